Context: an optimization exercise on an open-source flow, tuned for small area, a short achievable clock period and few clock cycles per item. The choices shown serve that exercise and are no tape-out recipe. RTL that was checked went through simulation tests only; none was proved equivalent to the original. Runs are listed by start time; runs that overlapped did not see each other's results, and the first one shown may already differ from the original design. The series may have gaps, and a smaller design here may also do less where the tests do not look. Only the layout flow was run in runs 2 to 9, 12 and 13; the RTL was not checked for function there. Power and IR drop assume default switching activity.

==> design/flow/design.v <==
package mao_pkg;
	localparam int WindowDepth = 32;
	localparam int AddrW       = (WindowDepth > 1) ? $clog2(WindowDepth) : 1;
	localparam int PosW        = $clog2(WindowDepth + 1);
	localparam int SampleW     = 32;
	localparam int TapW        = 6;
	localparam int FactorW     = 16;
	localparam int CfgDataW    = 16;
	localparam int SumW        = SampleW + $clog2(WindowDepth);
	localparam int AluW        = SumW + 1;
	localparam int RemW        = FactorW + 1;
	localparam int CntMax      = (SumW > WindowDepth) ? SumW : WindowDepth;
	localparam int CntW        = $clog2(CntMax + 1);
	localparam logic [TapW-1:0]    TapCountReset = TapW'(32);
	localparam logic [FactorW-1:0] FactorReset   = FactorW'(1);
	typedef enum logic [2:0] {
		StIdle,
		StFill,
		StDivc,
		StSum,
		StAbs,
		StDiv,
		StNeg,
		StDone
	} state_t;
	typedef enum logic {
		CfgTapCount   = 1'b0,
		CfgOversample = 1'b1
	} cfg_reg_t;
endpackage
module mao_addsub (
	input  logic signed [mao_pkg::AluW-1:0] a,
	input  logic signed [mao_pkg::AluW-1:0] b,
	input  logic                            sub,
	output logic signed [mao_pkg::AluW-1:0] y
);
	always_comb begin
		if (sub) begin
			y = a - b;
		end else begin
			y = a + b;
		end
	end
endmodule
module mao_window_ram (
	input  logic                        clk,
	input  logic                        wr_en,
	input  logic [mao_pkg::AddrW-1:0]   wr_addr,
	input  logic [mao_pkg::SampleW-1:0] wr_data,
	input  logic [mao_pkg::AddrW-1:0]   rd_addr,
	output logic [mao_pkg::SampleW-1:0] rd_data
);
	logic [mao_pkg::SampleW-1:0] mem [mao_pkg::WindowDepth];
	always_ff @(posedge clk) begin
		if (wr_en) begin
			mem[wr_addr] <= wr_data;
		end
	end
	always_ff @(posedge clk) begin
		rd_data <= mem[rd_addr];
	end
endmodule
module moving_average_oversampled (
	input  logic                                clk,
	input  logic                                arst_n,
	input  logic                                sample_valid,
	output logic                                sample_stall,
	input  logic signed [mao_pkg::SampleW-1:0]  sample,
	output logic                                result_valid,
	input  logic                                result_stall,
	output logic signed [mao_pkg::SampleW-1:0]  filtered,
	output logic                                clipped,
	input  logic                                cfg_valid,
	output logic                                cfg_ready,
	input  logic                                cfg_index,
	input  logic [mao_pkg::CfgDataW-1:0]        cfg_data
);
	mao_pkg::state_t state_q, state_d;
	logic [mao_pkg::TapW-1:0]              tap_count_q;
	logic [mao_pkg::FactorW-1:0]           factor_q;
	logic [mao_pkg::FactorW-1:0]           held_factor_q;
	logic                                  primed_q;
	logic [mao_pkg::PosW-1:0]              wpos_q;
	logic [mao_pkg::CntW-1:0]              cnt_q;
	logic [mao_pkg::TapW-1:0]              taps_q;
	logic [mao_pkg::TapW-1:0]              divisor_q;
	logic [mao_pkg::RemW-1:0]              rem_q;
	logic signed [mao_pkg::AluW-1:0]       acc_q;
	logic                                  neg_q;
	logic                                  rd_vld_q;
	logic                                  result_valid_q;
	logic signed [mao_pkg::SampleW-1:0]    filtered_q;
	logic                                  clipped_q;
	logic                                  accept;
	logic                                  out_free;
	logic [mao_pkg::TapW-1:0]              taps;
	logic [mao_pkg::PosW-1:0]              wpos_eff;
	logic                                  wr_en;
	logic [mao_pkg::AddrW-1:0]             wr_addr;
	logic [mao_pkg::SampleW-1:0]           rd_data;
	logic signed [mao_pkg::AluW-1:0]       alu_a;
	logic signed [mao_pkg::AluW-1:0]       alu_b;
	logic                                  alu_sub;
	logic signed [mao_pkg::AluW-1:0]       alu_y;
	logic                                  step_ok;
	logic [mao_pkg::RemW-1:0]              divc_shift;
	logic [mao_pkg::RemW-1:0]              div_shift;
	logic [mao_pkg::TapW-1:0]              div_next;
	logic                                  sum_more;
	logic [mao_pkg::AluW-mao_pkg::SampleW:0] upper;
	logic                                  in_range;
	logic signed [mao_pkg::SampleW-1:0]    sat_value;
	assign sample_stall = (state_q != mao_pkg::StIdle);
	assign accept       = sample_valid && !sample_stall;
	assign out_free     = !result_valid_q || !result_stall;
	assign cfg_ready    = 1'b1;
	assign result_valid = result_valid_q;
	assign filtered     = filtered_q;
	assign clipped      = clipped_q;
	assign taps = (32'(tap_count_q) > mao_pkg::WindowDepth) ?
		mao_pkg::TapW'(mao_pkg::WindowDepth) : tap_count_q;
	assign wpos_eff = (32'(wpos_q) >= 32'(taps)) ? '0 : wpos_q;
	assign wr_en   = (accept && primed_q) || (state_q == mao_pkg::StFill);
	assign wr_addr = (state_q == mao_pkg::StFill) ?
		cnt_q[mao_pkg::AddrW-1:0] : wpos_eff[mao_pkg::AddrW-1:0];
	mao_window_ram u_ram (
		.clk     (clk),
		.wr_en   (wr_en),
		.wr_addr (wr_addr),
		.wr_data ((state_q == mao_pkg::StFill) ? acc_q[mao_pkg::SampleW-1:0] : sample),
		.rd_addr (cnt_q[mao_pkg::AddrW-1:0]),
		.rd_data (rd_data)
	);
	assign divc_shift = {rem_q[mao_pkg::RemW-2:0], divisor_q[mao_pkg::TapW-1]};
	assign div_shift  = {rem_q[mao_pkg::RemW-2:0], acc_q[mao_pkg::SumW-1]};
	assign sum_more   = (32'(cnt_q) < 32'(taps_q));
	always_comb begin
		alu_a   = acc_q;
		alu_b   = '0;
		alu_sub = 1'b0;
		unique case (state_q)
			mao_pkg::StSum: begin
				alu_a = acc_q;
				alu_b = mao_pkg::AluW'(signed'(rd_data));
			end
			mao_pkg::StDivc: begin
				alu_a   = mao_pkg::AluW'(divc_shift);
				alu_b   = mao_pkg::AluW'(held_factor_q);
				alu_sub = 1'b1;
			end
			mao_pkg::StDiv: begin
				alu_a   = mao_pkg::AluW'(div_shift);
				alu_b   = mao_pkg::AluW'(divisor_q);
				alu_sub = 1'b1;
			end
			mao_pkg::StAbs, mao_pkg::StNeg: begin
				alu_a   = '0;
				alu_b   = acc_q;
				alu_sub = 1'b1;
			end
			default: begin
				alu_a   = acc_q;
				alu_b   = '0;
				alu_sub = 1'b0;
			end
		endcase
	end
	mao_addsub u_alu (
		.a   (alu_a),
		.b   (alu_b),
		.sub (alu_sub),
		.y   (alu_y)
	);
	assign step_ok  = !alu_y[mao_pkg::AluW-1];
	assign div_next = {divisor_q[mao_pkg::TapW-2:0], step_ok};
	assign upper     = acc_q[mao_pkg::AluW-1:mao_pkg::SampleW-1];
	assign in_range  = (&upper) || !(|upper);
	assign sat_value = in_range ? acc_q[mao_pkg::SampleW-1:0] :
		(acc_q[mao_pkg::AluW-1] ? {1'b1, {(mao_pkg::SampleW-1){1'b0}}} :
		{1'b0, {(mao_pkg::SampleW-1){1'b1}}});
	always_ff @(posedge clk or negedge arst_n) begin
		if (!arst_n) begin
			state_q <= mao_pkg::StIdle;
		end else begin
			state_q <= state_d;
		end
	end
	always_comb begin
		state_d = state_q;
		unique case (state_q)
			mao_pkg::StIdle: begin
				if (accept) begin
					state_d = primed_q ? mao_pkg::StDivc : mao_pkg::StFill;
				end
			end
			mao_pkg::StFill: begin
				if (32'(cnt_q) == mao_pkg::WindowDepth - 1) begin
					state_d = mao_pkg::StDone;
				end
			end
			mao_pkg::StDivc: begin
				if (32'(cnt_q) == mao_pkg::TapW - 1) begin
					state_d = mao_pkg::StSum;
				end
			end
			mao_pkg::StSum: begin
				if (!sum_more && !rd_vld_q) begin
					state_d = mao_pkg::StAbs;
				end
			end
			mao_pkg::StAbs: begin
				state_d = mao_pkg::StDiv;
			end
			mao_pkg::StDiv: begin
				if (32'(cnt_q) == mao_pkg::SumW - 1) begin
					state_d = mao_pkg::StNeg;
				end
			end
			mao_pkg::StNeg: begin
				state_d = mao_pkg::StDone;
			end
			mao_pkg::StDone: begin
				if (out_free) begin
					state_d = mao_pkg::StIdle;
				end
			end
			default: begin
				state_d = mao_pkg::StIdle;
			end
		endcase
	end
	always_ff @(posedge clk or negedge arst_n) begin
		if (!arst_n) begin
			tap_count_q   <= mao_pkg::TapCountReset;
			factor_q      <= mao_pkg::FactorReset;
			held_factor_q <= mao_pkg::FactorReset;
			primed_q      <= 1'b0;
			wpos_q        <= '0;
			cnt_q         <= '0;
			rd_vld_q      <= 1'b0;
		end else begin
			if (cfg_valid && cfg_ready) begin
				unique case (cfg_index)
					mao_pkg::CfgTapCount:   tap_count_q <= cfg_data[mao_pkg::TapW-1:0];
					mao_pkg::CfgOversample: factor_q    <= cfg_data[mao_pkg::FactorW-1:0];
				endcase
			end
			unique case (state_q)
				mao_pkg::StIdle: begin
					cnt_q    <= '0;
					rd_vld_q <= 1'b0;
					if (accept && !primed_q) begin
						held_factor_q <= (factor_q == '0) ? mao_pkg::FactorReset : factor_q;
					end
					if (accept && primed_q) begin
						wpos_q <= wpos_eff + mao_pkg::PosW'(1);
					end
				end
				mao_pkg::StFill: begin
					cnt_q <= cnt_q + mao_pkg::CntW'(1);
					if (32'(cnt_q) == mao_pkg::WindowDepth - 1) begin
						primed_q <= 1'b1;
					end
				end
				mao_pkg::StDivc: begin
					if (32'(cnt_q) == mao_pkg::TapW - 1) begin
						cnt_q    <= '0;
						rd_vld_q <= 1'b0;
					end else begin
						cnt_q <= cnt_q + mao_pkg::CntW'(1);
					end
				end
				mao_pkg::StSum: begin
					rd_vld_q <= sum_more;
					if (sum_more) begin
						cnt_q <= cnt_q + mao_pkg::CntW'(1);
					end
				end
				mao_pkg::StAbs: begin
					cnt_q <= '0;
				end
				mao_pkg::StDiv: begin
					cnt_q <= cnt_q + mao_pkg::CntW'(1);
				end
				mao_pkg::StNeg, mao_pkg::StDone: begin
					cnt_q <= '0;
				end
				default: begin
					cnt_q <= '0;
				end
			endcase
		end
	end
	always_ff @(posedge clk) begin
		unique case (state_q)
			mao_pkg::StIdle: begin
				if (accept) begin
					acc_q     <= primed_q ? '0 : mao_pkg::AluW'(sample);
					taps_q    <= taps;
					divisor_q <= taps;
					rem_q     <= '0;
				end
			end
			mao_pkg::StDivc: begin
				rem_q <= step_ok ? alu_y[mao_pkg::RemW-1:0] : divc_shift;
				if (32'(cnt_q) == mao_pkg::TapW - 1 && div_next == '0) begin
					divisor_q <= mao_pkg::TapW'(1);
				end else begin
					divisor_q <= div_next;
				end
			end
			mao_pkg::StSum: begin
				if (rd_vld_q) begin
					acc_q <= alu_y;
				end
			end
			mao_pkg::StAbs: begin
				neg_q <= acc_q[mao_pkg::AluW-1];
				rem_q <= '0;
				if (acc_q[mao_pkg::AluW-1]) begin
					acc_q <= alu_y;
				end
			end
			mao_pkg::StDiv: begin
				rem_q <= step_ok ? alu_y[mao_pkg::RemW-1:0] : div_shift;
				acc_q <= {1'b0, acc_q[mao_pkg::SumW-2:0], step_ok};
			end
			mao_pkg::StNeg: begin
				if (neg_q) begin
					acc_q <= alu_y;
				end
			end
			mao_pkg::StFill, mao_pkg::StDone: begin
				acc_q <= acc_q;
			end
			default: begin
				acc_q <= acc_q;
			end
		endcase
	end
	always_ff @(posedge clk or negedge arst_n) begin
		if (!arst_n) begin
			result_valid_q <= 1'b0;
		end else begin
			if (state_q == mao_pkg::StDone && out_free) begin
				result_valid_q <= 1'b1;
			end else if (result_valid_q && !result_stall) begin
				result_valid_q <= 1'b0;
			end
		end
	end
	always_ff @(posedge clk) begin
		if (state_q == mao_pkg::StDone && out_free) begin
			filtered_q <= sat_value;
			clipped_q  <= !in_range;
		end
	end
endmodule
==> design/flow/run.sh <==
#!/bin/bash
# synth_recipe.tcl (not shown) runs the flow's synth.tcl, then flattens the netlist and writes it again
# the make line also repeats each setting of config.mk as NAME=value (left out here)
make -C /OpenROAD-flow-scripts/flow DESIGN_CONFIG=/design/flow/config.mk WORK_HOME=/design/flow/orfs CLKGATE_MAP_FILE= SYNTH_SCRIPT=/design/flow/synth_recipe.tcl finish
==> design/flow/config.mk <==
export PLATFORM = sky130hd
export DESIGN_NAME = moving_average_oversampled
export DESIGN_NICKNAME = moving_average_oversampled
export VERILOG_FILES = /design/flow/design.v
export SDC_FILE = /design/flow/constraint.sdc
export NUM_CORES = 4
export LEC_CHECK = 0
export CAP_MARGIN = 20
export CORE_MARGIN = 2
export CORE_UTILIZATION = 40
export SLEW_MARGIN = 20
==> design/flow/constraint.sdc <==
create_clock -name core_clock -period 8.0 [get_ports {clk}]
set_input_delay 1.6000 -clock core_clock [delete_from_list [all_inputs] [get_ports {clk}]]
set_output_delay 1.6000 -clock core_clock [all_outputs]
set_load 0.01 [all_outputs]
==> flow_metrics.py, run 1 <==
metrics = {
    "synth": {
        "yosysTopAreaCell": "edfxtp_1",
        "syn_nets": 3013,
        "synthCells": 2905,
        "synth_area_sq_um": 51000,
        "synth_common_cells": "edfxtp_1 (1124), nand2_1 (325), mux4_2 (320), clkbuf_1 (126), nor2_1 (113)",
        "synth-adder-area-share": 0.0134,
        "post_synth_xor_area_fraction": 0.0103,
        "ys.flop_type": "edfxtp_1",
        "synth_warnings": 3,
        "synth_edf_count": 1124,
        "yosys.area_share.simple": 0.0499,
        "ys_ff_latch": 1212,
        "avgSynthCellArea_sq_um": 17.6,
        "synth_comb_area_leader": "multiplexers",
        "yosysMostFrequentCell": "edfxtp_1",
        "yosysSeqAreaShare": 0.702,
        "synth_compound_area_frac": 0.0569,
        "synthTopCellsByArea": "edfxtp_1 (66%), mux4_2 (14%), dfrtp_1 (2.6%)",
        "synth_top_area_share": 0.662,
        "synth.area.mux_share": 0.152,
        "ys_types": 78,
        "synthArstFlopShare": 0.0462,
    },
    "global_routing": {
        "globalRouteTotalUtil": 0.206,
        "grt_start_max_net_pins": 148,
        "grt_pass1_vias": 28436,
        "grt_overflow": 0,
        "grt_pass1_wl_mm": 196,
        "antenna_found_initial": 4,
    },
    "clock_tree": {
        "htreeDepth": 3,
        "cts_sinks": 1212,
        "clk_latency_ns": 0.75,
        "cts-root-buf": "clkbuf_16",
        "cts-buffers-inserted": 118,
        "ctsResizeCount": 0,
        "clk_pin_slew_worst_paths_ns": 0.06,
        "cts_tree": "built",
        "postCtsSetupRepairBufs": 0,
        "clockBufferDepth": 3,
        "holdBufCountCts": 0,
    },
    "drt": {
        "wl_per_cell_microns": 28.2,
        "drc": 0,
        "dr.pass1.iters": 6,
        "vias_per_cell": 5.82,
        "drt_wl_total_mm": 135,
        "drt_iter0_drc": 3181,
        "ant_nets": 0,
        "vias": 27902,
    },
    "timing": {
        "max-slew-margin-rel": 0.255,
        "maxSlewViolCount": 0,
        "skew_ns": 0.0316,
        "period_share": 0.872,
        "fin_setup_tns_ns": 0,
        "finalHoldViolCount": 0,
        "rsz0062_at_grt": "no",
        "worst_pin_slew_ns": 1.12,
        "max_freq_mhz": 143,
        "report.final.setup_viol": 0,
        "finalCriticalPeriod_ns": 6.97,
        "holdWs_ns": 0.502,
        "worst_slack_ns": 1.03,
    },
    "floorplanning": {
        "die_w_microns": 361,
        "ios": 90,
        "rows": 131,
        "dieArea_sq_um": 130000,
        "initial_core_util": 0.402,
        "coreArea_sq_um": 127000,
        "die_y_microns": 361,
    },
    "critical_path": {
        "cp.required_ns": 8.58,
        "crit_fanout": 19,
        "worstSetupPathType": "flip-flop to flip-flop",
        "crit_path_start_kind": "flip-flop",
        "crit_arrival_ns": 7.56,
        "cp-end-kind": "flip-flop",
    },
    "place": {
        "post-place-ws_ns": 1.14,
        "placed_cell_area_sq_um": 54300,
        "detailed_place_hpwl_mm": 83.2,
        "gp_congestion": 0.907,
        "port_buffers": 88,
    },
    "layout": {
        "seqCellArea_sq_um": 35800,
        "finish.utilization": 0.460,
        "design_area_sq_um": 58400,
        "n_fill_cell": 10594,
        "fin_nets": 3137,
        "drive_gt1_frac": 0.226,
        "area_growth_syn_to_layout_pct": 14.5,
        "multi_input_area_sq_um": 14800,
    },
    "pwr": {
        "ir_drop_v": 0.000235,
        "pwr_density_cell_nw_per_um2": 415,
        "p_leak_nw": 19.2,
    },
    "status": {
        "status": "finished clean",
    },
    "min_path": {
        "hp-class": "flip-flop to flip-flop",
    },
    "flow_run": {
        "max_cap_violations": 0,
    },
}
[cell type report]
type / instances / share of cell area
Sequential cell: 1212 / 0.613
Multi-Input combinational cell: 1486 / 0.253
Clock buffer: 166 / 0.0568
Tap cell: 1662 / 0.0356
Timing Repair Buffer: 167 / 0.0272
Clock inverter: 56 / 0.0111
Inverter: 44 / 0.00283
Antenna cell: 2 / 0.0000857
[power by group]
part / internal, W / switching [W]
Sequential: 0.00819 / 0.000671
Combinational: 0.00384 / 0.00587
Clock: 0.00328 / 0.00239
[flip-flops by register name, indices dropped and copies added (netlist names)]
register,count
u_ram.mem,1024
taps_q,6
clipped_q,1
held_factor_q,16
rd_vld_q,1
acc_q,38
state_q,3
tap_count_q,6
primed_q,1
u_ram.rd_data,32
wpos_q,6
rem_q,16
factor_q,16
divisor_q,6
cnt_q,6
filtered_q,32
result_valid_q,1
neg_q,1
[stage by stage]
step	total power (W)	std cells
after global placement	0.0185	4565
after detailed placement	0.0186	4567
after CTS	0.0243	4789
after global routing	0.0255	4793
after floorplan	0.0155	2905
final	0.0243	4795
[cell usage in the layout (no fill, tap or decap), types with 49 or more instances in the layout]
cell type        instances
clkdlybuf4s50_1         87
mux4_2                 320
buf_4                   71
a21oi_1                 75
o21ai_0                 70
nor2_1                  78
ha_1                    53
edfxtp_1              1124
clkbuf_16              120
a21o_1                  49
nand2_1                304
[cell families (layout without fill, tap and decap cells)]
kind of cell               count (synthesis)  in the layout
and+or+nand+nor                          586            586
xor gates and xnor gates                  60             60
other                                      1              3
muxes                                    369            369
AOI/OAI and AO/OA                        416            416
DFF                                     1212           1212
buffers and inverters                    207            433
adders and majority gates                 54             54
[path summary, 6_finish.rpt]
path                                   startpoint                         end  slack, ns  cells after the start
min reg2reg                 wpos_q[5]$_DFFE_PN0P_       wpos_q[5]$_DFFE_PN0P_       0.50                      1
max in group asynchronous                  arst_n        cnt_q[2]$_DFFE_PN0P_       6.37                      2
min                         wpos_q[5]$_DFFE_PN0P_       wpos_q[5]$_DFFE_PN0P_       0.50                      1
max reg2reg                state_q[0]$_DFFE_PN0P_          rem_q[4]$_DFFE_PP_       1.03                     18
min in group asynchronous                  arst_n  result_valid_q$_DFFE_PN0P_       1.01                      2
max                        state_q[0]$_DFFE_PN0P_          rem_q[4]$_DFFE_PP_       1.03                     18
[critical path, stage by stage (launching register included)]
cell,delay (ns)
dfrtp_1,0.80
buf_4,0.33
mux2_2,0.37
a221oi_1,0.40
nand2_1,0.15
or3_1,0.37
or3_1,0.55
nand2b_1,0.21
a21oi_1,0.20
xor2_1,0.20
ha_1,0.32
nand2_1,0.18
o21ai_0,0.14
o41ai_1,0.50
a21boi_0,0.24
a2111oi_2,0.78
o21a_1,0.65
o211ai_1,0.19
a21oi_1,0.21
[per-layer routing]
| layer | wire length [microns] | GRT usage | vias up |
|---|---|---|---|
| met5 | 0 | 0 | - |
| met4 | 4110 | 0.0699 | 0 |
| met3 | 8180 | 0.0284 | 219 |
| met2 | 66900 | 0.345 | 1088 |
| met1 | 55900 | 0.278 | 14713 |
| li1 | - | - | 11882 |
Testbench counts, summed over its fixed seeds: cycles 142,048, items 1,920.
==> inputs of run 2 (changes only) <==
==> design/flow/design.v (replaced) <==
package mao_pkg;
	localparam int WindowDepth = 32;
	localparam int AddrW       = 5;
	localparam int SampleW     = 32;
	localparam int TapW        = 6;
	localparam int FactorW     = 16;
	localparam int CfgDataW    = 16;
	localparam int SumW        = SampleW + $clog2(WindowDepth);
	localparam int RemW        = 5;
	localparam int QuoW        = SampleW - 1;
	localparam logic [TapW-1:0] TapCountReset = TapW'(32);
endpackage
module mao_addsub (
	input  logic signed [mao_pkg::SumW-1:0] a,
	input  logic signed [mao_pkg::SumW-1:0] b,
	input  logic signed [mao_pkg::SumW-1:0] c,
	input  logic                            cin,
	output logic signed [mao_pkg::SumW-1:0] y
);
	assign y = a + b + c + mao_pkg::SumW'(cin);
endmodule
module mao_window_ram (
	input  logic                        clk,
	input  logic                        wr_en,
	input  logic                        wr_all,
	input  logic [mao_pkg::AddrW-1:0]   wr_addr,
	input  logic [mao_pkg::SampleW-1:0] wr_data,
	input  logic [mao_pkg::AddrW-1:0]   rd_addr,
	output logic [mao_pkg::SampleW-1:0] rd_data
);
	logic [mao_pkg::SampleW-1:0] mem [mao_pkg::WindowDepth];
	always_ff @(posedge clk) begin
		for (int i = 0; i < mao_pkg::WindowDepth; i++) begin
			if (wr_all || (wr_en && wr_addr == mao_pkg::AddrW'(i))) begin
				mem[i] <= wr_data;
			end
		end
	end
	assign rd_data = mem[rd_addr];
endmodule
module moving_average_oversampled (
	input  logic                                clk,
	input  logic                                arst_n,
	input  logic                                sample_valid,
	output logic                                sample_stall,
	input  logic signed [mao_pkg::SampleW-1:0]  sample,
	output logic                                result_valid,
	input  logic                                result_stall,
	output logic signed [mao_pkg::SampleW-1:0]  filtered,
	output logic                                clipped,
	input  logic                                cfg_valid,
	output logic                                cfg_ready,
	input  logic                                cfg_index,
	input  logic [mao_pkg::CfgDataW-1:0]        cfg_data
);
	localparam int SW = mao_pkg::SumW;    
	localparam int NU = 16;               
	localparam logic [NU-1:0] CUT = 16'b1001_0010_0100_1000;
	logic [5:0] tap_count_q;
	logic [5:0] fac_q;       
	logic [5:0] held_q;
	logic [5:0] tcur;
	logic [5:0] tcur_n;
	logic [5:0] cfg_fac;
	logic       cfg_taps_we;
	assign cfg_ready   = 1'b1;
	assign cfg_taps_we = cfg_valid && !cfg_index;
	assign cfg_fac = (cfg_data == '0) ? 6'd1 :
		((|cfg_data[15:6]) || (cfg_data[5:0] > 6'd33)) ? 6'd33 : cfg_data[5:0];
	assign tcur   = (tap_count_q > 6'd32) ? 6'd32 : tap_count_q;
	assign tcur_n = cfg_taps_we ? ((cfg_data[5:0] > 6'd32) ? 6'd32 : cfg_data[5:0]) : tcur;
	always_ff @(posedge clk or negedge arst_n) begin
		if (!arst_n) begin
			tap_count_q <= mao_pkg::TapCountReset;
			fac_q       <= 6'd1;
		end else if (cfg_valid) begin
			if (!cfg_index) tap_count_q <= cfg_data[5:0];
			else            fac_q       <= cfg_fac;
		end
	end
	logic        primed_q;
	logic [5:0]  teff_q;      
	logic [5:0]  p_q;         
	logic [4:0]  pe_q;        
	logic        alleq_q;     
	logic [4:0]  ra_q;        
	logic        stp_q, up_q, hlv_q;
	logic        sstall_q;
	logic [5:0]  d_q;
	logic [6:0]  d2_q, d3_q;
	logic [4:0]  dm1_q;
	logic        dq_ok_q;
	logic [2:0]  dc_cnt_q;
	logic [5:0]  dc_r_q;
	logic [5:0]  dc_quo_q;
	logic        f_sv_q, f_item_q, f_wr_q, f_wall_q;
	logic        f_azero_q, f_ahlv_q, f_bs_q, f_bsh_q, f_cw_q, f_neg_q;
	logic [31:0] f_s_q, f_w_q;
	logic [4:0]  f_wa_q;
	logic signed [SW-1:0] s_q;
	logic        v0_q;
	logic        or_v_q, os_v_q;
	logic [31:0] or_f_q, os_f_q;
	logic        or_c_q, os_c_q;
	logic        adv;
	logic        accept, prime_op, samp_op, step_op;
	logic [31:0] rd_data;
	assign adv          = !os_v_q;
	assign sample_stall = sstall_q;
	assign accept       = sample_valid && !sstall_q;
	assign prime_op     = accept && !primed_q;
	assign samp_op      = accept && primed_q;
	assign step_op      = adv && primed_q && stp_q && (hlv_q || (!f_wr_q && !f_wall_q));
	mao_window_ram u_ram (
		.clk     (clk),
		.wr_en   (f_wr_q),
		.wr_all  (f_wall_q),
		.wr_addr (f_wa_q),
		.wr_data (f_s_q),
		.rd_addr (ra_q),
		.rd_data (rd_data)
	);
	logic [5:0] teff_n, p_n, pe_inc;
	logic [4:0] pe_n, ra_n;
	logic       alleq_n, primed_n, stp_n, up_n, hlv_n;
	logic       teq_n;
	logic       dq_ok_n, adv_n, os_v_n, can_n, pipe_busy;
	assign pe_inc = {1'b0, pe_q} + 6'd1;
	always_comb begin
		teff_n   = teff_q;
		p_n      = p_q;
		pe_n     = pe_q;
		alleq_n  = alleq_q;
		primed_n = primed_q;
		if (prime_op) begin
			teff_n   = 6'd32;
			pe_n     = p_q[5] ? 5'd0 : p_q[4:0];
			alleq_n  = 1'b1;
			primed_n = 1'b1;
		end else if (samp_op) begin
			p_n     = pe_inc;
			pe_n    = (pe_inc >= teff_q) ? 5'd0 : pe_inc[4:0];
			alleq_n = 1'b0;
		end else if (step_op) begin
			if (hlv_q)     teff_n = {1'b0, teff_q[5:1]};
			else if (up_q) teff_n = teff_q + 6'd1;
			else           teff_n = teff_q - 6'd1;
			pe_n = (p_q >= teff_n) ? 5'd0 : p_q[4:0];
		end
	end
	assign stp_n = primed_n && (teff_n != tcur_n);
	assign up_n  = teff_n < tcur_n;
	assign hlv_n = alleq_n && !teff_n[0] && (teff_n != 6'd0) &&
		({tcur_n, 2'b00} < ({1'b0, teff_n, 1'b0} + {2'b00, teff_n}));
	assign teq_n = (teff_n == tcur_n);
	assign ra_n  = teq_n ? pe_n : (up_n ? teff_n[4:0] : 5'(teff_n - 6'd1));
	always_ff @(posedge clk or negedge arst_n) begin
		if (!arst_n) begin
			primed_q <= 1'b0;
			teff_q   <= '0;
			p_q      <= '0;
			pe_q     <= '0;
			alleq_q  <= 1'b0;
			ra_q     <= '0;
			stp_q    <= 1'b0;
			up_q     <= 1'b0;
			hlv_q    <= 1'b0;
			sstall_q <= 1'b0;
		end else begin
			primed_q <= primed_n;
			teff_q   <= teff_n;
			p_q      <= p_n;
			pe_q     <= pe_n;
			alleq_q  <= alleq_n;
			ra_q     <= ra_n;
			stp_q    <= stp_n;
			up_q     <= up_n;
			hlv_q    <= hlv_n;
			sstall_q <= !can_n;
		end
	end
	always_ff @(posedge clk or negedge arst_n) begin
		if (!arst_n) begin
			held_q <= 6'd1;
		end else if (prime_op) begin
			held_q <= fac_q;
		end
	end
	logic [6:0] dc_t, dc_diff;
	logic       dc_ge;
	logic [5:0] dc_res;
	logic       dc_restart, d_load;
	assign dc_restart = cfg_taps_we || prime_op;
	assign d_load     = !dq_ok_q && (dc_cnt_q == 3'd6) && (teff_q == tcur) && !pipe_busy;
	assign dc_t    = {dc_r_q, tcur[3'd5 - dc_cnt_q]};
	assign dc_diff = dc_t - {1'b0, held_q};
	assign dc_ge   = !dc_diff[6];
	assign dc_res  = (dc_quo_q == '0) ? 6'd1 : dc_quo_q;
	always_ff @(posedge clk or negedge arst_n) begin
		if (!arst_n) begin
			d_q      <= 6'd1;
			d2_q     <= 7'd2;
			d3_q     <= 7'd3;
			dm1_q    <= 5'd0;
			dq_ok_q  <= 1'b0;
			dc_cnt_q <= '0;
			dc_r_q   <= '0;
			dc_quo_q <= '0;
		end else begin
			if (dc_restart) begin
				dc_cnt_q <= '0;
				dc_r_q   <= '0;
				dc_quo_q <= '0;
			end else if (dc_cnt_q != 3'd6) begin
				dc_cnt_q <= dc_cnt_q + 3'd1;
				dc_r_q   <= dc_ge ? dc_diff[5:0] : dc_t[5:0];
				dc_quo_q <= {dc_quo_q[4:0], dc_ge};
			end
			if (prime_op) begin
				d_q     <= 6'd32;
				d2_q    <= 7'd64;
				d3_q    <= 7'd96;
				dm1_q   <= 5'd31;
				dq_ok_q <= (fac_q == 6'd1);
			end else if (step_op) begin
				dq_ok_q <= 1'b0;
			end else if (d_load) begin
				d_q     <= dc_res;
				d2_q    <= {dc_res, 1'b0};
				d3_q    <= {dc_res, 1'b0} + {1'b0, dc_res};
				dm1_q   <= 5'(dc_res - 6'd1);
				dq_ok_q <= 1'b1;
			end
		end
	end
	always_comb begin
		dq_ok_n = dq_ok_q;
		if (prime_op) dq_ok_n = (fac_q == 6'd1);
		else if (step_op) dq_ok_n = 1'b0;
		else if (d_load) dq_ok_n = 1'b1;
	end
	assign can_n = adv_n && (!primed_n ||
		(teq_n && dq_ok_n && !prime_op && !(samp_op && teff_q == 6'd1)));
	always_ff @(posedge clk or negedge arst_n) begin
		if (!arst_n) begin
			f_sv_q   <= 1'b0;
			f_item_q <= 1'b0;
			f_wr_q   <= 1'b0;
			f_wall_q <= 1'b0;
		end else if (adv) begin
			f_sv_q   <= prime_op || samp_op || step_op;
			f_item_q <= prime_op || samp_op;
			f_wr_q   <= samp_op;
			f_wall_q <= prime_op;
		end
	end
	always_ff @(posedge clk) begin
		if (adv) begin
			f_s_q     <= sample;
			f_w_q     <= rd_data;
			f_wa_q    <= pe_q;
			f_azero_q <= prime_op;
			f_ahlv_q  <= !accept && hlv_q;
			f_bs_q    <= samp_op && teff_q != 6'd0;
			f_bsh_q   <= prime_op;
			f_cw_q    <= (samp_op && teff_q != 6'd0) || (!accept && !hlv_q);
			f_neg_q   <= samp_op || !up_q;
		end
	end
	logic signed [SW-1:0] add_a, add_b, add_c, add_y;
	assign add_a = f_azero_q ? '0 : (f_ahlv_q ? {s_q[SW-1], s_q[SW-1:1]} : s_q);
	assign add_b = f_bs_q ? SW'($signed(f_s_q)) : (f_bsh_q ? {f_s_q, 5'd0} : '0);
	assign add_c = f_cw_q ? (SW'($signed(f_w_q)) ^ {SW{f_neg_q}}) : '0;
	mao_addsub u_add (
		.a   (add_a),
		.b   (add_b),
		.c   (add_c),
		.cin (f_cw_q && f_neg_q),
		.y   (add_y)
	);
	always_ff @(posedge clk or negedge arst_n) begin
		if (!arst_n) begin
			v0_q <= 1'b0;
		end else if (adv) begin
			v0_q <= f_item_q;
		end
	end
	always_ff @(posedge clk) begin
		if (adv && f_sv_q) begin
			s_q <= add_y;
		end
	end
	logic [NU:0]       b_v, b_sg, b_sat, b_clp;
	logic [NU:0][4:0]  b_r;
	logic [NU:0][30:0] b_d;
	logic              x_sg;
	logic [35:0]       x_m;
	logic              x_eq, x_small;
	assign x_sg    = s_q[SW-1];
	assign x_m     = s_q[35:0] ^ {36{x_sg}};
	assign x_eq    = ({1'b0, x_m[35:31]} == d_q);
	assign x_small = (x_m[30:5] == '0) && (x_m[4:0] < dm1_q);
	assign b_v[0]   = v0_q;
	assign b_sg[0]  = x_sg;
	assign b_sat[0] = ({1'b0, x_m[35:31]} >= d_q);
	assign b_clp[0] = b_sat[0] && !(x_sg && x_eq && x_small);
	assign b_r[0]   = x_m[35:31];
	assign b_d[0]   = x_m[30:0];
	for (genvar u = 0; u < NU; u++) begin : g_unit
		logic [4:0]  r_o;
		logic [30:0] d_o;
		if (u == 0) begin : g_r2
			logic [5:0] t;
			logic [6:0] df;
			assign t   = {b_r[u], b_d[u][30]};
			assign df  = {1'b0, t} - {1'b0, d_q};
			assign r_o = df[6] ? t[4:0] : df[4:0];
			assign d_o = {b_d[u][29:0], !df[6]};
		end else begin : g_r4
			logic [6:0] t;
			logic [7:0] e1, e2, e3;
			logic       g1, g2, g3;
			assign t   = {b_r[u], b_d[u][30:29]};
			assign e1  = {1'b0, t} - {2'b0, d_q};
			assign e2  = {1'b0, t} - {1'b0, d2_q};
			assign e3  = {1'b0, t} - {1'b0, d3_q};
			assign g1  = !e1[7];
			assign g2  = !e2[7];
			assign g3  = !e3[7];
			assign r_o = g3 ? e3[4:0] : (g2 ? e2[4:0] : (g1 ? e1[4:0] : t[4:0]));
			assign d_o = {b_d[u][28:0], g2, g3 || (g1 && !g2)};
		end
		if (CUT[u]) begin : g_reg
			always_ff @(posedge clk or negedge arst_n) begin
				if (!arst_n) begin
					b_v[u+1] <= 1'b0;
				end else if (adv) begin
					b_v[u+1] <= b_v[u];
				end
			end
			always_ff @(posedge clk) begin
				if (adv) begin
					b_sg[u+1]  <= b_sg[u];
					b_sat[u+1] <= b_sat[u];
					b_clp[u+1] <= b_clp[u];
					b_r[u+1]   <= r_o;
					b_d[u+1]   <= d_o;
				end
			end
		end else begin : g_wire
			assign b_v[u+1]   = b_v[u];
			assign b_sg[u+1]  = b_sg[u];
			assign b_sat[u+1] = b_sat[u];
			assign b_clp[u+1] = b_clp[u];
			assign b_r[u+1]   = r_o;
			assign b_d[u+1]   = d_o;
		end
	end
	assign pipe_busy = f_item_q || (|b_v);
	logic [31:0] fmt_f;
	logic        fmt_c;
	logic [31:0] neg_q;
	assign neg_q = {1'b1, ~b_d[NU]} + {31'd0, (b_r[NU] != dm1_q)};
	assign fmt_f = b_sat[NU] ? (b_sg[NU] ? 32'h8000_0000 : 32'h7fff_ffff) :
		(b_sg[NU] ? neg_q : {1'b0, b_d[NU]});
	assign fmt_c = b_clp[NU];
	logic take, in_v;
	assign take = or_v_q && !result_stall;
	assign in_v = adv && b_v[NU];
	always_comb begin
		os_v_n = os_v_q;
		if (os_v_q) begin
			if (take) os_v_n = 1'b0;
		end else if (or_v_q && !take && in_v) begin
			os_v_n = 1'b1;
		end
	end
	assign adv_n = !os_v_n;
	always_ff @(posedge clk or negedge arst_n) begin
		if (!arst_n) begin
			or_v_q <= 1'b0;
			os_v_q <= 1'b0;
		end else begin
			os_v_q <= os_v_n;
			if (os_v_q) begin
				if (take) or_v_q <= 1'b1;
			end else if (!or_v_q || take) begin
				or_v_q <= in_v;
			end
		end
	end
	always_ff @(posedge clk) begin
		if (os_v_q) begin
			if (take) begin
				or_f_q <= os_f_q;
				or_c_q <= os_c_q;
			end
		end else if (!or_v_q || take) begin
			or_f_q <= fmt_f;
			or_c_q <= fmt_c;
		end else begin
			os_f_q <= fmt_f;
			os_c_q <= fmt_c;
		end
	end
	assign result_valid = or_v_q;
	assign filtered     = or_f_q;
	assign clipped      = or_c_q;
endmodule
--- a/design/flow/config.mk
+++ b/design/flow/config.mk
@@ -5,6 +5,7 @@
 export SDC_FILE = /design/flow/constraint.sdc
 export NUM_CORES = 4
 export LEC_CHECK = 0
+export ABC_CLOCK_PERIOD_IN_PS = 3000
 export CAP_MARGIN = 20
 export CORE_MARGIN = 2
 export CORE_UTILIZATION = 40
==> run 2 against run 1 <==
Compared with the run above: worst setup slack lost 0.58 ns; clock skew grew 0.061 ns; hold slack lost 0.11 ns; critical path depth grew 15; sequential share of layout area shrank 6.5 points; non-clock buffer count grew 92; first-iteration DRC count grew 63%; register-to-register slack lost 0.58 ns; clock-buffer cell count grew 37; via count grew 63%; highest routed layer is now met5.
==> flow_metrics.py, run 2 <==
metrics = {
    "status": {
        "status": "finished clean",
    },
    "clock_tree": {
        "holdBufCountCts": 0,
        "clk_latency_ns": 0.84,
        "cts-buffers-inserted": 160,
        "cts_tree": "built",
        "cts_sinks": 1487,
        "clk_pin_slew_worst_paths_ns": 0.06,
        "clockBufferDepth": 3,
        "htreeDepth": 4,
        "cts-root-buf": "clkbuf_16",
    },
    "synth": {
        "synthCells": 5045,
        "syn_nets": 5566,
        "ys_types": 83,
        "synth_top_area_share": 0.596,
        "yosysSeqAreaShare": 0.628,
        "synth_warnings": 51,
        "synthTopCellsByArea": "edfxtp_1 (60%), ha_1 (6.8%), dfrtp_1 (3.1%)",
        "synthArstFlopShare": 0.0612,
        "yosysMostFrequentCell": "edfxtp_1",
        "ys_ff_latch": 1487,
        "synth_common_cells": "edfxtp_1 (1396), ha_1 (382), a22oi_1 (254), a21oi_1 (234), inv_1 (227)",
        "ys.flop_type": "edfxtp_1",
        "synth_edf_count": 1396,
        "yosysTopAreaCell": "edfxtp_1",
        "avgSynthCellArea_sq_um": 13.9,
        "synth_area_sq_um": 70400,
    },
    "critical_path": {
        "crit_path_start": "s_q[30]$_DFFE_PP_",
        "rr_worst_depth": 33,
        "crit_fanout": 9,
        "crit_top_cell": "ha_1",
        "cp.required_ns": 8.52,
        "worstSetupPathType": "flip-flop to flip-flop",
        "max_stage_delay_ns": 0.45,
        "cp-end-kind": "flip-flop",
        "rrSetupSlack_ns": 0.45,
        "crit_slowest_cell": "edfxtp_1",
        "worstReg2RegStart": "s_q[30]$_DFFE_PP_",
        "r2r_end": "b_r[20]$_DFFE_PN_",
        "cp-endpoint": "b_r[20]$_DFFE_PN_",
        "crit_path_start_kind": "flip-flop",
        "crit_arrival_ns": 8.07,
    },
    "place": {
        "port_buffers": 88,
        "detailed_place_hpwl_mm": 121,
        "gp_congestion": 0.818,
        "post-place-ws_ns": 0.0230,
    },
    "global_routing": {
        "grt_pass1_vias": 44412,
        "antenna_found_initial": 5,
        "grt_pass1_wl_mm": 307,
        "globalRouteTotalUtil": 0.234,
        "grt_overflow": 0,
        "grt_start_max_net_pins": 75,
    },
    "timing": {
        "skew_ns": 0.0923,
        "max_freq_mhz": 132,
        "worst_pin_slew_ns": 1.15,
        "holdWs_ns": 0.396,
        "worst_slack_ns": 0.449,
        "report.final.setup_viol": 0,
        "fin_setup_tns_ns": 0,
        "max-slew-margin-rel": 0.233,
        "finalCriticalPeriod_ns": 7.55,
        "maxSlewViolCount": 0,
        "period_share": 0.944,
        "finalHoldViolCount": 0,
    },
    "drt": {
        "wl_per_cell_microns": 27.7,
        "vias_per_cell": 5.89,
        "dr.pass1.iters": 8,
        "ant_nets": 0,
        "drc": 0,
        "vias": 45554,
        "drt_iter0_drc": 5184,
        "drt_wl_total_mm": 214,
    },
    "layout": {
        "fin_nets": 5796,
        "final_cell_mix": "edfxtp_1 (1396), ha_1 (381), a22oi_1 (254)",
        "n_fill_cell": 15216,
        "area_growth_syn_to_layout_pct": 14.7,
        "top_regs": "u_ram.mem x1024, b_d x155, s_q x37",
        "final_common_cell": "edfxtp_1",
        "top_register": "u_ram.mem",
        "largest_register_ffs": 1024,
        "drive_gt1_frac": 0.113,
    },
    "flow_run": {
        "max_cap_violations": 0,
    },
    "floorplanning": {
        "die_w_microns": 423,
        "die_y_microns": 423,
        "rows": 153,
        "initial_core_util": 0.403,
        "dieArea_sq_um": 179000,
        "ios": 90,
        "coreArea_sq_um": 174000,
    },
    "min_path": {
        "hp-class": "flip-flop to flip-flop",
        "whs_path_depth": 0,
    },
}
[run 2: cell types whose count changed after synthesis, moves of 124 or more]
cell | previous run | this run
inv_1 | 41 | 227
ha_1 | 53 | 382
nand2_1 | 325 | 201
a21oi_1 | 76 | 234
a22oi_1 | 33 | 254
mux4_2 | 320 | 0
edfxtp_1 | 1124 | 1396
a22o_1 | 7 | 132
[run 2: how the worst min path moves through the flow]
stage	slack, ns	end	from
floorplan	0.40	b_clp[10]$_DFFE_PN_	b_clp[7]$_DFFE_PN_
global placement	0.40	b_d[337]$_DFFE_PN_	b_d[238]$_DFFE_PN_
detailed placement	0.40	b_d[339]$_DFFE_PN_	b_d[240]$_DFFE_PN_
CTS	0.40	b_d[232]$_DFFE_PN_	b_d[133]$_DFFE_PN_
global route	0.41	b_d[331]$_DFFE_PN_	b_d[232]$_DFFE_PN_
finish	0.40	b_d[232]$_DFFE_PN_	b_d[133]$_DFFE_PN_
[run 2: cell families after synthesis]
kind of cell | share of synthesized area
AND/OR/NAND/NOR | 0.0668
flip-flops | 0.628
adder cells (fa/ha/maj) | 0.0921
buffers and inverters | 0.0227
other | 0.0000533
XOR/XNOR | 0.0322
multiplexers | 0.0254
AO/OA/AOI/OAI | 0.132
[run 2: timing repair]
| item | 4_1_cts | 5_1_grt |
|---|---|---|
| gates resized for setup | 0 | 27 |
| hold endpoints to repair | 0 | 0 |
| setup endpoints to repair | 0 | 7 |
| setup buffers | 0 | 6 |
[run 2: cell type report]
class	count	area, sq um	share of cell area
repair buffers	259	2310	0.0286
clock buffers	203	4190	0.0519
flip-flops and latches	1487	44200	0.548
diodes	1	2.50	0.0000310
inverters	230	875	0.0108
well taps	2325	2910	0.0361
clock inverters	94	1050	0.0131
multi-input cells	3137	25100	0.312
[run 2: per-layer routing]
metal | wire length, microns | vias up | track usage | part of all wire
li1 | - | 20103 | - | -
met1 | 81900 | 22770 | 0.294 | 0.38
met2 | 106000 | 2202 | 0.404 | 0.49
met3 | 18200 | 477 | 0.0399 | 0.085
met4 | 8270 | 2 | 0.0869 | 0.039
met5 | 103 | - | 0.00403 | 0.00048
[run 2: worst max-delay path: cells and delay by family (launching register included)]
family,cells,cell delay (ns)
and+or+nand+nor,6,1.23
buffers and inverters,3,0.43
AOI/OAI and AO/OA,15,2.79
DFF,1,0.45
muxes,3,0.76
adders and majority gates,5,1.44
xor gates and xnor gates,1,0.18
[run 2: through the flow]
step           utilization  std cells  instance area (sq um)
3_5_place_dp         0.431       7419                  75100
6_report             0.463       7736                  80700
4_1_cts              0.461       7716                  80300
2_1_floorplan            -       5045                  70400
5_1_grt              0.463       7735                  80700
3_3_place_gp         0.430       7416                  75100
Power of run 2 is left out: the tool's default activity adds up to more than one toggle a clock period on the data nets, which glitch-free logic cannot reach.
==> inputs of run 3 (changes only) <==
--- a/design/flow/config.mk
+++ b/design/flow/config.mk
@@ -9,4 +9,5 @@
 export CAP_MARGIN = 20
 export CORE_MARGIN = 2
 export CORE_UTILIZATION = 40
+export SETUP_SLACK_MARGIN = 5
 export SLEW_MARGIN = 20
==> run 3 against run 2 <==
Compared with the run above: via count rose by 4.9%; die area did not move; clock skew fell by 0.036 ns; largest cell class unchanged; critical path depth rose by 1.
==> flow_metrics.py, run 3 <==
metrics = {
    "critical_path": {
        "cp-end-kind": "flip-flop",
        "max_stage_delay_ns": 0.47,
        "cp.required_ns": 8.52,
        "crit_path_start_kind": "flip-flop",
        "worstSetupPathType": "flip-flop to flip-flop",
        "crit_slowest_cell": "edfxtp_1",
        "crit_arrival_ns": 7.59,
        "crit_top_cell": "o21ai_4",
        "cp_top_family": "compound AO/OA/AOI/OAI gates",
        "cp.buffers_inverters": 2,
        "crit_fanout": 5,
    },
    "global_routing": {
        "grt_pass1_vias": 46336,
        "antenna_found_initial": 6,
        "grt_pass1_wl_mm": 320,
        "grt_start_max_net_pins": 144,
        "grt_overflow": 0,
        "globalRouteTotalUtil": 0.244,
    },
    "clock_tree": {
        "htreeDepth": 4,
        "clockBufferDepth": 3,
        "cts_tree": "built",
        "clk_latency_ns": 0.82,
        "cts-root-buf": "clkbuf_16",
        "clk_pin_slew_worst_paths_ns": 0.06,
        "cts-buffers-inserted": 158,
        "holdBufCountCts": 0,
        "cts_sinks": 1487,
    },
    "timing": {
        "fin_setup_tns_ns": 0,
        "worst_pin_slew_ns": 1.11,
        "report.final.setup_viol": 0,
        "max_freq_mhz": 142,
        "maxSlewViolCount": 0,
        "period_share": 0.883,
        "rsz0062_at_grt": "yes",
        "holdWs_ns": 0.385,
        "finalCriticalPeriod_ns": 7.07,
        "finalHoldViolCount": 0,
        "skew_ns": 0.0568,
        "max-slew-margin-rel": 0.253,
    },
    "synth": {
        "synth_edf_count": 1396,
        "synthTopCellsByArea": "edfxtp_1 (60%), ha_1 (6.8%), dfrtp_1 (3.1%)",
        "synth_top_area_share": 0.596,
        "synth_warnings": 51,
        "yosysSeqAreaShare": 0.628,
        "synth_area_sq_um": 70400,
        "ys_ff_latch": 1487,
        "ys.flop_type": "edfxtp_1",
        "yosysTopAreaCell": "edfxtp_1",
        "ys_types": 83,
        "yosysMostFrequentCell": "edfxtp_1",
        "synthCells": 5045,
        "synthArstFlopShare": 0.0612,
        "syn_nets": 5566,
        "avgSynthCellArea_sq_um": 13.9,
        "synth_common_cells": "edfxtp_1 (1396), ha_1 (382), a22oi_1 (254), a21oi_1 (234), inv_1 (227)",
    },
    "drt": {
        "drc": 0,
        "dr.pass1.iters": 7,
        "vias": 47793,
        "wl_per_cell_microns": 27.8,
        "ant_nets": 0,
        "drt_iter0_drc": 5336,
        "vias_per_cell": 5.88,
        "drt_wl_total_mm": 226,
    },
    "status": {
        "status": "finished clean",
    },
    "layout": {
        "top_regs": "u_ram.mem x1024, b_d x155, s_q x37",
        "design_area_sq_um": 88100,
        "area_growth_syn_to_layout_pct": 25.3,
        "final_common_cell": "edfxtp_1",
        "layoutNonFillerInstCount": 8130,
        "final_cell_mix": "edfxtp_1 (1396), buf_4 (424), ha_1 (291)",
        "top_register": "u_ram.mem",
        "fin_nets": 6192,
        "largest_register_ffs": 1024,
        "drive_gt1_frac": 0.268,
    },
    "place": {
        "dp_cells": 7399,
        "detailed_place_hpwl_mm": 121,
        "gp_congestion": 0.847,
        "placed_cell_area_sq_um": 75800,
        "port_buffers": 88,
    },
    "floorplanning": {
        "initial_core_util": 0.403,
        "dieArea_sq_um": 179000,
        "die_y_microns": 423,
        "ios": 90,
        "die_w_microns": 423,
        "rows": 153,
        "coreArea_sq_um": 174000,
    },
    "flow_run": {
        "max_cap_violations": 0,
    },
    "min_path": {
        "hp-class": "flip-flop to flip-flop",
    },
}
-- run 3: cell counts after synthesis --
Identical to the previous run, type by type.
-- run 3: cell families (layout without fill, tap and decap cells) --
| group | after synthesis | in the layout | share of synthesized area |
|---|---|---|---|
| other | 1 | 2 | 0.0000533 |
| buffers and inverters | 421 | 1179 | 0.0227 |
| flip-flops | 1487 | 1487 | 0.628 |
| multiplexers | 171 | 171 | 0.0254 |
| adder cells (fa/ha/maj) | 467 | 467 | 0.0921 |
| AO/OA/AOI/OAI | 1305 | 1305 | 0.132 |
| XOR/XNOR | 259 | 259 | 0.0322 |
| AND/OR/NAND/NOR | 934 | 935 | 0.0668 |
-- run 3: cell type report --
type                       instances  area [sq um]
fill                           14469         86300
timing repair inverter             3          26.3
clock buffer                     194          4140
clock inverter                    99          1210
sequential                      1487         44200
multi-input combinational       3138         28800
timing repair buffer             653          5900
inverter                         230           930
tap                             2325          2910
antenna                            1          2.50
-- run 3: worst paths after layout --
check / start / to / slack (ns) / cells past startpoint
worst max register to register: s_q[36]$_DFFE_PP_ / b_r[20]$_DFFE_PN_ / 0.93 / 34
worst max-delay path: s_q[36]$_DFFE_PP_ / b_r[20]$_DFFE_PN_ / 0.93 / 34
worst min-delay path: b_d[125]$_DFFE_PN_ / b_d[224]$_DFFE_PN_ / 0.38 / 0
min in group asynchronous: arst_n / ra_q[0]$_DFF_PN0_ / 0.81 / 1
worst min register to register: b_d[125]$_DFFE_PN_ / b_d[224]$_DFFE_PN_ / 0.38 / 0
max in group asynchronous: arst_n / os_v_q$_DFF_PN0_ / 6.02 / 2
-- run 3: metrics by stage --
stage               setup WS [ns]  utilization
floorplan                   0.608            -
global placement            0.293        0.434
detailed placement          0.206        0.435
CTS                          1.01        0.492
global route                0.666        0.505
finish                      0.933        0.505
-- run 3: repair_timing --
item | CTS | global route
gates cloned | 10 | 2
pin swaps | 193 | 186
setup buffers | 304 | 118
gates resized for setup | 610 | 279
hold endpoints to repair | 0 | 0
setup endpoints to repair | 293 | 145
-- run 3: routing by layer --
metal | vias to the layer above | global-route usage | wire length, microns
li1 | 20888 | - | -
met1 | 24052 | 0.307 | 86000
met2 | 2295 | 0.414 | 110000
met3 | 556 | 0.0385 | 18500
met4 | 2 | 0.109 | 11000
met5 | - | 0 | 9
Power of run 3 is left out for the same reason.
==> inputs of run 4 (changes only) <==
--- a/design/flow/design.v
+++ b/design/flow/design.v
@@ -13,11 +13,9 @@
 module mao_addsub (
 	input  logic signed [mao_pkg::SumW-1:0] a,
 	input  logic signed [mao_pkg::SumW-1:0] b,
-	input  logic signed [mao_pkg::SumW-1:0] c,
-	input  logic                            cin,
 	output logic signed [mao_pkg::SumW-1:0] y
 );
-	assign y = a + b + c + mao_pkg::SumW'(cin);
+	assign y = a + b;
 endmodule
 module mao_window_ram (
 	input  logic                        clk,
@@ -54,8 +52,9 @@
 	input  logic [mao_pkg::CfgDataW-1:0]        cfg_data
 );
 	localparam int SW = mao_pkg::SumW;    
+	localparam int CW = SW + 5;           
 	localparam int NU = 16;               
-	localparam logic [NU-1:0] CUT = 16'b1001_0010_0100_1000;
+	localparam logic [NU-1:0] CUT = 16'b0101_0101_0101_0101;
 	logic [5:0] tap_count_q;
 	logic [5:0] fac_q;       
 	logic [5:0] held_q;
@@ -97,6 +96,8 @@
 	logic        f_azero_q, f_ahlv_q, f_bs_q, f_bsh_q, f_cw_q, f_neg_q;
 	logic [31:0] f_s_q, f_w_q;
 	logic [4:0]  f_wa_q;
+	logic [CW-1:0] cs_s_q, cs_c_q;
+	logic        vs_q;
 	logic signed [SW-1:0] s_q;
 	logic        v0_q;
 	logic        or_v_q, os_v_q;
@@ -110,7 +111,7 @@
 	assign accept       = sample_valid && !sstall_q;
 	assign prime_op     = accept && !primed_q;
 	assign samp_op      = accept && primed_q;
-	assign step_op      = adv && primed_q && stp_q && (hlv_q || (!f_wr_q && !f_wall_q));
+	assign step_op      = !accept && step_b;
 	mao_window_ram u_ram (
 		.clk     (clk),
 		.wr_en   (f_wr_q),
@@ -126,34 +127,68 @@
 	logic       teq_n;
 	logic       dq_ok_n, adv_n, os_v_n, can_n, pipe_busy;
 	assign pe_inc = {1'b0, pe_q} + 6'd1;
+	function automatic logic [9:0] front_flags(input logic [5:0] teff, input logic [4:0] pe,
+		input logic alleq, input logic primed, input logic [5:0] tc);
+		logic stp, up, hlv, teq;
+		logic [4:0] ra;
+		stp = primed && (teff != tc);
+		up  = teff < tc;
+		hlv = alleq && !teff[0] && (teff != 6'd0) &&
+			({tc, 2'b00} < ({1'b0, teff, 1'b0} + {2'b00, teff}));
+		teq = (teff == tc);
+		ra  = teq ? pe : (up ? teff[4:0] : 5'(teff - 6'd1));
+		front_flags = {stp, up, hlv, teq, ra, 1'b0};
+	endfunction
+	logic [5:0] teff_a, teff_b, p_a;
+	logic [4:0] pe_a, pe_b;
+	logic       alleq_a, dq_ok_a, dq_ok_b, step_b;
+	logic [9:0] fl_a, fl_b, fl_n;
+	logic       can_a, can_b;
+	assign step_b = adv && primed_q && stp_q && (hlv_q || (!f_wr_q && !f_wall_q));
 	always_comb begin
-		teff_n   = teff_q;
-		p_n      = p_q;
-		pe_n     = pe_q;
-		alleq_n  = alleq_q;
-		primed_n = primed_q;
-		if (prime_op) begin
-			teff_n   = 6'd32;
-			pe_n     = p_q[5] ? 5'd0 : p_q[4:0];
-			alleq_n  = 1'b1;
-			primed_n = 1'b1;
-		end else if (samp_op) begin
-			p_n     = pe_inc;
-			pe_n    = (pe_inc >= teff_q) ? 5'd0 : pe_inc[4:0];
-			alleq_n = 1'b0;
-		end else if (step_op) begin
-			if (hlv_q)     teff_n = {1'b0, teff_q[5:1]};
-			else if (up_q) teff_n = teff_q + 6'd1;
-			else           teff_n = teff_q - 6'd1;
-			pe_n = (p_q >= teff_n) ? 5'd0 : p_q[4:0];
-		end
-	end
-	assign stp_n = primed_n && (teff_n != tcur_n);
-	assign up_n  = teff_n < tcur_n;
-	assign hlv_n = alleq_n && !teff_n[0] && (teff_n != 6'd0) &&
-		({tcur_n, 2'b00} < ({1'b0, teff_n, 1'b0} + {2'b00, teff_n}));
-	assign teq_n = (teff_n == tcur_n);
-	assign ra_n  = teq_n ? pe_n : (up_n ? teff_n[4:0] : 5'(teff_n - 6'd1));
+		if (!primed_q) begin
+			teff_a  = 6'd32;
+			p_a     = p_q;
+			pe_a    = p_q[5] ? 5'd0 : p_q[4:0];
+			alleq_a = 1'b1;
+			dq_ok_a = (fac_q == 6'd1);
+		end else begin
+			teff_a  = teff_q;
+			p_a     = pe_inc;
+			pe_a    = (pe_inc >= teff_q) ? 5'd0 : pe_inc[4:0];
+			alleq_a = 1'b0;
+			dq_ok_a = dq_ok_q;
+		end
+		teff_b  = teff_q;
+		pe_b    = pe_q;
+		dq_ok_b = dq_ok_q;
+		if (step_b) begin
+			if (hlv_q)     teff_b = {1'b0, teff_q[5:1]};
+			else if (up_q) teff_b = teff_q + 6'd1;
+			else           teff_b = teff_q - 6'd1;
+			pe_b    = (p_q >= teff_b) ? 5'd0 : p_q[4:0];
+			dq_ok_b = 1'b0;
+		end else if (d_load) begin
+			dq_ok_b = 1'b1;
+		end
+	end
+	assign fl_a  = front_flags(teff_a, pe_a, alleq_a, 1'b1, tcur_n);
+	assign fl_b  = front_flags(teff_b, pe_b, alleq_q, primed_q, tcur_n);
+	assign can_a = adv_n && primed_q && fl_a[6] && dq_ok_a && (teff_q != 6'd1);
+	assign can_b = adv_n && (!primed_q || (fl_b[6] && dq_ok_b));
+	assign fl_n  = accept ? fl_a : fl_b;
+	assign can_n = accept ? can_a : can_b;
+	assign teff_n   = accept ? teff_a : teff_b;
+	assign p_n      = accept ? p_a : p_q;
+	assign pe_n     = accept ? pe_a : pe_b;
+	assign alleq_n  = accept ? alleq_a : alleq_q;
+	assign primed_n = primed_q || accept;
+	assign dq_ok_n  = accept ? dq_ok_a : dq_ok_b;
+	assign stp_n    = fl_n[9];
+	assign up_n     = fl_n[8];
+	assign hlv_n    = fl_n[7];
+	assign teq_n    = fl_n[6];
+	assign ra_n     = fl_n[5:1];
 	always_ff @(posedge clk or negedge arst_n) begin
 		if (!arst_n) begin
 			primed_q <= 1'b0;
@@ -198,10 +233,6 @@
 	assign dc_res  = (dc_quo_q == '0) ? 6'd1 : dc_quo_q;
 	always_ff @(posedge clk or negedge arst_n) begin
 		if (!arst_n) begin
-			d_q      <= 6'd1;
-			d2_q     <= 7'd2;
-			d3_q     <= 7'd3;
-			dm1_q    <= 5'd0;
 			dq_ok_q  <= 1'b0;
 			dc_cnt_q <= '0;
 			dc_r_q   <= '0;
@@ -217,30 +248,27 @@
 				dc_quo_q <= {dc_quo_q[4:0], dc_ge};
 			end
 			if (prime_op) begin
-				d_q     <= 6'd32;
-				d2_q    <= 7'd64;
-				d3_q    <= 7'd96;
-				dm1_q   <= 5'd31;
 				dq_ok_q <= (fac_q == 6'd1);
 			end else if (step_op) begin
 				dq_ok_q <= 1'b0;
 			end else if (d_load) begin
-				d_q     <= dc_res;
-				d2_q    <= {dc_res, 1'b0};
-				d3_q    <= {dc_res, 1'b0} + {1'b0, dc_res};
-				dm1_q   <= 5'(dc_res - 6'd1);
 				dq_ok_q <= 1'b1;
 			end
 		end
 	end
-	always_comb begin
-		dq_ok_n = dq_ok_q;
-		if (prime_op) dq_ok_n = (fac_q == 6'd1);
-		else if (step_op) dq_ok_n = 1'b0;
-		else if (d_load) dq_ok_n = 1'b1;
+	always_ff @(posedge clk) begin
+		if (prime_op) begin
+			d_q   <= 6'd32;
+			d2_q  <= 7'd64;
+			d3_q  <= 7'd96;
+			dm1_q <= 5'd31;
+		end else if (d_load) begin
+			d_q   <= dc_res;
+			d2_q  <= {dc_res, 1'b0};
+			d3_q  <= {dc_res, 1'b0} + {1'b0, dc_res};
+			dm1_q <= 5'(dc_res - 6'd1);
+		end
 	end
-	assign can_n = adv_n && (!primed_n ||
-		(teq_n && dq_ok_n && !prime_op && !(samp_op && teff_q == 6'd1)));
 	always_ff @(posedge clk or negedge arst_n) begin
 		if (!arst_n) begin
 			f_sv_q   <= 1'b0;
@@ -267,32 +295,46 @@
 			f_neg_q   <= samp_op || !up_q;
 		end
 	end
-	logic signed [SW-1:0] add_a, add_b, add_c, add_y;
-	assign add_a = f_azero_q ? '0 : (f_ahlv_q ? {s_q[SW-1], s_q[SW-1:1]} : s_q);
-	assign add_b = f_bs_q ? SW'($signed(f_s_q)) : (f_bsh_q ? {f_s_q, 5'd0} : '0);
-	assign add_c = f_cw_q ? (SW'($signed(f_w_q)) ^ {SW{f_neg_q}}) : '0;
-	mao_addsub u_add (
-		.a   (add_a),
-		.b   (add_b),
-		.c   (add_c),
-		.cin (f_cw_q && f_neg_q),
-		.y   (add_y)
-	);
+	logic [CW-1:0] cs_a1, cs_a2, cs_b, cs_cc, cs_x1, cs_y1, cs_x2, cs_y2;
+	assign cs_a1 = f_azero_q ? '0 : (f_ahlv_q ? {cs_s_q[CW-1], cs_s_q[CW-1:1]} : cs_s_q);
+	assign cs_a2 = f_azero_q ? '0 : (f_ahlv_q ? {cs_c_q[CW-1], cs_c_q[CW-1:1]} : cs_c_q);
+	assign cs_b  = f_bs_q ? CW'($signed(f_s_q)) : (f_bsh_q ? {{(CW-37){f_s_q[31]}}, f_s_q, 5'd0} : '0);
+	assign cs_cc = f_cw_q ? (CW'($signed(f_w_q)) ^ {CW{f_neg_q}}) : '0;
+	assign cs_x1 = cs_a1 ^ cs_a2 ^ cs_b;
+	assign cs_y1 = {(cs_a1[CW-2:0] & cs_a2[CW-2:0]) | (cs_a1[CW-2:0] & cs_b[CW-2:0]) |
+		(cs_a2[CW-2:0] & cs_b[CW-2:0]), f_ahlv_q & cs_s_q[0] & cs_c_q[0]};
+	assign cs_x2 = cs_x1 ^ cs_y1 ^ cs_cc;
+	assign cs_y2 = {(cs_x1[CW-2:0] & cs_y1[CW-2:0]) | (cs_x1[CW-2:0] & cs_cc[CW-2:0]) |
+		(cs_y1[CW-2:0] & cs_cc[CW-2:0]), f_cw_q & f_neg_q};
 	always_ff @(posedge clk or negedge arst_n) begin
 		if (!arst_n) begin
+			vs_q <= 1'b0;
 			v0_q <= 1'b0;
 		end else if (adv) begin
-			v0_q <= f_item_q;
+			vs_q <= f_item_q;
+			v0_q <= vs_q;
 		end
 	end
 	always_ff @(posedge clk) begin
 		if (adv && f_sv_q) begin
-			s_q <= add_y;
+			cs_s_q <= cs_x2;
+			cs_c_q <= cs_y2;
+		end
+	end
+	logic signed [SW-1:0] s_res;
+	mao_addsub u_add (
+		.a   (cs_s_q[SW-1:0]),
+		.b   (cs_c_q[SW-1:0]),
+		.y   (s_res)
+	);
+	always_ff @(posedge clk) begin
+		if (adv) begin
+			s_q <= s_res;
 		end
 	end
 	logic [NU:0]       b_v, b_sg, b_sat, b_clp;
 	logic [NU:0][4:0]  b_r;
-	logic [NU:0][30:0] b_d;
+	logic [NU:0][31:0] b_d;
 	logic              x_sg;
 	logic [35:0]       x_m;
 	logic              x_eq, x_small;
@@ -304,32 +346,23 @@
 	assign b_sg[0]  = x_sg;
 	assign b_sat[0] = ({1'b0, x_m[35:31]} >= d_q);
 	assign b_clp[0] = b_sat[0] && !(x_sg && x_eq && x_small);
-	assign b_r[0]   = x_m[35:31];
-	assign b_d[0]   = x_m[30:0];
+	assign b_r[0]   = {1'b0, x_m[35:32]};
+	assign b_d[0]   = x_m[31:0];
 	for (genvar u = 0; u < NU; u++) begin : g_unit
 		logic [4:0]  r_o;
-		logic [30:0] d_o;
-		if (u == 0) begin : g_r2
-			logic [5:0] t;
-			logic [6:0] df;
-			assign t   = {b_r[u], b_d[u][30]};
-			assign df  = {1'b0, t} - {1'b0, d_q};
-			assign r_o = df[6] ? t[4:0] : df[4:0];
-			assign d_o = {b_d[u][29:0], !df[6]};
-		end else begin : g_r4
-			logic [6:0] t;
-			logic [7:0] e1, e2, e3;
-			logic       g1, g2, g3;
-			assign t   = {b_r[u], b_d[u][30:29]};
-			assign e1  = {1'b0, t} - {2'b0, d_q};
-			assign e2  = {1'b0, t} - {1'b0, d2_q};
-			assign e3  = {1'b0, t} - {1'b0, d3_q};
-			assign g1  = !e1[7];
-			assign g2  = !e2[7];
-			assign g3  = !e3[7];
-			assign r_o = g3 ? e3[4:0] : (g2 ? e2[4:0] : (g1 ? e1[4:0] : t[4:0]));
-			assign d_o = {b_d[u][28:0], g2, g3 || (g1 && !g2)};
-		end
+		logic [31:0] d_o;
+		logic [6:0]  t;
+		logic [7:0]  e1, e2, e3;
+		logic        g1, g2, g3;
+		assign t   = {b_r[u], b_d[u][31:30]};
+		assign e1  = {1'b0, t} - {2'b0, d_q};
+		assign e2  = {1'b0, t} - {1'b0, d2_q};
+		assign e3  = {1'b0, t} - {1'b0, d3_q};
+		assign g1  = !e1[7];
+		assign g2  = !e2[7];
+		assign g3  = !e3[7];
+		assign r_o = g3 ? e3[4:0] : (g2 ? e2[4:0] : (g1 ? e1[4:0] : t[4:0]));
+		assign d_o = {b_d[u][29:0], g2, g3 || (g1 && !g2)};
 		if (CUT[u]) begin : g_reg
 			always_ff @(posedge clk or negedge arst_n) begin
 				if (!arst_n) begin
@@ -356,17 +389,34 @@
 			assign b_d[u+1]   = d_o;
 		end
 	end
-	assign pipe_busy = f_item_q || (|b_v);
+	assign pipe_busy = f_item_q || vs_q || (|b_v) || fm_v_q;
+	logic        fm_v_q, fm_sat_q, fm_sg_q, fm_clp_q, fm_inc_q;
+	logic [30:0] fm_q_q;
+	always_ff @(posedge clk or negedge arst_n) begin
+		if (!arst_n) begin
+			fm_v_q <= 1'b0;
+		end else if (adv) begin
+			fm_v_q <= b_v[NU];
+		end
+	end
+	always_ff @(posedge clk) begin
+		if (adv) begin
+			fm_sat_q <= b_sat[NU];
+			fm_sg_q  <= b_sg[NU];
+			fm_clp_q <= b_clp[NU];
+			fm_inc_q <= b_sg[NU] && (b_r[NU] != dm1_q);
+			fm_q_q   <= b_d[NU][30:0] ^ {31{b_sg[NU]}};
+		end
+	end
 	logic [31:0] fmt_f;
 	logic        fmt_c;
-	logic [31:0] neg_q;
-	assign neg_q = {1'b1, ~b_d[NU]} + {31'd0, (b_r[NU] != dm1_q)};
-	assign fmt_f = b_sat[NU] ? (b_sg[NU] ? 32'h8000_0000 : 32'h7fff_ffff) :
-		(b_sg[NU] ? neg_q : {1'b0, b_d[NU]});
-	assign fmt_c = b_clp[NU];
+	logic [31:0] fm_sum;
+	assign fm_sum = {fm_sg_q, fm_q_q} + {31'd0, fm_inc_q};
+	assign fmt_f  = fm_sat_q ? (fm_sg_q ? 32'h8000_0000 : 32'h7fff_ffff) : fm_sum;
+	assign fmt_c  = fm_clp_q;
 	logic take, in_v;
 	assign take = or_v_q && !result_stall;
-	assign in_v = adv && b_v[NU];
+	assign in_v = adv && fm_v_q;
 	always_comb begin
 		os_v_n = os_v_q;
 		if (os_v_q) begin
--- a/design/flow/config.mk
+++ b/design/flow/config.mk
@@ -5,9 +5,8 @@
 export SDC_FILE = /design/flow/constraint.sdc
 export NUM_CORES = 4
 export LEC_CHECK = 0
-export ABC_CLOCK_PERIOD_IN_PS = 3000
+export ABC_CLOCK_PERIOD_IN_PS = 3500
 export CAP_MARGIN = 20
 export CORE_MARGIN = 2
 export CORE_UTILIZATION = 40
-export SETUP_SLACK_MARGIN = 5
 export SLEW_MARGIN = 20
==> run 4 against run 3 <==
Compared with the run above: hold slack better by 0.0054 ns; non-clock buffer count down 446; final cell count up 5.4%; flip-flop and latch count up 241; clock-buffer cell count up 28.
==> flow_metrics.py, run 4 <==
metrics = {
    "critical_path": {
        "cp.required_ns": 8.64,
        "worstSetupPathType": "flip-flop to flip-flop",
        "cp-end-kind": "flip-flop",
        "crit_fanout": 19,
        "crit_path_start_kind": "flip-flop",
        "crit_arrival_ns": 6.10,
    },
    "synth": {
        "synth_area_sq_um": 80400,
        "ys_ff_latch": 1728,
        "yosysTopAreaCell": "edfxtp_1",
        "synth-adder-area-share": 0.0972,
        "synthTopCellsByArea": "edfxtp_1 (61%), ha_1 (6.4%), fa_1 (3.3%)",
        "synth_top_area_share": 0.609,
        "synth_comb_area_leader": "compound AO/OA/AOI/OAI gates",
        "avgSynthCellArea_sq_um": 14.4,
        "syn_nets": 6175,
        "synthCells": 5577,
        "synth_warnings": 51,
        "ys_types": 90,
        "synth_compound_area_frac": 0.124,
        "synthArstFlopShare": 0.0457,
        "yosysMostFrequentCell": "edfxtp_1",
        "synth.area.mux_share": 0.0265,
        "ys.flop_type": "edfxtp_1",
        "synth_edf_count": 1632,
        "yosysSeqAreaShare": 0.638,
        "post_synth_xor_area_fraction": 0.0332,
        "synth_common_cells": "edfxtp_1 (1632), ha_1 (410), nand2_1 (258), nor2_1 (245), o21ai_0 (238)",
        "yosys.area_share.simple": 0.0613,
    },
    "timing": {
        "rsz0062_at_grt": "no",
        "skew_ns": 0.0754,
        "maxSlewViolCount": 0,
        "max_freq_mhz": 183,
        "finalCriticalPeriod_ns": 5.46,
        "holdWs_ns": 0.390,
        "finalHoldViolCount": 0,
        "worst_pin_slew_ns": 1.12,
        "max-slew-margin-rel": 0.251,
        "period_share": 0.682,
        "report.final.setup_viol": 0,
        "fin_setup_tns_ns": 0,
    },
    "drt": {
        "ant_nets": 0,
        "vias": 49604,
        "vias_per_cell": 5.79,
        "drt_iter0_drc": 5477,
        "wl_per_cell_microns": 26.6,
        "drt_wl_total_mm": 228,
        "drc": 0,
        "dr.pass1.iters": 6,
    },
    "layout": {
        "n_fill_cell": 17602,
        "top_regs": "u_ram.mem x1024, b_d x248",
        "drive_gt1_frac": 0.0954,
        "fin_nets": 6365,
        "finish.utilization": 0.457,
        "n_antenna_cell": 0,
        "final_common_cell": "edfxtp_1",
        "largest_register_ffs": 1024,
        "area_growth_syn_to_layout_pct": 13.5,
        "top_register": "u_ram.mem",
        "final_cell_mix": "edfxtp_1 (1632), ha_1 (410), nand2_1 (258)",
    },
    "floorplanning": {
        "die_y_microns": 452,
        "initial_core_util": 0.403,
        "die_w_microns": 452,
        "dieArea_sq_um": 205000,
        "ios": 90,
        "rows": 164,
        "coreArea_sq_um": 200000,
    },
    "global_routing": {
        "grt_pass1_vias": 48821,
        "globalRouteTotalUtil": 0.220,
        "grt_start_max_net_pins": 84,
        "grt_pass1_wl_mm": 332,
        "antenna_found_initial": 1,
        "grt_overflow": 0,
    },
    "clock_tree": {
        "postCtsSetupRepairBufs": 0,
        "cts-buffers-inserted": 180,
        "cts-root-buf": "clkbuf_16",
        "cts_tree": "built",
        "htreeDepth": 4,
        "clockBufferDepth": 3,
        "clk_pin_slew_worst_paths_ns": 0.06,
        "cts_sinks": 1728,
        "ctsResizeCount": 0,
        "clk_latency_ns": 0.86,
        "holdBufCountCts": 0,
    },
    "status": {
        "status": "finished clean",
    },
    "place": {
        "detailed_place_hpwl_mm": 124,
        "port_buffers": 88,
        "gp_congestion": 0.843,
    },
    "min_path": {
        "hp-class": "flip-flop to flip-flop",
    },
    "flow_run": {
        "max_cap_violations": 0,
    },
}
[run 4: final cells by class]
| type | instances | area [sq um] | area share |
|---|---|---|---|
| multi-input cells | 3446 | 28100 | 0.308 |
| inverters | 204 | 773 | 0.00847 |
| flip-flops and latches | 1728 | 51300 | 0.562 |
| repair buffers | 207 | 1880 | 0.0206 |
| clock inverters | 108 | 1140 | 0.0125 |
| clock buffers | 222 | 4700 | 0.0515 |
| well taps | 2656 | 3320 | 0.0364 |
[run 4: logic make-up (layout without fill, tap and decap cells)]
| logic type | after synthesis | in the layout |
|---|---|---|
| adders and majority gates | 545 | 545 |
| xor gates and xnor gates | 305 | 305 |
| DFF | 1728 | 1728 |
| other | 1 | 1 |
| muxes | 206 | 206 |
| buffers and inverters | 403 | 741 |
| and+or+nand+nor | 995 | 995 |
| AOI/OAI and AO/OA | 1394 | 1394 |
[run 4: layer usage]
metal  track usage  vias up  routed length (microns)
met5             0        -                        0
met3        0.0345      471                    18600
met4        0.0794        0                     8230
li1              -    22032                        -
met1         0.288    24897                    90800
met2         0.369     2204                   110000
[run 4: metrics by stage]
stage / area [sq um] / setup WS, ns / std cells
global route: 91300 / 2.12 / 8571
detailed placement: 85300 / 2.62 / 8231
finish: 91300 / 2.54 / 8571
CTS: 91100 / 2.56 / 8561
global placement: 85300 / 2.73 / 8231
floorplan: 80500 / 0.158 / 5577
[run 4: path summary, 6_finish.rpt]
path                                     start             endpoint  slack [ns]  cells past startpoint
max                        d_q[0]$_SDFFE_PP0P_    b_r[57]$_DFFE_PN_        2.54                     19
min                         b_clp[7]$_DFFE_PN_   b_clp[9]$_DFFE_PN_        0.39                      0
max reg2reg                d_q[0]$_SDFFE_PP0P_    b_r[57]$_DFFE_PN_        2.54                     19
min reg2reg                 b_clp[7]$_DFFE_PN_   b_clp[9]$_DFFE_PN_        0.39                      0
max in group asynchronous               arst_n  teff_q[3]$_DFF_PN0_        6.22                      2
min in group asynchronous               arst_n      hlv_q$_DFF_PN0_        0.70                      1
[run 4: critical path, cell delays in order (launching register included)]
cell and delay (ns):
dfxtp_2 0.62, buf_4 0.42, ha_1 0.24, inv_1 0.06, fa_1 0.40, a21o_1 0.17
a21oi_1 0.14, o21ai_1 0.22, o21ai_0 0.38, nor2_1 0.07, a21oi_1 0.45, ha_1 0.37
o21ai_0 0.13, a21boi_0 0.18, o21a_1 0.19, o21ai_0 0.15, nand2b_1 0.07, a21oi_1 0.51
mux2_2 0.40, o21ai_0 0.07
Power of run 4 is not shown: the default activity estimate is doubtful for this run.
==> inputs of run 5 (changes only) <==
--- a/design/flow/config.mk
+++ b/design/flow/config.mk
@@ -8,5 +8,5 @@
 export ABC_CLOCK_PERIOD_IN_PS = 3500
 export CAP_MARGIN = 20
 export CORE_MARGIN = 2
-export CORE_UTILIZATION = 40
+export CORE_UTILIZATION = 60
 export SLEW_MARGIN = 20
==> run 5 against run 4 <==
Compared with the run above: area after synthesis unchanged; core utilization is 22 points higher; critical path depth unchanged; maximum frequency shrank 0.24%; hold slack improved by 0.0043 ns; first-iteration DRC count up 20%; clock skew is 0.014 ns lower; via count grew 2.5%; clock-buffer cell count shrank 9; critical endpoint is now b_r[19]$_DFFE_PN_; largest cell class unchanged.
==> flow_metrics.py, run 5 <==
metrics = {
    "drt": {
        "dr.pass1.iters": 5,
        "vias": 50827,
        "wl_per_cell_microns": 30.6,
        "drc": 0,
        "ant_nets": 0,
        "drt_wl_total_mm": 236,
        "vias_per_cell": 6.61,
        "drt_iter0_drc": 6555,
    },
    "clock_tree": {
        "htreeDepth": 4,
        "clockBufferDepth": 3,
        "postCtsSetupRepairBufs": 0,
        "clk_latency_ns": 0.83,
        "holdBufCountCts": 0,
        "cts_tree": "built",
        "cts-root-buf": "clkbuf_16",
        "ctsResizeCount": 0,
        "cts-buffers-inserted": 176,
        "cts_sinks": 1728,
        "clk_pin_slew_worst_paths_ns": 0.06,
    },
    "critical_path": {
        "worstReg2RegStart": "d_q[0]$_SDFFE_PP0P_",
        "crit_arrival_ns": 5.98,
        "cp-end-kind": "flip-flop",
        "rr_worst_depth": 19,
        "rrSetupSlack_ns": 2.53,
        "worstSetupPathType": "flip-flop to flip-flop",
        "cp.required_ns": 8.51,
        "r2r_end": "b_r[19]$_DFFE_PN_",
        "crit_path_start": "d_q[0]$_SDFFE_PP0P_",
        "cp-endpoint": "b_r[19]$_DFFE_PN_",
        "crit_path_start_kind": "flip-flop",
        "crit_fanout": 20,
    },
    "timing": {
        "skew_ns": 0.0616,
        "report.final.setup_viol": 0,
        "maxSlewViolCount": 0,
        "rsz0062_at_grt": "no",
        "finalHoldViolCount": 0,
        "fin_setup_tns_ns": 0,
        "worst_pin_slew_ns": 1.27,
        "period_share": 0.684,
        "max-slew-margin-rel": 0.154,
        "max_freq_mhz": 183,
        "finalCriticalPeriod_ns": 5.47,
        "holdWs_ns": 0.394,
    },
    "layout": {
        "fin_nets": 6370,
        "final_cell_mix": "edfxtp_1 (1632), ha_1 (410), nand2_1 (258)",
        "drive_gt1_frac": 0.0959,
        "top_regs": "u_ram.mem x1024, b_d x248",
        "n_fill_cell": 9416,
        "final_common_cell": "edfxtp_1",
        "largest_register_ffs": 1024,
        "area_growth_syn_to_layout_pct": 12.1,
        "top_register": "u_ram.mem",
    },
    "synth": {
        "synth_top_area_share": 0.609,
        "synth_common_cells": "edfxtp_1 (1632), ha_1 (410), nand2_1 (258), nor2_1 (245), o21ai_0 (238)",
        "yosysMostFrequentCell": "edfxtp_1",
        "yosysSeqAreaShare": 0.638,
        "synth_warnings": 51,
        "synth_area_sq_um": 80400,
        "synthArstFlopShare": 0.0457,
        "synth_edf_count": 1632,
        "yosysTopAreaCell": "edfxtp_1",
        "synthCells": 5577,
        "synthTopCellsByArea": "edfxtp_1 (61%), ha_1 (6.4%), fa_1 (3.3%)",
        "ys_ff_latch": 1728,
        "avgSynthCellArea_sq_um": 14.4,
        "ys_types": 90,
        "ys.flop_type": "edfxtp_1",
        "syn_nets": 6175,
    },
    "place": {
        "gp_congestion": 0.878,
        "port_buffers": 88,
        "detailed_place_hpwl_mm": 131,
    },
    "min_path": {
        "hp-class": "flip-flop to flip-flop",
    },
    "global_routing": {
        "grt_start_max_net_pins": 156,
        "grt_pass1_wl_mm": 339,
        "grt_overflow": 0,
        "grt_pass1_vias": 48666,
        "antenna_found_initial": 2,
        "globalRouteTotalUtil": 0.345,
    },
    "floorplanning": {
        "rows": 134,
        "dieArea_sq_um": 137000,
        "coreArea_sq_um": 133000,
        "die_y_microns": 370,
        "ios": 90,
        "die_w_microns": 370,
        "initial_core_util": 0.604,
    },
    "status": {
        "status": "finished clean",
    },
    "flow_run": {
        "max_cap_violations": 0,
    },
}
-- run 5: per-layer routing --
layer | vias to the layer above | wire, microns | GRT usage
li1 | 22062 | - | -
met1 | 25295 | 91700 | 0.479
met3 | 535 | 25000 | 0.0681
met2 | 2931 | 109000 | 0.538
met5 | - | 24 | 0
met4 | 4 | 10200 | 0.138
-- run 5: through the flow --
stage	instances	utilization	setup slack [ns]	cell area, sq um
floorplan	5577	-	0.158	80500
global placement	7349	0.632	2.72	84200
detailed placement	7352	0.632	2.61	84200
CTS	7678	0.676	2.57	90100
global route	7688	0.677	2.02	90200
finish	7690	0.677	2.53	90200
-- run 5: logic make-up (layout without fill, tap and decap cells) --
group / Yosys count / in the layout / share of synthesized area
other: 1 / 3 / 0.0000466
AND/OR/NAND/NOR: 995 / 995 / 0.0613
multiplexers: 206 / 206 / 0.0265
adder cells (fa/ha/maj): 545 / 545 / 0.0972
AO/OA/AOI/OAI: 1394 / 1394 / 0.124
XOR/XNOR: 305 / 305 / 0.0332
buffers and inverters: 403 / 746 / 0.0192
flip-flops: 1728 / 1728 / 0.638
-- run 5: worst max-delay path, stage by stage, from the launching register on --
cell and delay, ns:
dfxtp_2 0.76, buf_4 0.38, ha_1 0.22, inv_1 0.06
fa_1 0.40, a21o_1 0.17, a21oi_1 0.13, o21ai_1 0.22
o21ai_0 0.34, nor2_1 0.07, a21oi_1 0.45, ha_1 0.37
o21ai_0 0.13, a21boi_0 0.17, o21a_1 0.20, o21ai_0 0.17
nand2b_1 0.07, a21oi_1 0.49, mux2i_1 0.25, o21ai_0 0.12
-- run 5: how the worst min path moves through the flow --
| stage | start | end | slack [ns] | depth (start not counted) |
|---|---|---|---|---|
| floorplan | b_clp[9]$_DFFE_PN_ | b_clp[11]$_DFFE_PN_ | 0.40 | 0 |
| global placement | b_d[369]$_DFFE_PN_ | b_d[437]$_DFFE_PN_ | 0.40 | 0 |
| detailed placement | b_d[36]$_DFFE_PN_ | b_d[104]$_DFFE_PN_ | 0.40 | 0 |
| CTS | b_d[359]$_DFFE_PN_ | b_d[427]$_DFFE_PN_ | 0.40 | 0 |
| global route | b_d[359]$_DFFE_PN_ | b_d[427]$_DFFE_PN_ | 0.40 | 0 |
| finish | b_d[37]$_DFFE_PN_ | b_d[105]$_DFFE_PN_ | 0.39 | 0 |
-- run 5: area by class of cell --
class	count	area, sq um	area share
sequential	1728	51300	0.569
multi-input combinational	3446	28100	0.311
clock buffer	213	4620	0.0512
tap	1768	2210	0.0245
timing repair buffer	216	1970	0.0218
clock inverter	113	1210	0.0135
inverter	204	773	0.00857
antenna	2	5.00	0.0000555
Power of run 5 is not shown: the default activity estimate is doubtful for this run.
==> inputs of run 6 (changes only) <==
--- a/design/flow/design.v
+++ b/design/flow/design.v
@@ -53,8 +53,7 @@
 );
 	localparam int SW = mao_pkg::SumW;    
 	localparam int CW = SW + 5;           
-	localparam int NU = 16;               
-	localparam logic [NU-1:0] CUT = 16'b0101_0101_0101_0101;
+	localparam int NU = 21;
 	logic [5:0] tap_count_q;
 	logic [5:0] fac_q;       
 	logic [5:0] held_q;
@@ -84,6 +83,7 @@
 	logic        alleq_q;     
 	logic [4:0]  ra_q;        
 	logic        stp_q, up_q, hlv_q;
+	logic        stale_q;     
 	logic        sstall_q;
 	logic [5:0]  d_q;
 	logic [6:0]  d2_q, d3_q;
@@ -136,15 +136,14 @@
 		hlv = alleq && !teff[0] && (teff != 6'd0) &&
 			({tc, 2'b00} < ({1'b0, teff, 1'b0} + {2'b00, teff}));
 		teq = (teff == tc);
-		ra  = teq ? pe : (up ? teff[4:0] : 5'(teff - 6'd1));
-		front_flags = {stp, up, hlv, teq, ra, 1'b0};
+		front_flags = {stp, up, hlv, teq, 5'd0, 1'b0};
 	endfunction
 	logic [5:0] teff_a, teff_b, p_a;
 	logic [4:0] pe_a, pe_b;
 	logic       alleq_a, dq_ok_a, dq_ok_b, step_b;
 	logic [9:0] fl_a, fl_b, fl_n;
 	logic       can_a, can_b;
-	assign step_b = adv && primed_q && stp_q && (hlv_q || (!f_wr_q && !f_wall_q));
+	assign step_b = adv && primed_q && stp_q && !stale_q && (hlv_q || (!f_wr_q && !f_wall_q));
 	always_comb begin
 		if (!primed_q) begin
 			teff_a  = 6'd32;
@@ -172,10 +171,16 @@
 			dq_ok_b = 1'b1;
 		end
 	end
-	assign fl_a  = front_flags(teff_a, pe_a, alleq_a, 1'b1, tcur_n);
-	assign fl_b  = front_flags(teff_b, pe_b, alleq_q, primed_q, tcur_n);
-	assign can_a = adv_n && primed_q && fl_a[6] && dq_ok_a && (teff_q != 6'd1);
-	assign can_b = adv_n && (!primed_q || (fl_b[6] && dq_ok_b));
+	logic       teq_a, teq_b;
+	logic [4:0] ra_a, ra_b;
+	assign fl_a  = front_flags(teff_a, pe_a, alleq_a, 1'b1, tcur);
+	assign fl_b  = front_flags(teff_b, pe_b, alleq_q, primed_q, tcur);
+	assign teq_a = (teff_a == tcur_n);
+	assign teq_b = (teff_b == tcur_n);
+	assign ra_a  = teq_a ? pe_a : (fl_a[8] ? teff_a[4:0] : 5'(teff_a - 6'd1));
+	assign ra_b  = teq_b ? pe_b : (fl_b[8] ? teff_b[4:0] : 5'(teff_b - 6'd1));
+	assign can_a = adv_n && primed_q && teq_a && dq_ok_a && (teff_q != 6'd1);
+	assign can_b = adv_n && (!primed_q || (teq_b && dq_ok_b));
 	assign fl_n  = accept ? fl_a : fl_b;
 	assign can_n = accept ? can_a : can_b;
 	assign teff_n   = accept ? teff_a : teff_b;
@@ -187,8 +192,8 @@
 	assign stp_n    = fl_n[9];
 	assign up_n     = fl_n[8];
 	assign hlv_n    = fl_n[7];
-	assign teq_n    = fl_n[6];
-	assign ra_n     = fl_n[5:1];
+	assign teq_n    = accept ? teq_a : teq_b;
+	assign ra_n     = accept ? ra_a : ra_b;
 	always_ff @(posedge clk or negedge arst_n) begin
 		if (!arst_n) begin
 			primed_q <= 1'b0;
@@ -200,6 +205,7 @@
 			stp_q    <= 1'b0;
 			up_q     <= 1'b0;
 			hlv_q    <= 1'b0;
+			stale_q  <= 1'b0;
 			sstall_q <= 1'b0;
 		end else begin
 			primed_q <= primed_n;
@@ -211,6 +217,7 @@
 			stp_q    <= stp_n;
 			up_q     <= up_n;
 			hlv_q    <= hlv_n;
+			stale_q  <= cfg_taps_we;
 			sstall_q <= !can_n;
 		end
 	end
@@ -226,11 +233,16 @@
 	logic [5:0] dc_res;
 	logic       dc_restart, d_load;
 	assign dc_restart = cfg_taps_we || prime_op;
-	assign d_load     = !dq_ok_q && (dc_cnt_q == 3'd6) && (teff_q == tcur) && !pipe_busy;
+	logic       dc_fast;
+	logic [5:0] dc_fast_q;
+	assign dc_fast    = (held_q == 6'd1) || (held_q == 6'd2);
+	assign dc_fast_q  = held_q[0] ? tcur : {1'b0, tcur[5:1]};
+	assign d_load     = !dq_ok_q && (dc_fast || dc_cnt_q == 3'd6) && (teff_q == tcur) && !pipe_busy;
 	assign dc_t    = {dc_r_q, tcur[3'd5 - dc_cnt_q]};
 	assign dc_diff = dc_t - {1'b0, held_q};
 	assign dc_ge   = !dc_diff[6];
-	assign dc_res  = (dc_quo_q == '0) ? 6'd1 : dc_quo_q;
+	assign dc_res  = dc_fast ? ((dc_fast_q == '0) ? 6'd1 : dc_fast_q) :
+		((dc_quo_q == '0) ? 6'd1 : dc_quo_q);
 	always_ff @(posedge clk or negedge arst_n) begin
 		if (!arst_n) begin
 			dq_ok_q  <= 1'b0;
@@ -351,19 +363,28 @@
 	for (genvar u = 0; u < NU; u++) begin : g_unit
 		logic [4:0]  r_o;
 		logic [31:0] d_o;
-		logic [6:0]  t;
-		logic [7:0]  e1, e2, e3;
-		logic        g1, g2, g3;
-		assign t   = {b_r[u], b_d[u][31:30]};
-		assign e1  = {1'b0, t} - {2'b0, d_q};
-		assign e2  = {1'b0, t} - {1'b0, d2_q};
-		assign e3  = {1'b0, t} - {1'b0, d3_q};
-		assign g1  = !e1[7];
-		assign g2  = !e2[7];
-		assign g3  = !e3[7];
-		assign r_o = g3 ? e3[4:0] : (g2 ? e2[4:0] : (g1 ? e1[4:0] : t[4:0]));
-		assign d_o = {b_d[u][29:0], g2, g3 || (g1 && !g2)};
-		if (CUT[u]) begin : g_reg
+		if (u == 0 || u % 2 == 1) begin : g_r4
+			logic [6:0] t;
+			logic [7:0] e1, e2, e3;
+			logic       g1, g2, g3;
+			assign t   = {b_r[u], b_d[u][31:30]};
+			assign e1  = {1'b0, t} - {2'b0, d_q};
+			assign e2  = {1'b0, t} - {1'b0, d2_q};
+			assign e3  = {1'b0, t} - {1'b0, d3_q};
+			assign g1  = !e1[7];
+			assign g2  = !e2[7];
+			assign g3  = !e3[7];
+			assign r_o = g3 ? e3[4:0] : (g2 ? e2[4:0] : (g1 ? e1[4:0] : t[4:0]));
+			assign d_o = {b_d[u][29:0], g2, g3 || (g1 && !g2)};
+		end else begin : g_r2
+			logic [5:0] t;
+			logic [6:0] e1;
+			assign t   = {b_r[u], b_d[u][31]};
+			assign e1  = {1'b0, t} - {1'b0, d_q};
+			assign r_o = e1[6] ? t[4:0] : e1[4:0];
+			assign d_o = {b_d[u][30:0], !e1[6]};
+		end
+		if (u % 2 == 0) begin : g_reg
 			always_ff @(posedge clk or negedge arst_n) begin
 				if (!arst_n) begin
 					b_v[u+1] <= 1'b0;
==> run 6 against run 5 <==
Compared with the run above: non-clock buffer count fell by 7; hold slack lost 0.0030 ns; register-to-register slack improved by 0.37 ns; core utilization is essentially flat; maximum frequency rose by 7.3%; synthesized cell count decreased by 3.9%; highest routed layer unchanged; design area is 2.9% higher; first-iteration DRC count shrank 9.1%; via count shrank 4.0%.
==> flow_metrics.py, run 6 <==
metrics = {
    "status": {
        "status": "finished clean",
    },
    "critical_path": {
        "crit_arrival_ns": 5.63,
        "cp.required_ns": 8.53,
        "cp-end-kind": "flip-flop",
        "crit_fanout": 33,
        "crit_path_start_kind": "flip-flop",
        "worstSetupPathType": "flip-flop to flip-flop",
    },
    "synth": {
        "synthCells": 5361,
        "synth_area_sq_um": 82700,
        "ys_types": 79,
        "synthTopCellsByArea": "edfxtp_1 (63%), ha_1 (5.8%), fa_1 (3.1%)",
        "synth_common_cells": "edfxtp_1 (1749), ha_1 (382), a21oi_1 (221), a21o_1 (216), a22o_1 (203)",
        "synth_warnings": 63,
        "ys.flop_type": "edfxtp_1",
        "yosysSeqAreaShare": 0.664,
        "synthArstFlopShare": 0.0449,
        "synth_top_area_share": 0.635,
        "ys_ff_latch": 1849,
        "synth_edf_count": 1749,
        "yosysMostFrequentCell": "edfxtp_1",
        "syn_nets": 5927,
        "avgSynthCellArea_sq_um": 15.4,
        "yosysTopAreaCell": "edfxtp_1",
    },
    "layout": {
        "top_register": "u_ram.mem",
        "top_regs": "u_ram.mem x1024, b_d x341, b_r x55",
        "n_fill_cell": 9505,
        "seqCellArea_sq_um": 54900,
        "fin_nets": 6127,
        "area_growth_syn_to_layout_pct": 12.2,
        "finish.utilization": 0.677,
        "final_cell_mix": "edfxtp_1 (1749), ha_1 (382), a21oi_1 (221)",
        "design_area_sq_um": 92800,
        "drive_gt1_frac": 0.109,
        "layoutNonFillerInstCount": 7512,
        "final_common_cell": "edfxtp_1",
        "multi_input_area_sq_um": 26900,
        "largest_register_ffs": 1024,
    },
    "timing": {
        "max_freq_mhz": 196,
        "report.final.setup_viol": 0,
        "fin_setup_tns_ns": 0,
        "worst_pin_slew_ns": 1.18,
        "finalHoldViolCount": 0,
        "period_share": 0.637,
        "skew_ns": 0.0601,
        "finalCriticalPeriod_ns": 5.10,
        "maxSlewViolCount": 0,
        "rsz0062_at_grt": "no",
        "max-slew-margin-rel": 0.210,
    },
    "clock_tree": {
        "cts_sinks": 1849,
        "clockBufferDepth": 3,
        "holdBufCountCts": 0,
        "ctsResizeCount": 0,
        "cts-root-buf": "clkbuf_16",
        "postCtsSetupRepairBufs": 0,
        "cts-buffers-inserted": 184,
        "clk_latency_ns": 0.85,
        "cts_tree": "built",
        "htreeDepth": 4,
        "clk_pin_slew_worst_paths_ns": 0.06,
    },
    "floorplanning": {
        "die_w_microns": 375,
        "coreArea_sq_um": 137000,
        "initial_core_util": 0.603,
        "die_y_microns": 375,
        "ios": 90,
        "dieArea_sq_um": 141000,
        "rows": 136,
    },
    "global_routing": {
        "globalRouteTotalUtil": 0.322,
        "grt_pass1_wl_mm": 328,
        "antenna_found_initial": 2,
        "grt_pass1_vias": 47483,
        "grt_start_max_net_pins": 164,
        "grt_overflow": 0,
    },
    "drt": {
        "vias_per_cell": 6.50,
        "drc": 0,
        "ant_nets": 0,
        "vias": 48813,
        "dr.pass1.iters": 5,
        "drt_iter0_drc": 5957,
        "wl_per_cell_microns": 30.1,
        "drt_wl_total_mm": 226,
    },
    "pwr": {
        "pwr_density_cell_nw_per_um2": 460,
        "power_w": 0.0427,
        "ir_drop_v": 0.000276,
        "p_leak_nw": 34.5,
    },
    "place": {
        "port_buffers": 88,
        "gp_congestion": 0.834,
        "detailed_place_hpwl_mm": 125,
        "dp_cells": 7163,
        "placed_cell_area_sq_um": 86500,
    },
    "flow_run": {
        "max_cap_violations": 0,
    },
    "min_path": {
        "hp-class": "flip-flop to flip-flop",
    },
}
-- run 6: changes by cell type after synthesis, sizes merged, moves of 35 or more --
cell	delta
o21ai	-121
a21o	+117
edfxtp	+117
nand2	-95
mux2	+73
nor2	-46
nor2b	-39
nand3	-35
o21a	-35
-- run 6: final timing paths --
kind | slack [ns] | endpoint | startpoint | cells after the start
hold / removal | 0.39 | b_d[498]$_DFFE_PN_ | b_d[431]$_DFFE_PN_ | 0
max in group asynchronous | 6.48 | dc_r_q[5]$_DFFE_PN0P_ | arst_n | 2
min in group asynchronous | 0.58 | pe_q[2]$_DFF_PN0_ | arst_n | 1
setup / recovery | 2.90 | b_r[28]$_DFFE_PN_ | d_q[0]$_SDFFE_PP0P_ | 17
setup reg to reg | 2.90 | b_r[28]$_DFFE_PN_ | d_q[0]$_SDFFE_PP0P_ | 17
hold reg to reg | 0.39 | b_d[498]$_DFFE_PN_ | b_d[431]$_DFFE_PN_ | 0
-- run 6: critical path, stage by stage, from the launching register on --
cell	delay, ns
dfxtp_2	1.08
ha_1	0.28
inv_1	0.07
fa_1	0.42
a21oi_1	0.16
nor2b_1	0.05
o21ai_0	0.13
nand2b_1	0.07
a21oi_1	0.46
mux2i_1	0.14
mux2_2	0.31
ha_1	0.33
a21o_1	0.19
a21oi_1	0.21
o21bai_1	0.09
a21oi_1	0.36
inv_1	0.17
mux2_2	0.30
-- run 6: layout make-up --
type,count,area share
well taps,1794,0.0242
multi-input cells,3137,0.289
flip-flops and latches,1849,0.592
clock buffers,230,0.0519
repair buffers,209,0.0200
inverters,180,0.00739
clock inverters,110,0.0149
diodes,3,0.0000809
-- run 6: kinds of logic (layout without fill, tap and decap cells) --
kind of cell / after synthesis / in the layout / share of synthesized area
buffers and inverters: 375 / 729 / 0.0173
xor gates and xnor gates: 337 / 337 / 0.0357
adders and majority gates: 512 / 512 / 0.0893
AOI/OAI and AO/OA: 1272 / 1272 / 0.113
muxes: 293 / 293 / 0.0375
and+or+nand+nor: 722 / 722 / 0.0430
other: 1 / 4 / 0.0000453
DFF: 1849 / 1849 / 0.664
-- run 6: routing by layer --
layer	vias to the layer above	global-route usage	routed length (microns)
li1	21289	-	-
met1	24329	0.442	87500
met2	2655	0.514	106000
met3	538	0.0615	22800
met4	2	0.128	10000
met5	-	0	13
-- run 6: metrics by stage --
stage,hold WS (ns),setup WS (ns)
2_1_floorplan,0.400,2.18
3_3_place_gp,0.400,3.07
3_5_place_dp,0.405,3.00
4_1_cts,0.387,2.95
5_1_grt,0.390,2.58
6_report,0.391,2.90
-- run 6: where the power goes --
part	internal, W	switching (W)
Clock	0.00504	0.00377
Sequential	0.0140	0.00136
Combinational	0.00825	0.0102
==> inputs of run 7 (changes only) <==
==> design/flow/design.v: back to that of run 4 <==
--- a/design/flow/config.mk
+++ b/design/flow/config.mk
@@ -9,4 +9,5 @@
 export CAP_MARGIN = 20
 export CORE_MARGIN = 2
 export CORE_UTILIZATION = 60
+export SETUP_SLACK_MARGIN = 3.5
 export SLEW_MARGIN = 20
==> run 7 against run 6 <==
Compared with the run above: register-to-register slack better by 0.85 ns; largest cell class unchanged; maximum frequency up 20%; sequential share of layout area down 2.7 points; clock skew down 0.015 ns; final cell count up 2.6%; design area down 2.1%.
==> flow_metrics.py, run 7 <==
metrics = {
    "critical_path": {
        "crit_arrival_ns": 4.79,
        "worstReg2RegStart": "d3_q[6]$_SDFFE_PP1P_",
        "worstSetupPathType": "flip-flop to flip-flop",
        "cp-end-kind": "flip-flop",
        "crit_fanout": 14,
        "crit_path_start": "d3_q[6]$_SDFFE_PP1P_",
        "crit_path_start_kind": "flip-flop",
        "cp.required_ns": 8.54,
    },
    "drt": {
        "vias": 50633,
        "drt_wl_total_mm": 230,
        "drt_iter0_drc": 6008,
        "wl_per_cell_microns": 29.9,
        "vias_per_cell": 6.57,
        "dr.pass1.iters": 6,
        "ant_nets": 0,
        "drc": 0,
    },
    "timing": {
        "report.final.setup_viol": 0,
        "skew_ns": 0.0454,
        "worst_pin_slew_ns": 1.15,
        "maxSlewViolCount": 0,
        "max-slew-margin-rel": 0.232,
        "finalCriticalPeriod_ns": 4.25,
        "period_share": 0.531,
        "rsz0062_at_grt": "yes",
        "max_freq_mhz": 236,
        "fin_setup_tns_ns": 0,
        "finalHoldViolCount": 0,
    },
    "floorplanning": {
        "ios": 90,
        "rows": 134,
        "initial_core_util": 0.604,
        "die_w_microns": 370,
        "dieArea_sq_um": 137000,
        "die_y_microns": 370,
        "coreArea_sq_um": 133000,
    },
    "layout": {
        "layoutNonFillerInstCount": 7709,
        "final_common_cell": "edfxtp_1",
        "drive_gt1_frac": 0.114,
        "top_register": "u_ram.mem",
        "area_growth_syn_to_layout_pct": 12.9,
        "fin_nets": 6396,
        "design_area_sq_um": 90800,
        "final_cell_mix": "edfxtp_1 (1632), ha_1 (409), nand2_1 (258)",
        "top_regs": "u_ram.mem x1024, b_d x248",
        "largest_register_ffs": 1024,
    },
    "global_routing": {
        "grt_util_met1": 0.466,
        "antenna_found_initial": 0,
        "globalRouteTotalUtil": 0.338,
        "grt_pass1_vias": 49259,
        "gr-usage-met2": 0.544,
        "grt_overflow": 0,
        "grt_start_max_net_pins": 86,
        "grt_pass1_wl_mm": 335,
        "gr-usage-met3": 0.0541,
        "grt-busiest-layer": "met2",
    },
    "synth": {
        "ys_ff_latch": 1728,
        "synthArstFlopShare": 0.0457,
        "synth_common_cells": "edfxtp_1 (1632), ha_1 (410), nand2_1 (258), nor2_1 (245), o21ai_0 (238)",
        "ys_types": 90,
        "synthCells": 5577,
        "yosysTopAreaCell": "edfxtp_1",
        "synth_edf_count": 1632,
        "synth_top_area_share": 0.609,
        "synth_warnings": 51,
        "syn_nets": 6175,
        "yosysSeqAreaShare": 0.638,
        "avgSynthCellArea_sq_um": 14.4,
        "yosysMostFrequentCell": "edfxtp_1",
        "synth_area_sq_um": 80400,
        "ys.flop_type": "edfxtp_1",
        "synthTopCellsByArea": "edfxtp_1 (61%), ha_1 (6.4%), fa_1 (3.3%)",
    },
    "flow_run": {
        "max_cap_violations": 0,
    },
    "clock_tree": {
        "clockBufferDepth": 3,
        "cts_sinks": 1728,
        "clk_latency_ns": 0.81,
        "clk_pin_slew_worst_paths_ns": 0.06,
        "cts-buffers-inserted": 172,
        "cts-root-buf": "clkbuf_16",
        "htreeDepth": 4,
        "cts_tree": "built",
    },
    "min_path": {
        "hp-class": "flip-flop to flip-flop",
        "min_from": "b_d[295]$_DFFE_PN_",
    },
    "place": {
        "gp_congestion": 0.879,
        "dp_cells": 7350,
        "detailed_place_hpwl_mm": 129,
        "placed_cell_area_sq_um": 84500,
        "port_buffers": 88,
    },
    "status": {
        "status": "finished clean",
    },
}
==> run 7: cell types whose count changed in the layout (fill, tap and decap cells not counted), sizes merged, moves of 46 or more <==
| cell | delta |
|---|---|
| a21o | -117 |
| edfxtp | -117 |
| mux2 | -73 |
| nand2 | +95 |
| nor2 | +46 |
| o21ai | +121 |
==> run 7: cell families (layout without fill, tap and decap cells) <==
kind of cell,Yosys count,in the layout,share of synthesized area
flops,1728,1728,0.638
compound gates,1394,1394,0.124
simple gates,995,995,0.0613
fa+ha+maj,545,545,0.0972
buf+inv,403,764,0.0192
xor+xnor,305,305,0.0332
mux,206,206,0.0265
other cells,1,4,0.0000466
==> run 7: what timing repair did <==
action,4_1_cts,5_1_grt
pin swaps,2,6
hold buffers,0,0
cloned,0,0
endpoints found under the setup margin,45,45
resized for setup,16,48
setup buffers,4,31
==> run 7: worst max-delay path, stage by stage (launching register included) <==
cell	delay, ns
dfxtp_1	0.50
inv_1	0.10
buf_4	0.27
ha_1	0.29
or3_1	0.41
o22ai_2	0.31
o21ai_2	0.14
mux2i_4	0.23
fa_1	0.43
a21oi_1	0.17
nor2b_1	0.05
o21ai_0	0.13
nand2b_1	0.10
a21oi_2	0.19
inv_2	0.08
or2_2	0.34
o221a_2	0.23
==> run 7: area by class of cell <==
cell class	instances	area, sq um
fillers	9314	42500
repair buffers	246	2220
inverters	204	797
clock buffers	213	4550
well taps	1768	2210
diodes	3	7.51
clock inverters	101	1090
multi-input cells	3446	28600
flip-flops and latches	1728	51300
==> run 7: through the flow <==
stage / hold WS, ns / worst slack, ns / util
6_report: 0.399 / 3.75 / 0.681
2_1_floorplan: 0.400 / 3.18 / -
4_1_cts: 0.400 / 3.50 / 0.677
3_3_place_gp: 0.400 / 2.85 / 0.634
3_5_place_dp: 0.405 / 2.76 / 0.634
5_1_grt: 0.402 / 3.49 / 0.681
==> run 7: metal layers <==
metal	wire (microns)	vias to the layer above
met1	90500	25163
li1	-	22108
met2	108000	2805
met5	0	-
met4	10100	0
met3	22000	557
==> run 7: path summary, 6_finish.rpt <==
kind / endpoint / slack (ns) / cells past startpoint
min in group asynchronous: f_wall_q$_DFFE_PN0N_ / 0.65 / 1
max in group asynchronous: teff_q[1]$_DFF_PN0_ / 6.21 / 2
worst min register to register: b_d[363]$_DFFE_PN_ / 0.40 / 0
worst max register to register: b_r[76]$_DFFE_PN_ / 3.75 / 16
worst min-delay path: b_d[363]$_DFFE_PN_ / 0.40 / 0
worst max-delay path: b_r[76]$_DFFE_PN_ / 3.75 / 16
Power of run 7 is not shown: the default activity estimate is doubtful for this run.
==> inputs of run 8 (changes only) <==
--- a/design/flow/design.v
+++ b/design/flow/design.v
@@ -53,8 +53,7 @@
 );
 	localparam int SW = mao_pkg::SumW;    
 	localparam int CW = SW + 5;           
-	localparam int NU = 16;               
-	localparam logic [NU-1:0] CUT = 16'b0101_0101_0101_0101;
+	localparam int NU = 21;
 	logic [5:0] tap_count_q;
 	logic [5:0] fac_q;       
 	logic [5:0] held_q;
@@ -84,10 +83,10 @@
 	logic        alleq_q;     
 	logic [4:0]  ra_q;        
 	logic        stp_q, up_q, hlv_q;
+	logic        stale_q;     
 	logic        sstall_q;
 	logic [5:0]  d_q;
-	logic [6:0]  d2_q, d3_q;
-	logic [4:0]  dm1_q;
+	logic [6:0]  d3_q;
 	logic        dq_ok_q;
 	logic [2:0]  dc_cnt_q;
 	logic [5:0]  dc_r_q;
@@ -107,6 +106,20 @@
 	logic        accept, prime_op, samp_op, step_op;
 	logic [31:0] rd_data;
 	assign adv          = !os_v_q;
+	logic        en_f_q, en_s_q, en_r_q, en_fm_q;
+	always_ff @(posedge clk or negedge arst_n) begin
+		if (!arst_n) begin
+			en_f_q  <= 1'b0;
+			en_s_q  <= 1'b0;
+			en_r_q  <= 1'b0;
+			en_fm_q <= 1'b0;
+		end else begin
+			en_f_q  <= adv_n;
+			en_s_q  <= adv_n && (adv ? (prime_op || samp_op || step_op) : f_sv_q);
+			en_r_q  <= adv_n && (adv ? f_item_q : vs_q);
+			en_fm_q <= adv_n && (adv ? b_v[NU-1] : b_v[NU]);
+		end
+	end
 	assign sample_stall = sstall_q;
 	assign accept       = sample_valid && !sstall_q;
 	assign prime_op     = accept && !primed_q;
@@ -125,26 +138,25 @@
 	logic [4:0] pe_n, ra_n;
 	logic       alleq_n, primed_n, stp_n, up_n, hlv_n;
 	logic       teq_n;
-	logic       dq_ok_n, adv_n, os_v_n, can_n, pipe_busy;
+	logic       dq_ok_n, adv_n, os_v_n, can_n;
 	assign pe_inc = {1'b0, pe_q} + 6'd1;
-	function automatic logic [9:0] front_flags(input logic [5:0] teff, input logic [4:0] pe,
-		input logic alleq, input logic primed, input logic [5:0] tc);
+	function automatic logic [8:0] cand(input logic [5:0] teff, input logic [4:0] pe,
+		input logic alleq, input logic [5:0] tc, input logic [5:0] tcn);
 		logic stp, up, hlv, teq;
 		logic [4:0] ra;
-		stp = primed && (teff != tc);
+		stp = (teff != tc);
 		up  = teff < tc;
-		hlv = alleq && !teff[0] && (teff != 6'd0) &&
-			({tc, 2'b00} < ({1'b0, teff, 1'b0} + {2'b00, teff}));
-		teq = (teff == tc);
+		hlv = alleq && !teff[0] && (teff != 6'd0) && ({1'b0, teff[5:1]} >= tc);
+		teq = (teff == tcn);
 		ra  = teq ? pe : (up ? teff[4:0] : 5'(teff - 6'd1));
-		front_flags = {stp, up, hlv, teq, ra, 1'b0};
+		cand = {stp, up, hlv, teq, ra};
 	endfunction
-	logic [5:0] teff_a, teff_b, p_a;
-	logic [4:0] pe_a, pe_b;
+	logic [5:0] teff_a, teff_b, p_a, t_up, t_dn, t_hv;
+	logic [4:0] pe_a, pe_b, pe_up, pe_dn, pe_hv;
 	logic       alleq_a, dq_ok_a, dq_ok_b, step_b;
-	logic [9:0] fl_a, fl_b, fl_n;
+	logic [8:0] c_a, c_b, c_0, c_up, c_dn, c_hv, c_n;
 	logic       can_a, can_b;
-	assign step_b = adv && primed_q && stp_q && (hlv_q || (!f_wr_q && !f_wall_q));
+	assign step_b = adv && primed_q && stp_q && !stale_q && (hlv_q || (!f_wr_q && !f_wall_q));
 	always_comb begin
 		if (!primed_q) begin
 			teff_a  = 6'd32;
@@ -159,24 +171,43 @@
 			alleq_a = 1'b0;
 			dq_ok_a = dq_ok_q;
 		end
+	end
+	assign t_up  = teff_q + 6'd1;
+	assign t_dn  = teff_q - 6'd1;
+	assign t_hv  = {1'b0, teff_q[5:1]};
+	assign pe_up = (p_q >= t_up) ? 5'd0 : p_q[4:0];
+	assign pe_dn = (p_q >= t_dn) ? 5'd0 : p_q[4:0];
+	assign pe_hv = (p_q >= t_hv) ? 5'd0 : p_q[4:0];
+	assign c_a  = cand(teff_a, pe_a, alleq_a, tcur, tcur_n);
+	assign c_0  = cand(teff_q, pe_q, alleq_q, tcur, tcur_n);
+	assign c_up = cand(t_up, pe_up, alleq_q, tcur, tcur_n);
+	assign c_dn = cand(t_dn, pe_dn, alleq_q, tcur, tcur_n);
+	assign c_hv = cand(t_hv, pe_hv, alleq_q, tcur, tcur_n);
+	always_comb begin
 		teff_b  = teff_q;
 		pe_b    = pe_q;
-		dq_ok_b = dq_ok_q;
+		c_b     = c_0;
+		dq_ok_b = dq_ok_q || d_load;
 		if (step_b) begin
-			if (hlv_q)     teff_b = {1'b0, teff_q[5:1]};
-			else if (up_q) teff_b = teff_q + 6'd1;
-			else           teff_b = teff_q - 6'd1;
-			pe_b    = (p_q >= teff_b) ? 5'd0 : p_q[4:0];
 			dq_ok_b = 1'b0;
-		end else if (d_load) begin
-			dq_ok_b = 1'b1;
+			if (hlv_q) begin
+				teff_b = t_hv;
+				pe_b   = pe_hv;
+				c_b    = c_hv;
+			end else if (up_q) begin
+				teff_b = t_up;
+				pe_b   = pe_up;
+				c_b    = c_up;
+			end else begin
+				teff_b = t_dn;
+				pe_b   = pe_dn;
+				c_b    = c_dn;
+			end
 		end
 	end
-	assign fl_a  = front_flags(teff_a, pe_a, alleq_a, 1'b1, tcur_n);
-	assign fl_b  = front_flags(teff_b, pe_b, alleq_q, primed_q, tcur_n);
-	assign can_a = adv_n && primed_q && fl_a[6] && dq_ok_a && (teff_q != 6'd1);
-	assign can_b = adv_n && (!primed_q || (fl_b[6] && dq_ok_b));
-	assign fl_n  = accept ? fl_a : fl_b;
+	assign can_a = adv_n && primed_q && c_a[5] && dq_ok_a && (teff_q != 6'd1);
+	assign can_b = adv_n && (!primed_q || (!step_b && c_0[5] && (dq_ok_q || d_load)));
+	assign c_n   = accept ? c_a : c_b;
 	assign can_n = accept ? can_a : can_b;
 	assign teff_n   = accept ? teff_a : teff_b;
 	assign p_n      = accept ? p_a : p_q;
@@ -184,11 +215,11 @@
 	assign alleq_n  = accept ? alleq_a : alleq_q;
 	assign primed_n = primed_q || accept;
 	assign dq_ok_n  = accept ? dq_ok_a : dq_ok_b;
-	assign stp_n    = fl_n[9];
-	assign up_n     = fl_n[8];
-	assign hlv_n    = fl_n[7];
-	assign teq_n    = fl_n[6];
-	assign ra_n     = fl_n[5:1];
+	assign stp_n    = primed_n && c_n[8];
+	assign up_n     = c_n[7];
+	assign hlv_n    = c_n[6];
+	assign teq_n    = c_n[5];
+	assign ra_n     = c_n[4:0];
 	always_ff @(posedge clk or negedge arst_n) begin
 		if (!arst_n) begin
 			primed_q <= 1'b0;
@@ -200,6 +231,7 @@
 			stp_q    <= 1'b0;
 			up_q     <= 1'b0;
 			hlv_q    <= 1'b0;
+			stale_q  <= 1'b0;
 			sstall_q <= 1'b0;
 		end else begin
 			primed_q <= primed_n;
@@ -211,6 +243,7 @@
 			stp_q    <= stp_n;
 			up_q     <= up_n;
 			hlv_q    <= hlv_n;
+			stale_q  <= cfg_taps_we;
 			sstall_q <= !can_n;
 		end
 	end
@@ -226,11 +259,17 @@
 	logic [5:0] dc_res;
 	logic       dc_restart, d_load;
 	assign dc_restart = cfg_taps_we || prime_op;
-	assign d_load     = !dq_ok_q && (dc_cnt_q == 3'd6) && (teff_q == tcur) && !pipe_busy;
+	logic       dc_fast;
+	logic [5:0] dc_fast_q;
+	assign dc_fast    = (held_q == 6'd1) || (held_q == 6'd2);
+	assign dc_fast_q  = held_q[0] ? tcur : {1'b0, tcur[5:1]};
+	assign d_load     = !dq_ok_q && (dc_fast || dc_cnt_q == 3'd6) && (teff_q == tcur) &&
+		!f_item_q && !vs_q;
 	assign dc_t    = {dc_r_q, tcur[3'd5 - dc_cnt_q]};
 	assign dc_diff = dc_t - {1'b0, held_q};
 	assign dc_ge   = !dc_diff[6];
-	assign dc_res  = (dc_quo_q == '0) ? 6'd1 : dc_quo_q;
+	assign dc_res  = dc_fast ? ((dc_fast_q == '0) ? 6'd1 : dc_fast_q) :
+		((dc_quo_q == '0) ? 6'd1 : dc_quo_q);
 	always_ff @(posedge clk or negedge arst_n) begin
 		if (!arst_n) begin
 			dq_ok_q  <= 1'b0;
@@ -259,14 +298,10 @@
 	always_ff @(posedge clk) begin
 		if (prime_op) begin
 			d_q   <= 6'd32;
-			d2_q  <= 7'd64;
 			d3_q  <= 7'd96;
-			dm1_q <= 5'd31;
 		end else if (d_load) begin
 			d_q   <= dc_res;
-			d2_q  <= {dc_res, 1'b0};
 			d3_q  <= {dc_res, 1'b0} + {1'b0, dc_res};
-			dm1_q <= 5'(dc_res - 6'd1);
 		end
 	end
 	always_ff @(posedge clk or negedge arst_n) begin
@@ -283,7 +318,7 @@
 		end
 	end
 	always_ff @(posedge clk) begin
-		if (adv) begin
+		if (en_f_q) begin
 			f_s_q     <= sample;
 			f_w_q     <= rd_data;
 			f_wa_q    <= pe_q;
@@ -316,7 +351,7 @@
 		end
 	end
 	always_ff @(posedge clk) begin
-		if (adv && f_sv_q) begin
+		if (en_s_q) begin
 			cs_s_q <= cs_x2;
 			cs_c_q <= cs_y2;
 		end
@@ -327,52 +362,74 @@
 		.b   (cs_c_q[SW-1:0]),
 		.y   (s_res)
 	);
+	logic [5:0] r_d_q;
+	logic [6:0] r_d3_q;
 	always_ff @(posedge clk) begin
-		if (adv) begin
-			s_q <= s_res;
+		if (en_r_q) begin
+			s_q    <= s_res;
+			r_d_q  <= d_q;
+			r_d3_q <= d3_q;
 		end
 	end
 	logic [NU:0]       b_v, b_sg, b_sat, b_clp;
 	logic [NU:0][4:0]  b_r;
 	logic [NU:0][31:0] b_d;
+	logic [NU:0][5:0]  b_dd;
+	logic [NU:0][6:0]  b_d3;
 	logic              x_sg;
 	logic [35:0]       x_m;
 	logic              x_eq, x_small;
 	assign x_sg    = s_q[SW-1];
 	assign x_m     = s_q[35:0] ^ {36{x_sg}};
-	assign x_eq    = ({1'b0, x_m[35:31]} == d_q);
-	assign x_small = (x_m[30:5] == '0) && (x_m[4:0] < dm1_q);
+	assign x_eq    = ({1'b0, x_m[35:31]} == r_d_q);
+	assign x_small = (x_m[30:5] == '0) && (({1'b0, x_m[4:0]} + 6'd1) < r_d_q);
 	assign b_v[0]   = v0_q;
 	assign b_sg[0]  = x_sg;
-	assign b_sat[0] = ({1'b0, x_m[35:31]} >= d_q);
+	assign b_sat[0] = ({1'b0, x_m[35:31]} >= r_d_q);
 	assign b_clp[0] = b_sat[0] && !(x_sg && x_eq && x_small);
 	assign b_r[0]   = {1'b0, x_m[35:32]};
 	assign b_d[0]   = x_m[31:0];
+	assign b_dd[0]  = r_d_q;
+	assign b_d3[0]  = r_d3_q;
 	for (genvar u = 0; u < NU; u++) begin : g_unit
 		logic [4:0]  r_o;
 		logic [31:0] d_o;
-		logic [6:0]  t;
-		logic [7:0]  e1, e2, e3;
-		logic        g1, g2, g3;
-		assign t   = {b_r[u], b_d[u][31:30]};
-		assign e1  = {1'b0, t} - {2'b0, d_q};
-		assign e2  = {1'b0, t} - {1'b0, d2_q};
-		assign e3  = {1'b0, t} - {1'b0, d3_q};
-		assign g1  = !e1[7];
-		assign g2  = !e2[7];
-		assign g3  = !e3[7];
-		assign r_o = g3 ? e3[4:0] : (g2 ? e2[4:0] : (g1 ? e1[4:0] : t[4:0]));
-		assign d_o = {b_d[u][29:0], g2, g3 || (g1 && !g2)};
-		if (CUT[u]) begin : g_reg
+		if (u == 0 || u % 2 == 1) begin : g_r4
+			logic [6:0] t;
+			logic [7:0] e1, e2, e3;
+			logic       g1, g2, g3;
+			assign t   = {b_r[u], b_d[u][31:30]};
+			assign e1  = {1'b0, t} - {2'b0, b_dd[u]};
+			assign e2  = {1'b0, t} - {1'b0, b_dd[u], 1'b0};
+			assign e3  = {1'b0, t} - {1'b0, b_d3[u]};
+			assign g1  = !e1[7];
+			assign g2  = !e2[7];
+			assign g3  = !e3[7];
+			assign r_o = g3 ? e3[4:0] : (g2 ? e2[4:0] : (g1 ? e1[4:0] : t[4:0]));
+			assign d_o = {b_d[u][29:0], g2, g3 || (g1 && !g2)};
+		end else begin : g_r2
+			logic [5:0] t;
+			logic [6:0] e1;
+			assign t   = {b_r[u], b_d[u][31]};
+			assign e1  = {1'b0, t} - {1'b0, b_dd[u]};
+			assign r_o = e1[6] ? t[4:0] : e1[4:0];
+			assign d_o = {b_d[u][30:0], !e1[6]};
+		end
+		if (u % 2 == 0) begin : g_reg
+			logic en_q;
 			always_ff @(posedge clk or negedge arst_n) begin
 				if (!arst_n) begin
 					b_v[u+1] <= 1'b0;
-				end else if (adv) begin
-					b_v[u+1] <= b_v[u];
+					en_q     <= 1'b0;
+				end else begin
+					if (adv) b_v[u+1] <= b_v[u];
+					en_q <= adv_n && (adv ? ((u == 0) ? vs_q : b_v[(u >= 2) ? u - 2 : 0]) : b_v[u]);
 				end
 			end
 			always_ff @(posedge clk) begin
-				if (adv) begin
+				if (en_q) begin
+					b_dd[u+1]  <= b_dd[u];
+					b_d3[u+1]  <= b_d3[u];
 					b_sg[u+1]  <= b_sg[u];
 					b_sat[u+1] <= b_sat[u];
 					b_clp[u+1] <= b_clp[u];
@@ -387,9 +444,10 @@
 			assign b_clp[u+1] = b_clp[u];
 			assign b_r[u+1]   = r_o;
 			assign b_d[u+1]   = d_o;
+			assign b_dd[u+1]  = b_dd[u];
+			assign b_d3[u+1]  = b_d3[u];
 		end
 	end
-	assign pipe_busy = f_item_q || vs_q || (|b_v) || fm_v_q;
 	logic        fm_v_q, fm_sat_q, fm_sg_q, fm_clp_q, fm_inc_q;
 	logic [30:0] fm_q_q;
 	always_ff @(posedge clk or negedge arst_n) begin
@@ -400,11 +458,11 @@
 		end
 	end
 	always_ff @(posedge clk) begin
-		if (adv) begin
+		if (en_fm_q) begin
 			fm_sat_q <= b_sat[NU];
 			fm_sg_q  <= b_sg[NU];
 			fm_clp_q <= b_clp[NU];
-			fm_inc_q <= b_sg[NU] && (b_r[NU] != dm1_q);
+			fm_inc_q <= b_sg[NU] && (({1'b0, b_r[NU]} + 6'd1) != b_dd[NU]);
 			fm_q_q   <= b_d[NU][30:0] ^ {31{b_sg[NU]}};
 		end
 	end
--- a/design/flow/config.mk
+++ b/design/flow/config.mk
@@ -9,5 +9,5 @@
 export CAP_MARGIN = 20
 export CORE_MARGIN = 2
 export CORE_UTILIZATION = 60
-export SETUP_SLACK_MARGIN = 3.5
+export SETUP_SLACK_MARGIN = 4.0
 export SLEW_MARGIN = 20
==> run 8 against run 7 <==
Compared with the run above: worst setup slack better by 0.35 ns; global-route usage is 2.0 points lower; flip-flop and latch count is 269 higher; maximum frequency is 8.9% higher; design area is 11% higher; die area is 10% higher; wire length is 4.7% higher; critical path depth is 6 lower; critical path type is now primary input to flip-flop; final cell count is 8.5% higher.
==> flow_metrics.py, run 8 <==
metrics = {
    "critical_path": {
        "crit_arrival_ns": 4.57,
        "max_stage_delay_ns": 0.78,
        "cp.required_ns": 8.67,
        "crit_path_start_kind": "primary input",
        "crit_fanout": 14,
        "worstSetupPathType": "primary input to flip-flop",
        "worstReg2RegStart": "b_d[575]$_DFFE_PP_",
        "rr_worst_depth": 18,
        "cp-end-kind": "flip-flop",
        "cp.buffers_inverters": 2,
        "crit_slowest_cell": "a2111oi_1",
        "r2r_end": "b_r[97]$_DFFE_PP_",
        "path_cells": "clkdlybuf4s50_1, nand2b_4, inv_2, mux2i_4, xnor2_1, nor2_1, and3_1, a2111oi_1, a311oi_1, o311ai_1",
        "rrSetupSlack_ns": 4.12,
        "cp.depth": 10,
        "cp_top_family": "compound AO/OA/AOI/OAI gates",
    },
    "timing": {
        "period_share": 0.487,
        "finalCriticalPeriod_ns": 3.90,
        "maxSlewViolCount": 0,
        "max-slew-margin-rel": 0.286,
        "rsz0062_at_grt": "yes",
        "finalHoldViolCount": 0,
        "fin_setup_tns_ns": 0,
        "holdWs_ns": 0.378,
        "worst_pin_slew_ns": 1.07,
        "skew_ns": 0.0733,
        "max_freq_mhz": 256,
        "worst_slack_ns": 4.10,
        "report.final.setup_viol": 0,
    },
    "layout": {
        "final_common_cell": "edfxtp_1",
        "n_fill_cell": 10203,
        "largest_register_ffs": 1024,
        "top_regs": "u_ram.mem x1024, b_d x341, b_dd x66",
        "final_cell_mix": "edfxtp_1 (1887), ha_1 (390), inv_1 (271)",
        "drive_gt1_frac": 0.147,
        "area_growth_syn_to_layout_pct": 13.5,
        "top_register": "u_ram.mem",
        "fin_nets": 6854,
    },
    "synth": {
        "synthArstFlopShare": 0.0491,
        "synth_common_cells": "edfxtp_1 (1887), ha_1 (392), inv_1 (306), nor2_1 (296), a21oi_1 (229)",
        "synth_area_sq_um": 88900,
        "synthTopCellsByArea": "edfxtp_1 (64%), ha_1 (5.5%), fa_1 (2.9%)",
        "synth_top_area_share": 0.637,
        "ys_ff_latch": 1997,
        "ys_types": 88,
        "yosysMostFrequentCell": "edfxtp_1",
        "synth_edf_count": 1887,
        "synthCells": 5929,
        "avgSynthCellArea_sq_um": 15.0,
        "yosysTopAreaCell": "edfxtp_1",
        "ys.flop_type": "edfxtp_1",
        "synth_warnings": 83,
        "yosysSeqAreaShare": 0.668,
        "syn_nets": 6503,
    },
    "clock_tree": {
        "cts_tree": "built",
        "cts-root-buf": "clkbuf_16",
        "htreeDepth": 4,
        "clockBufferDepth": 3,
        "clk_pin_slew_worst_paths_ns": 0.06,
        "clk_latency_ns": 0.85,
        "cts_sinks": 1997,
        "cts-buffers-inserted": 194,
    },
    "floorplanning": {
        "ios": 90,
        "initial_core_util": 0.603,
        "coreArea_sq_um": 147000,
        "die_w_microns": 389,
        "dieArea_sq_um": 151000,
        "rows": 141,
        "die_y_microns": 389,
    },
    "drt": {
        "drc": 0,
        "vias_per_cell": 6.39,
        "wl_per_cell_microns": 28.8,
        "drt_wl_total_mm": 241,
        "drt_iter0_drc": 5520,
        "vias": 53487,
        "dr.pass1.iters": 6,
        "ant_nets": 0,
    },
    "min_path": {
        "min_to": "b_sat[19]$_DFFE_PP_",
        "hp-class": "flip-flop to flip-flop",
        "whs_path_depth": 0,
        "min_from": "b_sat[17]$_DFFE_PP_",
    },
    "global_routing": {
        "globalRouteTotalUtil": 0.317,
        "antenna_found_initial": 2,
        "grt_start_max_net_pins": 74,
        "grt_overflow": 0,
        "grt_pass1_vias": 51988,
        "grt_pass1_wl_mm": 349,
    },
    "place": {
        "post-place-ws_ns": 3.20,
        "detailed_place_hpwl_mm": 139,
        "gp_congestion": 0.927,
        "port_buffers": 88,
    },
    "pwr": {
        "ir_drop_v": 0.000237,
        "pwr_density_cell_nw_per_um2": 291,
        "p_leak_nw": 36.3,
        "power_w": 0.0293,
    },
    "status": {
        "status": "finished clean",
    },
    "flow_run": {
        "max_cap_violations": 0,
    },
}
[run 8: what timing repair did]
item | in CTS | in global routing
pin swaps | 27 | 62
setup endpoints to repair | 72 | 74
gates resized for setup | 68 | 118
hold buffers | 0 | 0
setup buffers | 47 | 100
[run 8: logic make-up (layout without fill, tap and decap cells)]
family,after synthesis,in the layout,share of synthesized area
compound gates,1252,1252,0.101
xor+xnor,345,345,0.0344
fa+ha+maj,520,520,0.0840
buf+inv,518,1023,0.0222
flops,1997,1997,0.668
mux,293,293,0.0349
other cells,1,2,0.0000422
simple gates,1003,1003,0.0561
[run 8: stage by stage]
| step | util | std cells | area, sq um |
|---|---|---|---|
| floorplan | - | 5929 | 89000 |
| global placement | 0.630 | 7865 | 93000 |
| detailed placement | 0.630 | 7865 | 93000 |
| CTS | 0.677 | 8262 | 99800 |
| global route | 0.684 | 8364 | 101000 |
| finish | 0.684 | 8365 | 101000 |
[run 8: layer usage]
metal | track usage | wire length [microns] | vias up
met5 | 0 | 0 | -
met4 | 0.126 | 10300 | 0
met3 | 0.0529 | 21700 | 594
met2 | 0.531 | 118000 | 2654
met1 | 0.418 | 90700 | 26733
li1 | - | - | 23506
[run 8: power breakdown]
group          leakage (nW)  total, W  internal, W  switching (W)
Sequential             18.5    0.0129       0.0123       0.000529
Clock                  2.98   0.00896      0.00499        0.00397
Combinational          14.8   0.00752      0.00291        0.00461
Total                  36.3    0.0293       0.0202        0.00911
[run 8: area by class of cell]
cell class                 instances  area [sq um]  share of cell area
sequential                      1997         59400               0.589
multi-input combinational       3414         28700               0.285
clock buffer                     240          5070              0.0502
timing repair buffer             358          2940              0.0291
tap                             1930          2410              0.0239
inverter                         315          1190              0.0118
clock inverter                   110          1190              0.0118
antenna                            1          2.50           0.0000248
[run 8: worst max-delay path by stage]
stage                                   from  slack [ns]                  to
after global placement             cfg_index        3.23   ra_q[1]$_DFF_PN0_
final                              cfg_index        4.10   ra_q[1]$_DFF_PN0_
after detailed placement           cfg_index        3.20   ra_q[1]$_DFF_PN0_
after global routing      b_d[575]$_DFFE_PP_        3.88   b_r[99]$_DFFE_PP_
after CTS                 b_d[191]$_DFFE_PP_        4.00   b_r[37]$_DFFE_PP_
after floorplan           b_d[639]$_DFFE_PP_        4.05  b_r[107]$_DFFE_PP_
==> inputs of run 9 (changes only) <==
--- a/design/flow/config.mk
+++ b/design/flow/config.mk
@@ -5,9 +5,9 @@
 export SDC_FILE = /design/flow/constraint.sdc
 export NUM_CORES = 4
 export LEC_CHECK = 0
-export ABC_CLOCK_PERIOD_IN_PS = 3500
+export ABC_CLOCK_PERIOD_IN_PS = 2500
 export CAP_MARGIN = 20
 export CORE_MARGIN = 2
 export CORE_UTILIZATION = 60
-export SETUP_SLACK_MARGIN = 4.0
+export SETUP_SLACK_MARGIN = 4.5
 export SLEW_MARGIN = 20
==> run 9 against run 8 <==
Compared with the run above: clock skew increased by 0.0038 ns; design area up 1.9%; register-to-register slack better by 0.08 ns; clock-buffer cell count is 15 higher; synthesized cell count unchanged; via count is 1.0% higher; critical endpoint is now b_r[86]$_DFFE_PP_; maximum frequency rose by 2.5%; non-clock buffer count rose by 117; core utilization is 1.3 points higher; global-route usage grew 0.71 points; die area stayed put.
==> flow_metrics.py, run 9 <==
metrics = {
    "critical_path": {
        "worstSetupPathType": "flip-flop to flip-flop",
        "path_cells": "inv_1, ha_1, or2_2, a211oi_2, a21oi_4, mux2_4, mux2_4, mux2i_4, ha_1, a21o_1, a21oi_2, o21bai_1, a21oi_2, buf_4, mux2_4",
        "cp.depth": 15,
        "worstReg2RegStart": "b_dd[94]$_DFFE_PP_",
        "cp.required_ns": 8.54,
        "crit_path_start": "b_dd[94]$_DFFE_PP_",
        "cp_top_family": "multiplexers",
        "crit_fanout": 3,
        "crit_path_start_kind": "flip-flop",
        "r2r_end": "b_r[86]$_DFFE_PP_",
        "rr_worst_depth": 15,
        "max_stage_delay_ns": 0.41,
        "cp.buffers_inverters": 2,
        "cp-end-kind": "flip-flop",
        "crit_arrival_ns": 4.34,
        "rrSetupSlack_ns": 4.20,
        "crit_top_cell": "mux2_4",
        "cp-endpoint": "b_r[86]$_DFFE_PP_",
        "crit_slowest_cell": "edfxtp_1",
    },
    "drt": {
        "dr.pass1.iters": 6,
        "vias_per_cell": 6.36,
        "vias": 54027,
        "drt_wl_total_mm": 246,
        "drc": 0,
        "drt_iter0_drc": 5832,
        "ant_nets": 0,
        "wl_per_cell_microns": 29.0,
    },
    "timing": {
        "maxSlewViolCount": 0,
        "finalHoldViolCount": 0,
        "period_share": 0.476,
        "worst_pin_slew_ns": 1.09,
        "finalCriticalPeriod_ns": 3.80,
        "max-slew-margin-rel": 0.272,
        "skew_ns": 0.0771,
        "fin_setup_tns_ns": 0,
        "max_freq_mhz": 263,
        "report.final.setup_viol": 0,
        "rsz0062_at_grt": "yes",
    },
    "global_routing": {
        "gr-usage-met3": 0.0596,
        "grt_overflow": 0,
        "gr-usage-met2": 0.536,
        "antenna_found_initial": 2,
        "grt-busiest-layer": "met2",
        "globalRouteTotalUtil": 0.324,
        "grt_pass1_vias": 52917,
        "grt_pass1_wl_mm": 357,
        "grt_start_max_net_pins": 72,
        "grt_util_met1": 0.430,
    },
    "synth": {
        "synth_area_sq_um": 88900,
        "synth_common_cells": "edfxtp_1 (1887), ha_1 (392), inv_1 (306), nor2_1 (296), a21oi_1 (229)",
        "synthCells": 5929,
        "synthArstFlopShare": 0.0491,
        "synthTopCellsByArea": "edfxtp_1 (64%), ha_1 (5.5%), fa_1 (2.9%)",
        "ys.flop_type": "edfxtp_1",
        "syn_nets": 6503,
        "yosys.area_share.simple": 0.0561,
        "yosysTopAreaCell": "edfxtp_1",
        "post_synth_xor_area_fraction": 0.0344,
        "synth_warnings": 83,
        "synth_edf_count": 1887,
        "avgSynthCellArea_sq_um": 15.0,
        "synth_compound_area_frac": 0.101,
        "synth.area.mux_share": 0.0349,
        "ys_ff_latch": 1997,
        "ys_types": 88,
        "yosysMostFrequentCell": "edfxtp_1",
        "synth_top_area_share": 0.637,
        "yosysSeqAreaShare": 0.668,
        "synth-adder-area-share": 0.0840,
        "synth_comb_area_leader": "compound AO/OA/AOI/OAI gates",
    },
    "layout": {
        "final_cell_mix": "edfxtp_1 (1887), ha_1 (373), buf_4 (356)",
        "fin_nets": 6978,
        "design_area_sq_um": 103000,
        "final_common_cell": "edfxtp_1",
        "area_growth_syn_to_layout_pct": 15.6,
        "drive_gt1_frac": 0.179,
        "top_regs": "u_ram.mem x1024, b_d x341, b_dd x66",
        "top_register": "u_ram.mem",
        "largest_register_ffs": 1024,
        "n_fill_cell": 9878,
    },
    "clock_tree": {
        "clk_pin_slew_worst_paths_ns": 0.06,
        "htreeDepth": 4,
        "clk_latency_ns": 0.87,
        "cts_sinks": 1997,
        "cts-buffers-inserted": 199,
        "cts_tree": "built",
        "holdBufCountCts": 0,
        "clockBufferDepth": 3,
        "cts-root-buf": "clkbuf_16",
    },
    "pwr": {
        "pwr_density_cell_nw_per_um2": 289,
        "ir_drop_v": 0.000219,
        "power_w": 0.0298,
        "p_leak_nw": 37.2,
    },
    "place": {
        "port_buffers": 88,
        "gp_congestion": 0.891,
        "placed_cell_area_sq_um": 93400,
        "detailed_place_hpwl_mm": 140,
    },
    "floorplanning": {
        "die_w_microns": 389,
        "dieArea_sq_um": 151000,
        "ios": 90,
        "die_y_microns": 389,
        "rows": 141,
        "coreArea_sq_um": 147000,
        "initial_core_util": 0.603,
    },
    "flow_run": {
        "max_cap_violations": 0,
    },
    "min_path": {
        "hp-class": "flip-flop to flip-flop",
    },
    "status": {
        "status": "finished clean",
    },
}
-- run 9: worst min path at each step --
stage | startpoint | to | slack, ns | cells past startpoint
6_report | b_d[96]$_DFFE_PP_ | b_d[163]$_DFFE_PP_ | 0.38 | 0
5_1_grt | b_d[433]$_DFFE_PP_ | b_d[500]$_DFFE_PP_ | 0.38 | 0
4_1_cts | b_d[96]$_DFFE_PP_ | b_d[163]$_DFFE_PP_ | 0.37 | 0
3_5_place_dp | b_clp[5]$_DFFE_PP_ | b_clp[7]$_DFFE_PP_ | 0.40 | 0
3_3_place_gp | b_d[37]$_DFFE_PP_ | b_d[104]$_DFFE_PP_ | 0.40 | 0
2_1_floorplan | b_clp[9]$_DFFE_PP_ | b_clp[11]$_DFFE_PP_ | 0.40 | 0
-- run 9: cells by family (layout without fill, tap and decap cells) --
group / count (synthesis) / in the layout
DFF: 1997 / 1997
buffers and inverters: 518 / 1156
AOI/OAI and AO/OA: 1252 / 1252
muxes: 293 / 293
and+or+nand+nor: 1003 / 1004
other: 1 / 4
adders and majority gates: 520 / 520
xor gates and xnor gates: 345 / 345
-- run 9: what timing repair did --
action	4_1_cts	5_1_grt
pin swaps	94	92
cloned	1	1
gates resized for setup	145	113
setup buffers	196	69
setup endpoints to repair	88	103
-- run 9: stage by stage --
stage                      util  setup slack [ns]  hold slack (ns)  std cells
after floorplan               -              4.19            0.400       5929
final                     0.697              4.20            0.377       8501
after global routing      0.697              4.01            0.384       8499
after CTS                 0.689              4.15            0.374       8423
after detailed placement  0.633              3.34            0.405       7861
after global placement    0.633              3.44            0.401       7861
-- run 9: power breakdown --
part	internal (W)	switching, W	leakage [nW]
registers	0.0123	0.000502	18.5
logic	0.00305	0.00479	15.6
clock network	0.00504	0.00404	3.09
total	0.0204	0.00933	37.2
-- run 9: final cells by class --
class / instances / area, sq um / area share
Inverter: 315 / 1200 / 0.0117
Multi-Input combinational cell: 3415 / 29500 / 0.287
Timing Repair Buffer: 475 / 3940 / 0.0383
Sequential cell: 1997 / 59400 / 0.578
Tap cell: 1930 / 2410 / 0.0235
Clock buffer: 255 / 5250 / 0.0511
Antenna cell: 3 / 7.51 / 0.0000730
Timing Repair inverter: 1 / 7.51 / 0.0000730
Clock inverter: 110 / 1130 / 0.0110
-- run 9: routing by layer --
metal,up-vias,share of wire
li1,23770,-
met1,26855,0.38
met2,2780,0.49
met3,622,0.092
met4,0,0.043
met5,-,0
==> inputs of run 10 (changes only) <==
--- a/design/flow/design.v
+++ b/design/flow/design.v
@@ -333,8 +333,8 @@
 	logic [CW-1:0] cs_a1, cs_a2, cs_b, cs_cc, cs_x1, cs_y1, cs_x2, cs_y2;
 	assign cs_a1 = f_azero_q ? '0 : (f_ahlv_q ? {cs_s_q[CW-1], cs_s_q[CW-1:1]} : cs_s_q);
 	assign cs_a2 = f_azero_q ? '0 : (f_ahlv_q ? {cs_c_q[CW-1], cs_c_q[CW-1:1]} : cs_c_q);
-	assign cs_b  = f_bs_q ? CW'($signed(f_s_q)) : (f_bsh_q ? {{(CW-37){f_s_q[31]}}, f_s_q, 5'd0} : '0);
-	assign cs_cc = f_cw_q ? (CW'($signed(f_w_q)) ^ {CW{f_neg_q}}) : '0;
+	assign cs_b  = f_bs_q ? {{(CW-32){f_s_q[31]}}, f_s_q} : (f_bsh_q ? {{(CW-37){f_s_q[31]}}, f_s_q, 5'd0} : '0);
+	assign cs_cc = f_cw_q ? ({{(CW-32){f_w_q[31]}}, f_w_q} ^ {CW{f_neg_q}}) : '0;
 	assign cs_x1 = cs_a1 ^ cs_a2 ^ cs_b;
 	assign cs_y1 = {(cs_a1[CW-2:0] & cs_a2[CW-2:0]) | (cs_a1[CW-2:0] & cs_b[CW-2:0]) |
 		(cs_a2[CW-2:0] & cs_b[CW-2:0]), f_ahlv_q & cs_s_q[0] & cs_c_q[0]};
@@ -371,7 +371,8 @@
 			r_d3_q <= d3_q;
 		end
 	end
-	logic [NU:0]       b_v, b_sg, b_sat, b_clp;
+	logic [NU:0]       b_v, b_sg, b_clp;
+	logic              x_sat;
 	logic [NU:0][4:0]  b_r;
 	logic [NU:0][31:0] b_d;
 	logic [NU:0][5:0]  b_dd;
@@ -385,8 +386,8 @@
 	assign x_small = (x_m[30:5] == '0) && (({1'b0, x_m[4:0]} + 6'd1) < r_d_q);
 	assign b_v[0]   = v0_q;
 	assign b_sg[0]  = x_sg;
-	assign b_sat[0] = ({1'b0, x_m[35:31]} >= r_d_q);
-	assign b_clp[0] = b_sat[0] && !(x_sg && x_eq && x_small);
+	assign x_sat    = ({1'b0, x_m[35:31]} >= r_d_q);
+	assign b_clp[0] = x_sat && !(x_sg && x_eq && x_small);
 	assign b_r[0]   = {1'b0, x_m[35:32]};
 	assign b_d[0]   = x_m[31:0];
 	assign b_dd[0]  = r_d_q;
@@ -431,7 +432,6 @@
 					b_dd[u+1]  <= b_dd[u];
 					b_d3[u+1]  <= b_d3[u];
 					b_sg[u+1]  <= b_sg[u];
-					b_sat[u+1] <= b_sat[u];
 					b_clp[u+1] <= b_clp[u];
 					b_r[u+1]   <= r_o;
 					b_d[u+1]   <= d_o;
@@ -440,7 +440,6 @@
 		end else begin : g_wire
 			assign b_v[u+1]   = b_v[u];
 			assign b_sg[u+1]  = b_sg[u];
-			assign b_sat[u+1] = b_sat[u];
 			assign b_clp[u+1] = b_clp[u];
 			assign b_r[u+1]   = r_o;
 			assign b_d[u+1]   = d_o;
@@ -459,7 +458,7 @@
 	end
 	always_ff @(posedge clk) begin
 		if (en_fm_q) begin
-			fm_sat_q <= b_sat[NU];
+			fm_sat_q <= b_d[NU][31];
 			fm_sg_q  <= b_sg[NU];
 			fm_clp_q <= b_clp[NU];
 			fm_inc_q <= b_sg[NU] && (({1'b0, b_r[NU]} + 6'd1) != b_dd[NU]);
==> run 10 against run 9 <==
Compared with the run above: critical path depth is the same; hold slack gained 0.0028 ns; sequential power grew 8%; via count shrank 0.74%; register-to-register slack lost 0.05 ns; area after synthesis shrank 0.33%; global-route usage shrank 0.076 points; maximum frequency shrank 1.4%; first-iteration DRC count grew 3.5%; non-clock buffer count shrank 13; clock skew grew 0.0054 ns; clock-buffer cell count shrank 12; critical path type unchanged; highest routed layer unchanged.
==> flow_metrics.py, run 10 <==
metrics = {
    "timing": {
        "fin_setup_tns_ns": 0,
        "report.final.setup_viol": 0,
        "worst_slack_ns": 4.14,
        "worst_pin_slew_ns": 1.11,
        "period_share": 0.482,
        "finalCriticalPeriod_ns": 3.86,
        "rsz0062_at_grt": "yes",
        "skew_ns": 0.0825,
        "max_freq_mhz": 259,
        "max-slew-margin-rel": 0.257,
        "holdWs_ns": 0.379,
        "finalHoldViolCount": 0,
        "maxSlewViolCount": 0,
    },
    "floorplanning": {
        "initial_core_util": 0.602,
        "ios": 90,
        "die_y_microns": 388,
        "coreArea_sq_um": 147000,
        "die_w_microns": 388,
        "rows": 141,
        "dieArea_sq_um": 151000,
    },
    "place": {
        "post-place-ws_ns": 3.19,
        "gp_congestion": 0.878,
        "detailed_place_hpwl_mm": 138,
        "port_buffers": 88,
    },
    "layout": {
        "drive_gt1_frac": 0.180,
        "top_register": "u_ram.mem",
        "finish.utilization": 0.700,
        "final_cell_mix": "edfxtp_1 (1887), ha_1 (364), buf_4 (326)",
        "area_growth_syn_to_layout_pct": 16.3,
        "final_common_cell": "edfxtp_1",
        "fin_nets": 6950,
        "largest_register_ffs": 1024,
        "top_regs": "u_ram.mem x1024, b_d x352, b_dd x66",
    },
    "min_path": {
        "min_from": "b_d[367]$_DFFE_PP_",
        "hp-class": "flip-flop to flip-flop",
        "min_to": "b_d[434]$_DFFE_PP_",
        "whs_path_depth": 0,
    },
    "critical_path": {
        "crit_fanout": 3,
        "worstReg2RegStart": "b_d[127]$_DFFE_PP_",
        "crit_arrival_ns": 4.40,
        "r2r_end": "b_r[26]$_DFFE_PP_",
        "worstSetupPathType": "flip-flop to flip-flop",
        "crit_path_start_kind": "flip-flop",
        "rrSetupSlack_ns": 4.14,
        "cp-end-kind": "flip-flop",
        "rr_worst_depth": 15,
        "cp.required_ns": 8.54,
    },
    "global_routing": {
        "globalRouteTotalUtil": 0.324,
        "grt_overflow": 0,
        "antenna_found_initial": 2,
        "grt_start_max_net_pins": 86,
        "grt_pass1_vias": 53124,
        "grt_pass1_wl_mm": 356,
    },
    "clock_tree": {
        "clk_pin_slew_worst_paths_ns": 0.06,
        "htreeDepth": 4,
        "clk_latency_ns": 0.87,
        "holdBufCountCts": 0,
        "cts_tree": "built",
        "cts_sinks": 1997,
        "cts-root-buf": "clkbuf_16",
        "clockBufferDepth": 3,
        "cts-buffers-inserted": 197,
    },
    "pwr": {
        "p_leak_nw": 37.4,
        "ir_drop_v": 0.000280,
        "pwr_density_cell_nw_per_um2": 329,
        "power_w": 0.0339,
    },
    "drt": {
        "vias": 53626,
        "drt_wl_total_mm": 244,
        "drt_iter0_drc": 6036,
        "vias_per_cell": 6.33,
        "wl_per_cell_microns": 28.8,
        "drc": 0,
        "dr.pass1.iters": 8,
        "ant_nets": 0,
    },
    "synth": {
        "yosysTopAreaCell": "edfxtp_1",
        "yosysMostFrequentCell": "edfxtp_1",
        "syn_nets": 6493,
        "yosys.area_share.simple": 0.0541,
        "synth_common_cells": "edfxtp_1 (1887), ha_1 (392), inv_1 (313), nor2_1 (271), nand2_1 (269)",
        "synth_compound_area_frac": 0.102,
        "ys_types": 81,
        "synth_warnings": 73,
        "synth_edf_count": 1887,
        "synth_area_sq_um": 88600,
        "post_synth_xor_area_fraction": 0.0341,
        "synth.area.mux_share": 0.0333,
        "synthArstFlopShare": 0.0491,
        "synthCells": 5919,
        "avgSynthCellArea_sq_um": 15.0,
        "synth_top_area_share": 0.640,
        "synthTopCellsByArea": "edfxtp_1 (64%), ha_1 (5.5%), fa_1 (2.9%)",
        "synth_comb_area_leader": "compound AO/OA/AOI/OAI gates",
        "ys.flop_type": "edfxtp_1",
        "yosysSeqAreaShare": 0.670,
        "synth-adder-area-share": 0.0843,
        "ys_ff_latch": 1997,
    },
    "status": {
        "status": "finished clean",
    },
    "flow_run": {
        "max_cap_violations": 0,
    },
}
## run 10: layout make-up
type                    count  area, sq um
diodes                      2         5.00
clock buffers             243         5130
clock inverters           125         1380
fillers                  9953        44100
inverters                 319         1230
multi-input cells        3399        29500
flip-flops and latches   1997        59400
well taps                1930         2410
repair buffers            462         3960
## run 10: cell families after synthesis
logic type | after synthesis
flops | 1997
compound gates | 1262
other cells | 1
xor+xnor | 345
mux | 280
buf+inv | 524
fa+ha+maj | 520
simple gates | 990
## run 10: how the worst max path moves through the flow
stage | endpoint | cells past startpoint | slack, ns | from
4_1_cts | b_r[96]$_DFFE_PP_ | 18 | 4.17 | b_d[575]$_DFFE_PP_
3_3_place_gp | ra_q[1]$_DFF_PN0_ | 10 | 3.23 | cfg_valid
3_5_place_dp | ra_q[1]$_DFF_PN0_ | 10 | 3.19 | cfg_valid
2_1_floorplan | u_ram.mem[21][0]$_DFFE_PP_ | 4 | 4.19 | f_wa_q[0]$_DFFE_PP_
6_report | b_r[26]$_DFFE_PP_ | 15 | 4.14 | b_d[127]$_DFFE_PP_
5_1_grt | b_r[26]$_DFFE_PP_ | 15 | 4.01 | b_d[127]$_DFFE_PP_
## run 10: per-layer routing
layer | up-vias | global-route usage | share of wire
met4 | 0 | 0.132 | 0.045
li1 | 23647 | - | -
met1 | 26688 | 0.429 | 0.38
met2 | 2705 | 0.533 | 0.48
met3 | 586 | 0.0579 | 0.089
met5 | - | 0 | 0
## run 10: power breakdown
part | leakage [nW] | internal (W) | switching [W]
clock | 3.16 | 0.00517 | 0.00406
combinational | 15.6 | 0.00462 | 0.00626
sequential | 18.6 | 0.0130 | 0.000796
total | 37.4 | 0.0228 | 0.0111
## run 10: worst max-delay path: stages, from the launching register on
cell and delay (ns):
edfxtp_1 0.44, ha_1 0.32, nor2b_4 0.12, o21a_1 0.19, o21a_1 0.21, o21a_4 0.24, mux2_4 0.29, mux2_4 0.27
mux2i_2 0.18, ha_1 0.29, a21o_1 0.18, a21oi_2 0.16, o21bai_1 0.10, a21oi_2 0.17, buf_4 0.15, mux2_4 0.29
## run 10: metrics by stage
step	area, sq um	std cells
2_1_floorplan	89100	5919
3_3_place_gp	92900	7834
3_5_place_dp	93000	7835
4_1_cts	102000	8384
5_1_grt	103000	8475
6_report	103000	8477
## run 10: what timing repair did
action,CTS,global route
endpoints found under the setup margin,103,115
gates cloned,0,1
gates resized for setup,208,168
pin swaps,94,93
setup buffers,181,78
Testbench counts for the RTL of run 10, summed over its fixed seeds: cycles 2,378, items 1,920.
==> inputs of run 11 (changes only) <==
--- a/design/flow/config.mk
+++ b/design/flow/config.mk
@@ -9,5 +9,7 @@
 export CAP_MARGIN = 20
 export CORE_MARGIN = 2
 export CORE_UTILIZATION = 60
+export CTS_BUF_LIST = sky130_fd_sc_hd__clkbuf_4 sky130_fd_sc_hd__clkbuf_8
+export CTS_CLUSTER_SIZE = 30
 export SETUP_SLACK_MARGIN = 4.5
 export SLEW_MARGIN = 20
==> run 11 against run 10 <==
Compared with the run above: sequential share of layout area about the same; combinational power about the same; hold slack got worse by 0.017 ns; area after synthesis unchanged; global-route usage increased by 0.25 points; clock power decreased by 4.0%; worst setup slack got worse by 0.0089 ns; critical path type unchanged; design area about the same; non-clock buffer count increased by 4; clock-buffer cell count increased by 198; wire length increased by 1.1%; final cell count increased by 2.6%; largest power group unchanged.
==> flow_metrics.py, run 11 <==
metrics = {
    "clock_tree": {
        "holdBufCountCts": 0,
        "clockBufferDepth": 4,
        "cts-root-buf": "clkbuf_8",
        "clk_pin_slew_worst_paths_ns": 0.06,
        "clk_latency_ns": 1.07,
        "cts_tree": "built",
        "cts_sinks": 1997,
        "htreeDepth": 5,
        "cts-buffers-inserted": 337,
    },
    "pwr": {
        "pwr_density_cell_nw_per_um2": 326,
        "switching_share": 0.330,
        "clkPwrFrac": 0.264,
        "combPwrFrac": 0.325,
        "p_leak_nw": 37.6,
        "switchingPower_w": 0.0111,
        "ir_drop_v": 0.000298,
        "p_int_w": 0.0225,
        "power_w": 0.0336,
        "p_seq_frac": 0.411,
    },
    "timing": {
        "rsz0062_at_grt": "yes",
        "finalCriticalPeriod_ns": 3.87,
        "maxSlewViolCount": 0,
        "max-slew-margin-rel": 0.260,
        "worst_pin_slew_ns": 1.11,
        "worst_slack_ns": 4.13,
        "report.final.setup_viol": 0,
        "holdWs_ns": 0.363,
        "skew_ns": 0.122,
        "max_freq_mhz": 259,
        "finalHoldViolCount": 0,
        "fin_setup_tns_ns": 0,
        "period_share": 0.483,
    },
    "synth": {
        "synth_warnings": 73,
        "avgSynthCellArea_sq_um": 15.0,
        "ys.flop_type": "edfxtp_1",
        "synth_comb_area_leader": "compound AO/OA/AOI/OAI gates",
        "ys_ff_latch": 1997,
        "syn_nets": 6493,
        "synthCells": 5919,
        "synth_edf_count": 1887,
        "yosysTopAreaCell": "edfxtp_1",
        "synthArstFlopShare": 0.0491,
        "post_synth_xor_area_fraction": 0.0341,
        "synth_common_cells": "edfxtp_1 (1887), ha_1 (392), inv_1 (313), nor2_1 (271), nand2_1 (269)",
        "synth_area_sq_um": 88600,
        "synth_top_area_share": 0.640,
        "yosysMostFrequentCell": "edfxtp_1",
        "synth-adder-area-share": 0.0843,
        "synth.area.mux_share": 0.0333,
        "ys_types": 81,
        "yosys.area_share.simple": 0.0541,
        "yosysSeqAreaShare": 0.670,
        "synthTopCellsByArea": "edfxtp_1 (64%), ha_1 (5.5%), fa_1 (2.9%)",
        "synth_compound_area_frac": 0.102,
    },
    "layout": {
        "final_cell_mix": "edfxtp_1 (1887), ha_1 (363), clkbuf_8 (342)",
        "largest_register_ffs": 1024,
        "drive_gt1_frac": 0.206,
        "top_regs": "u_ram.mem x1024, b_d x352, b_dd x66",
        "area_growth_syn_to_layout_pct": 16.2,
        "fin_nets": 7094,
        "final_common_cell": "edfxtp_1",
        "top_register": "u_ram.mem",
    },
    "drt": {
        "drt_wl_total_mm": 247,
        "vias_per_cell": 6.26,
        "drc": 0,
        "dr.pass1.iters": 6,
        "ant_nets": 0,
        "wl_per_cell_microns": 28.4,
        "vias": 54454,
        "drt_iter0_drc": 6209,
    },
    "floorplanning": {
        "initial_core_util": 0.602,
        "coreArea_sq_um": 147000,
        "die_y_microns": 388,
        "dieArea_sq_um": 151000,
        "rows": 141,
        "die_w_microns": 388,
        "ios": 90,
    },
    "global_routing": {
        "grt_pass1_vias": 54403,
        "grt_overflow": 0,
        "globalRouteTotalUtil": 0.326,
        "grt_start_max_net_pins": 86,
        "grt_pass1_wl_mm": 359,
        "antenna_found_initial": 4,
    },
    "min_path": {
        "hp-class": "flip-flop to flip-flop",
        "min_from": "b_d[568]$_DFFE_PP_",
        "whs_path_depth": 0,
    },
    "critical_path": {
        "cp-end-kind": "flip-flop",
        "worstSetupPathType": "flip-flop to flip-flop",
        "rr_worst_depth": 15,
        "crit_arrival_ns": 4.57,
        "worstReg2RegStart": "b_d[383]$_DFFE_PP_",
        "crit_fanout": 5,
        "crit_path_start_kind": "flip-flop",
        "cp.required_ns": 8.70,
        "crit_path_start": "b_d[383]$_DFFE_PP_",
    },
    "flow_run": {
        "max_cap_violations": 0,
    },
    "status": {
        "status": "finished clean",
    },
    "place": {
        "gp_congestion": 0.878,
        "detailed_place_hpwl_mm": 138,
        "port_buffers": 88,
        "post-place-ws_ns": 3.19,
    },
}
==> run 11: cell counts after synthesis <==
Identical to the previous run, type by type.
==> run 11: metrics by stage <==
stage           util  instance area, sq um  cells
2_1_floorplan      -                 89100   5919
3_3_place_gp   0.632                 92900   7834
3_5_place_dp   0.632                 93000   7835
4_1_cts        0.690                102000   8612
5_1_grt        0.700                103000   8694
6_report       0.700                103000   8695
==> run 11: per-layer routing <==
metal | routed length (microns) | vias to the layer above | track usage | share of wire
li1 | - | 23979 | - | -
met1 | 93800 | 27002 | 0.427 | 0.38
met2 | 119000 | 2775 | 0.539 | 0.48
met3 | 21600 | 698 | 0.0593 | 0.087
met4 | 12300 | 0 | 0.142 | 0.050
met5 | 0 | - | 0 | 0
==> run 11: cell families (layout without fill, tap and decap cells) <==
| logic type | Yosys count | count (layout) |
|---|---|---|
| multiplexers | 280 | 280 |
| AO/OA/AOI/OAI | 1262 | 1262 |
| AND/OR/NAND/NOR | 990 | 991 |
| other | 1 | 5 |
| XOR/XNOR | 345 | 345 |
| flip-flops | 1997 | 1997 |
| buffers and inverters | 524 | 1365 |
| adder cells (fa/ha/maj) | 520 | 520 |
==> run 11: critical path, cell delays in order (launching register included) <==
cell,delay [ns]
edfxtp_1,0.47
ha_1,0.33
nor2b_1,0.14
o21a_1,0.19
o21a_1,0.21
o21a_4,0.23
mux2_2,0.27
mux2_4,0.27
mux2i_4,0.21
ha_4,0.24
a21o_1,0.16
a21oi_2,0.16
o21bai_1,0.12
a21oi_2,0.18
buf_4,0.15
mux2_4,0.29
==> run 11: worst paths after layout <==
check	to	slack (ns)
setup / recovery	b_r[66]$_DFFE_PP_	4.13
hold / removal	b_d[635]$_DFFE_PP_	0.36
setup reg to reg	b_r[66]$_DFFE_PP_	4.13
hold reg to reg	b_d[635]$_DFFE_PP_	0.36
max in group asynchronous	en_s_q$_DFF_PN0_	6.07
min in group asynchronous	stale_q$_DFF_PN0_	0.57
==> run 11: cell type report <==
type / count / area (sq um)
repair buffers: 466 / 3950
flip-flops and latches: 1997 / 59400
multi-input cells: 3399 / 29500
diodes: 4 / 10.0
well taps: 1930 / 2410
clock buffers: 441 / 5450
clock inverters: 139 / 976
inverters: 319 / 1230
fillers: 10076 / 44200
==> run 11: power groups by stage <==
stage | Combinational [W] | Sequential, W | Clock [W]
2_1_floorplan | 0.00682 | 0.0138 | 0
3_3_place_gp | 0.00949 | 0.0140 | 0
3_5_place_dp | 0.00969 | 0.0140 | 0
4_1_cts | 0.0103 | 0.0138 | 0.00896
5_1_grt | 0.0120 | 0.0139 | 0.00940
6_report | 0.0109 | 0.0138 | 0.00886
==> run 11: repair_timing <==
action	in CTS	in global routing
setup buffers	197	67
pin swaps	92	96
resized for setup	238	172
gates cloned	0	1
setup endpoints to repair	132	117
==> inputs of run 12 (changes only) <==
--- a/design/flow/design.v
+++ b/design/flow/design.v
@@ -11,11 +11,12 @@
 	localparam logic [TapW-1:0] TapCountReset = TapW'(32);
 endpackage
 module mao_addsub (
-	input  logic signed [mao_pkg::SumW-1:0] a,
-	input  logic signed [mao_pkg::SumW-1:0] b,
-	output logic signed [mao_pkg::SumW-1:0] y
+	input  logic [mao_pkg::SumW-1:0] a,
+	input  logic [mao_pkg::SumW-1:0] b,
+	input  logic                     cin,
+	output logic [mao_pkg::SumW-1:0] y
 );
-	assign y = a + b;
+	assign y = a + b + mao_pkg::SumW'(cin);
 endmodule
 module mao_window_ram (
 	input  logic                        clk,
@@ -52,8 +53,7 @@
 	input  logic [mao_pkg::CfgDataW-1:0]        cfg_data
 );
 	localparam int SW = mao_pkg::SumW;    
-	localparam int CW = SW + 5;           
-	localparam int NU = 21;
+	localparam int NU = 16;
 	logic [5:0] tap_count_q;
 	logic [5:0] fac_q;       
 	logic [5:0] held_q;
@@ -95,7 +95,6 @@
 	logic        f_azero_q, f_ahlv_q, f_bs_q, f_bsh_q, f_cw_q, f_neg_q;
 	logic [31:0] f_s_q, f_w_q;
 	logic [4:0]  f_wa_q;
-	logic [CW-1:0] cs_s_q, cs_c_q;
 	logic        vs_q;
 	logic signed [SW-1:0] s_q;
 	logic        v0_q;
@@ -106,18 +105,20 @@
 	logic        accept, prime_op, samp_op, step_op;
 	logic [31:0] rd_data;
 	assign adv          = !os_v_q;
-	logic        en_f_q, en_s_q, en_r_q, en_fm_q;
+	logic        en_f_q, en_s_q, en_r_q, en_fm_q, en_acc_q;
 	always_ff @(posedge clk or negedge arst_n) begin
 		if (!arst_n) begin
 			en_f_q  <= 1'b0;
 			en_s_q  <= 1'b0;
 			en_r_q  <= 1'b0;
 			en_fm_q <= 1'b0;
+			en_acc_q <= 1'b0;
 		end else begin
+			en_acc_q <= adv_n && (adv ? f_sv_q : ad_sv_q);
 			en_f_q  <= adv_n;
 			en_s_q  <= adv_n && (adv ? (prime_op || samp_op || step_op) : f_sv_q);
 			en_r_q  <= adv_n && (adv ? f_item_q : vs_q);
-			en_fm_q <= adv_n && (adv ? b_v[NU-1] : b_v[NU]);
+			en_fm_q <= adv_n && (adv ? b_v[NU-3] : b_v[NU]);
 		end
 	end
 	assign sample_stall = sstall_q;
@@ -330,43 +331,47 @@
 			f_neg_q   <= samp_op || !up_q;
 		end
 	end
-	logic [CW-1:0] cs_a1, cs_a2, cs_b, cs_cc, cs_x1, cs_y1, cs_x2, cs_y2;
-	assign cs_a1 = f_azero_q ? '0 : (f_ahlv_q ? {cs_s_q[CW-1], cs_s_q[CW-1:1]} : cs_s_q);
-	assign cs_a2 = f_azero_q ? '0 : (f_ahlv_q ? {cs_c_q[CW-1], cs_c_q[CW-1:1]} : cs_c_q);
-	assign cs_b  = f_bs_q ? {{(CW-32){f_s_q[31]}}, f_s_q} : (f_bsh_q ? {{(CW-37){f_s_q[31]}}, f_s_q, 5'd0} : '0);
-	assign cs_cc = f_cw_q ? ({{(CW-32){f_w_q[31]}}, f_w_q} ^ {CW{f_neg_q}}) : '0;
-	assign cs_x1 = cs_a1 ^ cs_a2 ^ cs_b;
-	assign cs_y1 = {(cs_a1[CW-2:0] & cs_a2[CW-2:0]) | (cs_a1[CW-2:0] & cs_b[CW-2:0]) |
-		(cs_a2[CW-2:0] & cs_b[CW-2:0]), f_ahlv_q & cs_s_q[0] & cs_c_q[0]};
-	assign cs_x2 = cs_x1 ^ cs_y1 ^ cs_cc;
-	assign cs_y2 = {(cs_x1[CW-2:0] & cs_y1[CW-2:0]) | (cs_x1[CW-2:0] & cs_cc[CW-2:0]) |
-		(cs_y1[CW-2:0] & cs_cc[CW-2:0]), f_cw_q & f_neg_q};
+	logic [SW-1:0] ad_x, ad_y, ad_sum;
+	logic [SW-1:0] ad_q;
+	logic          ad_az_q, ad_ahlv_q, ad_sv_q;
+	assign ad_x = f_bs_q ? {{(SW-32){f_s_q[31]}}, f_s_q} :
+		(f_bsh_q ? {f_s_q, 5'd0} : '0);
+	assign ad_y = f_cw_q ? ({{(SW-32){f_w_q[31]}}, f_w_q} ^ {SW{f_neg_q}}) : '0;
+	mao_addsub u_add (
+		.a   (ad_x),
+		.b   (ad_y),
+		.cin (f_cw_q && f_neg_q),
+		.y   (ad_sum)
+	);
 	always_ff @(posedge clk or negedge arst_n) begin
 		if (!arst_n) begin
-			vs_q <= 1'b0;
-			v0_q <= 1'b0;
+			vs_q    <= 1'b0;
+			v0_q    <= 1'b0;
+			ad_sv_q <= 1'b0;
 		end else if (adv) begin
-			vs_q <= f_item_q;
-			v0_q <= vs_q;
+			vs_q    <= f_item_q;
+			v0_q    <= vs_q;
+			ad_sv_q <= f_sv_q;
 		end
 	end
 	always_ff @(posedge clk) begin
 		if (en_s_q) begin
-			cs_s_q <= cs_x2;
-			cs_c_q <= cs_y2;
+			ad_q      <= ad_sum;
+			ad_az_q   <= f_azero_q;
+			ad_ahlv_q <= f_ahlv_q;
 		end
 	end
-	logic signed [SW-1:0] s_res;
-	mao_addsub u_add (
-		.a   (cs_s_q[SW-1:0]),
-		.b   (cs_c_q[SW-1:0]),
-		.y   (s_res)
-	);
+	logic [SW-1:0] acc_a;
+	assign acc_a = ad_az_q ? '0 : (ad_ahlv_q ? {s_q[SW-1], s_q[SW-1:1]} : s_q);
 	logic [5:0] r_d_q;
 	logic [6:0] r_d3_q;
 	always_ff @(posedge clk) begin
+		if (en_acc_q) begin
+			s_q <= acc_a + ad_q;
+		end
+	end
+	always_ff @(posedge clk) begin
 		if (en_r_q) begin
-			s_q    <= s_res;
 			r_d_q  <= d_q;
 			r_d3_q <= d3_q;
 		end
@@ -395,7 +400,7 @@
 	for (genvar u = 0; u < NU; u++) begin : g_unit
 		logic [4:0]  r_o;
 		logic [31:0] d_o;
-		if (u == 0 || u % 2 == 1) begin : g_r4
+		begin : g_r4
 			logic [6:0] t;
 			logic [7:0] e1, e2, e3;
 			logic       g1, g2, g3;
@@ -408,15 +413,8 @@
 			assign g3  = !e3[7];
 			assign r_o = g3 ? e3[4:0] : (g2 ? e2[4:0] : (g1 ? e1[4:0] : t[4:0]));
 			assign d_o = {b_d[u][29:0], g2, g3 || (g1 && !g2)};
-		end else begin : g_r2
-			logic [5:0] t;
-			logic [6:0] e1;
-			assign t   = {b_r[u], b_d[u][31]};
-			assign e1  = {1'b0, t} - {1'b0, b_dd[u]};
-			assign r_o = e1[6] ? t[4:0] : e1[4:0];
-			assign d_o = {b_d[u][30:0], !e1[6]};
 		end
-		if (u % 2 == 0) begin : g_reg
+		if (u % 2 == 0 && u < NU - 1) begin : g_reg
 			logic en_q;
 			always_ff @(posedge clk or negedge arst_n) begin
 				if (!arst_n) begin
--- a/design/flow/config.mk
+++ b/design/flow/config.mk
@@ -9,7 +9,5 @@
 export CAP_MARGIN = 20
 export CORE_MARGIN = 2
 export CORE_UTILIZATION = 60
-export CTS_BUF_LIST = sky130_fd_sc_hd__clkbuf_4 sky130_fd_sc_hd__clkbuf_8
-export CTS_CLUSTER_SIZE = 30
-export SETUP_SLACK_MARGIN = 4.5
+export SETUP_SLACK_MARGIN = 4.0
 export SLEW_MARGIN = 20
==> run 12 against run 11 <==
Compared with the run above: flip-flop and latch count shrank 196; clock skew fell by 0.018 ns; still clean; via count is 0.96% lower.
==> flow_metrics.py, run 12 <==
metrics = {
    "drt": {
        "ant_nets": 0,
        "vias": 53930,
        "drt_iter0_drc": 6230,
        "dr.pass1.iters": 6,
        "wl_per_cell_microns": 28.1,
        "drc": 0,
        "drt_wl_total_mm": 235,
        "vias_per_cell": 6.43,
    },
    "synth": {
        "synth_common_cells": "edfxtp_1 (1695), ha_1 (457), inv_1 (293), a21oi_1 (263), nor2_1 (259)",
        "ys_types": 99,
        "ys.flop_type": "edfxtp_1",
        "yosysSeqAreaShare": 0.638,
        "synthTopCellsByArea": "edfxtp_1 (61%), ha_1 (6.8%), dfrtp_1 (2.7%)",
        "yosysTopAreaCell": "edfxtp_1",
        "synthCells": 5939,
        "synth_warnings": 59,
        "synthArstFlopShare": 0.0522,
        "ys_ff_latch": 1801,
        "syn_nets": 6503,
        "synth_area_sq_um": 83800,
        "avgSynthCellArea_sq_um": 14.1,
        "yosysMostFrequentCell": "edfxtp_1",
        "synth_edf_count": 1695,
        "synth_top_area_share": 0.607,
    },
    "timing": {
        "worst_pin_slew_ns": 1.07,
        "maxSlewViolCount": 0,
        "period_share": 0.523,
        "max_freq_mhz": 239,
        "fin_setup_tns_ns": 0,
        "finalHoldViolCount": 0,
        "worst_slack_ns": 3.82,
        "finalCriticalPeriod_ns": 4.18,
        "skew_ns": 0.104,
        "rsz0062_at_grt": "yes",
        "report.final.setup_viol": 0,
        "max-slew-margin-rel": 0.285,
    },
    "pwr": {
        "p_leak_nw": 35.7,
        "ir_drop_v": 0.000248,
        "pwr_density_cell_nw_per_um2": 330,
    },
    "global_routing": {
        "grt_pass1_wl_mm": 341,
        "grt_pass1_vias": 52562,
        "antenna_found_initial": 4,
        "grt_start_max_net_pins": 73,
        "grt_overflow": 0,
        "globalRouteTotalUtil": 0.327,
    },
    "clock_tree": {
        "htreeDepth": 4,
        "cts-buffers-inserted": 182,
        "cts_sinks": 1801,
        "clk_latency_ns": 0.86,
        "clk_pin_slew_worst_paths_ns": 0.06,
        "cts_tree": "built",
        "cts-root-buf": "clkbuf_16",
        "clockBufferDepth": 3,
    },
    "floorplanning": {
        "ios": 90,
        "rows": 137,
        "die_y_microns": 378,
        "coreArea_sq_um": 139000,
        "die_w_microns": 378,
        "dieArea_sq_um": 143000,
        "initial_core_util": 0.602,
    },
    "flow_run": {
        "max_cap_violations": 0,
    },
    "layout": {
        "fin_nets": 6930,
        "largest_register_ffs": 1024,
        "layoutNonFillerInstCount": 8386,
        "area_growth_syn_to_layout_pct": 15.6,
        "final_common_cell": "edfxtp_1",
        "final_cell_mix": "edfxtp_1 (1695), ha_1 (433), buf_4 (318)",
        "top_regs": "u_ram.mem x1024, b_d x256",
        "drive_gt1_frac": 0.157,
        "top_register": "u_ram.mem",
    },
    "place": {
        "gp_congestion": 0.885,
        "post-place-ws_ns": 3.24,
        "dp_cells": 7804,
        "detailed_place_hpwl_mm": 134,
        "port_buffers": 88,
    },
    "critical_path": {
        "cp.required_ns": 8.58,
        "rr_worst_depth": 22,
        "rrSetupSlack_ns": 3.82,
        "worstSetupPathType": "flip-flop to flip-flop",
        "crit_path_start": "b_d[191]$_DFFE_PP_",
        "cp-endpoint": "b_r[35]$_DFFE_PP_",
        "cp-end-kind": "flip-flop",
        "crit_arrival_ns": 4.76,
        "crit_fanout": 7,
        "worstReg2RegStart": "b_d[191]$_DFFE_PP_",
        "crit_path_start_kind": "flip-flop",
        "r2r_end": "b_r[35]$_DFFE_PP_",
    },
    "min_path": {
        "hp-class": "flip-flop to flip-flop",
    },
    "status": {
        "status": "finished clean",
    },
}
-- run 12: cell count changes in the layout (fill, tap and decap cells not counted), sizes merged, moves of 35 or more --
cell	change
fa	-75
edfxtp	-192
o21ai	+63
mux2	-44
mux2i	-42
clkinv	-35
clkbuf	-210
a21o	+73
clkdlybuf4s50	+38
dlygate4sd2	-36
ha	+65
-- run 12: through the flow --
step | util | total power (W) | area [sq um] | hold WS, ns
after floorplan | - | 0.0198 | 84400 | 0.400
after global placement | 0.633 | 0.0228 | 88200 | 0.401
after detailed placement | 0.633 | 0.0229 | 88200 | 0.405
after CTS | 0.688 | 0.0315 | 95700 | 0.373
after global routing | 0.696 | 0.0335 | 96900 | 0.379
final | 0.696 | 0.0319 | 96900 | 0.373
-- run 12: logic make-up (layout without fill, tap and decap cells) --
logic type,Yosys count,count (layout),synth area share
AOI/OAI and AO/OA,1526,1526,0.132
xor gates and xnor gates,376,376,0.0394
adders and majority gates,510,510,0.0808
buffers and inverters,503,1073,0.0229
DFF,1801,1801,0.638
muxes,194,194,0.0242
other,1,2,0.0000447
and+or+nand+nor,1028,1028,0.0622
-- run 12: routing by layer --
layer | wire length, microns | vias to the layer above | global-route usage
met1 | 90200 | 26717 | 0.438
met3 | 23600 | 543 | 0.0626
li1 | - | 23842 | -
met2 | 112000 | 2824 | 0.534
met5 | 23 | - | 0
met4 | 9300 | 4 | 0.126
-- run 12: how the worst min path moves through the flow --
| stage | slack, ns | end | depth (start not counted) | from |
|---|---|---|---|---|
| 5_1_grt | 0.38 | b_d[106]$_DFFE_PP_ | 0 | b_d[38]$_DFFE_PP_ |
| 2_1_floorplan | 0.40 | ad_ahlv_q$_DFFE_PP_ | 0 | f_ahlv_q$_DFFE_PP_ |
| 3_3_place_gp | 0.40 | b_sg[15]$_DFFE_PP_ | 0 | b_sg[13]$_DFFE_PP_ |
| 4_1_cts | 0.37 | b_d[106]$_DFFE_PP_ | 0 | b_d[38]$_DFFE_PP_ |
| 6_report | 0.37 | b_d[106]$_DFFE_PP_ | 0 | b_d[38]$_DFFE_PP_ |
| 3_5_place_dp | 0.40 | b_d[104]$_DFFE_PP_ | 0 | b_d[36]$_DFFE_PP_ |
-- run 12: layout make-up --
| class | count | area (sq um) |
|---|---|---|
| Tap cell | 1876 | 2350 |
| Sequential cell | 1801 | 53500 |
| Clock buffer | 230 | 4830 |
| Multi-Input combinational cell | 3635 | 30300 |
| Inverter | 299 | 1160 |
| Timing Repair Buffer | 447 | 3800 |
| Antenna cell | 1 | 2.50 |
| Clock inverter | 97 | 956 |
| Fill cell | 9616 | 42300 |
-- run 12: worst max-delay path, cell delays in order (launching register included) --
cell	delay, ns
edfxtp_1	0.45
inv_2	0.12
ha_4	0.13
inv_2	0.04
fa_2	0.34
a21o_1	0.17
a21o_1	0.17
a21o_1	0.18
a21oi_4	0.15
inv_2	0.07
o21bai_4	0.16
mux2i_4	0.36
buf_12	0.15
ha_4	0.19
o21ai_2	0.05
nand2b_1	0.08
a21o_1	0.16
a21o_1	0.17
a21o_1	0.18
a21oi_4	0.29
buf_6	0.15
o21ai_4	0.05
mux2i_1	0.12
-- run 12: report_power, final --
part	internal (W)	switching, W	leakage (nW)
clock	0.00454	0.00366	2.76
sequential	0.0116	0.000740	16.8
combinational	0.00484	0.00661	16.2
total	0.0209	0.0110	35.7
-- run 12: what timing repair did --
| item | in CTS | in global routing |
|---|---|---|
| setup buffers | 181 | 66 |
| cloned | 0 | 0 |
| pin swaps | 101 | 97 |
| hold endpoints to repair | 0 | 0 |
| setup endpoints to repair | 78 | 80 |
| resized for setup | 122 | 151 |
| hold buffers | 0 | 0 |
==> inputs of run 13 (changes only) <==
--- a/design/flow/design.v
+++ b/design/flow/design.v
@@ -53,7 +53,7 @@
 	input  logic [mao_pkg::CfgDataW-1:0]        cfg_data
 );
 	localparam int SW = mao_pkg::SumW;    
-	localparam int NU = 16;
+	localparam int NU = 21;
 	logic [5:0] tap_count_q;
 	logic [5:0] fac_q;       
 	logic [5:0] held_q;
@@ -118,7 +118,7 @@
 			en_f_q  <= adv_n;
 			en_s_q  <= adv_n && (adv ? (prime_op || samp_op || step_op) : f_sv_q);
 			en_r_q  <= adv_n && (adv ? f_item_q : vs_q);
-			en_fm_q <= adv_n && (adv ? b_v[NU-3] : b_v[NU]);
+			en_fm_q <= adv_n && (adv ? b_v[NU-1] : b_v[NU]);
 		end
 	end
 	assign sample_stall = sstall_q;
@@ -400,7 +400,7 @@
 	for (genvar u = 0; u < NU; u++) begin : g_unit
 		logic [4:0]  r_o;
 		logic [31:0] d_o;
-		begin : g_r4
+		if (u == 0 || u % 2 == 1) begin : g_r4
 			logic [6:0] t;
 			logic [7:0] e1, e2, e3;
 			logic       g1, g2, g3;
@@ -413,8 +413,15 @@
 			assign g3  = !e3[7];
 			assign r_o = g3 ? e3[4:0] : (g2 ? e2[4:0] : (g1 ? e1[4:0] : t[4:0]));
 			assign d_o = {b_d[u][29:0], g2, g3 || (g1 && !g2)};
+		end else begin : g_r2
+			logic [5:0] t;
+			logic [6:0] e1;
+			assign t   = {b_r[u], b_d[u][31]};
+			assign e1  = {1'b0, t} - {1'b0, b_dd[u]};
+			assign r_o = e1[6] ? t[4:0] : e1[4:0];
+			assign d_o = {b_d[u][30:0], !e1[6]};
 		end
-		if (u % 2 == 0 && u < NU - 1) begin : g_reg
+		if (u % 2 == 0) begin : g_reg
 			logic en_q;
 			always_ff @(posedge clk or negedge arst_n) begin
 				if (!arst_n) begin
--- a/design/flow/config.mk
+++ b/design/flow/config.mk
@@ -9,5 +9,5 @@
 export CAP_MARGIN = 20
 export CORE_MARGIN = 2
 export CORE_UTILIZATION = 60
-export SETUP_SLACK_MARGIN = 4.0
+export SETUP_SLACK_MARGIN = 4.5
 export SLEW_MARGIN = 20
==> run 13 against run 12 <==
Compared with the run above: global-route usage up 0.38 points; register-to-register slack gained 0.36 ns; clock skew down 0.048 ns; still clean on timing, DRC and antenna; critical endpoint is now b_r[78]$_DFFE_PP_; total power up 7.0%; die area increased by 3.8%; synthesized cell count increased by 0.74%; highest routed layer unchanged; final cell count up 3.2%; non-clock buffer count increased by 159; via count increased by 2.5%.
==> flow_metrics.py, run 13 <==
metrics = {
    "global_routing": {
        "grt_start_max_net_pins": 55,
        "antenna_found_initial": 2,
        "grt_overflow": 0,
        "globalRouteTotalUtil": 0.331,
        "grt_pass1_wl_mm": 357,
        "grt_pass1_vias": 54124,
    },
    "place": {
        "placed_cell_area_sq_um": 91400,
        "detailed_place_hpwl_mm": 140,
        "gp_congestion": 0.902,
        "dp_cells": 7892,
        "port_buffers": 88,
    },
    "floorplanning": {
        "rows": 139,
        "initial_core_util": 0.605,
        "die_y_microns": 385,
        "die_w_microns": 385,
        "coreArea_sq_um": 144000,
        "ios": 90,
        "dieArea_sq_um": 148000,
    },
    "timing": {
        "finalCriticalPeriod_ns": 3.82,
        "fin_setup_tns_ns": 0,
        "finalHoldViolCount": 0,
        "max_freq_mhz": 262,
        "report.final.setup_viol": 0,
        "period_share": 0.477,
        "maxSlewViolCount": 0,
        "skew_ns": 0.0558,
        "max-slew-margin-rel": 0.285,
        "rsz0062_at_grt": "yes",
        "worst_pin_slew_ns": 1.07,
        "holdWs_ns": 0.403,
    },
    "critical_path": {
        "cp-end-kind": "flip-flop",
        "crit_fanout": 6,
        "rr_worst_depth": 18,
        "path_cells": "inv_2, ha_1, nor2b_1, o21ai_2, a21boi_2, o21a_1, o21ai_2, nand2_4, mux2_4, mux2i_4, mux2i_1, ha_1, a21oi_4, o21bai_4, a21oi_4, inv_2, a22oi_2, o31ai_1",
        "cp.required_ns": 8.57,
        "crit_slowest_cell": "edfxtp_1",
        "crit_path_start_kind": "flip-flop",
        "max_stage_delay_ns": 0.47,
        "worstSetupPathType": "flip-flop to flip-flop",
        "crit_arrival_ns": 4.39,
        "rrSetupSlack_ns": 4.18,
    },
    "pwr": {
        "switchingPower_w": 0.0114,
        "p_seq_frac": 0.388,
        "clkPwrFrac": 0.264,
        "p_leak_nw": 37.9,
        "p_int_w": 0.0228,
        "switching_share": 0.334,
        "combPwrFrac": 0.348,
        "ir_drop_v": 0.000247,
        "pwr_density_cell_nw_per_um2": 331,
    },
    "synth": {
        "synthCells": 5983,
        "ys_types": 92,
        "synthTopCellsByArea": "edfxtp_1 (64%), ha_1 (6.1%), dfrtp_1 (2.8%)",
        "synth_warnings": 73,
        "synth_common_cells": "edfxtp_1 (1842), ha_1 (427), inv_1 (330), nor2_1 (296), a21oi_1 (265)",
        "ys_ff_latch": 1954,
        "ys.flop_type": "edfxtp_1",
        "yosysSeqAreaShare": 0.667,
        "yosysMostFrequentCell": "edfxtp_1",
        "syn_nets": 6512,
        "synth_top_area_share": 0.635,
        "avgSynthCellArea_sq_um": 14.5,
        "yosysTopAreaCell": "edfxtp_1",
        "synth_edf_count": 1842,
        "synthArstFlopShare": 0.0512,
        "synth_area_sq_um": 87000,
    },
    "clock_tree": {
        "cts_tree": "built",
        "clk_latency_ns": 0.85,
        "cts-root-buf": "clkbuf_16",
        "clk_pin_slew_worst_paths_ns": 0.06,
        "cts-buffers-inserted": 193,
        "htreeDepth": 4,
        "clockBufferDepth": 3,
        "cts_sinks": 1954,
        "holdBufCountCts": 0,
    },
    "layout": {
        "top_regs": "u_ram.mem x1024, b_d x352, b_dd x66",
        "n_fill_cell": 9419,
        "final_common_cell": "edfxtp_1",
        "fin_nets": 7112,
        "area_growth_syn_to_layout_pct": 18.4,
        "largest_register_ffs": 1024,
        "design_area_sq_um": 103000,
        "seqCellArea_sq_um": 58100,
        "drive_gt1_frac": 0.208,
        "final_cell_mix": "edfxtp_1 (1842), buf_4 (447), ha_1 (389)",
        "top_register": "u_ram.mem",
        "multi_input_area_sq_um": 29700,
        "layoutNonFillerInstCount": 8655,
    },
    "drt": {
        "drt_iter0_drc": 6439,
        "dr.pass1.iters": 6,
        "vias_per_cell": 6.39,
        "drt_wl_total_mm": 248,
        "vias": 55270,
        "ant_nets": 0,
        "wl_per_cell_microns": 28.7,
        "drc": 0,
    },
    "min_path": {
        "whs_path_depth": 0,
        "hp-class": "flip-flop to flip-flop",
    },
    "status": {
        "status": "finished clean",
    },
    "flow_run": {
        "max_cap_violations": 0,
    },
}
## run 13: per-stage QoR
stage	util	worst slack, ns	power, W
after floorplan	-	4.38	0.0202
after detailed placement	0.636	3.09	0.0232
after global routing	0.717	4.00	0.0357
after CTS	0.703	4.13	0.0331
after global placement	0.636	3.14	0.0230
final	0.717	4.18	0.0342
## run 13: critical path: cells and delay by family, from the launching register on
kind	cells	cell delay (ns)
AOI/OAI and AO/OA	9	1.48
DFF	1	0.47
buffers and inverters	2	0.23
and+or+nand+nor	2	0.24
adders and majority gates	2	0.59
muxes	3	0.57
## run 13: cell type report
type	instances	area share
diodes	1	0.0000243
well taps	1903	0.0231
repair buffers	606	0.0509
clock inverters	114	0.0116
multi-input cells	3493	0.288
flip-flops and latches	1954	0.564
clock buffers	249	0.0502
inverters	335	0.0126
## run 13: metal layers
metal	global-route usage	vias up	part of all wire
met5	0	-	0.000052
met1	0.449	27605	0.39
met2	0.539	2803	0.48
li1	-	24262	-
met4	0.136	2	0.045
met3	0.0525	598	0.090
## run 13: worst paths after layout
| kind | start | to |
|---|---|---|
| max in group asynchronous | arst_n | en_f_q$_DFF_PN0_ |
| setup / recovery | b_dd[79]$_DFFE_PP_ | b_r[78]$_DFFE_PP_ |
| setup reg to reg | b_dd[79]$_DFFE_PP_ | b_r[78]$_DFFE_PP_ |
| min in group asynchronous | arst_n | hlv_q$_DFF_PN0_ |
| hold reg to reg | b_d[244]$_DFFE_PP_ | b_d[311]$_DFFE_PP_ |
| hold / removal | b_d[244]$_DFFE_PP_ | b_d[311]$_DFFE_PP_ |
## run 13: what timing repair did
action / 4_1_cts / 5_1_grt
cloned: 7 / 1
resized for setup: 287 / 224
setup endpoints to repair: 119 / 115
endpoints found under the hold margin: 0 / 0
pin swaps: 174 / 185
setup buffers: 248 / 140
## run 13: cells by family after synthesis
group           count (synthesis)  share of synthesized area
fa+ha+maj                     475                     0.0724
flops                        1954                      0.667
simple gates                 1005                     0.0570
other cells                     1                  0.0000431
mux                           218                     0.0264
compound gates               1428                      0.117
xor+xnor                      364                     0.0366
buf+inv                       538                     0.0235
## run 13: power groups by stage
stage | Sequential [W] | Clock, W | Combinational (W)
after floorplan | 0.0132 | 0 | 0.00699
after global placement | 0.0135 | 0 | 0.00958
after detailed placement | 0.0135 | 0 | 0.00969
after CTS | 0.0132 | 0.00913 | 0.0108
after global routing | 0.0133 | 0.00951 | 0.0128
final | 0.0133 | 0.00904 | 0.0119
==> inputs of run 14 (changes only) <==
--- a/design/flow/design.v
+++ b/design/flow/design.v
@@ -82,7 +82,7 @@
 	logic [4:0]  pe_q;        
 	logic        alleq_q;     
 	logic [4:0]  ra_q;        
-	logic        stp_q, up_q, hlv_q;
+	logic        stp_q, up_q, hlv_q, zro_q;
 	logic        stale_q;     
 	logic        sstall_q;
 	logic [5:0]  d_q;
@@ -105,20 +105,18 @@
 	logic        accept, prime_op, samp_op, step_op;
 	logic [31:0] rd_data;
 	assign adv          = !os_v_q;
-	logic        en_f_q, en_s_q, en_r_q, en_fm_q, en_acc_q;
+	logic        en_f_q, en_s_q, en_r_q, en_acc_q;
 	always_ff @(posedge clk or negedge arst_n) begin
 		if (!arst_n) begin
 			en_f_q  <= 1'b0;
 			en_s_q  <= 1'b0;
 			en_r_q  <= 1'b0;
-			en_fm_q <= 1'b0;
 			en_acc_q <= 1'b0;
 		end else begin
 			en_acc_q <= adv_n && (adv ? f_sv_q : ad_sv_q);
 			en_f_q  <= adv_n;
 			en_s_q  <= adv_n && (adv ? (prime_op || samp_op || step_op) : f_sv_q);
 			en_r_q  <= adv_n && (adv ? f_item_q : vs_q);
-			en_fm_q <= adv_n && (adv ? b_v[NU-1] : b_v[NU]);
 		end
 	end
 	assign sample_stall = sstall_q;
@@ -137,27 +135,28 @@
 	);
 	logic [5:0] teff_n, p_n, pe_inc;
 	logic [4:0] pe_n, ra_n;
-	logic       alleq_n, primed_n, stp_n, up_n, hlv_n;
+	logic       alleq_n, primed_n, stp_n, up_n, hlv_n, zro_n;
 	logic       teq_n;
 	logic       dq_ok_n, adv_n, os_v_n, can_n;
 	assign pe_inc = {1'b0, pe_q} + 6'd1;
-	function automatic logic [8:0] cand(input logic [5:0] teff, input logic [4:0] pe,
+	function automatic logic [9:0] cand(input logic [5:0] teff, input logic [4:0] pe,
 		input logic alleq, input logic [5:0] tc, input logic [5:0] tcn);
-		logic stp, up, hlv, teq;
+		logic stp, up, hlv, zro, teq;
 		logic [4:0] ra;
 		stp = (teff != tc);
 		up  = teff < tc;
 		hlv = alleq && !teff[0] && (teff != 6'd0) && ({1'b0, teff[5:1]} >= tc);
+		zro = (teff > tc) && ({tc, 1'b1} < teff);
 		teq = (teff == tcn);
 		ra  = teq ? pe : (up ? teff[4:0] : 5'(teff - 6'd1));
-		cand = {stp, up, hlv, teq, ra};
+		cand = {stp, up, hlv, zro, teq, ra};
 	endfunction
 	logic [5:0] teff_a, teff_b, p_a, t_up, t_dn, t_hv;
 	logic [4:0] pe_a, pe_b, pe_up, pe_dn, pe_hv;
 	logic       alleq_a, dq_ok_a, dq_ok_b, step_b;
-	logic [8:0] c_a, c_b, c_0, c_up, c_dn, c_hv, c_n;
+	logic [9:0] c_a, c_b, c_0, c_up, c_dn, c_hv, c_zr, c_n;
 	logic       can_a, can_b;
-	assign step_b = adv && primed_q && stp_q && !stale_q && (hlv_q || (!f_wr_q && !f_wall_q));
+	assign step_b = adv && primed_q && stp_q && !stale_q && (hlv_q || zro_q || (!f_wr_q && !f_wall_q));
 	always_comb begin
 		if (!primed_q) begin
 			teff_a  = 6'd32;
@@ -184,6 +183,7 @@
 	assign c_up = cand(t_up, pe_up, alleq_q, tcur, tcur_n);
 	assign c_dn = cand(t_dn, pe_dn, alleq_q, tcur, tcur_n);
 	assign c_hv = cand(t_hv, pe_hv, alleq_q, tcur, tcur_n);
+	assign c_zr = cand(6'd0, 5'd0, alleq_q, tcur, tcur_n);
 	always_comb begin
 		teff_b  = teff_q;
 		pe_b    = pe_q;
@@ -195,6 +195,10 @@
 				teff_b = t_hv;
 				pe_b   = pe_hv;
 				c_b    = c_hv;
+			end else if (zro_q) begin
+				teff_b = 6'd0;
+				pe_b   = 5'd0;
+				c_b    = c_zr;
 			end else if (up_q) begin
 				teff_b = t_up;
 				pe_b   = pe_up;
@@ -216,9 +220,10 @@
 	assign alleq_n  = accept ? alleq_a : alleq_q;
 	assign primed_n = primed_q || accept;
 	assign dq_ok_n  = accept ? dq_ok_a : dq_ok_b;
-	assign stp_n    = primed_n && c_n[8];
-	assign up_n     = c_n[7];
-	assign hlv_n    = c_n[6];
+	assign stp_n    = primed_n && c_n[9];
+	assign up_n     = c_n[8];
+	assign hlv_n    = c_n[7];
+	assign zro_n    = c_n[6];
 	assign teq_n    = c_n[5];
 	assign ra_n     = c_n[4:0];
 	always_ff @(posedge clk or negedge arst_n) begin
@@ -232,6 +237,7 @@
 			stp_q    <= 1'b0;
 			up_q     <= 1'b0;
 			hlv_q    <= 1'b0;
+			zro_q    <= 1'b0;
 			stale_q  <= 1'b0;
 			sstall_q <= 1'b0;
 		end else begin
@@ -244,6 +250,7 @@
 			stp_q    <= stp_n;
 			up_q     <= up_n;
 			hlv_q    <= hlv_n;
+			zro_q    <= zro_n;
 			stale_q  <= cfg_taps_we;
 			sstall_q <= !can_n;
 		end
@@ -323,11 +330,11 @@
 			f_s_q     <= sample;
 			f_w_q     <= rd_data;
 			f_wa_q    <= pe_q;
-			f_azero_q <= prime_op;
+			f_azero_q <= prime_op || (!accept && !hlv_q && zro_q);
 			f_ahlv_q  <= !accept && hlv_q;
 			f_bs_q    <= samp_op && teff_q != 6'd0;
 			f_bsh_q   <= prime_op;
-			f_cw_q    <= (samp_op && teff_q != 6'd0) || (!accept && !hlv_q);
+			f_cw_q    <= (samp_op && teff_q != 6'd0) || (!accept && !hlv_q && !zro_q);
 			f_neg_q   <= samp_op || !up_q;
 		end
 	end
@@ -452,33 +459,19 @@
 			assign b_d3[u+1]  = b_d3[u];
 		end
 	end
-	logic        fm_v_q, fm_sat_q, fm_sg_q, fm_clp_q, fm_inc_q;
-	logic [30:0] fm_q_q;
-	always_ff @(posedge clk or negedge arst_n) begin
-		if (!arst_n) begin
-			fm_v_q <= 1'b0;
-		end else if (adv) begin
-			fm_v_q <= b_v[NU];
-		end
-	end
-	always_ff @(posedge clk) begin
-		if (en_fm_q) begin
-			fm_sat_q <= b_d[NU][31];
-			fm_sg_q  <= b_sg[NU];
-			fm_clp_q <= b_clp[NU];
-			fm_inc_q <= b_sg[NU] && (({1'b0, b_r[NU]} + 6'd1) != b_dd[NU]);
-			fm_q_q   <= b_d[NU][30:0] ^ {31{b_sg[NU]}};
-		end
-	end
 	logic [31:0] fmt_f;
 	logic        fmt_c;
 	logic [31:0] fm_sum;
-	assign fm_sum = {fm_sg_q, fm_q_q} + {31'd0, fm_inc_q};
-	assign fmt_f  = fm_sat_q ? (fm_sg_q ? 32'h8000_0000 : 32'h7fff_ffff) : fm_sum;
-	assign fmt_c  = fm_clp_q;
+	logic        fm_sat, fm_sg, fm_inc;
+	assign fm_sat = b_d[NU][31];
+	assign fm_sg  = b_sg[NU];
+	assign fm_inc = fm_sg && (({1'b0, b_r[NU]} + 6'd1) != b_dd[NU]);
+	assign fm_sum = {fm_sg, b_d[NU][30:0] ^ {31{fm_sg}}} + {31'd0, fm_inc};
+	assign fmt_f  = fm_sat ? (fm_sg ? 32'h8000_0000 : 32'h7fff_ffff) : fm_sum;
+	assign fmt_c  = b_clp[NU];
 	logic take, in_v;
 	assign take = or_v_q && !result_stall;
-	assign in_v = adv && fm_v_q;
+	assign in_v = adv && b_v[NU];
 	always_comb begin
 		os_v_n = os_v_q;
 		if (os_v_q) begin
--- a/design/flow/config.mk
+++ b/design/flow/config.mk
@@ -8,6 +8,6 @@
 export ABC_CLOCK_PERIOD_IN_PS = 2500
 export CAP_MARGIN = 20
 export CORE_MARGIN = 2
-export CORE_UTILIZATION = 60
+export CORE_UTILIZATION = 70
 export SETUP_SLACK_MARGIN = 4.5
 export SLEW_MARGIN = 20
==> run 14 against run 13 <==
Compared with the run above: design area fell by 0.54%; combinational power barely moved; non-clock buffer count rose by 19; global-route usage rose by 7.4 points; synthesized cell count rose by 2.0%; final cell count fell by 2.0%; still clean on timing, DRC and antenna; maximum frequency fell by 8.1%; first-iteration DRC count rose by 45%; wire length rose by 7.4%; register-to-register slack got worse by 0.34 ns; sequential share of layout area fell by 0.71 points.
==> flow_metrics.py, run 14 <==
metrics = {
    "status": {
        "status": "finished clean",
    },
    "drt": {
        "drt_iter0_drc": 9337,
        "wl_per_cell_microns": 31.4,
        "drt_wl_total_mm": 267,
        "ant_nets": 0,
        "vias": 59956,
        "dr.pass1.iters": 8,
        "drc": 0,
        "vias_per_cell": 7.07,
    },
    "critical_path": {
        "max_stage_delay_ns": 0.47,
        "crit_path_start_kind": "flip-flop",
        "worstSetupPathType": "flip-flop to flip-flop",
        "crit_arrival_ns": 4.75,
        "crit_fanout": 4,
        "worstReg2RegStart": "b_d[191]$_DFFE_PP_",
        "r2r_end": "b_r[37]$_DFFE_PP_",
        "rr_worst_depth": 17,
        "cp.buffers_inverters": 2,
        "cp-end-kind": "flip-flop",
        "cp_top_family": "compound AO/OA/AOI/OAI gates",
        "path_cells": "buf_4, ha_4, nor2b_4, o21ai_2, a21boi_2, o21a_1, o21a_2, or3_1, a31oi_2, mux2i_2, ha_1, a21o_1, a21oi_2, o21bai_2, a21oi_4, inv_2, mux2_2",
        "crit_slowest_cell": "edfxtp_1",
        "cp.required_ns": 8.60,
        "rrSetupSlack_ns": 3.84,
    },
    "synth": {
        "synthTopCellsByArea": "edfxtp_1 (63%), ha_1 (6.4%), dfrtp_1 (2.8%)",
        "synth_edf_count": 1808,
        "syn_nets": 6643,
        "yosysSeqAreaShare": 0.657,
        "ys.flop_type": "edfxtp_1",
        "yosysMostFrequentCell": "edfxtp_1",
        "synth_area_sq_um": 86800,
        "avgSynthCellArea_sq_um": 14.2,
        "yosysTopAreaCell": "edfxtp_1",
        "synth_warnings": 73,
        "ys_ff_latch": 1919,
        "synth_common_cells": "edfxtp_1 (1808), ha_1 (441), inv_1 (344), nor2_1 (291), a21oi_1 (284)",
        "synthArstFlopShare": 0.0516,
        "synth_top_area_share": 0.625,
        "synthCells": 6100,
        "ys_types": 87,
    },
    "layout": {
        "top_regs": "u_ram.mem x1024, b_d x352, b_dd x66",
        "final_cell_mix": "edfxtp_1 (1808), buf_4 (457), ha_1 (384)",
        "drive_gt1_frac": 0.210,
        "top_register": "u_ram.mem",
        "finish.utilization": 0.832,
        "final_common_cell": "edfxtp_1",
        "layoutNonFillerInstCount": 8485,
        "fin_nets": 7231,
        "area_growth_syn_to_layout_pct": 18.1,
        "largest_register_ffs": 1024,
    },
    "pwr": {
        "combPwrFrac": 0.348,
        "p_leak_nw": 38.0,
        "p_int_w": 0.0221,
        "ir_drop_v": 0.000306,
        "p_seq_frac": 0.389,
        "switchingPower_w": 0.0115,
        "clkPwrFrac": 0.263,
        "switching_share": 0.342,
        "pwr_density_cell_nw_per_um2": 327,
        "power_w": 0.0336,
    },
    "global_routing": {
        "grt_overflow": 0,
        "globalRouteTotalUtil": 0.405,
        "antenna_found_initial": 6,
        "grt_pass1_vias": 58577,
        "grt_pass1_wl_mm": 374,
        "grt_start_max_net_pins": 65,
    },
    "timing": {
        "worst_slack_ns": 3.84,
        "rsz0062_at_grt": "yes",
        "report.final.setup_viol": 0,
        "worst_pin_slew_ns": 1.15,
        "finalHoldViolCount": 0,
        "max-slew-margin-rel": 0.234,
        "max_freq_mhz": 241,
        "maxSlewViolCount": 0,
        "finalCriticalPeriod_ns": 4.16,
        "skew_ns": 0.0645,
        "period_share": 0.519,
        "fin_setup_tns_ns": 0,
    },
    "floorplanning": {
        "coreArea_sq_um": 123000,
        "ios": 90,
        "dieArea_sq_um": 127000,
        "die_y_microns": 356,
        "rows": 129,
        "die_w_microns": 356,
        "initial_core_util": 0.704,
    },
    "min_path": {
        "whs_path_depth": 0,
        "min_to": "b_d[618]$_DFFE_PP_",
        "hp-class": "flip-flop to flip-flop",
        "min_from": "b_d[551]$_DFFE_PP_",
    },
    "clock_tree": {
        "holdBufCountCts": 0,
        "cts-root-buf": "clkbuf_16",
        "clockBufferDepth": 3,
        "clk_pin_slew_worst_paths_ns": 0.07,
        "cts_tree": "built",
        "cts-buffers-inserted": 184,
        "cts_sinks": 1919,
        "htreeDepth": 4,
        "clk_latency_ns": 0.85,
    },
    "place": {
        "dp_cells": 7720,
        "gp_congestion": 0.925,
        "port_buffers": 88,
        "post-place-ws_ns": 2.78,
        "detailed_place_hpwl_mm": 139,
    },
    "flow_run": {
        "max_cap_violations": 0,
    },
}
## run 14: changes by cell type after synthesis, sizes merged, moves of 13 or more
cell / delta
a21oi: +16
a31oi: +15
clkbuf: +21
edfxtp: -34
ha: +14
inv: +13
mux2i: -26
nand2b: +23
nor3: +16
or2: +22
or3: +17
xor2: -38
## run 14: through the flow
| stage | cell area, sq um | hold WS (ns) |
|---|---|---|
| after floorplan | 87700 | 0.400 |
| after global placement | 91000 | 0.401 |
| after detailed placement | 91000 | 0.405 |
| after CTS | 100000 | 0.415 |
| after global routing | 103000 | 0.415 |
| final | 103000 | 0.401 |
## run 14: layout make-up
| type | count | area [sq um] |
|---|---|---|
| tap | 1637 | 2050 |
| antenna | 3 | 7.51 |
| multi-input combinational | 3611 | 30600 |
| inverter | 347 | 1380 |
| sequential | 1919 | 57100 |
| clock inverter | 115 | 1230 |
| clock buffer | 228 | 4830 |
| fill | 5953 | 20800 |
| timing repair buffer | 625 | 5420 |
## run 14: timing repair
action,in CTS,in global routing
setup buffers,274,136
gates resized for setup,266,273
pin swaps,148,177
gates cloned,3,3
setup endpoints to repair,176,130
endpoints found under the hold margin,0,0
## run 14: power by group through the flow
| stage | Clock [W] | Combinational, W | Sequential, W |
|---|---|---|---|
| after global routing | 0.00918 | 0.0124 | 0.0131 |
| after global placement | 0 | 0.00928 | 0.0133 |
| after floorplan | 0 | 0.00696 | 0.0129 |
| after CTS | 0.00877 | 0.0105 | 0.0130 |
| after detailed placement | 0 | 0.00949 | 0.0133 |
| final | 0.00882 | 0.0117 | 0.0131 |
## run 14: worst max path at each step
stage	start	endpoint	slack [ns]	cells past startpoint
final	b_d[191]$_DFFE_PP_	b_r[37]$_DFFE_PP_	3.84	17
after global placement	cfg_index	ra_q[0]$_DFF_PN0_	2.79	10
after floorplan	cfg_index	ra_q[0]$_DFF_PN0_	4.15	12
after global routing	b_d[255]$_DFFE_PP_	b_r[49]$_DFFE_PP_	3.77	20
after CTS	b_d[319]$_DFFE_PP_	b_r[57]$_DFFE_PP_	4.02	18
after detailed placement	cfg_index	ra_q[0]$_DFF_PN0_	2.78	10
## run 14: logic make-up (layout without fill, tap and decap cells)
kind of cell | Yosys count | after routing | share of synthesized area
multiplexers | 198 | 198 | 0.0241
other | 1 | 4 | 0.0000432
XOR/XNOR | 324 | 324 | 0.0327
flip-flops | 1919 | 1919 | 0.657
AO/OA/AOI/OAI | 1509 | 1509 | 0.124
buffers and inverters | 570 | 1315 | 0.0249
AND/OR/NAND/NOR | 1087 | 1087 | 0.0625
adder cells (fa/ha/maj) | 492 | 492 | 0.0750
## run 14: metal layers
metal,GRT usage,vias up,wire (microns)
li1,-,24739,-
met1,0.501,28993,88100
met4,0.257,4,19800
met3,0.107,1305,34200
met5,0,-,22
met2,0.640,4915,125000
Testbench counts for the RTL of run 14, summed over its fixed seeds: cycles 2,348, items 1,920.
==> inputs of run 15 (changes only) <==
--- a/design/flow/config.mk
+++ b/design/flow/config.mk
@@ -8,6 +8,6 @@
 export ABC_CLOCK_PERIOD_IN_PS = 2500
 export CAP_MARGIN = 20
 export CORE_MARGIN = 2
-export CORE_UTILIZATION = 70
+export CORE_UTILIZATION = 60
 export SETUP_SLACK_MARGIN = 4.5
 export SLEW_MARGIN = 20
==> run 15 against run 14 <==
Compared with the run above: wire length fell by 5.6%; worst setup slack better by 0.31 ns; largest cell class unchanged; highest routed layer unchanged; non-clock buffer count decreased by 12.
==> flow_metrics.py, run 15 <==
metrics = {
    "drt": {
        "ant_nets": 0,
        "drt_iter0_drc": 6491,
        "vias_per_cell": 6.46,
        "drt_wl_total_mm": 252,
        "wl_per_cell_microns": 28.8,
        "vias": 56450,
        "drc": 0,
        "dr.pass1.iters": 6,
    },
    "layout": {
        "top_register": "u_ram.mem",
        "drive_gt1_frac": 0.207,
        "area_growth_syn_to_layout_pct": 18.3,
        "fin_nets": 7225,
        "top_regs": "u_ram.mem x1024, b_d x352, b_dd x66",
        "final_cell_mix": "edfxtp_1 (1808), buf_4 (462), ha_1 (384)",
        "final_common_cell": "edfxtp_1",
        "largest_register_ffs": 1024,
    },
    "timing": {
        "finalCriticalPeriod_ns": 3.84,
        "holdWs_ns": 0.391,
        "skew_ns": 0.0764,
        "finalHoldViolCount": 0,
        "report.final.setup_viol": 0,
        "fin_setup_tns_ns": 0,
        "max-slew-margin-rel": 0.221,
        "rsz0062_at_grt": "yes",
        "period_share": 0.481,
        "max_freq_mhz": 260,
        "worst_pin_slew_ns": 1.17,
        "maxSlewViolCount": 0,
    },
    "critical_path": {
        "cp.buffers_inverters": 1,
        "rrSetupSlack_ns": 4.16,
        "cp-end-kind": "flip-flop",
        "crit_arrival_ns": 4.43,
        "crit_fanout": 4,
        "worstSetupPathType": "flip-flop to flip-flop",
        "cp.required_ns": 8.59,
        "crit_path_start_kind": "flip-flop",
        "rr_worst_depth": 16,
        "crit_slowest_cell": "edfxtp_1",
        "cp_top_family": "compound AO/OA/AOI/OAI gates",
        "path_cells": "ha_1, nor2b_4, o21ai_2, a21boi_2, o21a_1, o21a_1, o21ai_2, nand3b_1, mux2i_2, fa_2, a21o_1, a21oi_2, o21bai_1, a21oi_2, inv_2, mux2_2",
        "max_stage_delay_ns": 0.49,
        "cp.depth": 16,
    },
    "place": {
        "detailed_place_hpwl_mm": 142,
        "port_buffers": 88,
        "gp_congestion": 0.893,
    },
    "synth": {
        "yosysSeqAreaShare": 0.657,
        "ys.flop_type": "edfxtp_1",
        "synth_common_cells": "edfxtp_1 (1808), ha_1 (441), inv_1 (344), nor2_1 (291), a21oi_1 (284)",
        "ys_types": 87,
        "yosysTopAreaCell": "edfxtp_1",
        "syn_nets": 6643,
        "synth_area_sq_um": 86800,
        "avgSynthCellArea_sq_um": 14.2,
        "synthCells": 6100,
        "synth_edf_count": 1808,
        "yosysMostFrequentCell": "edfxtp_1",
        "ys_ff_latch": 1919,
        "synthTopCellsByArea": "edfxtp_1 (63%), ha_1 (6.4%), dfrtp_1 (2.8%)",
        "synthArstFlopShare": 0.0516,
        "synth_top_area_share": 0.625,
        "synth_warnings": 73,
    },
    "global_routing": {
        "globalRouteTotalUtil": 0.336,
        "grt_start_max_net_pins": 69,
        "grt_pass1_wl_mm": 360,
        "grt_overflow": 0,
        "grt_pass1_vias": 54596,
        "antenna_found_initial": 3,
    },
    "floorplanning": {
        "coreArea_sq_um": 144000,
        "initial_core_util": 0.604,
        "ios": 90,
        "die_w_microns": 384,
        "dieArea_sq_um": 148000,
        "die_y_microns": 384,
        "rows": 139,
    },
    "clock_tree": {
        "cts-root-buf": "clkbuf_16",
        "clockBufferDepth": 3,
        "htreeDepth": 4,
        "clk_latency_ns": 0.87,
        "clk_pin_slew_worst_paths_ns": 0.06,
        "cts-buffers-inserted": 190,
        "holdBufCountCts": 0,
        "cts_sinks": 1919,
        "cts_tree": "built",
    },
    "min_path": {
        "hp-class": "flip-flop to flip-flop",
        "whs_path_depth": 0,
    },
    "pwr": {
        "clkPwrFrac": 0.263,
        "p_leak_nw": 37.9,
        "combPwrFrac": 0.347,
        "switching_share": 0.337,
        "p_seq_frac": 0.389,
        "switchingPower_w": 0.0113,
        "ir_drop_v": 0.000257,
        "p_int_w": 0.0222,
        "pwr_density_cell_nw_per_um2": 326,
    },
    "status": {
        "status": "finished clean",
    },
    "flow_run": {
        "max_cap_violations": 0,
    },
}
run 15: cell families after synthesis:
kind of cell               Yosys count  share of synthesized area
other                                1                  0.0000432
AOI/OAI and AO/OA                 1509                      0.124
buffers and inverters              570                     0.0249
xor gates and xnor gates           324                     0.0327
DFF                               1919                      0.657
adders and majority gates          492                     0.0750
muxes                              198                     0.0241
and+or+nand+nor                   1087                     0.0625
run 15: timing repair:
action	CTS	global route
setup buffers	265	132
gates cloned	4	2
endpoints found under the setup margin	159	124
pin swaps	135	169
resized for setup	235	271
run 15: worst paths after layout:
| check | start | to |
|---|---|---|
| max in group asynchronous | arst_n | teff_q[1]$_DFFE_PN0P_ |
| min in group asynchronous | arst_n | b_v[1]$_DFF_PN0_ |
| hold reg to reg | b_d[548]$_DFFE_PP_ | b_d[615]$_DFFE_PP_ |
| hold / removal | b_d[548]$_DFFE_PP_ | b_d[615]$_DFFE_PP_ |
| setup / recovery | b_d[191]$_DFFE_PP_ | b_r[37]$_DFFE_PP_ |
| setup reg to reg | b_d[191]$_DFFE_PP_ | b_r[37]$_DFFE_PP_ |
run 15: per-layer routing:
| layer | GRT usage | share of wire | vias to the layer above |
|---|---|---|---|
| met5 | 0 | 0.000052 | - |
| met4 | 0.133 | 0.044 | 2 |
| met3 | 0.0596 | 0.094 | 648 |
| met2 | 0.559 | 0.49 | 2972 |
| met1 | 0.442 | 0.38 | 28084 |
| li1 | - | - | 24744 |
run 15: power groups by stage:
| stage | clock network (W) | registers [W] | logic, W |
|---|---|---|---|
| 2_1_floorplan | 0 | 0.0129 | 0.00696 |
| 3_3_place_gp | 0 | 0.0132 | 0.00949 |
| 3_5_place_dp | 0 | 0.0132 | 0.00965 |
| 4_1_cts | 0.00888 | 0.0130 | 0.0105 |
| 5_1_grt | 0.00927 | 0.0131 | 0.0125 |
| 6_report | 0.00881 | 0.0130 | 0.0116 |
run 15: final cells by class:
type,instances,area (sq um)
antenna,1,2.50
clock buffer,234,5030
clock inverter,113,1180
fill,9608,40900
inverter,347,1360
multi-input combinational,3611,30500
sequential,1919,57100
tap,1903,2380
timing repair buffer,613,5240
run 15: stage by stage:
| stage | power, W | cell area (sq um) | utilization | instances | setup WS, ns |
|---|---|---|---|---|---|
| 2_1_floorplan | 0.0199 | 87700 | - | 6100 | 4.15 |
| 3_3_place_gp | 0.0227 | 91400 | 0.636 | 7988 | 2.66 |
| 3_5_place_dp | 0.0229 | 91400 | 0.636 | 7989 | 2.67 |
| 4_1_cts | 0.0324 | 101000 | 0.700 | 8605 | 4.15 |
| 5_1_grt | 0.0349 | 103000 | 0.715 | 8740 | 3.96 |
| 6_report | 0.0335 | 103000 | 0.715 | 8741 | 4.16 |
==> inputs of run 16 (changes only) <==
--- a/design/flow/design.v
+++ b/design/flow/design.v
@@ -83,7 +83,6 @@
 	logic        alleq_q;     
 	logic [4:0]  ra_q;        
 	logic        stp_q, up_q, hlv_q, zro_q;
-	logic        stale_q;     
 	logic        sstall_q;
 	logic [5:0]  d_q;
 	logic [6:0]  d3_q;
@@ -156,7 +155,7 @@
 	logic       alleq_a, dq_ok_a, dq_ok_b, step_b;
 	logic [9:0] c_a, c_b, c_0, c_up, c_dn, c_hv, c_zr, c_n;
 	logic       can_a, can_b;
-	assign step_b = adv && primed_q && stp_q && !stale_q && (hlv_q || zro_q || (!f_wr_q && !f_wall_q));
+	assign step_b = adv && primed_q && stp_q && (hlv_q || zro_q || (!f_wr_q && !f_wall_q));
 	always_comb begin
 		if (!primed_q) begin
 			teff_a  = 6'd32;
@@ -178,12 +177,12 @@
 	assign pe_up = (p_q >= t_up) ? 5'd0 : p_q[4:0];
 	assign pe_dn = (p_q >= t_dn) ? 5'd0 : p_q[4:0];
 	assign pe_hv = (p_q >= t_hv) ? 5'd0 : p_q[4:0];
-	assign c_a  = cand(teff_a, pe_a, alleq_a, tcur, tcur_n);
-	assign c_0  = cand(teff_q, pe_q, alleq_q, tcur, tcur_n);
-	assign c_up = cand(t_up, pe_up, alleq_q, tcur, tcur_n);
-	assign c_dn = cand(t_dn, pe_dn, alleq_q, tcur, tcur_n);
-	assign c_hv = cand(t_hv, pe_hv, alleq_q, tcur, tcur_n);
-	assign c_zr = cand(6'd0, 5'd0, alleq_q, tcur, tcur_n);
+	assign c_a  = cand(teff_a, pe_a, alleq_a, tcur_n, tcur_n);
+	assign c_0  = cand(teff_q, pe_q, alleq_q, tcur_n, tcur_n);
+	assign c_up = cand(t_up, pe_up, alleq_q, tcur_n, tcur_n);
+	assign c_dn = cand(t_dn, pe_dn, alleq_q, tcur_n, tcur_n);
+	assign c_hv = cand(t_hv, pe_hv, alleq_q, tcur_n, tcur_n);
+	assign c_zr = cand(6'd0, 5'd0, alleq_q, tcur_n, tcur_n);
 	always_comb begin
 		teff_b  = teff_q;
 		pe_b    = pe_q;
@@ -238,7 +237,6 @@
 			up_q     <= 1'b0;
 			hlv_q    <= 1'b0;
 			zro_q    <= 1'b0;
-			stale_q  <= 1'b0;
 			sstall_q <= 1'b0;
 		end else begin
 			primed_q <= primed_n;
@@ -251,7 +249,6 @@
 			up_q     <= up_n;
 			hlv_q    <= hlv_n;
 			zro_q    <= zro_n;
-			stale_q  <= cfg_taps_we;
 			sstall_q <= !can_n;
 		end
 	end
--- a/design/flow/config.mk
+++ b/design/flow/config.mk
@@ -9,5 +9,5 @@
 export CAP_MARGIN = 20
 export CORE_MARGIN = 2
 export CORE_UTILIZATION = 60
-export SETUP_SLACK_MARGIN = 4.5
+export SETUP_SLACK_MARGIN = 5.0
 export SLEW_MARGIN = 20
==> run 16 against run 15 <==
Compared with the run above: global-route usage rose by 0.20 points; sequential power hardly changed; wire length grew 0.92%; die area fell by 0.55%; core utilization up 2.7 points; non-clock buffer count grew 210; clock power increased by 0.6%; clock-buffer cell count is 9 higher; critical path type unchanged; largest cell class unchanged.
==> flow_metrics.py, run 16 <==
metrics = {
    "synth": {
        "yosysSeqAreaShare": 0.660,
        "ys_types": 93,
        "synth_top_area_share": 0.629,
        "synth_common_cells": "edfxtp_1 (1808), ha_1 (445), inv_1 (328), nor2_1 (316), a21oi_1 (298)",
        "ys_ff_latch": 1918,
        "ys.flop_type": "edfxtp_1",
        "synthCells": 6019,
        "synth_warnings": 73,
        "yosysTopAreaCell": "edfxtp_1",
        "synthArstFlopShare": 0.0511,
        "yosysMostFrequentCell": "edfxtp_1",
        "synth_area_sq_um": 86300,
        "synthTopCellsByArea": "edfxtp_1 (63%), ha_1 (6.4%), dfrtp_1 (2.8%)",
        "syn_nets": 6566,
        "avgSynthCellArea_sq_um": 14.3,
        "synth_edf_count": 1808,
    },
    "min_path": {
        "hp-class": "flip-flop to flip-flop",
        "whs_path_depth": 0,
        "min_from": "b_d[428]$_DFFE_PP_",
        "min_to": "b_d[495]$_DFFE_PP_",
    },
    "floorplanning": {
        "die_y_microns": 383,
        "ios": 90,
        "rows": 139,
        "initial_core_util": 0.603,
        "coreArea_sq_um": 143000,
        "dieArea_sq_um": 147000,
        "die_w_microns": 383,
    },
    "critical_path": {
        "crit_path_start": "b_d[319]$_DFFE_PP_",
        "crit_path_start_kind": "flip-flop",
        "rrSetupSlack_ns": 4.06,
        "path_cells": "inv_2, ha_4, inv_2, fa_2, a21oi_2, nor2b_1, o21ai_1, nand2b_1, a21oi_4, inv_2, nand2_2, o21ai_4, mux2i_1, ha_1, a21o_1, a21oi_2, o21bai_2, a21oi_4, buf_6, mux2_4",
        "max_stage_delay_ns": 0.50,
        "cp-end-kind": "flip-flop",
        "crit_fanout": 4,
        "worstReg2RegStart": "b_d[319]$_DFFE_PP_",
        "crit_arrival_ns": 4.54,
        "crit_slowest_cell": "edfxtp_1",
        "crit_top_cell": "inv_2",
        "cp.required_ns": 8.60,
        "rr_worst_depth": 20,
        "worstSetupPathType": "flip-flop to flip-flop",
        "r2r_end": "b_r[56]$_DFFE_PP_",
    },
    "clock_tree": {
        "cts_sinks": 1918,
        "cts_tree": "built",
        "cts-root-buf": "clkbuf_16",
        "clockBufferDepth": 3,
        "holdBufCountCts": 0,
        "htreeDepth": 4,
        "clk_pin_slew_worst_paths_ns": 0.06,
        "clk_latency_ns": 0.87,
        "cts-buffers-inserted": 188,
    },
    "drt": {
        "wl_per_cell_microns": 28.6,
        "drt_iter0_drc": 6533,
        "dr.pass1.iters": 6,
        "drt_wl_total_mm": 254,
        "drc": 0,
        "ant_nets": 0,
        "vias": 57072,
        "vias_per_cell": 6.42,
    },
    "timing": {
        "worst_pin_slew_ns": 1.16,
        "finalCriticalPeriod_ns": 3.94,
        "skew_ns": 0.0725,
        "fin_setup_tns_ns": 0,
        "maxSlewViolCount": 0,
        "rsz0062_at_grt": "yes",
        "report.final.setup_viol": 0,
        "finalHoldViolCount": 0,
        "period_share": 0.492,
        "max-slew-margin-rel": 0.226,
        "max_freq_mhz": 254,
    },
    "layout": {
        "final_common_cell": "edfxtp_1",
        "area_growth_syn_to_layout_pct": 23.0,
        "top_regs": "u_ram.mem x1024, b_d x352, b_dd x66",
        "layoutNonFillerInstCount": 8889,
        "top_register": "u_ram.mem",
        "n_fill_cell": 8933,
        "largest_register_ffs": 1024,
        "final_cell_mix": "edfxtp_1 (1808), buf_4 (550), ha_1 (372)",
        "fin_nets": 7370,
        "drive_gt1_frac": 0.273,
    },
    "global_routing": {
        "globalRouteTotalUtil": 0.338,
        "grt_overflow": 0,
        "grt_start_max_net_pins": 78,
        "grt_pass1_vias": 55464,
        "antenna_found_initial": 5,
        "grt_pass1_wl_mm": 363,
    },
    "pwr": {
        "power_w": 0.0355,
        "p_leak_nw": 39.4,
        "ir_drop_v": 0.000244,
        "pwr_density_cell_nw_per_um2": 334,
    },
    "status": {
        "status": "finished clean",
    },
    "place": {
        "detailed_place_hpwl_mm": 138,
        "port_buffers": 88,
        "dp_cells": 7921,
        "gp_congestion": 0.887,
    },
    "flow_run": {
        "max_cap_violations": 0,
    },
}
run 16: cells by family after synthesis:
family          count (synthesis)  share of synthesized area
compound gates               1487                      0.122
xor+xnor                      312                     0.0317
fa+ha+maj                     497                     0.0761
buf+inv                       549                     0.0243
flops                        1918                      0.660
mux                           233                     0.0282
other cells                     1                  0.0000434
simple gates                 1022                     0.0575
run 16: how the worst max path moves through the flow:
stage                   endpoint  slack (ns)  cells after the start
2_1_floorplan  ra_q[0]$_DFF_PN0_        3.81                     13
4_1_cts        b_r[76]$_DFFE_PP_        4.13                     17
6_report       b_r[56]$_DFFE_PP_        4.06                     20
3_5_place_dp   ra_q[1]$_DFF_PN0_        2.44                     12
5_1_grt        b_r[56]$_DFFE_PP_        3.91                     20
3_3_place_gp   ra_q[1]$_DFF_PN0_        2.44                     12
run 16: repair_timing:
action	in CTS	in global routing
pin swaps	292	290
setup buffers	436	164
gates resized for setup	669	377
setup endpoints to repair	253	210
gates cloned	11	3
run 16: worst max-delay path: cells and delay by family, from the launching register on:
kind	cells	cell delay [ns]
adders and majority gates	3	0.75
buffers and inverters	4	0.43
DFF	1	0.50
AOI/OAI and AO/OA	8	1.28
and+or+nand+nor	3	0.28
muxes	2	0.45
run 16: power breakdown:
part	switching, W	total, W	internal [W]
Sequential	0.000753	0.0130	0.0123
Clock	0.00391	0.00886	0.00495
Combinational	0.00740	0.0136	0.00619
Total	0.0121	0.0355	0.0234
run 16: metal layers:
layer	track usage	wire length [microns]	up-vias
li1	-	-	24903
met1	0.446	95900	28516
met2	0.562	124000	3006
met3	0.0593	23200	641
met4	0.132	10600	6
met5	0	34	-
run 16: through the flow:
stage	instance area [sq um]	utilization	hold WS, ns	setup WS [ns]
floorplan	87600	-	0.400	3.81
global placement	91200	0.637	0.400	2.44
detailed placement	91200	0.637	0.405	2.44
CTS	103000	0.720	0.411	4.13
global route	106000	0.742	0.415	3.91
finish	106000	0.742	0.406	4.06
run 16: cell type report:
type	instances	area (sq um)	share of cell area
diodes	1	2.50	0.0000236
clock buffers	243	4950	0.0466
clock inverters	109	1270	0.0120
inverters	337	1350	0.0127
multi-input cells	3554	31800	0.300
flip-flops and latches	1918	57000	0.537
well taps	1903	2380	0.0224
repair buffers	823	7360	0.0693
repair inverters	1	5.00	0.0000471
Testbench counts for the RTL of run 16, summed over its fixed seeds: cycles 2,332, items 1,920.
==> inputs of run 17 (changes only) <==
--- a/design/flow/config.mk
+++ b/design/flow/config.mk
@@ -9,5 +9,5 @@
 export CAP_MARGIN = 20
 export CORE_MARGIN = 2
 export CORE_UTILIZATION = 60
-export SETUP_SLACK_MARGIN = 5.0
+export SETUP_SLACK_MARGIN = 4.5
 export SLEW_MARGIN = 20
==> run 17 against run 16 <==
Compared with the run above: still clean; synthesized cell count stayed put; wire length is 1.5% lower; total power is 4.5% lower; die area stayed put; via count is 1.7% lower; flip-flop and latch count stayed put; design area is 3.3% lower; sequential power hardly changed; worst setup slack better by 0.12 ns; critical path depth is 2 lower; combinational power is 12% lower; core utilization is 2.5 points lower.
==> flow_metrics.py, run 17 <==
metrics = {
    "global_routing": {
        "grt-busiest-layer": "met2",
        "gr-usage-met2": 0.544,
        "grt_overflow": 0,
        "globalRouteTotalUtil": 0.334,
        "grt_pass1_vias": 53835,
        "gr-usage-met3": 0.0620,
        "antenna_found_initial": 3,
        "grt_pass1_wl_mm": 357,
        "grt_util_met1": 0.449,
        "grt_start_max_net_pins": 74,
    },
    "clock_tree": {
        "cts-buffers-inserted": 190,
        "clk_latency_ns": 0.84,
        "clk_pin_slew_worst_paths_ns": 0.06,
        "cts_tree": "built",
        "htreeDepth": 4,
        "cts_sinks": 1918,
        "cts-root-buf": "clkbuf_16",
        "clockBufferDepth": 3,
    },
    "min_path": {
        "hp-class": "flip-flop to flip-flop",
        "whs_path_depth": 0,
    },
    "layout": {
        "largest_register_ffs": 1024,
        "top_regs": "u_ram.mem x1024, b_d x352, b_dd x66",
        "area_growth_syn_to_layout_pct": 18.9,
        "design_area_sq_um": 103000,
        "final_cell_mix": "edfxtp_1 (1808), buf_4 (450), ha_1 (393)",
        "top_register": "u_ram.mem",
        "drive_gt1_frac": 0.213,
        "final_common_cell": "edfxtp_1",
        "n_fill_cell": 9260,
        "fin_nets": 7161,
    },
    "pwr": {
        "ir_drop_v": 0.000283,
        "p_leak_nw": 37.8,
        "pwr_density_cell_nw_per_um2": 330,
    },
    "critical_path": {
        "crit_path_start_kind": "flip-flop",
        "path_cells": "buf_6, ha_4, nor2b_4, o21ai_4, a21boi_2, o21a_1, o21ai_2, nand2_4, mux2i_2, o21ai_2, mux2i_1, ha_1, a21o_1, a21oi_2, o21bai_2, a21oi_4, buf_6, mux2_4",
        "max_stage_delay_ns": 0.44,
        "crit_slowest_cell": "edfxtp_1",
        "crit_fanout": 6,
        "worstSetupPathType": "flip-flop to flip-flop",
        "cp-end-kind": "flip-flop",
        "rr_worst_depth": 18,
        "cp.required_ns": 8.58,
        "crit_arrival_ns": 4.40,
    },
    "synth": {
        "yosysSeqAreaShare": 0.660,
        "synthCells": 6019,
        "synth_top_area_share": 0.629,
        "synth_edf_count": 1808,
        "ys_ff_latch": 1918,
        "ys.flop_type": "edfxtp_1",
        "yosysMostFrequentCell": "edfxtp_1",
        "synth_common_cells": "edfxtp_1 (1808), ha_1 (445), inv_1 (328), nor2_1 (316), a21oi_1 (298)",
        "syn_nets": 6566,
        "avgSynthCellArea_sq_um": 14.3,
        "ys_types": 93,
        "yosysTopAreaCell": "edfxtp_1",
        "synthTopCellsByArea": "edfxtp_1 (63%), ha_1 (6.4%), dfrtp_1 (2.8%)",
        "synth_area_sq_um": 86300,
        "synthArstFlopShare": 0.0511,
        "synth_warnings": 73,
    },
    "timing": {
        "fin_setup_tns_ns": 0,
        "max-slew-margin-rel": 0.230,
        "finalCriticalPeriod_ns": 3.82,
        "finalHoldViolCount": 0,
        "period_share": 0.478,
        "skew_ns": 0.0503,
        "report.final.setup_viol": 0,
        "rsz0062_at_grt": "yes",
        "maxSlewViolCount": 0,
        "worst_pin_slew_ns": 1.15,
        "max_freq_mhz": 262,
    },
    "drt": {
        "wl_per_cell_microns": 28.8,
        "vias": 56121,
        "drt_iter0_drc": 6784,
        "dr.pass1.iters": 6,
        "vias_per_cell": 6.46,
        "ant_nets": 0,
        "drt_wl_total_mm": 250,
        "drc": 0,
    },
    "floorplanning": {
        "ios": 90,
        "dieArea_sq_um": 147000,
        "die_y_microns": 383,
        "die_w_microns": 383,
        "rows": 139,
        "coreArea_sq_um": 143000,
        "initial_core_util": 0.603,
    },
    "place": {
        "detailed_place_hpwl_mm": 139,
        "port_buffers": 88,
        "placed_cell_area_sq_um": 90900,
        "gp_congestion": 0.872,
    },
    "status": {
        "status": "finished clean",
    },
    "flow_run": {
        "max_cap_violations": 0,
    },
}
## run 17: cell types whose count changed in the layout (fill, tap and decap cells not counted), moves of 22 or more
| cell | change |
|---|---|
| buf_6 | -94 |
| xnor2_1 | +22 |
| ha_4 | -27 |
| a21oi_1 | +39 |
| buf_2 | -33 |
| o21ai_0 | +24 |
| clkdlybuf4s50_1 | +33 |
| a21oi_2 | -39 |
| buf_4 | -100 |
## run 17: per-stage QoR
stage / instances / utilization / hold WS, ns / worst slack (ns) / total power, W
after floorplan: 6019 / - / 0.400 / 3.81 / 0.0198
after global placement: 7924 / 0.635 / 0.401 / 2.42 / 0.0227
after detailed placement: 7924 / 0.635 / 0.405 / 2.42 / 0.0229
after CTS: 8544 / 0.701 / 0.394 / 4.15 / 0.0328
after global routing: 8681 / 0.717 / 0.411 / 3.98 / 0.0353
final: 8682 / 0.717 / 0.397 / 4.18 / 0.0339
## run 17: area by class of cell
cell class	count	area, sq um	share of cell area
inverters	337	1310	0.0127
clock buffers	251	5150	0.0501
repair buffers	613	5310	0.0518
flip-flops and latches	1918	57000	0.555
well taps	1903	2380	0.0232
clock inverters	105	1220	0.0119
diodes	1	2.50	0.0000244
multi-input cells	3554	30300	0.295
## run 17: logic make-up (layout without fill, tap and decap cells)
group                    after synthesis  in the layout  share of synthesized area
multiplexers                         233            233                     0.0282
XOR/XNOR                             312            312                     0.0317
adder cells (fa/ha/maj)              497            497                     0.0761
AO/OA/AOI/OAI                       1487           1489                      0.122
flip-flops                          1918           1918                      0.660
AND/OR/NAND/NOR                     1022           1022                     0.0575
other                                  1              2                  0.0000434
buffers and inverters                549           1306                     0.0243
## run 17: final timing paths
| check | startpoint | endpoint | slack [ns] |
|---|---|---|---|
| min | b_d[230]$_DFFE_PP_ | b_d[297]$_DFFE_PP_ | 0.40 |
| max reg2reg | b_d[319]$_DFFE_PP_ | b_r[56]$_DFFE_PP_ | 4.18 |
| max | b_d[319]$_DFFE_PP_ | b_r[56]$_DFFE_PP_ | 4.18 |
| min reg2reg | b_d[230]$_DFFE_PP_ | b_d[297]$_DFFE_PP_ | 0.40 |
| max in group asynchronous | arst_n | pe_q[4]$_DFFE_PN0P_ | 6.19 |
| min in group asynchronous | arst_n | en_acc_q$_DFF_PN0_ | 0.70 |
## run 17: power by group
| part | internal, W | switching (W) | total, W |
|---|---|---|---|
| sequential | 0.0123 | 0.000715 | 0.0130 |
| combinational | 0.00514 | 0.00675 | 0.0119 |
| clock | 0.00513 | 0.00387 | 0.00900 |
## run 17: per-layer routing
layer	vias up	part of all wire
met2	3030	0.48
met1	27980	0.38
met3	646	0.098
met4	0	0.042
met5	-	0
li1	24465	-
## run 17: critical path, delay by kind of cell (launching register included)
family / cells / cell delay, ns
buf+inv: 2 / 0.30
compound gates: 9 / 1.49
fa+ha+maj: 2 / 0.54
flops: 1 / 0.44
simple gates: 2 / 0.24
mux: 3 / 0.55
## run 17: what timing repair did
item,4_1_cts,5_1_grt
gates cloned,4,3
hold buffers,0,0
pin swaps,183,199
setup buffers,260,131
gates resized for setup,291,273
setup endpoints to repair,131,126
hold endpoints to repair,0,0
==> inputs of run 18 (changes only) <==
--- a/design/flow/config.mk
+++ b/design/flow/config.mk
@@ -8,6 +8,6 @@
 export ABC_CLOCK_PERIOD_IN_PS = 2500
 export CAP_MARGIN = 20
 export CORE_MARGIN = 2
-export CORE_UTILIZATION = 60
+export CORE_UTILIZATION = 50
 export SETUP_SLACK_MARGIN = 4.5
 export SLEW_MARGIN = 20
==> run 18 against run 17 <==
Compared with the run above: maximum frequency shrank 2.7%; largest power group unchanged; still clean on timing, DRC and antenna; hold slack got worse by 0.021 ns; clock power is 2.3% lower; design area increased by 0.49%; core utilization down 12 points; largest cell class unchanged; total power about the same; global-route usage is 5.6 points lower.
==> flow_metrics.py, run 18 <==
metrics = {
    "synth": {
        "avgSynthCellArea_sq_um": 14.3,
        "synth_top_area_share": 0.629,
        "synth_warnings": 73,
        "synthCells": 6019,
        "ys_ff_latch": 1918,
        "synth_edf_count": 1808,
        "synthArstFlopShare": 0.0511,
        "synthTopCellsByArea": "edfxtp_1 (63%), ha_1 (6.4%), dfrtp_1 (2.8%)",
        "ys.flop_type": "edfxtp_1",
        "yosysTopAreaCell": "edfxtp_1",
        "yosysMostFrequentCell": "edfxtp_1",
        "yosysSeqAreaShare": 0.660,
        "synth_common_cells": "edfxtp_1 (1808), ha_1 (445), inv_1 (328), nor2_1 (316), a21oi_1 (298)",
        "syn_nets": 6566,
        "ys_types": 93,
        "synth_area_sq_um": 86300,
    },
    "pwr": {
        "power_w": 0.0338,
        "p_seq_frac": 0.383,
        "combPwrFrac": 0.357,
        "p_leak_nw": 37.7,
        "switching_share": 0.338,
        "switchingPower_w": 0.0114,
        "pwr_density_cell_nw_per_um2": 328,
        "ir_drop_v": 0.000257,
        "p_int_w": 0.0224,
        "clkPwrFrac": 0.260,
    },
    "layout": {
        "top_register": "u_ram.mem",
        "final_cell_mix": "edfxtp_1 (1808), buf_4 (457), ha_1 (388)",
        "final_common_cell": "edfxtp_1",
        "fin_nets": 7177,
        "n_fill_cell": 13305,
        "n_antenna_cell": 0,
        "top_regs": "u_ram.mem x1024, b_d x352, b_dd x66",
        "area_growth_syn_to_layout_pct": 19.5,
        "finish.utilization": 0.601,
        "largest_register_ffs": 1024,
        "drive_gt1_frac": 0.214,
    },
    "critical_path": {
        "crit_path_start_kind": "flip-flop",
        "crit_fanout": 5,
        "max_stage_delay_ns": 0.48,
        "rr_worst_depth": 18,
        "cp-end-kind": "flip-flop",
        "rrSetupSlack_ns": 4.07,
        "cp.required_ns": 8.60,
        "cp_top_family": "compound AO/OA/AOI/OAI gates",
        "r2r_end": "b_r[106]$_DFFE_PP_",
        "worstSetupPathType": "flip-flop to flip-flop",
        "path_cells": "buf_6, ha_4, nor2b_1, o21ai_1, a21boi_2, o21a_1, o21ai_2, nand2_2, buf_12, mux2_4, mux2i_4, a21oi_2, ha_1, a21oi_2, o21bai_2, a21oi_4, buf_6, mux2_4",
        "worstReg2RegStart": "b_d[639]$_DFFE_PP_",
        "crit_slowest_cell": "edfxtp_1",
        "crit_arrival_ns": 4.53,
        "cp.buffers_inverters": 3,
    },
    "floorplanning": {
        "ios": 90,
        "dieArea_sq_um": 176000,
        "rows": 152,
        "die_w_microns": 420,
        "initial_core_util": 0.503,
        "die_y_microns": 420,
        "coreArea_sq_um": 172000,
    },
    "timing": {
        "fin_setup_tns_ns": 0,
        "max-slew-margin-rel": 0.175,
        "maxSlewViolCount": 0,
        "report.final.setup_viol": 0,
        "holdWs_ns": 0.376,
        "max_freq_mhz": 255,
        "period_share": 0.491,
        "rsz0062_at_grt": "yes",
        "finalCriticalPeriod_ns": 3.93,
        "worst_slack_ns": 4.07,
        "skew_ns": 0.0594,
        "worst_pin_slew_ns": 1.23,
        "finalHoldViolCount": 0,
    },
    "clock_tree": {
        "cts_tree": "built",
        "clk_pin_slew_worst_paths_ns": 0.06,
        "holdBufCountCts": 0,
        "cts_sinks": 1918,
        "cts-root-buf": "clkbuf_16",
        "cts-buffers-inserted": 193,
        "htreeDepth": 4,
        "clk_latency_ns": 0.88,
        "clockBufferDepth": 3,
    },
    "status": {
        "status": "finished clean",
    },
    "drt": {
        "drt_iter0_drc": 5963,
        "vias": 55434,
        "dr.pass1.iters": 6,
        "vias_per_cell": 6.09,
        "drt_wl_total_mm": 251,
        "wl_per_cell_microns": 27.5,
        "ant_nets": 0,
        "drc": 0,
    },
    "min_path": {
        "min_from": "b_d[250]$_DFFE_PP_",
        "min_to": "b_d[317]$_DFFE_PP_",
        "whs_path_depth": 0,
        "hp-class": "flip-flop to flip-flop",
    },
    "global_routing": {
        "antenna_found_initial": 1,
        "grt_pass1_vias": 53603,
        "globalRouteTotalUtil": 0.279,
        "grt_pass1_wl_mm": 357,
        "grt_overflow": 0,
        "grt_start_max_net_pins": 76,
    },
    "place": {
        "detailed_place_hpwl_mm": 138,
        "post-place-ws_ns": 2.47,
        "gp_congestion": 0.884,
        "port_buffers": 88,
    },
    "flow_run": {
        "max_cap_violations": 0,
    },
}
## run 18: cell types whose count changed in the layout (fill, tap and decap cells not counted), sizes merged
| cell | change |
|---|---|
| clkinv | +15 |
| buf | +14 |
| clkbuf | -9 |
| bufinv | -6 |
| clkdlybuf4s50 | +4 |
| dlygate4sd2 | -3 |
| a21oi | -1 |
| diode | -1 |
| dlymetal6s2s | -1 |
## run 18: routing by layer
metal | routed length (microns) | GRT usage
met2 | 121000 | 0.462
met3 | 21600 | 0.0485
met1 | 99300 | 0.371
met4 | 9240 | 0.0982
met5 | 0 | 0
## run 18: worst register-to-register path, delay by kind of cell (launching register included)
family	cells	cell delay (ns)
adder cells (fa/ha/maj)	2	0.50
AND/OR/NAND/NOR	2	0.21
AO/OA/AOI/OAI	8	1.29
flip-flops	1	0.48
multiplexers	3	0.75
buffers and inverters	3	0.45
## run 18: area by class of cell
class	count	area, sq um	share of cell area
flip-flops and latches	1918	57000	0.553
clock buffers	242	5060	0.0491
multi-input cells	3553	30400	0.295
repair buffers	627	5420	0.0525
inverters	337	1320	0.0128
well taps	2310	2890	0.0280
clock inverters	114	1070	0.0103
## run 18: cells by family (layout without fill, tap and decap cells)
family / count (synthesis) / after routing / synth area share
adder cells (fa/ha/maj): 497 / 497 / 0.0761
AND/OR/NAND/NOR: 1022 / 1022 / 0.0575
multiplexers: 233 / 233 / 0.0282
AO/OA/AOI/OAI: 1487 / 1488 / 0.122
buffers and inverters: 549 / 1320 / 0.0243
flip-flops: 1918 / 1918 / 0.660
XOR/XNOR: 312 / 312 / 0.0317
other: 1 / 1 / 0.0000434
## run 18: how the worst max path moves through the flow
| stage | from | to | depth (start not counted) |
|---|---|---|---|
| 2_1_floorplan | cfg_index | ra_q[0]$_DFF_PN0_ | 13 |
| 3_3_place_gp | cfg_valid | ra_q[4]$_DFF_PN0_ | 11 |
| 4_1_cts | b_d[255]$_DFFE_PP_ | b_r[46]$_DFFE_PP_ | 17 |
| 6_report | b_d[639]$_DFFE_PP_ | b_r[106]$_DFFE_PP_ | 18 |
| 5_1_grt | b_d[639]$_DFFE_PP_ | b_r[106]$_DFFE_PP_ | 18 |
| 3_5_place_dp | cfg_valid | ra_q[0]$_DFF_PN0_ | 10 |
## run 18: through the flow
step	std cells	area, sq um
2_1_floorplan	6019	87000
3_3_place_gp	8323	91300
3_5_place_dp	8323	91300
4_1_cts	8916	100000
5_1_grt	9101	103000
6_report	9101	103000
## run 18: power by group through the flow
| stage | clock, W | sequential (W) | combinational, W |
|---|---|---|---|
| 4_1_cts | 0.00890 | 0.0130 | 0.0107 |
| 2_1_floorplan | 0 | 0.0129 | 0.00690 |
| 3_3_place_gp | 0 | 0.0131 | 0.00962 |
| 3_5_place_dp | 0 | 0.0132 | 0.00971 |
| 6_report | 0.00879 | 0.0130 | 0.0121 |
| 5_1_grt | 0.00928 | 0.0130 | 0.0131 |
## run 18: repair_timing
action                     4_1_cts  5_1_grt
pin swaps                      161      218
setup buffers                  234      181
setup endpoints to repair      133      112
gates resized for setup        280      294
gates cloned                     3        3
==> inputs of run 19 (changes only) <==
--- a/design/flow/config.mk
+++ b/design/flow/config.mk
@@ -5,9 +5,9 @@
 export SDC_FILE = /design/flow/constraint.sdc
 export NUM_CORES = 4
 export LEC_CHECK = 0
-export ABC_CLOCK_PERIOD_IN_PS = 2500
+export ABC_CLOCK_PERIOD_IN_PS = 3500
 export CAP_MARGIN = 20
 export CORE_MARGIN = 2
-export CORE_UTILIZATION = 50
+export CORE_UTILIZATION = 60
 export SETUP_SLACK_MARGIN = 4.5
 export SLEW_MARGIN = 20
==> run 19 against run 18 <==
Compared with the run above: final cell count down 4.6%; clock power grew 2.4%; via count rose by 1.2%; design area is 0.48% lower; first-iteration DRC count is 14% higher; core utilization rose by 12 points; register-to-register slack better by 0.11 ns; worst setup slack improved by 0.11 ns; combinational power hardly changed; die area fell by 17%; global-route usage grew 5.6 points.
==> flow_metrics.py, run 19 <==
metrics = {
    "floorplanning": {
        "die_y_microns": 383,
        "initial_core_util": 0.603,
        "die_w_microns": 383,
        "ios": 90,
        "dieArea_sq_um": 147000,
        "rows": 139,
        "coreArea_sq_um": 143000,
    },
    "global_routing": {
        "grt_pass1_vias": 53835,
        "grt_start_max_net_pins": 74,
        "grt_overflow": 0,
        "antenna_found_initial": 3,
        "globalRouteTotalUtil": 0.334,
        "grt_pass1_wl_mm": 357,
    },
    "status": {
        "status": "finished clean",
    },
    "synth": {
        "synth_top_area_share": 0.629,
        "yosysMostFrequentCell": "edfxtp_1",
        "ys_types": 93,
        "syn_nets": 6566,
        "synth_edf_count": 1808,
        "ys_ff_latch": 1918,
        "synth_area_sq_um": 86300,
        "avgSynthCellArea_sq_um": 14.3,
        "yosysTopAreaCell": "edfxtp_1",
        "yosysSeqAreaShare": 0.660,
        "synth_common_cells": "edfxtp_1 (1808), ha_1 (445), inv_1 (328), nor2_1 (316), a21oi_1 (298)",
        "synthCells": 6019,
        "ys.flop_type": "edfxtp_1",
        "synthTopCellsByArea": "edfxtp_1 (63%), ha_1 (6.4%), dfrtp_1 (2.8%)",
        "synth_warnings": 73,
        "synthArstFlopShare": 0.0511,
    },
    "pwr": {
        "ir_drop_v": 0.000283,
        "p_leak_nw": 37.8,
        "pwr_density_cell_nw_per_um2": 330,
    },
    "timing": {
        "period_share": 0.478,
        "finalHoldViolCount": 0,
        "worst_pin_slew_ns": 1.15,
        "rsz0062_at_grt": "yes",
        "fin_setup_tns_ns": 0,
        "report.final.setup_viol": 0,
        "max-slew-margin-rel": 0.230,
        "skew_ns": 0.0503,
        "max_freq_mhz": 262,
        "finalCriticalPeriod_ns": 3.82,
        "maxSlewViolCount": 0,
    },
    "critical_path": {
        "cp_top_family": "compound AO/OA/AOI/OAI gates",
        "crit_arrival_ns": 4.40,
        "path_cells": "buf_6, ha_4, nor2b_4, o21ai_4, a21boi_2, o21a_1, o21ai_2, nand2_4, mux2i_2, o21ai_2, mux2i_1, ha_1, a21o_1, a21oi_2, o21bai_2, a21oi_4, buf_6, mux2_4",
        "crit_path_start_kind": "flip-flop",
        "max_stage_delay_ns": 0.44,
        "worstSetupPathType": "flip-flop to flip-flop",
        "cp-end-kind": "flip-flop",
        "cp.required_ns": 8.58,
        "crit_slowest_cell": "edfxtp_1",
        "crit_fanout": 6,
        "cp.buffers_inverters": 2,
    },
    "layout": {
        "final_cell_mix": "edfxtp_1 (1808), buf_4 (450), ha_1 (393)",
        "top_regs": "u_ram.mem x1024, b_d x352, b_dd x66",
        "drive_gt1_frac": 0.213,
        "n_fill_cell": 9260,
        "area_growth_syn_to_layout_pct": 18.9,
        "top_register": "u_ram.mem",
        "largest_register_ffs": 1024,
        "multi_input_area_sq_um": 30300,
        "fin_nets": 7161,
        "final_common_cell": "edfxtp_1",
        "seqCellArea_sq_um": 57000,
        "design_area_sq_um": 103000,
        "finish.utilization": 0.717,
    },
    "drt": {
        "vias_per_cell": 6.46,
        "ant_nets": 0,
        "wl_per_cell_microns": 28.8,
        "vias": 56121,
        "drc": 0,
        "dr.pass1.iters": 6,
        "drt_wl_total_mm": 250,
        "drt_iter0_drc": 6784,
    },
    "place": {
        "gp_congestion": 0.872,
        "detailed_place_hpwl_mm": 139,
        "placed_cell_area_sq_um": 90900,
        "port_buffers": 88,
    },
    "clock_tree": {
        "clk_pin_slew_worst_paths_ns": 0.06,
        "clk_latency_ns": 0.84,
        "clockBufferDepth": 3,
        "cts_sinks": 1918,
        "htreeDepth": 4,
        "cts-root-buf": "clkbuf_16",
        "cts_tree": "built",
        "cts-buffers-inserted": 190,
    },
    "flow_run": {
        "max_cap_violations": 0,
    },
    "min_path": {
        "hp-class": "flip-flop to flip-flop",
    },
}
-- run 19: worst paths after layout --
check                                    from             endpoint  slack (ns)  cells after the start
max                        b_d[319]$_DFFE_PP_    b_r[56]$_DFFE_PP_        4.18                     18
min                        b_d[230]$_DFFE_PP_   b_d[297]$_DFFE_PP_        0.40                      0
max reg2reg                b_d[319]$_DFFE_PP_    b_r[56]$_DFFE_PP_        4.18                     18
min reg2reg                b_d[230]$_DFFE_PP_   b_d[297]$_DFFE_PP_        0.40                      0
max in group asynchronous              arst_n  pe_q[4]$_DFFE_PN0P_        6.19                      3
min in group asynchronous              arst_n   en_acc_q$_DFF_PN0_        0.70                      1
-- run 19: kinds of logic after synthesis --
logic type / Yosys count / synth area share
XOR/XNOR: 312 / 0.0317
AO/OA/AOI/OAI: 1487 / 0.122
flip-flops: 1918 / 0.660
AND/OR/NAND/NOR: 1022 / 0.0575
adder cells (fa/ha/maj): 497 / 0.0761
buffers and inverters: 549 / 0.0243
multiplexers: 233 / 0.0282
other: 1 / 0.0000434
-- run 19: layer usage --
| metal | track usage | wire (microns) | up-vias |
|---|---|---|---|
| li1 | - | - | 24465 |
| met1 | 0.449 | 95000 | 27980 |
| met2 | 0.544 | 120000 | 3030 |
| met3 | 0.0620 | 24400 | 646 |
| met4 | 0.131 | 10500 | 0 |
| met5 | 0 | 0 | - |
-- run 19: timing repair --
action	in CTS	in global routing
setup endpoints to repair	131	126
pin swaps	183	199
gates cloned	4	3
setup buffers	260	131
gates resized for setup	291	273
hold buffers	0	0
-- run 19: power breakdown --
group | switching (W) | leakage, nW | internal [W] | total [W]
clock network | 0.00387 | 3.09 | 0.00513 | 0.00900
logic | 0.00675 | 16.8 | 0.00514 | 0.0119
registers | 0.000715 | 17.9 | 0.0123 | 0.0130
-- run 19: through the flow --
| stage | setup WS, ns | power, W | hold slack [ns] | instances |
|---|---|---|---|---|
| 5_1_grt | 3.98 | 0.0353 | 0.411 | 8681 |
| 4_1_cts | 4.15 | 0.0328 | 0.394 | 8544 |
| 6_report | 4.18 | 0.0339 | 0.397 | 8682 |
| 3_5_place_dp | 2.42 | 0.0229 | 0.405 | 7924 |
| 2_1_floorplan | 3.81 | 0.0198 | 0.400 | 6019 |
| 3_3_place_gp | 2.42 | 0.0227 | 0.401 | 7924 |
-- run 19: layout make-up --
type,count,area share
multi-input combinational,3554,0.295
clock inverter,105,0.0119
clock buffer,251,0.0501
antenna,1,0.0000244
inverter,337,0.0127
timing repair buffer,613,0.0518
tap,1903,0.0232
sequential,1918,0.555
==> inputs of run 20 (changes only) <==
==> design/flow/config.mk (replaced) <==
export PLATFORM = sky130hd
export DESIGN_NAME = moving_average_oversampled
export DESIGN_NICKNAME = moving_average_oversampled
export VERILOG_FILES = /design/flow/design.v
export SDC_FILE = /design/flow/constraint.sdc
export NUM_CORES = 4
export LEC_CHECK = 0
export ABC_CLOCK_PERIOD_IN_PS = 2500
export CAP_MARGIN = 20
export CORE_MARGIN = 2
export CORE_UTILIZATION = 55
export SETUP_SLACK_MARGIN = 4.3
export SLEW_MARGIN = 20
==> run 20 against run 19 <==
Compared with the run above: register-to-register slack worse by 0.05 ns; clock power is 2% lower; clock skew is 0.041 ns higher; core utilization is 6.3 points lower; worst setup slack worse by 0.048 ns; via count is 2.2% lower; die area is 9.0% higher; sequential share of layout area is 0.31 points higher; largest power group unchanged.
==> flow_metrics.py, run 20 <==
metrics = {
    "status": {
        "status": "finished clean",
    },
    "place": {
        "detailed_place_hpwl_mm": 141,
        "post-place-ws_ns": 2.47,
        "dp_cells": 8078,
        "gp_congestion": 0.891,
        "port_buffers": 88,
    },
    "critical_path": {
        "cp_top_family": "compound AO/OA/AOI/OAI gates",
        "cp-end-kind": "flip-flop",
        "cp.required_ns": 8.57,
        "path_cells": "ha_1, nor2b_4, o21ai_2, a21boi_2, o21a_1, o21ai_1, a21oi_1, buf_4, buf_4, buf_4, mux2i_1, ha_1, a21o_1, a21oi_2, o21bai_1, a21oi_2, buf_6, mux2_4",
        "max_stage_delay_ns": 0.50,
        "crit_top_cell": "buf_4",
        "worstSetupPathType": "flip-flop to flip-flop",
        "crit_slowest_cell": "edfxtp_1",
        "cp.buffers_inverters": 4,
        "crit_path_start_kind": "flip-flop",
        "crit_arrival_ns": 4.44,
        "crit_fanout": 10,
    },
    "layout": {
        "final_cell_mix": "edfxtp_1 (1808), buf_4 (449), ha_1 (417)",
        "finish.utilization": 0.654,
        "top_regs": "u_ram.mem x1024, b_d x352, b_dd x66",
        "layoutNonFillerInstCount": 8839,
        "largest_register_ffs": 1024,
        "top_register": "u_ram.mem",
        "final_common_cell": "edfxtp_1",
        "fin_nets": 7169,
        "area_growth_syn_to_layout_pct": 18.3,
        "n_fill_cell": 11287,
        "drive_gt1_frac": 0.199,
    },
    "pwr": {
        "power_w": 0.0330,
        "clkPwrFrac": 0.268,
        "p_leak_nw": 37.7,
        "switchingPower_w": 0.0111,
        "pwr_density_cell_nw_per_um2": 323,
        "combPwrFrac": 0.339,
        "p_seq_frac": 0.393,
        "p_int_w": 0.0219,
        "ir_drop_v": 0.000264,
        "switching_share": 0.337,
    },
    "global_routing": {
        "antenna_found_initial": 3,
        "grt_pass1_wl_mm": 361,
        "globalRouteTotalUtil": 0.312,
        "grt_start_max_net_pins": 76,
        "grt_pass1_vias": 53070,
        "grt_overflow": 0,
    },
    "synth": {
        "ys_types": 93,
        "ys.flop_type": "edfxtp_1",
        "synthTopCellsByArea": "edfxtp_1 (63%), ha_1 (6.4%), dfrtp_1 (2.8%)",
        "post_synth_xor_area_fraction": 0.0317,
        "synth_area_sq_um": 86300,
        "synth-adder-area-share": 0.0761,
        "synth_warnings": 73,
        "syn_nets": 6566,
        "avgSynthCellArea_sq_um": 14.3,
        "synth_top_area_share": 0.629,
        "synthArstFlopShare": 0.0511,
        "yosysTopAreaCell": "edfxtp_1",
        "yosys.area_share.simple": 0.0575,
        "yosysMostFrequentCell": "edfxtp_1",
        "synth.area.mux_share": 0.0282,
        "synthCells": 6019,
        "synth_common_cells": "edfxtp_1 (1808), ha_1 (445), inv_1 (328), nor2_1 (316), a21oi_1 (298)",
        "ys_ff_latch": 1918,
        "synth_edf_count": 1808,
        "synth_compound_area_frac": 0.122,
        "synth_comb_area_leader": "compound AO/OA/AOI/OAI gates",
        "yosysSeqAreaShare": 0.660,
    },
    "floorplanning": {
        "die_w_microns": 400,
        "initial_core_util": 0.553,
        "coreArea_sq_um": 156000,
        "ios": 90,
        "rows": 145,
        "die_y_microns": 400,
        "dieArea_sq_um": 160000,
    },
    "clock_tree": {
        "clockBufferDepth": 3,
        "clk_pin_slew_worst_paths_ns": 0.06,
        "cts_tree": "built",
        "holdBufCountCts": 0,
        "cts-buffers-inserted": 193,
        "htreeDepth": 4,
        "clk_latency_ns": 0.87,
        "cts-root-buf": "clkbuf_16",
        "cts_sinks": 1918,
    },
    "timing": {
        "maxSlewViolCount": 0,
        "max_freq_mhz": 258,
        "skew_ns": 0.0909,
        "finalCriticalPeriod_ns": 3.87,
        "fin_setup_tns_ns": 0,
        "worst_pin_slew_ns": 1.10,
        "finalHoldViolCount": 0,
        "worst_slack_ns": 4.13,
        "period_share": 0.484,
        "report.final.setup_viol": 0,
        "max-slew-margin-rel": 0.264,
        "rsz0062_at_grt": "yes",
    },
    "drt": {
        "drt_wl_total_mm": 253,
        "vias": 54878,
        "wl_per_cell_microns": 28.6,
        "drt_iter0_drc": 6608,
        "ant_nets": 0,
        "dr.pass1.iters": 5,
        "vias_per_cell": 6.21,
        "drc": 0,
    },
    "min_path": {
        "hp-class": "flip-flop to flip-flop",
    },
    "flow_run": {
        "max_cap_violations": 0,
    },
}
run 20: cell count changes in the layout (fill, tap and decap cells not counted), sizes merged, moves of 4 or more:
cell / change
clkinv: +18
clkbuf: -15
buf: +8
bufinv: -7
dlygate4sd2: -5
clkdlybuf4s50: +4
run 20: area by class of cell:
| class | count | area, sq um | area share |
|---|---|---|---|
| clock inverters | 115 | 1170 | 0.0115 |
| repair buffers | 619 | 5310 | 0.0520 |
| clock buffers | 238 | 5070 | 0.0497 |
| well taps | 2058 | 2570 | 0.0252 |
| diodes | 1 | 2.50 | 0.0000245 |
| inverters | 337 | 1310 | 0.0128 |
| flip-flops and latches | 1918 | 57000 | 0.558 |
| multi-input cells | 3553 | 29600 | 0.290 |
run 20: metal layers:
metal / up-vias / GRT usage / routed length, microns
met5: - / 0 / 0
met4: 0 / 0.101 / 8710
met3: 511 / 0.0574 / 23000
met2: 2579 / 0.511 / 121000
met1: 27321 / 0.424 / 100000
li1: 24467 / - / -
run 20: final timing paths:
path                               startpoint            endpoint  cells past startpoint  slack [ns]
max                        b_d[255]$_DFFE_PP_   b_r[46]$_DFFE_PP_                     18        4.13
min                        b_d[298]$_DFFE_PP_  b_d[365]$_DFFE_PP_                      0        0.40
max reg2reg                b_d[255]$_DFFE_PP_   b_r[46]$_DFFE_PP_                     18        4.13
min reg2reg                b_d[298]$_DFFE_PP_  b_d[365]$_DFFE_PP_                      0        0.40
max in group asynchronous              arst_n    en_f_q$_DFF_PN0_                      2        6.19
min in group asynchronous              arst_n    os_v_q$_DFF_PN0_                      1        0.68
run 20: timing repair:
item,4_1_cts,5_1_grt
gates cloned,2,1
endpoints found under the setup margin,116,117
resized for setup,283,253
pin swaps,138,153
setup buffers,270,133
run 20: cell families (layout without fill, tap and decap cells):
| kind of cell | count (synthesis) | in the layout |
|---|---|---|
| XOR/XNOR | 312 | 312 |
| buffers and inverters | 549 | 1309 |
| multiplexers | 233 | 233 |
| flip-flops | 1918 | 1918 |
| AND/OR/NAND/NOR | 1022 | 1022 |
| AO/OA/AOI/OAI | 1487 | 1488 |
| adder cells (fa/ha/maj) | 497 | 497 |
| other | 1 | 2 |
run 20: power by group through the flow:
stage	Combinational (W)	Clock (W)	Sequential, W
after floorplan	0.00685	0	0.0129
after global placement	0.00959	0	0.0132
after detailed placement	0.00968	0	0.0132
after CTS	0.0105	0.00893	0.0130
after global routing	0.0122	0.00934	0.0130
final	0.0112	0.00884	0.0130
run 20: metrics by stage:
stage	hold WS, ns	instance area (sq um)
floorplan	0.400	86700
CTS	0.400	100000
global placement	0.401	90800
global route	0.403	102000
finish	0.405	102000
detailed placement	0.405	90800
run 20: worst reg2reg max path, cell delays in order, from the launching register on:
cell and delay, ns:
edfxtp_1 0.50, ha_1 0.36, nor2b_4 0.14, o21ai_2 0.15, a21boi_2 0.08, o21a_1 0.19
o21ai_1 0.12, a21oi_1 0.08, buf_4 0.14, buf_4 0.12, buf_4 0.17, mux2i_1 0.13
ha_1 0.34, a21o_1 0.20, a21oi_2 0.16, o21bai_1 0.10, a21oi_2 0.19, buf_6 0.15
mux2_4 0.30

-- re-timing with driven ports --
How much do the figures lean on ideal ports? The routed layouts below were timed once more, with nothing changed but the port constraints.
Step 1: set_driving_cell puts a clkbuf_16 on clk and a buf_2 on each other input, an assumption about the parent block.
Step 2, shift: input delay + t, output delay - t, t = (earliest + latest rising clock arrival at the registers) / 2. This alone moves slack from input paths to output paths.
Three values: ideal ports, drivers, drivers and shift; two values: the first two.
run	t (ns)	setup slack, ns	worst hold slack (ns)	clock arrival spread, ns	worst data-port slew with drivers (ns)
run 1	0.803	1.026 / 1.026 / 1.026	0.502 / 0.502 / 0.502	0.039 / 0.040	0.07
run 2	0.881	0.449 / 0.449 / 0.449	0.396 / 0.396 / 0.396	0.097 / 0.097	0.07
run 3	0.878	0.933 / 0.933 / 0.933	0.385 / 0.385 / 0.385	0.061 / 0.062	0.06
run 4	0.905	2.543 / 2.543 / 2.543	0.390 / 0.390 / 0.390	0.077 / 0.078	0.05
run 5	0.888	2.530 / 2.530 / 2.530	0.394 / 0.394 / 0.394	0.073 / 0.074	0.07
run 6	0.895	2.903 / 2.903 / 2.903	0.391 / 0.391 / 0.391	0.081 / 0.081	0.08
run 7	0.871	3.754 / 3.754 / 3.005	0.399 / 0.399 / 0.399	0.057 / 0.057	0.13
run 8	0.893	4.101 / 4.120 / 3.271	0.378 / 0.378 / 0.378	0.078 / 0.078	0.09
run 9	0.913	4.196 / 4.196 / 3.627	0.377 / 0.377 / 0.377	0.087 / 0.087	0.10
run 10	0.919	4.143 / 4.143 / 3.672	0.379 / 0.379 / 0.379	0.090 / 0.090	0.07
run 11	1.080	4.134 / 4.134 / 3.611	0.363 / 0.363 / 0.363	0.139 / 0.140	0.07
run 12	0.887	3.816 / 3.816 / 3.348	0.373 / 0.373 / 0.373	0.108 / 0.108	0.14
run 13	0.896	4.180 / 4.180 / 3.700	0.403 / 0.403 / 0.403	0.062 / 0.062	0.04
run 14	0.903	3.845 / 3.845 / 3.734	0.401 / 0.401 / 0.401	0.066 / 0.065	0.12
run 15	0.919	4.155 / 4.155 / 3.721	0.391 / 0.391 / 0.391	0.079 / 0.080	0.08
run 16	0.907	4.064 / 4.064 / 3.483	0.406 / 0.406 / 0.406	0.087 / 0.087	0.17
run 17	0.898	4.179 / 4.179 / 3.485	0.397 / 0.397 / 0.397	0.058 / 0.058	0.11
run 18	0.933	4.073 / 4.073 / 3.501	0.376 / 0.376 / 0.376	0.078 / 0.078	0.14
run 19	0.898	4.179 / 4.179 / 3.485	0.397 / 0.397 / 0.397	0.058 / 0.058	0.11
run 20	0.907	4.131 / 4.131 / 3.474	0.405 / 0.405 / 0.405	0.092 / 0.091	0.08
After both steps setup and hold are still met in every run listed. For run 8, which loses most, drivers alone change the setup slack by +0.019 ns; drivers and shift together by -0.830 ns.
